This design comes from an exercise in tuning for small area on the open sky130 flow, not from production work.
In this exercise RTL edits were held to simulation tests only and were not proved equivalent to the original.
Runs are listed by start time; runs that overlapped did not see each other's results, and the first one shown may already differ from the original design.
Some runs may be left out. An edit can pass the tests and still lose a function that they never use.
The clock cells of runs 11 to 16 come from the design's own scripts or RTL, not from TritonCTS.
The flow treats the clock pin as an ideal source. Dropping or thinning the clock tree relies on that and would not hold on a real chip.
Power figures rest on the tool's default switching activity, not on a simulated workload.

==> flow/design.v <==
package brfs_pkg;
    localparam logic [3:0] CMD_PUSH        = 4'd0;
    localparam logic [3:0] CMD_POP         = 4'd1;
    localparam logic [3:0] CMD_PEEK        = 4'd2;
    localparam logic [3:0] CMD_SEARCH      = 4'd3;
    localparam logic [3:0] CMD_SEARCH_CRLF = 4'd4;
    localparam logic [3:0] CMD_DROP_ONE    = 4'd5;
    localparam logic [3:0] CMD_ADVANCE     = 4'd6;
    localparam logic [3:0] CMD_DROP_CR     = 4'd7;
    localparam logic [3:0] CMD_DROP_CRLF   = 4'd8;
    localparam logic [3:0] CMD_EMPTY       = 4'd9;
    localparam logic [1:0] ST_OK        = 2'd0;
    localparam logic [1:0] ST_FULL      = 2'd1;
    localparam logic [1:0] ST_EMPTYBUF  = 2'd2;
    localparam logic [1:0] ST_NOT_FOUND = 2'd3;
    localparam logic [7:0] CH_CR     = 8'h0D;
    localparam logic [7:0] CH_LF     = 8'h0A;
endpackage
import brfs_pkg::*;
module brfs_cell (
    input  logic [7:0] byte_in,
    input  logic [7:0] key,
    output logic       key_hit,
    output logic       cr_hit,
    output logic       lf_hit
);
    assign key_hit = (byte_in == key);
    assign cr_hit  = (byte_in == CH_CR);
    assign lf_hit  = (byte_in == CH_LF);
endmodule
import brfs_pkg::*;
module byte_ring_fifo_with_search (
    input  logic               aclk,
    input  logic               aresetn,
    input  logic               s_valid,
    output logic               s_ready,
    input  logic [19:0]        s_data,
    output logic               m_valid,
    input  logic               m_ready,
    output logic [29:0]        m_data,
    input  logic               cfg_valid,
    output logic               cfg_ready,
    input  logic [6:0]         cfg_data
);
    localparam int N = 63;
    logic [8*N-1:0] ring;        
    logic [5:0]     pos;         
    logic [5:0]     fill_reg;    
    logic [5:0]     lm_reg;      
    logic           mv_reg;      
    logic           go_reg;      
    logic           cr_reg;      
    logic [1:0]     sts_reg;
    logic [7:0]     rb_reg;
    logic [5:0]     fp_reg;      
    logic [3:0]     op;
    logic [7:0]     kb, kp, pb;
    logic [5:0]     free_cnt;
    logic           full, empty, eq_f, eq_p, at_end, act;
    logic           key_hit, cr_hit, lf_hit;
    logic           done, wr, rm, rm_keep, clr, inc, rb_ld, fp_ld, fp_keep, cr_set;
    logic [1:0]     sts_n;
    logic [5:0]     cfg_lm;
    assign op = s_data[19:16];
    assign kb = s_data[15:8];
    assign kp = s_data[7:0];
    assign pb = ring[8*N-1 -: 8];
    brfs_cell u_cmp (
        .byte_in(pb),
        .key    (kb),
        .key_hit(key_hit),
        .cr_hit (cr_hit),
        .lf_hit (lf_hit)
    );
    assign free_cnt = lm_reg - fill_reg;
    assign full     = (free_cnt == 6'd0);
    assign empty    = (fill_reg == 6'd0);
    assign eq_f     = (pos == fill_reg);
    assign eq_p     = (kp[7:6] == 2'b00) && (pos == kp[5:0]);
    assign at_end   = eq_f || (go_reg && pos == 6'd0);
    assign act      = s_valid && !mv_reg && (go_reg || pos == 6'd0);
    always_comb begin
        done    = 1'b0;
        wr      = 1'b0;
        rm      = 1'b0;      
        rm_keep = 1'b0;      
        clr     = 1'b0;
        inc     = 1'b0;
        rb_ld   = 1'b0;
        fp_ld   = 1'b0;
        fp_keep = 1'b0;
        cr_set  = 1'b0;
        sts_n   = ST_OK;
        if (act) begin
            if (empty && op != CMD_PUSH && op <= CMD_DROP_CRLF) begin
                done  = 1'b1;
                sts_n = ST_EMPTYBUF;
            end else begin
                case (op)
                    CMD_PUSH: begin
                        if (full) begin
                            done  = 1'b1;
                            sts_n = ST_FULL;
                        end else if (eq_f) begin
                            done = 1'b1;
                            wr   = 1'b1;
                            inc  = 1'b1;
                        end
                    end
                    CMD_POP: begin
                        done  = 1'b1;
                        rm    = 1'b1;
                        rb_ld = 1'b1;
                    end
                    CMD_DROP_ONE: begin
                        done = 1'b1;
                        rm   = 1'b1;
                    end
                    CMD_PEEK: begin
                        if (at_end) begin
                            done  = 1'b1;
                            sts_n = ST_NOT_FOUND;
                        end else if (eq_p) begin
                            done  = 1'b1;
                            rb_ld = 1'b1;
                        end
                    end
                    CMD_SEARCH: begin
                        if (at_end || eq_p) begin
                            done  = 1'b1;
                            sts_n = ST_NOT_FOUND;
                        end else if (key_hit) begin
                            done  = 1'b1;
                            fp_ld = 1'b1;
                        end
                    end
                    CMD_SEARCH_CRLF, CMD_DROP_CRLF: begin
                        if (!cr_reg) begin
                            if (at_end) begin
                                done  = 1'b1;
                                sts_n = ST_NOT_FOUND;
                            end else if (cr_hit) begin
                                cr_set = 1'b1;
                                fp_ld  = 1'b1;
                            end
                        end else begin
                            done = 1'b1;
                            if (!at_end && lf_hit) begin
                                fp_keep = 1'b1;
                                rm      = (op == CMD_DROP_CRLF);
                            end else begin
                                sts_n = ST_NOT_FOUND;
                            end
                        end
                    end
                    CMD_DROP_CR: begin
                        if (at_end) begin
                            done  = 1'b1;
                            sts_n = ST_NOT_FOUND;
                        end else if (cr_hit) begin
                            done  = 1'b1;
                            fp_ld = 1'b1;
                            rm    = 1'b1;
                        end
                    end
                    CMD_ADVANCE: begin
                        if (at_end) begin
                            done = 1'b1;
                            clr  = 1'b1;
                        end else if (eq_p) begin
                            done    = 1'b1;
                            rm      = 1'b1;
                            rm_keep = 1'b1;
                        end
                    end
                    CMD_EMPTY: begin
                        done = 1'b1;
                        clr  = 1'b1;
                    end
                    default: begin
                        done  = 1'b1;
                        sts_n = ST_NOT_FOUND;
                    end
                endcase
            end
        end
    end
    assign cfg_lm = (cfg_data < 7'd2)  ? 6'd1 :
                    (cfg_data > 7'd64) ? 6'd63 : 6'(cfg_data - 7'd1);
    assign s_ready   = done;
    assign cfg_ready = !mv_reg;
    assign m_valid   = mv_reg;
    assign m_data    = {sts_reg, rb_reg, {2{&fp_reg}}, fp_reg, fill_reg, free_cnt};
    always_ff @(posedge aclk) begin
        ring <= {ring[8*N-9:0], wr ? kb : pb};
    end
    always_ff @(posedge aclk) begin
        if (!aresetn) begin
            pos <= 6'd0;
        end else if (rm) begin
            pos <= {5'd0, rm_keep};
        end else if (pos == 6'd62) begin
            pos <= 6'd0;
        end else begin
            pos <= pos + 6'd1;
        end
    end
    always_ff @(posedge aclk) begin
        if (!aresetn) begin
            fill_reg <= 6'd0;
            lm_reg   <= 6'd63;
            mv_reg   <= 1'b0;
        end else begin
            if (cfg_valid && !mv_reg) begin
                lm_reg   <= cfg_lm;
                fill_reg <= 6'd0;
            end else if (clr) begin
                fill_reg <= 6'd0;
            end else begin
                fill_reg <= fill_reg + (rm ? ~pos : 6'd0) + {5'd0, inc | rm_keep};
            end
            mv_reg <= mv_reg ? !m_ready : done;
        end
    end
    always_ff @(posedge aclk) begin
        go_reg <= act && !done;
        cr_reg <= act && !done && (cr_reg || cr_set);
        if (!mv_reg) begin
            sts_reg <= sts_n;
            rb_reg  <= rb_ld ? pb : 8'd0;
            if (fp_ld) begin
                fp_reg <= pos;
            end else if (!(cr_reg && (fp_keep || !done))) begin
                fp_reg <= 6'd63;
            end
        end
    end
endmodule
==> flow/run.sh <==
#!/bin/bash
# synth_recipe.tcl (not shown) runs the flow's synth.tcl, then flattens the netlist and writes it again
# the make line also repeats each setting of config.mk as NAME=value (left out here)
make -C /OpenROAD-flow-scripts/flow DESIGN_CONFIG=/design/flow/config.mk WORK_HOME=/design/flow/orfs CLKGATE_MAP_FILE= SYNTH_SCRIPT=/design/flow/synth_recipe.tcl finish
==> flow/config.mk <==
export PLATFORM = sky130hd
export DESIGN_NAME = byte_ring_fifo_with_search
export DESIGN_NICKNAME = byte_ring_fifo_with_search
export VERILOG_FILES = /design/flow/design.v
export SDC_FILE = /design/flow/constraint.sdc
export NUM_CORES = 4
export LEC_CHECK = 0
export CAP_MARGIN = 20
export CORE_MARGIN = 2
export CORE_UTILIZATION = 40
export SLEW_MARGIN = 20
==> flow/constraint.sdc <==
create_clock -name core_clock -period 7.0 [get_ports {aclk}]
set_input_delay 1.4000 -clock core_clock [delete_from_list [all_inputs] [get_ports {aclk}]]
set_output_delay 1.4000 -clock core_clock [all_outputs]
set_load 0.01 [all_outputs]
==> impl_results.md, run 1 <==
- Status: no timing/DRC/antenna violations
- Max reg flops: 504
- Area delta synth->final: 21.1%
- Setup bufs post-CTS: 0
- Dpl hpwl: 10.9 mm
- Grt total ovfl: 0
- Leakage: 6.29 nW
- Worst VDD drop: 0.249 mV
- Post-layout util: 0.495
- Antenna viol nets, final: 0
- Tmin final: 5.51 ns
- Number of synthesized register bits: 541
- Post-CTS resize count: 0
- CTS clock-pin slew for the worst setup and hold paths: about 0.060 ns
- Register-to-Register Path Depth: 16
- Hold_buf cts: 0
- Post-Synthesis Cells: 828
- Final cycle utilization of the critical path: 0.787
- CTS tree: done
- Number of library cell types mapped by synthesis: 68
- Clk sinks: between 500 and 600
- CP Class: in -> out
- Final-report max-slew violation count: 0
- Max-cap violations: 0
- Global-route wire length before repair: 30.2 mm
- Share of cells above drive strength 1: 0.112
- DRT Wirelength: 18.1 mm
- R2R Path End: fill_reg[5]
- Post-synth EDFFs: 16
- R2r setup slk: 2.53 ns
- Cell area power density: 380 nW/um^2
- Buf/Inv on CP: 2
- Pre-antenna DRT Iters: 4
- Initial antenna violation count: 2
- H-tree depth: 2
- Largest net degree at the start of global routing: 17
- Post-synthesis adder-cell area fraction: 0.0172
- Final #Nets: 973
- Instance count on the critical path: 8
- Max clock buf depth: 3
- Syn. warnings: 1
- Critical path endpoint category: primary output
- I/O Pins: 65
- Area fraction in compound gates after synthesis: 0.0335
- Hold Path Class: reg -> reg
- Xor-xnor portion of the synthesized cell area: 0.0242
- Crit-path max FO: 14
- RSZ-0062 raised after global routing: no
- Worst Skew: 0.0245 ns
- Core area: 31700 um^2
- Slew headroom: 0.295
- Most frequent cells in the layout: 525 x dfxtp_1, 64 x clkdlybuf4s50_1, 49 x clkbuf_16, 35 x nor2_1, 22 x nand2_1
- Startpoint Class: primary input
- Crit-path cells: clkdlybuf4s50_1 > or4_1 > nand3_1 > nor2_1 > nor4b_1 > o21a_1 > nor2_1 > clkdlybuf4s50_1
- Area share of and/or/nand/nor cells after synthesis: 0.0550
- PortBufs: 64
- Final Hold Viols: 0
- Synthesized area per cell: 15.7 um^2
- Synth Flop Type: dfxtp_1
- Req. time, crit path: between 5 and 6 ns
- Worst path slowest cell: or4_1
- Commonest non-fill, non-tap cell in the layout: dfxtp_1
- Fmax: 182 MHz
- CTS root buf: clkbuf_16
- Routed length per instance: 13.3 um
- Mux contribution to synthesized area: 0.00694
- Worst Tran Pin Value: 1.05 ns
- Routed vias: between 5000 and 6000
- Critical R2R Launch: fill_reg[1]
- Drt drc: 0
- Via density: about 4.2
- Async SR Flop Fraction: 0
- Endpoints failing setup: 0
- Chip height: ~180 um
- # rows: 65
- Setup_tns: 0 ns
- Critical Path End: s_ready
- Worst Setup SP: s_data[19]
- Die X: 184 um
- Die ar.: between 30000 and 40000 um^2
- Worst-Skew Late Latency: 0.56 ns
- RePlAce Congestion: approximately 0.83
- Initial Util: 0.409
- Vias in the first global route: 5852
- Synthesized Nets: a little under 900
- Largest family of logic cells by synthesized area: simple AND/OR/NAND/NOR gates
- TritonCTS buffer count: 48
- Synthesized cell area: 13000 um^2
- Delay-heaviest family, CP: simple AND/OR/NAND/NOR gates
- Tot GR Track Use: 0.113
- 1st-iter DRT viols: 283
- Arrival time worst endpoint: 4.11 ns
- Worst path max stage delay: 0.74 ns
- Seq/Total Area, Yosys: 0.847
-- worst min path at each step --
stage / start / to / cells after the start
global placement: ring[477] / ring[485] / 0
CTS: ring[443] / ring[451] / 0
global route: ring[443] / ring[451] / 0
finish: ring[324] / ring[332] / 0
detailed placement: ring[45] / ring[53] / 0
floorplan: ring[92] / ring[100] / 0
-- per-stage QoR --
step                      area (um^2)  setup WS, ns  hold WS [ns]  cells  total power, mW
after floorplan                 13000          2.66         0.310    828             3.28
after global placement          14000          1.50         0.310   1277             3.34
after detailed placement        14000          1.50         0.312   1277             3.35
after CTS                       15700          1.50         0.301   1365             6.06
after global routing            15700          1.31         0.313   1365             6.21
final                           15700          1.49         0.308   1367             5.98
-- power by group --
part	leakage [nW]	total, mW	internal, mW	switching, mW
Combinational	1.05	0.146	0.0722	0.0742
Clock	0.849	2.70	1.60	1.10
Sequential	4.39	3.13	3.12	0.0131
-- cell usage after synthesis, types with 4 or more instances --
library cell	n	area share
nor2_1	35	0.010
mux2_2	4	0.0035
buf_6	4	0.0035
mux2_1	4	0.0035
xnor2_1	16	0.011
a21oi_1	14	0.0054
edfxtp_1	16	0.037
buf_4	4	0.0023
ha_1	13	0.013
dfxtp_1	525	0.81
nand4_1	6	0.0029
or2_2	7	0.0034
nand3_1	10	0.0039
nor3_1	11	0.0042
and2_1	12	0.0058
xor2_1	18	0.012
nand2_1	22	0.0064
inv_1	21	0.0061
o21ai_0	6	0.0023
-- worst register-to-register path, cell delays in order (launching register included) --
cell      delay, ns
dfxtp_1        0.49
inv_1          0.14
ha_1           0.30
nor2b_1        0.14
o31a_1         0.27
a311oi_1       0.38
nand3_1        0.23
and3b_1        0.41
or2_2          0.38
fa_1           0.41
a21o_1         0.20
a21oi_1        0.24
o21bai_1       0.10
a21oi_1        0.19
xnor2_1        0.09
or3_1          0.33
a21oi_2        0.13
-- routing by layer --
| metal | track usage | up-vias | routed length, um |
|---|---|---|---|
| li1 | - | 2901 | - |
| met1 | 0.156 | 2667 | 9050 |
| met2 | 0.166 | 119 | 7550 |
| met3 | 0.0298 | 44 | 998 |
| met4 | 0.0490 | 0 | 538 |
| met5 | 0 | - | 0 |
-- area by class of cell --
cell class | instances | area (um^2)
diodes | 2 | 5.00
clock buffers | 67 | 1440
clock inverters | 21 | 274
fillers | 2692 | 16000
inverters | 21 | 78.8
multi-input cells | 249 | 1770
flip-flops and latches | 541 | 11000
well taps | 402 | 503
repair buffers | 64 | 641
-- kinds of logic (layout without fill, tap and decap cells) --
| kind of cell | count (synthesis) | in the layout |
|---|---|---|
| buffers and inverters | 38 | 173 |
| flip-flops | 541 | 541 |
| adder cells (fa/ha/maj) | 16 | 16 |
| other | 0 | 2 |
| XOR/XNOR | 35 | 35 |
| multiplexers | 8 | 8 |
| AND/OR/NAND/NOR | 131 | 131 |
| AO/OA/AOI/OAI | 59 | 59 |
==> run 2: changes to the inputs <==
--- a/flow/config.mk
+++ b/flow/config.mk
@@ -7,5 +7,7 @@
 export LEC_CHECK = 0
 export CAP_MARGIN = 20
 export CORE_MARGIN = 2
-export CORE_UTILIZATION = 40
+export CORE_UTILIZATION = 60
+export CTS_BUF_LIST = sky130_fd_sc_hd__clkbuf_4
+export CTS_CLUSTER_SIZE = 30
 export SLEW_MARGIN = 20
==> impl_results.md, run 2 <==
- Status: no timing/DRC/antenna violations
- Syn. warnings: 1 (unchanged)
- Startpoint Class: primary input
- I/O Pins: 65 (unchanged)
- Xor-xnor portion of the synthesized cell area: 0.0242 (unchanged)
- Max-cap violations: 0 (unchanged)
- Most frequent cells in the layout: 525 x dfxtp_1, 168 x clkbuf_4, 64 x clkdlybuf4s50_1, 35 x nor2_1, 22 x nand2_1
- Number of library cell types mapped by synthesis: 68 (unchanged)
- Area fraction in compound gates after synthesis: 0.0335 (unchanged)
- Fmax: 181 MHz (-0.35%)
- Commonest non-fill, non-tap cell in the layout: dfxtp_1
- Hold Path Depth: 0 (unchanged)
- Synth area leader: dfxtp_1
- Post-synth top cells: 525 x dfxtp_1, 35 x nor2_1, 22 x nand2_1
- Post-layout util: 0.719 (+0.224)
- Dpl hpwl: 10.7 mm (-1.7%)
- Share of cells above drive strength 1: 0.187 (+0.0750)
- DRT Wirelength: 18.2 mm (+0.53%)
- Setup bufs post-CTS: 0 (unchanged)
- Area delta synth->final: 17.3%
- Hold_buf cts: 0 (unchanged)
- H-tree depth: 3 (+1)
- Die X: 151 um (-18%)
- Worst Tran Pin Value: 0.975 ns (-0.0731 ns)
- Worst Skew: 0.0358 ns (+0.0113 ns)
- Final #Nets: 1038 (+6.7%)
- RePlAce Congestion: 0.801 (-3.5%)
- Register-to-Register Path Depth: 16 (unchanged)
- Async SR Flop Fraction: 0 (unchanged)
- Initial Util: 0.613 (+0.204)
- CTS root buf: clkbuf_4
- Worst Hold End: ring[339]
- Routed length per instance: 13.7 um (+2.9%)
- Routed vias: 6151 (+7.3%)
- Max reg flops: 504 (unchanged)
- Worst path slowest cell: or4_1
- Critical R2R Launch: fill_reg[1]
- Buf/Inv on CP: 2 (unchanged)
- Via density: 4.61 (+9.9%)
- Post-synthesis adder-cell area fraction: 0.0172 (unchanged)
- Delay-heaviest family, CP: simple AND/OR/NAND/NOR gates
- Cell area power density: 357 nW/um^2 (-6.2%)
- Crit-path max FO: 14 (unchanged)
- Ranking of synthesized cells by area: dfxtp_1 81%, edfxtp_1 3.7%, ha_1 1.3%, xor2_1 1.2%, xnor2_1 1.1%
- Core area: 21200 um^2 (-33%)
- Worst min-delay path startpoint: ring[331]
- Final-report max-slew violation count: 0 (unchanged)
- Final Hold Viols: 0 (unchanged)
- Slew headroom: 0.344 (+0.0496)
- 1st-iter DRT viols: 162 (-43%)
- CTS tree: done
- Worst path max stage delay: 0.74 ns (about the same)
- Largest net degree at the start of global routing: 19 (+2)
- Post-synth top area share: 0.810 (unchanged)
- Drt drc: 0 (unchanged)
- Largest family of logic cells by synthesized area: simple AND/OR/NAND/NOR gates
- Req. time, crit path: 5.60 ns (about the same)
- Placed Instances: 1150 (-9.9%)
- Tmin final: 5.53 ns (+0.0192 ns)
- Global-route wire length before repair: 30.3 mm (+0.18%)
- # rows: 53 (-18%)
- Max clock buf depth: 3 (unchanged)
- Endpoints failing setup: 0 (unchanged)
- Mux contribution to synthesized area: 0.00694 (unchanged)
- R2R Path End: fill_reg[5]
- Grt total ovfl: 0 (unchanged)
- Tot GR Track Use: 0.171 (+0.0583)
- Post-Layout Cell Count: 1335 (-2.3%)
- Die ar.: 22800 um^2 (-33%)
- Worst-Skew Late Latency: 0.72 ns (+0.16 ns)
- Post-synth EDFFs: 16 (unchanged)
- Count leader, synth: dfxtp_1
- Synthesized Nets: 876 (unchanged)
- Initial antenna violation count: 2 (unchanged)
- Synthesized area per cell: 15.7 um^2 (unchanged)
- CTS clock-pin slew for the worst setup and hold paths: 0.06 ns (about the same)
- Worst VDD drop: 0.219 mV (-12%)
- Crit-path cells: clkdlybuf4s50_1 > or4_1 > nand3_1 > nor2_1 > nor4b_1 > o21a_1 > nor2_1 > clkdlybuf4s50_1
- Critical path endpoint category: primary output
- Post-CTS resize count: 0 (unchanged)
- Hold Path Class: reg -> reg
- Final total power: 5.43 mW (-9.2%)
- Synthesized cell area: 13000 um^2 (unchanged)
- CP Class: in -> out
- Number of synthesized register bits: 541 (unchanged)
- Vias in the first global route: 6435 (+10%)
- Area share of and/or/nand/nor cells after synthesis: 0.0550 (unchanged)
- Setup_tns: 0 ns (unchanged)
- Pre-antenna DRT Iters: 4 (unchanged)
- R2r setup slk: 2.50 ns (-0.03 ns)
- RSZ-0062 raised after global routing: no
- Antenna viol nets, final: 0 (unchanged)
- Leakage: 6.26 nW (-0.41%)
- Chip height: 151 um (-18%)
- Seq/Total Area, Yosys: 0.847 (unchanged)
- Final cycle utilization of the critical path: 0.789 (+0.00274)
- Synth Flop Type: dfxtp_1
- PortBufs: 64 (unchanged)
- TritonCTS buffer count: 113 (+140%)
- Clk sinks: 541 (unchanged)
- Worst Setup SP: s_data[19]
- Post-Synthesis Cells: 828 (unchanged)
- Arrival time worst endpoint: 4.13 ns (+0.02 ns)
-- run 2: cell counts after synthesis --
No cell type changed its count.
-- run 2: stage by stage --
step	hold slack (ns)	setup WS (ns)	cell area [um^2]
after detailed placement	0.312	1.48	13800
after global placement	0.310	1.49	13800
after floorplan	0.310	2.66	13000
final	0.301	1.47	15200
after CTS	0.293	1.47	15200
after global routing	0.275	1.28	15200
-- run 2: cells by family (layout without fill, tap and decap cells) --
logic type,after synthesis,count (layout)
and+or+nand+nor,131,131
xor gates and xnor gates,35,35
AOI/OAI and AO/OA,59,59
buffers and inverters,38,268
adders and majority gates,16,16
muxes,8,8
other,0,2
DFF,541,541
-- run 2: power by group --
part	switching (mW)	internal, mW	leakage, nW
Combinational	0.0716	0.0722	1.05
Sequential	0.0140	3.12	4.39
Clock	1.03	1.13	0.823
-- run 2: metal layers --
metal	vias to the layer above	routed length [um]	share of wire	track usage
met2	126	8180	0.45	0.258
met4	0	457	0.025	0.0921
met1	2909	8890	0.49	0.224
li1	3082	-	-	-
met5	-	0	0	0
met3	34	693	0.038	0.0509
-- run 2: worst reg2reg max path, delay by kind of cell, from the launching register on --
| kind | cells | cell delay, ns |
|---|---|---|
| AOI/OAI and AO/OA | 7 | 1.43 |
| xor gates and xnor gates | 1 | 0.09 |
| adders and majority gates | 2 | 0.71 |
| buffers and inverters | 1 | 0.14 |
| DFF | 1 | 0.53 |
| and+or+nand+nor | 5 | 1.52 |
-- run 2: area by class of cell --
type	instances	area, um^2
sequential	541	11000
fill	1371	5930
multi-input combinational	249	1770
clock buffer	168	1260
timing repair buffer	64	641
tap	275	344
clock inverter	15	125
inverter	21	78.8
antenna	2	5.00
-- run 2: how the worst max path moves through the flow --
stage	endpoint	slack [ns]	cells after the start
2_1_floorplan	fill_reg[5]	2.66	16
3_3_place_gp	s_ready	1.49	8
3_5_place_dp	s_ready	1.48	8
4_1_cts	s_ready	1.47	8
5_1_grt	s_ready	1.28	8
6_report	s_ready	1.47	8
==> run 3: changes to the inputs <==
--- a/flow/config.mk
+++ b/flow/config.mk
@@ -8,6 +8,5 @@
 export CAP_MARGIN = 20
 export CORE_MARGIN = 2
 export CORE_UTILIZATION = 60
-export CTS_BUF_LIST = sky130_fd_sc_hd__clkbuf_4
-export CTS_CLUSTER_SIZE = 30
+export CTS_BUF_LIST = sky130_fd_sc_hd__clkbuf_2 sky130_fd_sc_hd__clkbuf_4 sky130_fd_sc_hd__clkbuf_8
 export SLEW_MARGIN = 20
==> impl_results.md, run 3 <==
- Vias in the first global route: 6236 (-3.1%)
- Fmax: 181 MHz (about the same)
- Setup WS pre-CTS: 1.48 ns (unchanged)
- Dpl hpwl: 10.7 mm (unchanged)
- Antenna viol nets, final: 0 (unchanged)
- Worst-Skew Late Latency: 0.58 ns (-0.14 ns)
- # rows: 53 (unchanged)
- Global-route wire length before repair: 31.5 mm (+3.8%)
- Routed vias: 5936 (-3.5%)
- Syn. warnings: 1 (unchanged)
- Leakage: 6.34 nW (+1.2%)
- Post-CTS resize count: 0 (unchanged)
- Ranking of synthesized cells by area: dfxtp_1 81%, edfxtp_1 3.7%, ha_1 1.3%, xor2_1 1.2%, xnor2_1 1.1%
- Initial Util: 0.613 (unchanged)
- CP Class: in -> out
- Synth area leader: dfxtp_1
- Seq/Total Area, Yosys: 0.847 (unchanged)
- Via density: 4.62 (+0.18%)
- Drt drc: 0 (unchanged)
- Startpoint Class: primary input
- CTS root buf: clkbuf_8
- Clk sinks: 541 (unchanged)
- Max-cap violations: 0 (unchanged)
- Xor-xnor portion of the synthesized cell area: 0.0242 (unchanged)
- Final-report max-slew violation count: 0 (unchanged)
- Final total power: 5.88 mW (+8.4%)
- Share of cells above drive strength 1: 0.156 (-0.0307)
- Final #Nets: 1000 (-3.7%)
- Tot GR Track Use: 0.180 (+0.00914)
- Top Metal Used: met4
- Hold Path Class: reg -> reg
- Synthesized area per cell: 15.7 um^2 (unchanged)
- Final Hold Viols: 0 (unchanged)
- Crit-path cells: clkdlybuf4s50_1 > or4_1 > nand3_1 > nor2_1 > nor4b_1 > o21a_1 > nor2_1 > clkdlybuf4s50_1
- Die X: 151 um (unchanged)
- Count leader, synth: dfxtp_1
- Synthesized Nets: 876 (unchanged)
- RePlAce Congestion: 0.801 (unchanged)
- Cell area power density: 379 nW/um^2 (+6.2%)
- Mux contribution to synthesized area: 0.00694 (unchanged)
- Endpoints failing setup: 0 (unchanged)
- H-tree depth: 3 (unchanged)
- Routed length per instance: 14.9 um (+9.0%)
- Req. time, crit path: 5.60 ns (about the same)
- Largest net degree at the start of global routing: 15 (-4)
- Design area: 15500 um^2 (+2.1%)
- Placed Area: 13800 um^2 (unchanged)
- RSZ-0062 raised after global routing: no
- Core area: 21200 um^2 (unchanged)
- Worst Tran Pin Value: 0.978 ns (+0.00257 ns)
- Chip height: 151 um (unchanged)
- Worst path max stage delay: 0.74 ns (about the same)
- Worst Skew: 0.0243 ns (-0.0114 ns)
- Final cycle utilization of the critical path: 0.789 (about the same)
- Critical path endpoint category: primary output
- Number of library cell types mapped by synthesis: 68 (unchanged)
- Most frequent cells in the layout: 525 x dfxtp_1, 96 x clkbuf_8, 64 x clkdlybuf4s50_1, 35 x nor2_1, 22 x nand2_1
- 1st-iter DRT viols: 176 (+8.6%)
- Post-Synthesis Cells: 828 (unchanged)
- Synth Flop Type: dfxtp_1
- Worst path slowest cell: or4_1
- Post-layout util: 0.734 (+0.0150)
- Met3 wire len: 888 um (+28%)
- Hold_buf cts: 0 (unchanged)
- Tmin final: 5.52 ns (-0.00124 ns)
- Pre-antenna DRT Iters: 4 (unchanged)
- Slew headroom: 0.343 (-0.00173)
- Worst VDD drop: 0.327 mV (+49%)
- PortBufs: 64 (unchanged)
- Setup bufs post-CTS: 0 (unchanged)
- CTS tree: done
- Post-synth top cells: 525 x dfxtp_1, 35 x nor2_1, 22 x nand2_1
- Met2 Wirelength: 8.78 mm (+7.3%)
- Largest family of logic cells by synthesized area: simple AND/OR/NAND/NOR gates
- I/O Pins: 65 (unchanged)
- CTS clock-pin slew for the worst setup and hold paths: 0.07 ns (about the same)
- Number of synthesized register bits: 541 (unchanged)
- Area fraction in compound gates after synthesis: 0.0335 (unchanged)
- Status: no timing/DRC/antenna violations
- Post-synthesis adder-cell area fraction: 0.0172 (unchanged)
- Die ar.: 22800 um^2 (unchanged)
- Max reg flops: 504 (unchanged)
- Grt total ovfl: 0 (unchanged)
- Post-synth top area share: 0.810 (unchanged)
- Synthesized cell area: 13000 um^2 (unchanged)
- Arrival time worst endpoint: 4.12 ns (about the same)
- Crit-path max FO: 14 (unchanged)
- Post-synth EDFFs: 16 (unchanged)
- Max clock buf depth: 3 (unchanged)
- Initial antenna violation count: 1 (-1)
- PnR worst setup slack: 1.48 ns (+0.00124 ns)
- DRT Wirelength: 19.1 mm (+5.0%)
- Metal1 wirelength: 9.05 mm (+1.7%)
- TritonCTS buffer count: 75 (-34%)
- Area share of and/or/nand/nor cells after synthesis: 0.0550 (unchanged)
- Async SR Flop Fraction: 0 (unchanged)
- Commonest non-fill, non-tap cell in the layout: dfxtp_1
- Area delta synth->final: 19.7%
- Setup_tns: 0 ns (unchanged)
[run 3: cell types whose count changed in the layout (fill, tap and decap cells not counted), sizes merged]
cell    before  now
bufinv       1    4
clkbuf     168  115
diode        2    1
inv         23   25
[run 3: layer usage]
metal,global-route usage,vias to the layer above
met1,0.238,2804
met2,0.277,126
met3,0.0500,36
li1,-,2970
met5,0,-
met4,0.0855,0
[run 3: where the power goes]
group	internal [mW]	switching, mW	total (mW)
logic	0.0722	0.0712	0.143
clock network	1.50	1.11	2.61
registers	3.12	0.0141	3.13
[run 3: cells by family after synthesis]
| kind of cell | count (synthesis) |
|---|---|
| muxes | 8 |
| buffers and inverters | 38 |
| adders and majority gates | 16 |
| and+or+nand+nor | 131 |
| DFF | 541 |
| xor gates and xnor gates | 35 |
| AOI/OAI and AO/OA | 59 |
[run 3: area by class of cell]
type | instances | area (um^2)
antenna | 1 | 2.50
clock buffer | 115 | 1460
clock inverter | 20 | 241
fill | 1275 | 5620
inverter | 21 | 78.8
multi-input combinational | 249 | 1770
sequential | 541 | 11000
tap | 275 | 344
timing repair buffer | 64 | 641
[run 3: path summary, 6_finish.rpt]
check / start / to / slack [ns] / cells after the start
worst min register to register: ring[75] / ring[83] / 0.32 / 0
worst max register to register: fill_reg[1] / fill_reg[5] / 2.53 / 16
worst max-delay path: s_data[19] / s_ready / 1.48 / 8
worst min-delay path: ring[75] / ring[83] / 0.32 / 0
[run 3: metrics by stage]
step | instances | hold WS (ns)
detailed placement | 1150 | 0.312
floorplan | 828 | 0.310
global placement | 1150 | 0.310
finish | 1286 | 0.315
global route | 1286 | 0.306
CTS | 1285 | 0.302
[run 3: worst max-delay path, delay by kind of cell]
kind                   cells  cell delay, ns
AOI/OAI and AO/OA          1            0.25
buffers and inverters      2            1.17
and+or+nand+nor            5            1.31
==> run 4: changes to the inputs <==
==> flow/flow/run.sh (new file) <==
#!/bin/bash
# Own layout flow: the standard flow (standard synthesis unchanged), with the port
# buffers made of the smallest buffer cell and the clock tree built with the options below.
set -euo pipefail
export BUFFER_PORTS_ARGS="-buffer_cell sky130_fd_sc_hd__buf_1"
export CTS_ARGS="-sink_clustering_enable -repair_clock_nets -dont_use_dummy_load"
bash standard.sh > standard_flow.log 2>&1
==> flow/standard.sh (new file) <==
#!/bin/bash
# synth_recipe.tcl (not shown) runs the flow's synth.tcl, then flattens the netlist and writes it again
# the make line also repeats each setting of config.mk as NAME=value (left out here)
make -C /OpenROAD-flow-scripts/flow DESIGN_CONFIG=/design/flow/config.mk WORK_HOME=/design/flow/orfs CLKGATE_MAP_FILE= SYNTH_SCRIPT=/design/flow/synth_recipe.tcl "${@:-finish}"
--- a/flow/config.mk
+++ b/flow/config.mk
@@ -7,6 +7,5 @@
 export LEC_CHECK = 0
 export CAP_MARGIN = 20
 export CORE_MARGIN = 2
-export CORE_UTILIZATION = 60
-export CTS_BUF_LIST = sky130_fd_sc_hd__clkbuf_2 sky130_fd_sc_hd__clkbuf_4 sky130_fd_sc_hd__clkbuf_8
+export CORE_UTILIZATION = 40
 export SLEW_MARGIN = 20
removed: flow/run.sh
==> impl_results.md, run 4 <==
- Seq/Total Area, Yosys: 0.847 (unchanged)
- Max clock buf depth: 3 (unchanged)
- Setup bufs post-CTS: 0 (unchanged)
- Largest family of logic cells by synthesized area: simple AND/OR/NAND/NOR gates
- Commonest non-fill, non-tap cell in the layout: dfxtp_1
- Critical path endpoint category: primary output
- DRT Wirelength: 17.4 mm (-8.9%)
- Synthesized cell area: 13000 um^2 (unchanged)
- Share of cells above drive strength 1: 0.0769 (-0.0795)
- Syn. warnings: 1 (unchanged)
- Fmax: 209 MHz (+16%)
- Req. time, crit path: 5.60 ns (about the same)
- CP Class: in -> out
- Worst-Skew Late Latency: 0.54 ns (-0.04 ns)
- Final-report max-slew violation count: 0 (unchanged)
- Worst VDD drop: 0.233 mV (-29%)
- Area delta synth->final: 13.9%
- Synthesized area per cell: 15.7 um^2 (unchanged)
- Area share of and/or/nand/nor cells after synthesis: 0.0550 (unchanged)
- Slew headroom: 0.341 (-0.00150)
- Arrival time worst endpoint: 3.38 ns (-0.74 ns)
- Number of synthesized register bits: 541 (unchanged)
- Chip height: 184 um (+22%)
- Setup WS pre-CTS: 2.14 ns (+0.659 ns)
- Hold Path Class: reg -> reg
- Final total power: 5.37 mW (-8.8%)
- CTS root buf: clkbuf_16
- Post-Synthesis Cells: 828 (unchanged)
- Tot GR Track Use: 0.106 (-0.0735)
- Worst Skew: 0.0594 ns (+0.0350 ns)
- Ranking of synthesized cells by area: dfxtp_1 81%, edfxtp_1 3.7%, ha_1 1.3%, xor2_1 1.2%, xnor2_1 1.1%
- Setup_tns: 0 ns (unchanged)
- PortBufs: 64 (unchanged)
- Routed vias: 5638 (-5.0%)
- Synth Flop Type: dfxtp_1
- Synth area leader: dfxtp_1
- Pre-antenna DRT Iters: 4 (unchanged)
- Number of library cell types mapped by synthesis: 68 (unchanged)
- Post-synth top area share: 0.810 (unchanged)
- Mux contribution to synthesized area: 0.00694 (unchanged)
- Core area: 31700 um^2 (+50%)
- Die ar.: 33900 um^2 (+49%)
- Largest net degree at the start of global routing: 17 (+2)
- Cell area power density: 363 nW/um^2 (-4.1%)
- 1st-iter DRT viols: 247 (+40%)
- Initial antenna violation count: 1 (unchanged)
- Clk sinks: 541 (unchanged)
- RSZ-0062 raised after global routing: no
- Post-layout util: 0.466 (-0.269)
- Grt total ovfl: 0 (unchanged)
- Final cycle utilization of the critical path: 0.683 (-0.106)
- RePlAce Congestion: 0.851 (+6.2%)
- Drt drc: 0 (unchanged)
- PnR worst setup slack: 2.22 ns (+0.745 ns)
- Synthesized Nets: 876 (unchanged)
- Post-synthesis adder-cell area fraction: 0.0172 (unchanged)
- H-tree depth: 2 (-1)
- TritonCTS buffer count: 47 (-37%)
- Die X: 184 um (+22%)
- Hold Slack: 0.274 ns (-0.0415 ns)
- Routed length per instance: 13.1 um (-12%)
- CTS clock-pin slew for the worst setup and hold paths: 0.05 ns (-0.02 ns)
- Startpoint Class: primary input
- CTS tree: done
- Post-synth top cells: 525 x dfxtp_1, 35 x nor2_1, 22 x nand2_1
- Hold_buf cts: 0 (unchanged)
- Vias in the first global route: 5492 (-12%)
- Count leader, synth: dfxtp_1
- Xor-xnor portion of the synthesized cell area: 0.0242 (unchanged)
- Leakage: 5.85 nW (-7.7%)
- Max reg flops: 504 (unchanged)
- Area fraction in compound gates after synthesis: 0.0335 (unchanged)
- Max-cap violations: 0 (unchanged)
- Post-synth EDFFs: 16 (unchanged)
- Status: no timing/DRC/antenna violations
- Via density: 4.25 (-8.0%)
- Post-CTS resize count: 0 (unchanged)
- Crit-path max FO: 14 (unchanged)
- Initial Util: 0.409 (-0.204)
- I/O Pins: 65 (unchanged)
- Async SR Flop Fraction: 0 (unchanged)
- Final #Nets: 973 (-2.7%)
- Antenna viol nets, final: 0 (unchanged)
- Endpoints failing setup: 0 (unchanged)
- Tmin final: 4.78 ns (-0.745 ns)
- Dpl hpwl: 10.8 mm (+0.69%)
- Final Hold Viols: 0 (unchanged)
- Worst Tran Pin Value: 0.979 ns (+0.00158 ns)
- Most frequent cells in the layout: 525 x dfxtp_1, 64 x buf_1, 47 x clkbuf_16, 35 x nor2_1, 22 x nand2_1
- # rows: 65 (+23%)
- Global-route wire length before repair: 28.4 mm (-9.8%)
==> run 4: critical path, stage by stage <==
cell and delay [ns]:
buf_1 0.26, or4_1 0.72, nand3_1 0.12, nor2_1 0.05, nor4b_1 0.34, o21a_1 0.25
nor2_1 0.06, buf_1 0.17
==> run 4: final timing paths <==
check	startpoint	to	slack, ns	cells after the start
worst min-delay path	ring[309]	ring[317]	0.27	0
worst min register to register	ring[309]	ring[317]	0.27	0
worst max-delay path	s_data[19]	s_ready	2.22	8
worst max register to register	fill_reg[1]	fill_reg[5]	2.52	16
==> run 4: layer usage <==
metal	global-route usage	vias to the layer above	share of wire
li1	-	2864	-
met1	0.148	2599	0.51
met2	0.156	129	0.40
met3	0.0292	46	0.063
met4	0.0442	0	0.028
met5	0	-	0
==> run 4: per-stage QoR <==
stage               instances  area, um^2
floorplan                 828       13000
global placement         1278       13600
detailed placement       1278       13600
CTS                      1325       14800
global route             1325       14800
finish                   1328       14800
==> run 4: kinds of logic after synthesis <==
group | after synthesis
AOI/OAI and AO/OA | 59
and+or+nand+nor | 131
buffers and inverters | 38
xor gates and xnor gates | 35
adders and majority gates | 16
DFF | 541
muxes | 8
==> run 4: final cells by class <==
cell class / instances / area, um^2
fillers: 2771 / 16900
clock buffers: 47 / 1180
multi-input cells: 249 / 1770
well taps: 402 / 503
flip-flops and latches: 541 / 11000
inverters: 21 / 78.8
diodes: 3 / 7.51
repair buffers: 65 / 248
==> run 4: report_power, final <==
part / total [mW] / internal [mW] / switching, mW
registers: 3.13 / 3.12 / 0.0138
clock network: 2.12 / 1.18 / 0.943
logic: 0.118 / 0.0449 / 0.0729
total: 5.37 / 4.34 / 1.03
==> run 5: changes to the inputs <==
==> flow/flow/run.sh (replaced) <==
#!/bin/bash
# Own layout flow: the standard flow (standard synthesis unchanged), with the port
# buffers made of the smallest buffer cell and the clock tree built with the options below.
set -euo pipefail
export BUFFER_PORTS_ARGS="-buffer_cell sky130_fd_sc_hd__buf_1"
export CTS_ARGS="-sink_clustering_enable -repair_clock_nets -dont_use_dummy_load -sink_clustering_size 30 -sink_clustering_max_diameter 100 -buf_list {sky130_fd_sc_hd__clkbuf_8 sky130_fd_sc_hd__clkbuf_16}"
bash standard.sh > standard_flow.log 2>&1
==> impl_results.md, run 5 <==
- Drt drc: 0 (unchanged)
- PortBufs: 64 (unchanged)
- CP Class: in -> out
- H-tree depth: 1 (-1)
- Pre-antenna DRT Iters: 4 (unchanged)
- DRT Wirelength: 16.9 mm (-3.3%)
- Startpoint Class: primary input
- 1st-iter DRT viols: 265 (+7.3%)
- Critical Path End: s_ready
- CTS clock-pin slew for the worst setup and hold paths: 0.10 ns (+0.05 ns)
- Post-layout util: 0.446 (-0.0198)
- Number of library cell types mapped by synthesis: 68 (unchanged)
- Number of synthesized register bits: 541 (unchanged)
- Die ar.: 33900 um^2 (unchanged)
- Largest family of logic cells by synthesized area: simple AND/OR/NAND/NOR gates
- Via density: 4.23 (-0.45%)
- Worst Tran Pin Value: 0.962 ns (-0.0176 ns)
- Global-route wire length before repair: 27.3 mm (-3.9%)
- Grt total ovfl: 0 (unchanged)
- Arrival time worst endpoint: 3.38 ns (about the same)
- Leakage: 5.54 nW (-5.3%)
- Filler Cells Inserted: 2843 (+2.6%)
- Critical R2R Launch: fill_reg[1]
- Ranking of synthesized cells by area: dfxtp_1 81%, edfxtp_1 3.7%, ha_1 1.3%, xor2_1 1.2%, xnor2_1 1.1%
- Area delta synth->final: 9.03%
- Worst path max stage delay: 0.73 ns (about the same)
- Worst Skew: 0.0654 ns (+0.00600 ns)
- Commonest non-fill, non-tap cell in the layout: dfxtp_1
- Final-report max-slew violation count: 0 (unchanged)
- Syn. warnings: 1 (unchanged)
- Final cycle utilization of the critical path: 0.683 (about the same)
- Max-cap violations: 0 (unchanged)
- Post-synth EDFFs: 16 (unchanged)
- Worst min-delay path startpoint: ring[287]
- Hold Path Class: reg -> reg
- Core area: 31700 um^2 (unchanged)
- Worst VDD drop: 0.164 mV (-30%)
- Mux contribution to synthesized area: 0.00694 (unchanged)
- Post-CTS resize count: 0 (unchanged)
- Post-Synthesis Cells: 828 (unchanged)
- Max clock buf depth: 3 (unchanged)
- Final Hold Viols: 0 (unchanged)
- Critical path endpoint category: primary output
- Crit-path cells: buf_1 > or4_1 > nand3_1 > nor2_1 > nor4b_1 > o21a_1 > nor2_1 > buf_1
- Die X: 184 um (unchanged)
- Max reg flops: 504 (unchanged)
- Area share of and/or/nand/nor cells after synthesis: 0.0550 (unchanged)
- Routed length per instance: 13.0 um (-1.4%)
- Tot GR Track Use: 0.101 (-0.00549)
- Async SR Flop Fraction: 0 (unchanged)
- Synth Flop Type: dfxtp_1
- Crit-path max FO: 14 (unchanged)
- Initial Util: 0.409 (unchanged)
- Area fraction in compound gates after synthesis: 0.0335 (unchanged)
- Initial antenna violation count: 1 (unchanged)
- Synth area leader: dfxtp_1
- Status: no timing/DRC/antenna violations
- Chip height: 184 um (unchanged)
- Cell area power density: 327 nW/um^2 (-10%)
- R2R Path End: fill_reg[5]
- Xor-xnor portion of the synthesized cell area: 0.0242 (unchanged)
- Routed vias: 5503 (-2.4%)
- Vias in the first global route: 5218 (-5.0%)
- RePlAce Congestion: 0.851 (unchanged)
- Post-synthesis adder-cell area fraction: 0.0172 (unchanged)
- Dpl hpwl: 10.8 mm (unchanged)
- TritonCTS buffer count: 22 (-53%)
- R2r setup slk: 2.50 ns (-0.02 ns)
- Share of cells above drive strength 1: 0.0512 (-0.0257)
- Fmax: 209 MHz (about the same)
- Final #Nets: 948 (-2.6%)
- RSZ-0062 raised after global routing: no
- Hold_buf cts: 0 (unchanged)
- Count leader, synth: dfxtp_1
- Req. time, crit path: 5.60 ns (about the same)
- Setup_tns: 0 ns (unchanged)
- Most frequent cells in the layout: 525 x dfxtp_1, 64 x buf_1, 35 x nor2_1, 22 x nand2_1, 22 x clkbuf_16
- Final total power: 4.63 mW (-14%)
- # rows: 65 (unchanged)
- Endpoints failing setup: 0 (unchanged)
- Tmin final: 4.78 ns (+0.00317 ns)
- Antenna viol nets, final: 0 (unchanged)
- Synthesized cell area: 13000 um^2 (unchanged)
- Worst Setup SP: s_data[19]
- Post-synth top area share: 0.810 (unchanged)
- Worst path slowest cell: or4_1
- Post-synth top cells: 525 x dfxtp_1, 35 x nor2_1, 22 x nand2_1
- Largest net degree at the start of global routing: 31 (+14)
- CTS root buf: clkbuf_16
- Synthesized area per cell: 15.7 um^2 (unchanged)
- Clk sinks: 541 (unchanged)
- Synthesized Nets: 876 (unchanged)
- Setup bufs post-CTS: 0 (unchanged)
- Slew headroom: 0.353 (+0.0119)
- I/O Pins: 65 (unchanged)
- CTS tree: done
- Seq/Total Area, Yosys: 0.847 (unchanged)
- Worst-Skew Late Latency: 0.53 ns (about the same)
- Register-to-Register Path Depth: 16 (unchanged)
run 5: how the worst min path moves through the flow:
stage,end,depth (start not counted)
6_report,ring[295],0
5_1_grt,ring[295],0
4_1_cts,ring[295],0
3_5_place_dp,ring[167],0
3_3_place_gp,ring[8],0
2_1_floorplan,ring[100],0
run 5: metal layers:
metal / share of wire / vias up / track usage
met3: 0.045 / 34 / 0.0202
met5: 0 / - / 0
met1: 0.53 / 2573 / 0.148
met4: 0.027 / 0 / 0.0301
met2: 0.40 / 92 / 0.151
li1: - / 2804 / -
run 5: final cells by class:
cell class,instances,area [um^2],share of cell area
Tap cell,402,503,0.0355
Antenna cell,2,5.00,0.000354
Multi-Input combinational cell,249,1770,0.125
Timing Repair Buffer,65,248,0.0175
Inverter,21,78.8,0.00557
Clock buffer,22,551,0.0389
Sequential cell,541,11000,0.777
run 5: kinds of logic after synthesis:
family,Yosys count
xor gates and xnor gates,35
and+or+nand+nor,131
AOI/OAI and AO/OA,59
DFF,541
buffers and inverters,38
adders and majority gates,16
muxes,8
run 5: power by group:
group | internal (mW) | leakage (nW) | switching (mW)
clock | 0.567 | 0.271 | 0.815
combinational | 0.0449 | 0.880 | 0.0730
sequential | 3.12 | 4.39 | 0.0140
run 5: stage by stage:
step | area [um^2] | cells | setup WS, ns | hold WS, ns
after floorplan | 13000 | 828 | 2.66 | 0.310
after global placement | 13600 | 1278 | 2.24 | 0.311
after detailed placement | 13600 | 1278 | 2.14 | 0.312
after CTS | 14100 | 1300 | 2.22 | 0.258
after global routing | 14100 | 1300 | 2.02 | 0.249
final | 14100 | 1302 | 2.22 | 0.255
run 5: critical path, delay by kind of cell:
family                 cells  cell delay [ns]
buffers and inverters      2             0.43
AOI/OAI and AO/OA          1             0.25
and+or+nand+nor            5             1.30
==> run 6: changes to the inputs <==
--- a/flow/design.v
+++ b/flow/design.v
@@ -46,13 +46,15 @@
     logic [8*N-1:0] ring;        
     logic [5:0]     pos;         
     logic [5:0]     fill_reg;    
-    logic [5:0]     lm_reg;      
+    logic [5:0]     len_reg;     
     logic           mv_reg;      
     logic           go_reg;      
     logic           cr_reg;      
     logic [1:0]     sts_reg;
-    logic [7:0]     rb_reg;
-    logic [5:0]     fp_reg;      
+    logic           rbv_reg;     
+    logic [7:0]     val_reg;     
+    logic [7:0]     rb_out;
+    logic [5:0]     fp_out;
     logic [3:0]     op;
     logic [7:0]     kb, kp, pb;
     logic [5:0]     free_cnt;
@@ -60,7 +62,7 @@
     logic           key_hit, cr_hit, lf_hit;
     logic           done, wr, rm, rm_keep, clr, inc, rb_ld, fp_ld, fp_keep, cr_set;
     logic [1:0]     sts_n;
-    logic [5:0]     cfg_lm;
+    logic [5:0]     cfg_len;
     assign op = s_data[19:16];
     assign kb = s_data[15:8];
     assign kp = s_data[7:0];
@@ -72,7 +74,7 @@
         .cr_hit (cr_hit),
         .lf_hit (lf_hit)
     );
-    assign free_cnt = lm_reg - fill_reg;
+    assign free_cnt = len_reg + ~fill_reg;     
     assign full     = (free_cnt == 6'd0);
     assign empty    = (fill_reg == 6'd0);
     assign eq_f     = (pos == fill_reg);
@@ -185,12 +187,14 @@
             end
         end
     end
-    assign cfg_lm = (cfg_data < 7'd2)  ? 6'd1 :
-                    (cfg_data > 7'd64) ? 6'd63 : 6'(cfg_data - 7'd1);
+    assign cfg_len = (cfg_data < 7'd2)   ? 6'd2 :
+                     (cfg_data >= 7'd64) ? 6'd0 : cfg_data[5:0];
     assign s_ready   = done;
     assign cfg_ready = !mv_reg;
     assign m_valid   = mv_reg;
-    assign m_data    = {sts_reg, rb_reg, {2{&fp_reg}}, fp_reg, fill_reg, free_cnt};
+    assign rb_out    = rbv_reg ? val_reg : 8'd0;
+    assign fp_out    = rbv_reg ? 6'd63 : val_reg[5:0];
+    assign m_data    = {sts_reg, rb_out, {2{&fp_out}}, fp_out, fill_reg, free_cnt};
     always_ff @(posedge aclk) begin
         ring <= {ring[8*N-9:0], wr ? kb : pb};
     end
@@ -208,11 +212,11 @@
     always_ff @(posedge aclk) begin
         if (!aresetn) begin
             fill_reg <= 6'd0;
-            lm_reg   <= 6'd63;
+            len_reg  <= 6'd0;
             mv_reg   <= 1'b0;
         end else begin
             if (cfg_valid && !mv_reg) begin
-                lm_reg   <= cfg_lm;
+                len_reg  <= cfg_len;
                 fill_reg <= 6'd0;
             end else if (clr) begin
                 fill_reg <= 6'd0;
@@ -227,11 +231,14 @@
         cr_reg <= act && !done && (cr_reg || cr_set);
         if (!mv_reg) begin
             sts_reg <= sts_n;
-            rb_reg  <= rb_ld ? pb : 8'd0;
-            if (fp_ld) begin
-                fp_reg <= pos;
+            rbv_reg       <= rb_ld;
+            val_reg[7:6]  <= pb[7:6];
+            if (rb_ld) begin
+                val_reg[5:0] <= pb[5:0];
+            end else if (fp_ld) begin
+                val_reg[5:0] <= pos;
             end else if (!(cr_reg && (fp_keep || !done))) begin
-                fp_reg <= 6'd63;
+                val_reg[5:0] <= 6'd63;
             end
         end
     end
==> flow/flow/run.sh (replaced) <==
#!/bin/bash
# Own layout flow: the standard flow (standard synthesis unchanged), with the port
# buffers made of the smallest buffer cell and the clock tree built with the options below.
set -euo pipefail
export BUFFER_PORTS_ARGS="-buffer_cell sky130_fd_sc_hd__buf_1"
export CTS_ARGS="-sink_clustering_enable -repair_clock_nets -dont_use_dummy_load -sink_clustering_size 30 -sink_clustering_max_diameter 60 -buf_list {sky130_fd_sc_hd__clkbuf_16}"
bash standard.sh > standard_flow.log 2>&1
==> impl_results.md, run 6 <==
- Delay-heaviest family, CP: simple AND/OR/NAND/NOR gates
- Most frequent cells in the layout: 525 x dfxtp_1, 64 x buf_1, 37 x nor2_1, 27 x clkbuf_16, 24 x xor2_1
- Post-synth top area share: 0.829 (+0.0194)
- Die X: 182 um (-1.2%)
- Synthesized cell area: 12700 um^2 (-2.3%)
- Crit-path cells: buf_1 > nor2b_1 > or3b_1 > a21bo_2 > a2bb2oi_1 > a2111oi_0 > and3b_1 > nor2_1 > buf_1
- Final cycle utilization of the critical path: 0.707 (+0.0241)
- Critical R2R Launch: fill_reg[0]
- Worst path max stage delay: 0.46 ns (-0.27 ns)
- # rows: 65 (unchanged)
- Async SR Flop Fraction: 0 (unchanged)
- Largest net degree at the start of global routing: 31 (unchanged)
- Hold_buf cts: 0 (unchanged)
- Setup WS pre-CTS: 2.10 ns (-0.0427 ns)
- Routed length per instance: 12.9 um (-0.67%)
- Final #Nets: 932 (-1.7%)
- Synth area leader: dfxtp_1
- Initial Util: 0.404 (-0.00545)
- Worst path slowest cell: buf_1
- Commonest non-fill, non-tap cell in the layout: dfxtp_1
- Max reg flops: 504 (unchanged)
- Synthesized area per cell: 15.8 um^2 (+0.57%)
- Cell area power density: 338 nW/um^2 (+3.2%)
- Req. time, crit path: 5.60 ns (about the same)
- Setup bufs post-CTS: 0 (unchanged)
- Synthesized Nets: 851 (-2.9%)
- Final Hold Viols: 0 (unchanged)
- PnR worst setup slack: 2.05 ns (-0.168 ns)
- Crit-path max FO: 14 (unchanged)
- Number of synthesized register bits: 536 (-0.92%)
- Synth Flop Type: dfxtp_1
- Tmin final: 4.95 ns (+0.168 ns)
- Global-route wire length before repair: 27.4 mm (+0.36%)
- CP dominant cell by count: buf_1
- Vias in the first global route: 5315 (+1.9%)
- Critical path endpoint category: primary output
- Max-cap violations: 0 (unchanged)
- Count leader, synth: dfxtp_1
- CTS clock-pin slew for the worst setup and hold paths: 0.10 ns (about the same)
- Buf/Inv on CP: 2 (unchanged)
- Core area: 31400 um^2 (-1.0%)
- Chip height: 182 um (-1.2%)
- Ranking of synthesized cells by area: dfxtp_1 83%, edfxtp_1 2.6%, xor2_1 1.7%, ha_1 1.2%, nor2_1 1.1%
- Routed vias: 5382 (-2.2%)
- Worst Hold End: ring[280]
- Seq/Total Area, Yosys: 0.855 (+0.00847)
- Initial antenna violation count: 0 (-1)
- Post-synth top cells: 525 x dfxtp_1, 37 x nor2_1, 24 x xor2_1
- Drt drc: 0 (unchanged)
- Tot GR Track Use: 0.102 (+0.00148)
- Post-Synthesis Cells: 804 (-2.9%)
- Grt total ovfl: 0 (unchanged)
- Number of library cell types mapped by synthesis: 59 (-13%)
- Post-CTS resize count: 0 (unchanged)
- Met1 global-route usage: 0.153 (+0.00521)
- # diodes: 0 (-2)
- Final-report max-slew violation count: 0 (unchanged)
- Status: no timing/DRC/antenna violations
- Antenna viol nets, final: 0 (unchanged)
- Hold Path Class: reg -> reg
- Endpoints failing setup: 0 (unchanged)
- Share of cells above drive strength 1: 0.0600 (+0.00880)
- I/O Pins: 65 (unchanged)
- Pre-antenna DRT Iters: 4 (unchanged)
- Top Usage Layer GRT: met1
- Via density: 4.19 (-0.90%)
- M2 GR Usage: 0.144 (-0.00727)
- Setup_tns: 0 ns (unchanged)
- Startpoint Class: primary input
- Worst-Skew Late Latency: 0.56 ns (+0.03 ns)
- CTS tree: done
- CP Class: in -> out
- Final total power: 4.73 mW (+2.3%)
- Post-synth EDFFs: 11 (-5)
- PortBufs: 64 (unchanged)
- Area delta synth->final: 10.7%
- Worst min-delay path startpoint: ring[272]
- Hold Path Depth: 0 (unchanged)
- Max clock buf depth: 3 (unchanged)
- Die ar.: 33100 um^2 (-2.3%)
- Syn. warnings: 1 (unchanged)
- TritonCTS buffer count: 27 (+23%)
- Filler Cells Inserted: 2781 (-2.2%)
- Fmax: 202 MHz (-3.4%)
- R2r setup slk: 2.85 ns (+0.35 ns)
- Worst Skew: 0.0507 ns (-0.0146 ns)
- Slew headroom: 0.439 (+0.0855)
- Dpl hpwl: 10.1 mm (-6.3%)
- RSZ-0062 raised after global routing: no
- Leakage: 5.46 nW (-1.5%)
- DRT Wirelength: 16.5 mm (-2.0%)
- 1st-iter DRT viols: 281 (+6.0%)
- H-tree depth: 1 (unchanged)
- Met3 Track Usage GR: 0.0227 (+0.00251)
- Register-to-Register Path Depth: 18 (+2)
- Instance count on the critical path: 9 (+1)
- Clk sinks: 536 (-0.92%)
- Worst VDD drop: 0.231 mV (+41%)
- R2R Path End: fill_reg[5]
- Arrival time worst endpoint: 3.55 ns (+0.17 ns)
- RePlAce Congestion: 0.759 (-11%)
- CTS root buf: clkbuf_16
- Worst Tran Pin Value: 0.834 ns (-0.127 ns)
## run 6: how the worst max path moves through the flow
stage               start       to  slack [ns]
6_report       s_data[18]  s_ready        2.05
4_1_cts        s_data[18]  s_ready        2.08
2_1_floorplan  s_data[16]  s_ready        2.66
3_3_place_gp   s_data[18]  s_ready        2.09
3_5_place_dp   s_data[18]  s_ready        2.10
5_1_grt        s_data[18]  s_ready        1.72
## run 6: cell type report
class                   instances  area (um^2)  share of cell area
clock buffers                  27          676              0.0482
inverters                      22         82.6             0.00589
multi-input cells             233         1670               0.119
flip-flops and latches        536        10800               0.773
well taps                     402          503              0.0359
repair buffers                 65          248              0.0177
## run 6: where the power goes
| part | switching, mW | total, mW | internal (mW) |
|---|---|---|---|
| Combinational | 0.0704 | 0.114 | 0.0441 |
| Clock | 0.840 | 1.53 | 0.686 |
| Sequential | 0.0134 | 3.09 | 3.08 |
| Total | 0.924 | 4.73 | 3.81 |
## run 6: cells by family after synthesis
kind of cell               Yosys count  share of synthesized area
and+or+nand+nor                    126                     0.0558
DFF                                536                      0.855
adders and majority gates           15                     0.0166
AOI/OAI and AO/OA                   50                     0.0291
buffers and inverters               35                     0.0125
xor gates and xnor gates            34                     0.0235
muxes                                8                    0.00711
## run 6: routing by layer
layer  part of all wire  wire [um]
met1               0.53       8830
met2               0.39       6400
met3              0.045        742
met4              0.034        556
met5                  0          0
## run 6: through the flow
| stage | hold WS (ns) | util | std cells | area, um^2 |
|---|---|---|---|---|
| after global placement | 0.310 | 0.425 | 1258 | 13300 |
| after floorplan | 0.310 | - | 804 | 12700 |
| after global routing | 0.275 | 0.447 | 1285 | 14000 |
| after CTS | 0.278 | 0.447 | 1285 | 14000 |
| after detailed placement | 0.312 | 0.425 | 1258 | 13300 |
| final | 0.276 | 0.447 | 1285 | 14000 |
==> run 7: changes to the inputs <==
==> flow/flow/run.sh (replaced) <==
#!/bin/bash
# Own layout flow: the standard flow (standard synthesis unchanged), with the port
# buffers made of the smallest buffer cell and the clock tree built with the options below.
set -euo pipefail
export BUFFER_PORTS_ARGS="-buffer_cell sky130_fd_sc_hd__buf_1"
export CTS_ARGS="-sink_clustering_enable -repair_clock_nets -dont_use_dummy_load -sink_clustering_size 36 -sink_clustering_max_diameter 60 -buf_list {sky130_fd_sc_hd__clkbuf_16}"
bash standard.sh > standard_flow.log 2>&1
==> impl_results.md, run 7 <==
- Status: no timing/DRC/antenna violations
- Slew headroom: 0.453 (+0.0148)
- Max clock buf depth: 3 (unchanged)
- Synth area leader: dfxtp_1
- Met3 wire len: 658 um (-11%)
- Crit-path cells: buf_1 > nor2b_1 > or3b_1 > a21bo_2 > a2bb2oi_1 > a2111oi_0 > and3b_1 > nor2_1 > buf_1
- Endpoints failing setup: 0 (unchanged)
- CTS tree: done
- PortBufs: 64 (unchanged)
- Fmax: 202 MHz (about the same)
- Vias in the first global route: 5268 (-0.88%)
- Critical path endpoint category: primary output
- Commonest non-fill, non-tap cell in the layout: dfxtp_1
- Clk sinks: 536 (unchanged)
- CP Class: in -> out
- Synthesized cell area: 12700 um^2 (unchanged)
- Cell area power density: 335 nW/um^2 (-0.87%)
- Number of synthesized register bits: 536 (unchanged)
- TritonCTS buffer count: 25 (-7.4%)
- Metal1 wirelength: 8.79 mm (-0.50%)
- Final cycle utilization of the critical path: 0.707 (about the same)
- Pre-antenna DRT Iters: 4 (unchanged)
- Final #Nets: 930 (-0.21%)
- RSZ-0062 raised after global routing: no
- Worst path max stage delay: 0.46 ns (about the same)
- Dpl hpwl: 10.1 mm (unchanged)
- Setup bufs post-CTS: 0 (unchanged)
- Seq/Total Area, Yosys: 0.855 (unchanged)
- CTS clock-pin slew for the worst setup and hold paths: 0.12 ns (+0.02 ns)
- Area of the multi-input gates: 1670 um^2 (unchanged)
- Global-route wire length before repair: 27.2 mm (-0.53%)
- Routed length per instance: 12.9 um (+0.22%)
- Post-synth top area share: 0.829 (unchanged)
- DRT Wirelength: 16.5 mm (about the same)
- Filler Cells Inserted: 2786 (+0.18%)
- # rows: 65 (unchanged)
- Grt total ovfl: 0 (unchanged)
- Initial Util: 0.404 (unchanged)
- Final Hold Viols: 0 (unchanged)
- Drt drc: 0 (unchanged)
- Worst-Skew Late Latency: 0.56 ns (about the same)
- Max reg flops: 504 (unchanged)
- I/O Pins: 65 (unchanged)
- RePlAce Congestion: 0.759 (unchanged)
- Hold_buf cts: 0 (unchanged)
- Setup_tns: 0 ns (unchanged)
- Antenna viol nets, final: 0 (unchanged)
- Post-synth EDFFs: 11 (unchanged)
- Post-CTS resize count: 0 (unchanged)
- Worst VDD drop: 0.159 mV (-31%)
- Req. time, crit path: 5.60 ns (about the same)
- H-tree depth: 1 (unchanged)
- CTS root buf: clkbuf_16
- Worst Skew: 0.0742 ns (+0.0235 ns)
- Worst path slowest cell: buf_1
- Die ar.: 33100 um^2 (unchanged)
- Synthesized area per cell: 15.8 um^2 (unchanged)
- Die X: 182 um (unchanged)
- Arrival time worst endpoint: 3.55 ns (about the same)
- Hold Slack: 0.287 ns (+0.0113 ns)
- Leakage: 5.43 nW (-0.45%)
- Crit-path max FO: 14 (unchanged)
- Startpoint Class: primary input
- 1st-iter DRT viols: 283 (+0.71%)
- Tmin final: 4.95 ns (-0.00292 ns)
- Post-synth top cells: 525 x dfxtp_1, 37 x nor2_1, 24 x xor2_1
- Routed vias: 5380 (-0.037%)
- CP dominant cell by count: buf_1
- Synthesized Nets: 851 (unchanged)
- Max-cap violations: 0 (unchanged)
- Syn. warnings: 1 (unchanged)
- Top Metal Used: met4
- Async SR Flop Fraction: 0 (unchanged)
- Worst Tran Pin Value: 0.812 ns (-0.0220 ns)
- Most frequent cells in the layout: 525 x dfxtp_1, 64 x buf_1, 37 x nor2_1, 25 x clkbuf_16, 24 x xor2_1
- Share of cells above drive strength 1: 0.0579 (-0.00213)
- Met2 Wirelength: 6.46 mm (+0.97%)
- Initial antenna violation count: 0 (unchanged)
- Largest net degree at the start of global routing: 37 (+19%)
- Number of library cell types mapped by synthesis: 59 (unchanged)
- Chip height: 182 um (unchanged)
- Synth Flop Type: dfxtp_1
- Count leader, synth: dfxtp_1
- Hold Path Class: reg -> reg
- Via density: 4.19 (+0.12%)
- # diodes: 0 (unchanged)
- Final-report max-slew violation count: 0 (unchanged)
- FF+latch area: 10800 um^2 (unchanged)
- Core area: 31400 um^2 (unchanged)
- Post-Synthesis Cells: 804 (unchanged)
- Area delta synth->final: 10.3%
- Tot GR Track Use: 0.102 (-0.000483)
- Ranking of synthesized cells by area: dfxtp_1 83%, edfxtp_1 2.6%, xor2_1 1.7%, ha_1 1.2%, nor2_1 1.1%
==> run 7: worst paths after layout <==
| path | to | cells past startpoint | start | slack (ns) |
|---|---|---|---|---|
| min reg2reg | ring[445] | 0 | ring[437] | 0.29 |
| min | ring[445] | 0 | ring[437] | 0.29 |
| max | s_ready | 9 | s_data[18] | 2.05 |
| max reg2reg | fill_reg[5] | 18 | fill_reg[0] | 2.89 |
==> run 7: logic make-up after synthesis <==
kind of cell             after synthesis  share of synthesized area
XOR/XNOR                              34                     0.0235
flip-flops                           536                      0.855
buffers and inverters                 35                     0.0125
adder cells (fa/ha/maj)               15                     0.0166
AO/OA/AOI/OAI                         50                     0.0291
AND/OR/NAND/NOR                      126                     0.0558
multiplexers                           8                    0.00711
==> run 7: metrics by stage <==
| step | worst slack (ns) | util | cells | power (mW) | cell area [um^2] |
|---|---|---|---|---|---|
| finish | 2.05 | 0.445 | 1283 | 4.68 | 14000 |
| global route | 1.72 | 0.445 | 1283 | 4.87 | 14000 |
| CTS | 2.08 | 0.445 | 1283 | 4.74 | 14000 |
| detailed placement | 2.10 | 0.425 | 1258 | 3.28 | 13300 |
| global placement | 2.09 | 0.425 | 1258 | 3.28 | 13300 |
| floorplan | 2.66 | - | 804 | 3.24 | 12700 |
==> run 7: area by class of cell <==
type / count / area share
Tap cell: 402 / 0.0360
Sequential cell: 536 / 0.776
Multi-Input combinational cell: 233 / 0.120
Timing Repair Buffer: 65 / 0.0177
Inverter: 22 / 0.00591
Clock buffer: 25 / 0.0448
==> run 7: metal layers <==
layer	vias up	track usage
met5	-	0
met4	0	0.0419
met3	43	0.0197
met2	101	0.144
met1	2494	0.153
li1	2742	-
==> run 7: where the power goes <==
part / switching (mW) / internal, mW
sequential: 0.0134 / 3.08
clock: 0.830 / 0.638
combinational: 0.0706 / 0.0441
total: 0.914 / 3.76
==> run 7: critical path, delay by kind of cell <==
family                 cells  cell delay [ns]
buffers and inverters      2             0.60
and+or+nand+nor            4             0.92
AOI/OAI and AO/OA          3             0.63
==> run 8: changes to the inputs <==
==> flow/flow/run.sh (replaced) <==
#!/bin/bash
# Own layout flow: the standard flow (standard synthesis unchanged), with the port
# buffers made of the smallest buffer cell and the clock tree built with the options below.
set -euo pipefail
export BUFFER_PORTS_ARGS="-buffer_cell sky130_fd_sc_hd__buf_1"
export CTS_ARGS="-sink_clustering_enable -repair_clock_nets -dont_use_dummy_load -sink_clustering_size 32 -sink_clustering_max_diameter 50 -buf_list {sky130_fd_sc_hd__clkbuf_16}"
bash standard.sh > standard_flow.log 2>&1
--- a/flow/config.mk
+++ b/flow/config.mk
@@ -7,5 +7,6 @@
 export LEC_CHECK = 0
 export CAP_MARGIN = 20
 export CORE_MARGIN = 2
-export CORE_UTILIZATION = 40
+export CORE_UTILIZATION = 70
+export PLACE_DENSITY = 0.85
 export SLEW_MARGIN = 20
==> impl_results.md, run 8 <==
- Commonest non-fill, non-tap cell in the layout: dfxtp_1
- Crit-path cells: buf_1 > nor2b_1 > or3b_1 > a21bo_2 > a2bb2oi_1 > a2111oi_0 > and3b_1 > nor2_1 > buf_1
- Worst Setup SP: s_data[18]
- Syn. warnings: 1 (unchanged)
- # rows: 49 (-25%)
- Critical Path End: s_ready
- Post-Synthesis Cells: 804 (unchanged)
- CP dominant cell by count: buf_1
- Setup WS pre-CTS: 2.05 ns (-0.0420 ns)
- Worst Tran Pin Value: 0.658 ns (-0.154 ns)
- Tmin final: 4.98 ns (+0.0289 ns)
- Worst Skew: 0.0637 ns (-0.0105 ns)
- Synthesized cell area: 12700 um^2 (unchanged)
- Instance count on the critical path: 9 (unchanged)
- Most frequent cells in the layout: 525 x dfxtp_1, 64 x buf_1, 37 x nor2_1, 27 x clkbuf_16, 24 x xor2_1
- H-tree depth: 1 (unchanged)
- Vias in the first global route: 5789 (+9.9%)
- Setup_tns: 0 ns (unchanged)
- Max clock buf depth: 3 (unchanged)
- Final-report max-slew violation count: 0 (unchanged)
- Global-route wire length before repair: 30.8 mm (+13%)
- Synth Flop Type: dfxtp_1
- Area of the multi-input gates: 1670 um^2 (unchanged)
- RSZ-0062 raised after global routing: no
- Dpl hpwl: 11.1 mm (+9.6%)
- Worst VDD drop: 0.300 mV (+88%)
- Synthesized area per cell: 15.8 um^2 (unchanged)
- Synth area leader: dfxtp_1
- Leakage: 5.45 nW (+0.37%)
- Ranking of synthesized cells by area: dfxtp_1 83%, edfxtp_1 2.6%, xor2_1 1.7%, ha_1 1.2%, nor2_1 1.1%
- Cell area power density: 344 nW/um^2 (+2.8%)
- Chip height: 139 um (-24%)
- Synthesized Nets: 851 (unchanged)
- Setup bufs post-CTS: 0 (unchanged)
- Fmax: 201 MHz (-0.58%)
- Filler Cells Inserted: 989 (-65%)
- Arrival time worst endpoint: 3.58 ns (+0.03 ns)
- TritonCTS buffer count: 27 (+8.0%)
- CTS tree: done
- RePlAce Congestion: 0.925 (+22%)
- Final Hold Viols: 0 (unchanged)
- Tot GR Track Use: 0.205 (+0.103)
- Worst path max stage delay: 0.44 ns (-0.02 ns)
- Buf/Inv on CP: 2 (unchanged)
- Die X: 139 um (-24%)
- Final cycle utilization of the critical path: 0.711 (+0.00412)
- Hold_buf cts: 0 (unchanged)
- Max-cap violations: 0 (unchanged)
- Core area: 17800 um^2 (-43%)
- Register-to-Register Path Depth: 18 (unchanged)
- # diodes: 0 (unchanged)
- Req. time, crit path: 5.60 ns (about the same)
- Post-CTS resize count: 0 (unchanged)
- Delay-heaviest family, CP: simple AND/OR/NAND/NOR gates
- Drt drc: 0 (unchanged)
- Number of library cell types mapped by synthesis: 59 (unchanged)
- Max reg flops: 504 (unchanged)
- Share of cells above drive strength 1: 0.0590 (+0.00107)
- Post-synth EDFFs: 11 (unchanged)
- Worst-Skew Late Latency: 0.56 ns (about the same)
- Initial Util: 0.710 (+0.307)
- Pre-antenna DRT Iters: 4 (unchanged)
- DRT Wirelength: 19.4 mm (+17%)
- FF+latch area: 10800 um^2 (unchanged)
- Worst path slowest cell: buf_1
- Routed vias: 5625 (+4.6%)
- CP Class: in -> out
- I/O Pins: 65 (unchanged)
- R2r setup slk: 2.82 ns (-0.07 ns)
- Via density: 5.06 (+21%)
- Initial antenna violation count: 1 (+1)
- Largest net degree at the start of global routing: 33 (-11%)
- Slew headroom: 0.560 (+0.106)
- Count leader, synth: dfxtp_1
- R2R Path End: fill_reg[5]
- Antenna viol nets, final: 0 (unchanged)
- PnR worst setup slack: 2.02 ns (-0.0289 ns)
- PortBufs: 64 (unchanged)
- Hold Path Class: reg -> reg
- Post-Layout Cell Count: 1111 (-13%)
- CTS clock-pin slew for the worst setup and hold paths: 0.11 ns (about the same)
- Critical R2R Launch: fill_reg[0]
- Startpoint Class: primary input
- Post-synth top cells: 525 x dfxtp_1, 37 x nor2_1, 24 x xor2_1
- Status: no timing/DRC/antenna violations
- Hold Slack: 0.285 ns (-0.00180 ns)
- Routed length per instance: 17.4 um (+35%)
- Crit-path max FO: 14 (unchanged)
- Clk sinks: 536 (unchanged)
- Async SR Flop Fraction: 0 (unchanged)
- CTS root buf: clkbuf_16
- Grt total ovfl: 0 (unchanged)
- Endpoints failing setup: 0 (unchanged)
- Area delta synth->final: 8.89%
- 1st-iter DRT viols: 372 (+31%)
- Post-synth top area share: 0.829 (unchanged)
- Die ar.: 19200 um^2 (-42%)
- Number of synthesized register bits: 536 (unchanged)
- Critical path endpoint category: primary output
- Final total power: 4.75 mW (+1.6%)
- Final #Nets: 931 (+0.11%)
- Placed Instances: 1084 (-14%)
- Seq/Total Area, Yosys: 0.855 (unchanged)
## run 8: power breakdown
part	leakage (nW)	switching, mW	internal (mW)
logic	0.786	0.0681	0.0431
registers	4.33	0.0152	3.08
clock network	0.333	0.856	0.687
total	5.45	0.939	3.81
## run 8: metal layers
layer / wire (um) / share of wire / global-route usage
met3: 935 / 0.048 / 0.0307
met4: 554 / 0.029 / 0.0618
met5: 0 / 0 / 0
met2: 9350 / 0.48 / 0.344
met1: 8530 / 0.44 / 0.281
## run 8: cells by family after synthesis
family,synth area share
flops,0.855
simple gates,0.0558
compound gates,0.0291
buf+inv,0.0125
xor+xnor,0.0235
fa+ha+maj,0.0166
mux,0.00711
## run 8: area by class of cell
type / count / share of cell area
clock buffer: 27 / 0.0490
inverter: 22 / 0.00598
multi-input combinational: 233 / 0.121
sequential: 536 / 0.786
tap: 229 / 0.0208
timing repair buffer: 64 / 0.0174
## run 8: how the worst min path moves through the flow
stage                   start         to  slack [ns]  cells past startpoint
finish              ring[483]  ring[491]        0.29                      0
global route        ring[483]  ring[491]        0.28                      0
CTS                 ring[483]  ring[491]        0.28                      0
detailed placement  ring[288]  ring[296]        0.31                      0
global placement    ring[491]  ring[499]        0.31                      0
floorplan            ring[92]  ring[100]        0.31                      0
## run 8: metrics by stage
step / utilization / area [um^2]
CTS: 0.773 / 13800
global route: 0.773 / 13800
global placement: 0.736 / 13100
detailed placement: 0.736 / 13100
finish: 0.773 / 13800
floorplan: - / 12700
==> run 9: changes to the inputs <==
==> flow/flow/run.sh (replaced) <==
#!/bin/bash
# Own layout flow: the standard flow (standard synthesis unchanged), with the port
# buffers made of the smallest buffer cell and the clock tree built with the options below.
set -euo pipefail
export BUFFER_PORTS_ARGS="-buffer_cell sky130_fd_sc_hd__buf_1"
export CTS_ARGS="-sink_clustering_enable -repair_clock_nets -dont_use_dummy_load -sink_clustering_size 36 -sink_clustering_max_diameter 45 -buf_list {sky130_fd_sc_hd__clkbuf_16}"
bash standard.sh > standard_flow.log 2>&1
==> impl_results.md, run 9 <==
- Post-Layout Cell Count: 1114 (+0.27%)
- CTS root buf: clkbuf_16
- Worst Setup SP: s_data[18]
- Fmax: 196 MHz (-2.5%)
- Synthesized area per cell: 15.8 um^2 (unchanged)
- Synthesized cell area: 12700 um^2 (unchanged)
- R2r setup slk: 2.63 ns (-0.19 ns)
- PnR worst setup slack: 1.89 ns (-0.129 ns)
- Via density: 5.11 (+0.88%)
- R2R Path End: fill_reg[5]
- Post-CTS resize count: 0 (unchanged)
- Endpoints failing setup: 0 (unchanged)
- Die ar.: 19200 um^2 (unchanged)
- Worst VDD drop: 0.288 mV (-4.0%)
- Slew headroom: 0.569 (+0.00969)
- Count leader, synth: dfxtp_1
- Worst Tran Pin Value: 0.644 ns (-0.0145 ns)
- Worst Skew: 0.0760 ns (+0.0123 ns)
- Post-Synthesis Cells: 804 (unchanged)
- DRT Wirelength: 20.0 mm (+3.3%)
- Filler Cells Inserted: 982 (-0.71%)
- Worst-Skew Late Latency: 0.58 ns (+0.02 ns)
- Critical path endpoint category: primary output
- Largest net degree at the start of global routing: 34 (+3.0%)
- Placed Instances: 1084 (unchanged)
- Req. time, crit path: 5.60 ns (about the same)
- Arrival time worst endpoint: 3.71 ns (+0.13 ns)
- Max clock buf depth: 3 (unchanged)
- Worst min-delay path startpoint: ring[473]
- Dpl hpwl: 11.1 mm (unchanged)
- Cell area power density: 349 nW/um^2 (+1.3%)
- Max-cap violations: 0 (unchanged)
- Area of the multi-input gates: 1670 um^2 (unchanged)
- Critical Path End: s_ready
- Area delta synth->final: 9.48%
- Setup_tns: 0 ns (unchanged)
- Hold Slack: 0.284 ns (-0.00165 ns)
- Post-synth EDFFs: 11 (unchanged)
- Initial Util: 0.710 (unchanged)
- FF+latch area: 10800 um^2 (unchanged)
- Seq/Total Area, Yosys: 0.855 (unchanged)
- CTS clock-pin slew for the worst setup and hold paths: 0.11 ns (about the same)
- Vias in the first global route: 5759 (-0.52%)
- Synth area leader: dfxtp_1
- Most frequent cells in the layout: 525 x dfxtp_1, 64 x buf_1, 37 x nor2_1, 30 x clkbuf_16, 24 x xor2_1
- CP Class: in -> out
- Global-route wire length before repair: 31.6 mm (+2.6%)
- Register-to-Register Path Depth: 16 (-2)
- Ranking of synthesized cells by area: dfxtp_1 83%, edfxtp_1 2.6%, xor2_1 1.7%, ha_1 1.2%, nor2_1 1.1%
- Commonest non-fill, non-tap cell in the layout: dfxtp_1
- Initial antenna violation count: 1 (unchanged)
- Chip height: 139 um (unchanged)
- Setup bufs post-CTS: 0 (unchanged)
- Share of cells above drive strength 1: 0.0621 (+0.00319)
- PortBufs: 64 (unchanged)
- Final Hold Viols: 0 (unchanged)
- CTS tree: done
- I/O Pins: 65 (unchanged)
- Routed length per instance: 18.0 um (+3.0%)
- Pre-antenna DRT Iters: 5 (+1)
- Tot GR Track Use: 0.212 (+0.00663)
- Hold_buf cts: 0 (unchanged)
- Clk sinks: 536 (unchanged)
- Drt drc: 0 (unchanged)
- 1st-iter DRT viols: 328 (-12%)
- Number of library cell types mapped by synthesis: 59 (unchanged)
- # rows: 49 (unchanged)
- Post-synth top cells: 525 x dfxtp_1, 37 x nor2_1, 24 x xor2_1
- Core area: 17800 um^2 (unchanged)
- Number of synthesized register bits: 536 (unchanged)
- RePlAce Congestion: 0.925 (unchanged)
- Hold Path Class: reg -> reg
- # diodes: 0 (unchanged)
- Antenna viol nets, final: 0 (unchanged)
- Syn. warnings: 1 (unchanged)
- Critical R2R Launch: pos[0]
- Async SR Flop Fraction: 0 (unchanged)
- Post-synth top area share: 0.829 (unchanged)
- Synth Flop Type: dfxtp_1
- Routed vias: 5690 (+1.2%)
- Leakage: 5.49 nW (+0.68%)
- Final #Nets: 934 (+0.32%)
- TritonCTS buffer count: 30 (+11%)
- RSZ-0062 raised after global routing: no
- Final total power: 4.84 mW (+1.9%)
- Max reg flops: 504 (unchanged)
- Startpoint Class: primary input
- Synthesized Nets: 851 (unchanged)
- Die X: 139 um (unchanged)
- Grt total ovfl: 0 (unchanged)
- Final-report max-slew violation count: 0 (unchanged)
- Setup WS pre-CTS: 2.05 ns (unchanged)
- Status: no timing/DRC/antenna violations
- H-tree depth: 1 (unchanged)
- Tmin final: 5.11 ns (+0.129 ns)
- Final cycle utilization of the critical path: 0.729 (+0.0184)
- Crit-path max FO: 14 (unchanged)
==> run 9: layout make-up <==
class                           instances  share of cell area
Sequential cell                       536               0.781
Clock buffer                           30              0.0541
Timing Repair Buffer                   64              0.0173
Inverter                               22             0.00595
Multi-Input combinational cell        233               0.121
Tap cell                              229              0.0207
==> run 9: report_power, final <==
| part | internal, mW | switching [mW] | leakage, nW |
|---|---|---|---|
| Sequential | 3.08 | 0.0158 | 4.33 |
| Combinational | 0.0432 | 0.0694 | 0.786 |
| Clock | 0.758 | 0.872 | 0.370 |
==> run 9: kinds of logic (layout without fill, tap and decap cells) <==
| family | count (synthesis) | after routing | synth area share |
|---|---|---|---|
| compound gates | 50 | 50 | 0.0291 |
| xor+xnor | 34 | 34 | 0.0235 |
| fa+ha+maj | 15 | 15 | 0.0166 |
| buf+inv | 35 | 116 | 0.0125 |
| flops | 536 | 536 | 0.855 |
| mux | 8 | 8 | 0.00711 |
| simple gates | 126 | 126 | 0.0558 |
==> run 9: worst min path at each step <==
stage | end | slack (ns) | depth (start not counted)
2_1_floorplan | ring[100] | 0.31 | 0
3_3_place_gp | ring[499] | 0.31 | 0
3_5_place_dp | ring[296] | 0.31 | 0
4_1_cts | ring[493] | 0.29 | 0
5_1_grt | ring[491] | 0.29 | 0
6_report | ring[481] | 0.28 | 0
==> run 9: metrics by stage <==
stage,utilization,cell area (um^2)
after detailed placement,0.736,13100
after CTS,0.778,13900
after floorplan,-,12700
after global routing,0.778,13900
after global placement,0.736,13100
final,0.778,13900
==> run 9: worst max-delay path, stage by stage <==
cell       delay [ns]
buf_1            0.45
nor2b_1          0.12
or3b_1           0.40
a21bo_2          0.23
a2bb2oi_1        0.12
a2111oi_0        0.41
and3b_1          0.35
nor2_1           0.06
buf_1            0.15
==> run 9: metal layers <==
metal / vias up / wire, um / track usage
met5: - / 0 / 0
met4: 0 / 488 / 0.0542
met3: 46 / 978 / 0.0356
met2: 179 / 9590 / 0.357
met1: 2717 / 8950 / 0.291
li1: 2748 / - / -
==> run 10: changes to the inputs <==
==> flow/flow/run.sh (replaced) <==
#!/bin/bash
# Own layout flow: the standard synthesis unchanged, then an area-oriented remapping of the
# combinational logic only (registers, their names and cell types untouched), then the rest of
# the standard layout with the smallest buffer cell on the ports and the clock tree built
# with the options below. Every tool writes its full output to a log in this folder.
set -euo pipefail
WORK=$(pwd)
RES=$WORK/orfs/results/$FLOW_PLATFORM/byte_ring_fifo_with_search/base
LIB=$FLOW_HOME/platforms/$FLOW_PLATFORM/lib/sky130_fd_sc_hd__tt_025C_1v80.lib

bash standard.sh synth > standard_synth.log 2>&1

cp "$RES/1_2_yosys.v" "$WORK/std_synth.v"
sed -e "s#@LIB@#$LIB#g" -e "s#@TOP@#$FLOW_TOP#g" -e "s#@IN@#$WORK/std_synth.v#g" \
    -e "s#@OUT@#$WORK/resyn.v#g" -e "s#@ABC@#$WORK/flow/area.abc#g" flow/resyn.ys > resyn.ys
${YOSYS_EXE:-yosys} -s resyn.ys > resyn.log 2>&1
sed -e "s#@LIB@#$LIB#g" -e "s#@TOP@#$FLOW_TOP#g" -e "s#@GOLD@#$WORK/std_synth.v#g" \
    -e "s#@GATE@#$WORK/resyn.v#g" flow/equiv.ys > equiv.ys
${YOSYS_EXE:-yosys} -s equiv.ys > equiv.log 2>&1
cp "$WORK/resyn.v" "$RES/1_2_yosys.v"
rm -f "$RES/1_synth.odb" "$RES/1_synth.sdc"

export BUFFER_PORTS_ARGS="-buffer_cell sky130_fd_sc_hd__buf_1"
export CTS_ARGS="-sink_clustering_enable -repair_clock_nets -dont_use_dummy_load -sink_clustering_size 36 -sink_clustering_max_diameter 60 -buf_list {sky130_fd_sc_hd__clkbuf_16}"
bash standard.sh > standard_flow.log 2>&1
==> flow/flow/area.abc (new file) <==
strash
dc2
dc2
dch -f
amap
==> flow/flow/equiv.ys (new file) <==
# Prove the remapped netlist equivalent to the standard synthesis: flip-flops are black boxes
# paired by instance name, the logic between them is compared.
read_liberty -ignore_miss_func @LIB@
read_verilog @GOLD@
rename @TOP@ gold
read_verilog @GATE@
rename @TOP@ gate
setattr -mod -set keep_hierarchy 1 sky130_fd_sc_hd__df* sky130_fd_sc_hd__edf* sky130_fd_sc_hd__sdf* sky130_fd_sc_hd__conb_1
flatten -noscopeinfo gold gate
blackbox sky130_fd_sc_hd__df* sky130_fd_sc_hd__edf* sky130_fd_sc_hd__sdf* sky130_fd_sc_hd__conb_1
rename -hide w:* x:* %d
opt_clean
equiv_make gold gate equiv
hierarchy -top equiv
equiv_simple
equiv_status -assert
==> flow/flow/resyn.ys (new file) <==
# Remap the combinational cells of the standard synthesis for area. Flip-flops and tie cells
# stay as they are (same instances, names and cell types).
read_liberty -ignore_miss_func @LIB@
read_verilog @IN@
hierarchy -top @TOP@
setattr -mod -set keep_hierarchy 1 sky130_fd_sc_hd__df* sky130_fd_sc_hd__edf* sky130_fd_sc_hd__sdf* sky130_fd_sc_hd__conb_1
flatten -noscopeinfo
opt_clean
abc -liberty @LIB@ -dont_use sky130_fd_sc_hd__probe_p_8 -dont_use sky130_fd_sc_hd__probec_p_8 -dont_use sky130_fd_sc_hd__lpflow_* -script @ABC@ @TOP@
# cell interfaces for the checks below (the flip-flop modules become black boxes)
read_liberty -lib -overwrite -ignore_miss_func @LIB@
opt_clean -purge
splitnets
hilomap -singleton -hicell sky130_fd_sc_hd__conb_1 HI -locell sky130_fd_sc_hd__conb_1 LO @TOP@
insbuf -buf sky130_fd_sc_hd__buf_4 A X @TOP@
opt_clean -purge
tee -o resyn_stat.txt stat -liberty @LIB@
check -assert -mapped @TOP@
select @TOP@
write_verilog -noattr -nohex -nodec -selected @OUT@
--- a/flow/config.mk
+++ b/flow/config.mk
@@ -7,6 +7,5 @@
 export LEC_CHECK = 0
 export CAP_MARGIN = 20
 export CORE_MARGIN = 2
-export CORE_UTILIZATION = 70
-export PLACE_DENSITY = 0.85
+export CORE_UTILIZATION = 40
 export SLEW_MARGIN = 20
==> impl_results.md, run 10 <==
- Status: no timing/DRC/antenna violations
- Clk sinks: 536 (unchanged)
- Slew headroom: 0.414 (-0.156)
- Largest net degree at the start of global routing: 37 (+8.8%)
- Max reg flops: 504 (unchanged)
- CTS root buf: clkbuf_16
- Hold Path Depth: 0 (unchanged)
- Final cycle utilization of the critical path: 0.723 (-0.00649)
- 1st-iter DRT viols: 310 (-5.5%)
- Setup_tns: 0 ns (unchanged)
- Antenna viol nets, final: 0 (unchanged)
- RePlAce Congestion: 0.831 (-10%)
- Worst-Skew Late Latency: 0.56 ns (-0.02 ns)
- Synthesized cell area: 12500 um^2 (-1.1%)
- DRT Wirelength: 16.8 mm (-16%)
- Startpoint Class: primary input
- Worst min-delay path startpoint: ring[261]
- Setup WS pre-CTS: 1.52 ns (-0.530 ns)
- Die ar.: 32800 um^2 (+71%)
- TritonCTS buffer count: 26 (-13%)
- # diodes: 0 (unchanged)
- Design area: 13700 um^2 (-1.1%)
- Initial antenna violation count: 0 (-1)
- Leakage: 5.19 nW (-5.5%)
- R2r setup slk: 2.17 ns (-0.46 ns)
- Worst Skew: 0.0549 ns (-0.0211 ns)
- Tmin final: 5.06 ns (-0.0454 ns)
- Dpl hpwl: 10.5 mm (-5.2%)
- Initial Util: 0.408 (-0.303)
- Routed vias: 5662 (-0.49%)
- Chip height: 181 um (+31%)
- PnR worst setup slack: 1.94 ns (+0.0454 ns)
- Worst Tran Pin Value: 0.874 ns (+0.230 ns)
- Crit-path max FO: 8 (-6)
- Hold Slack: 0.274 ns (-0.00961 ns)
- Post-Synthesis Cells: 859 (+6.8%)
- Register-to-Register Path Depth: 23 (+7)
- CTS clock-pin slew for the worst setup and hold paths: 0.09 ns (-0.02 ns)
- Final-report max-slew violation count: 0 (unchanged)
- Final Hold Viols: 0 (unchanged)
- Core area: 30700 um^2 (+72%)
- Most frequent cells in the layout: 525 x dfxtp_1, 72 x nor2_1, 64 x buf_1, 59 x clkinv_1, 26 x clkbuf_16
- Worst Hold End: ring[269]
- RSZ-0062 raised after global routing: no
- Arrival time worst endpoint: 5.43 ns (+1.72 ns)
- Worst VDD drop: 0.172 mV (-40%)
- Tot GR Track Use: 0.101 (-0.111)
- Cell area power density: 342 nW/um^2 (-1.9%)
- # rows: 64 (+31%)
- Die X: 181 um (+31%)
- Max clock buf depth: 3 (unchanged)
- Critical path endpoint category: flop
- CP Class: in -> reg
- Synthesized area per cell: 14.6 um^2 (-7.4%)
- I/O Pins: 65 (unchanged)
- Hold Path Class: reg -> reg
- Vias in the first global route: 5265 (-8.6%)
- Hold_buf cts: 0 (unchanged)
- Pre-antenna DRT Iters: 4 (-1)
- Filler Cells Inserted: 2847 (+190%)
- Grt total ovfl: 0 (unchanged)
- Critical R2R Launch: fill_reg[2]
- PortBufs: 64 (unchanged)
- Commonest non-fill, non-tap cell in the layout: dfxtp_1
- Via density: 4.30 (-16%)
- Share of cells above drive strength 1: 0.0293 (-0.0329)
- Final total power: 4.69 mW (-3.0%)
- Max-cap violations: 0 (unchanged)
- Global-route wire length before repair: 27.1 mm (-14%)
- Syn. warnings: 1 (unchanged)
- Req. time, crit path: 7.37 ns (+1.77 ns)
- H-tree depth: 1 (unchanged)
- Setup bufs post-CTS: 0 (unchanged)
- R2R Path End: fill_reg[5]
- Fmax: 198 MHz (+0.90%)
- Placed Area: 13100 um^2 (-0.44%)
- Synthesized Nets: 891 (+4.7%)
- Area delta synth->final: 9.44% (about the same)
- Endpoints failing setup: 0 (unchanged)
- CTS tree: done
- Final #Nets: 956 (+2.4%)
- Post-CTS resize count: 0 (unchanged)
- Drt drc: 0 (unchanged)
- Routed length per instance: 12.7 um (-29%)
run 10: cell count changes in the layout (fill, tap and decap cells not counted), moves of 9 or more:
| cell | previous run | this run |
|---|---|---|
| nand2_1 | 8 | 17 |
| nor2_1 | 37 | 72 |
| o22ai_1 | 1 | 11 |
| xnor2_1 | 10 | 0 |
| and2_1 | 9 | 0 |
| ha_1 | 12 | 0 |
| clkinv_1 | 0 | 59 |
| a22oi_1 | 1 | 12 |
| a21oi_1 | 13 | 25 |
| inv_1 | 22 | 0 |
| o21ai_0 | 7 | 16 |
| xor2_1 | 24 | 0 |
| nor3b_1 | 10 | 1 |
run 10: per-stage QoR:
stage                      util  cells
after floorplan               -    859
after global placement    0.425   1292
after detailed placement  0.425   1292
after CTS                 0.446   1318
after global routing      0.446   1318
final                     0.446   1318
run 10: worst max-delay path, stage by stage:
cell	delay [ns]
buf_1	0.24
clkinv_1	0.24
nor2_1	0.18
or4_1	0.14
a211oi_1	0.07
nor2_1	0.24
clkinv_1	0.15
nor2_1	0.26
nand3_1	0.14
o211ai_1	0.55
clkinv_1	0.37
nor2_1	0.23
clkinv_1	0.10
a22oi_1	0.22
nand2_1	0.09
o21ai_0	0.10
nor2b_1	0.20
o21bai_1	0.16
o21ai_0	0.16
nor2_1	0.14
a211oi_1	0.05
run 10: how the worst max path moves through the flow:
stage | depth (start not counted) | end | slack, ns | start
after floorplan | 18 | fill_reg[5] | 2.41 | s_data[0]
after global placement | 21 | fill_reg[4] | 1.72 | s_data[19]
after detailed placement | 21 | fill_reg[5] | 1.52 | s_data[19]
after CTS | 11 | s_ready | 2.05 | fill_reg[2]
after global routing | 21 | fill_reg[4] | 1.54 | s_data[19]
final | 21 | fill_reg[5] | 1.94 | s_data[19]
run 10: power breakdown:
part	switching (mW)	total, mW	internal, mW
registers	0.00984	3.09	3.08
clock network	0.835	1.50	0.662
logic	0.0698	0.102	0.0324
run 10: cell type report:
class	count	area [um^2]	area share
Clock buffer	26	651	0.0474
Inverter	59	221	0.0161
Timing Repair Buffer	65	248	0.0181
Multi-Input combinational cell	236	1260	0.0919
Tap cell	396	495	0.0361
Sequential cell	536	10800	0.790
run 10: per-layer routing:
| metal | global-route usage | up-vias | share of wire |
|---|---|---|---|
| li1 | - | 2870 | - |
| met2 | 0.142 | 112 | 0.38 |
| met5 | 0 | - | 0 |
| met4 | 0.0345 | 0 | 0.030 |
| met1 | 0.154 | 2645 | 0.54 |
| met3 | 0.0206 | 35 | 0.046 |
==> run 11: changes to the inputs <==
--- a/flow/flow/run.sh
+++ b/flow/flow/run.sh
@@ -2,7 +2,7 @@
 # Own layout flow: the standard synthesis unchanged, then an area-oriented remapping of the
 # combinational logic only (registers, their names and cell types untouched), then the rest of
 # the standard layout with the smallest buffer cell on the ports and the clock tree built
-# with the options below. Every tool writes its full output to a log in this folder.
+# by flow/cts_tree.tcl. Every tool writes its full output to a log in this folder.
 set -euo pipefail
 WORK=$(pwd)
 RES=$WORK/orfs/results/$FLOW_PLATFORM/byte_ring_fifo_with_search/base
@@ -21,5 +21,7 @@
 rm -f "$RES/1_synth.odb" "$RES/1_synth.sdc"
 
 export BUFFER_PORTS_ARGS="-buffer_cell sky130_fd_sc_hd__buf_1"
-export CTS_ARGS="-sink_clustering_enable -repair_clock_nets -dont_use_dummy_load -sink_clustering_size 36 -sink_clustering_max_diameter 60 -buf_list {sky130_fd_sc_hd__clkbuf_16}"
+export PRE_CTS_TCL=$WORK/flow/cts_tree.tcl
+export CLK_TREE_BUF=sky130_fd_sc_hd__clkbuf_16
+export CLK_GROUP_MAX=36
 bash standard.sh > standard_flow.log 2>&1
==> flow/flow/area.abc (replaced) <==
strash
&get -n
&deepsyn -T 180
&put
dch -f
amap
==> flow/flow/cts_tree.tcl (new file) <==
# Clock tree built in place of TritonCTS (sourced as the PRE_CTS hook of ORFS's cts step).
# The clock port drives one root clkbuf_16; the root drives one clkbuf_16 per group of
# flip-flops; the groups come from splitting the placed flip-flops at the median, along the
# wider side, until each group holds at most CLK_GROUP_MAX of them. Each buffer sits at the
# centre of what it drives; the detailed placement that follows in cts.tcl legalizes it.
set block [ord::get_db_block]
set db [ord::get_db]
set buf_master [$db findMaster $::env(CLK_TREE_BUF)]
set group_max $::env(CLK_GROUP_MAX)

set clk_port [lindex [get_property [lindex [all_clocks] 0] sources] 0]
set clk_net [$block findNet [get_full_name $clk_port]]

set sinks {}
foreach it [$clk_net getITerms] {
  if { [$it isInputSignal] } {
    set bb [[$it getInst] getBBox]
    lappend sinks [list $it [expr {([$bb xMin] + [$bb xMax]) / 2}] [expr {([$bb yMin] + [$bb yMax]) / 2}]]
  }
}
puts "clock tree: [llength $sinks] sinks on [$clk_net getName]"

proc split_groups { items group_max } {
  if { [llength $items] <= $group_max } {
    return [list $items]
  }
  set xs [lmap i $items {lindex $i 1}]
  set ys [lmap i $items {lindex $i 2}]
  set dx [expr {[tcl::mathfunc::max {*}$xs] - [tcl::mathfunc::min {*}$xs]}]
  set dy [expr {[tcl::mathfunc::max {*}$ys] - [tcl::mathfunc::min {*}$ys]}]
  set key [expr {$dx >= $dy ? 1 : 2}]
  set sorted [lsort -integer -index $key $items]
  set half [expr {[llength $sorted] / 2}]
  return [concat [split_groups [lrange $sorted 0 [expr {$half - 1}]] $group_max] \
                 [split_groups [lrange $sorted $half end] $group_max]]
}

proc centre { items } {
  set sx 0
  set sy 0
  foreach i $items {
    set sx [expr {$sx + [lindex $i 1]}]
    set sy [expr {$sy + [lindex $i 2]}]
  }
  set n [llength $items]
  return [list [expr {$sx / $n}] [expr {$sy / $n}]]
}

proc place_at { inst xy } {
  set m [$inst getMaster]
  $inst setLocation [expr {[lindex $xy 0] - [$m getWidth] / 2}] [expr {[lindex $xy 1] - [$m getHeight] / 2}]
  $inst setPlacementStatus PLACED
}

set root_net [odb::dbNet_create $block clk_root]
$root_net setSigType CLOCK
set leaves {}
set n 0
foreach g [split_groups $sinks $group_max] {
  set inst [odb::dbInst_create $block $buf_master clkbuf_leaf_$n]
  set net [odb::dbNet_create $block clk_leaf_$n]
  $net setSigType CLOCK
  foreach i $g {
    set it [lindex $i 0]
    $it disconnect
    $it connect $net
  }
  [$inst findITerm X] connect $net
  [$inst findITerm A] connect $root_net
  set xy [centre $g]
  place_at $inst $xy
  lappend leaves [list $inst {*}$xy]
  puts "clock tree: clkbuf_leaf_$n drives [llength $g] sinks"
  incr n
}
set root [odb::dbInst_create $block $buf_master clkbuf_root]
[$root findITerm A] connect $clk_net
[$root findITerm X] connect $root_net
place_at $root [centre $leaves]
puts "clock tree: $n leaf buffers and one root buffer"

# the tree is built: make the step's call to TritonCTS only switch to propagated clocks
proc clock_tree_synthesis { args } {
  set_propagated_clock [all_clocks]
}
==> impl_results.md, run 11 <==
- Final total power: 4.42 mW (-5.8%)
- Placed Instances: 1267 (-1.9%)
- Setup WS pre-CTS: 1.37 ns (-0.154 ns)
- PnR worst setup slack: 1.58 ns (-0.355 ns)
- Fmax: 185 MHz (-6.6%)
- Slew headroom: 0.411 (-0.00240)
- CTS clock-pin slew for the worst setup and hold paths: 0.12 ns (+0.03 ns)
- Most frequent cells in the layout: 525 x dfxtp_1, 64 x buf_1, 56 x nor2_1, 45 x clkinv_1, 27 x o21ai_0
- Drt drc: 0 (unchanged)
- Final-report max-slew violation count: 0 (unchanged)
- Hold Path Depth: 0 (unchanged)
- Post-CTS resize count: 0 (unchanged)
- Antenna viol nets, final: 0 (unchanged)
- Arrival time worst endpoint: 4.02 ns (-1.41 ns)
- Worst Skew: 0.0180 ns (-0.0369 ns)
- Chip height: 180 um (-0.41%)
- Core area: 30600 um^2 (-0.52%)
- Status: no timing/DRC/antenna violations
- Initial antenna violation count: 0 (unchanged)
- I/O Pins: 65 (unchanged)
- Synthesized area per cell: 14.9 um^2 (+2.0%)
- Endpoints failing setup: 0 (unchanged)
- Final cycle utilization of the critical path: 0.774 (+0.0507)
- Grt total ovfl: 0 (unchanged)
- Die ar.: 32500 um^2 (-0.83%)
- 1st-iter DRT viols: 325 (+4.8%)
- Die X: 180 um (-0.41%)
- Cell area power density: 330 nW/um^2 (-3.4%)
- Share of cells above drive strength 1: 0.0191 (-0.0101)
- Global-route wire length before repair: 25.9 mm (-4.3%)
- PortBufs: 64 (unchanged)
- R2R Path End: fill_reg[5]
- Setup bufs post-CTS: 0 (unchanged)
- Final Hold Viols: 0 (unchanged)
- Syn. warnings: 1 (unchanged)
- Worst-Skew Late Latency: 0.49 ns (-0.07 ns)
- Routed length per instance: 12.4 um (-2.2%)
- # rows: 64 (unchanged)
- Worst Tran Pin Value: 0.874 ns (-0.000364 ns)
- Post-layout util: 0.437 (-0.00875)
- # diodes: 0 (unchanged)
- Startpoint Class: flop
- RSZ-0062 raised after global routing: no
- CP Class: reg -> out
- Hold Path Class: reg -> reg
- Critical R2R Launch: fill_reg[1]
- Tmin final: 5.42 ns (+0.355 ns)
- Critical path endpoint category: primary output
- Post-Synthesis Cells: 835 (-2.8%)
- Routed vias: 5342 (-5.7%)
- Req. time, crit path: 5.60 ns (-1.77 ns)
- Post-Layout Cell Count: 1284 (-2.6%)
- Register-to-Register Path Depth: 28 (+22%)
- Initial Util: 0.406 (-0.00134)
- Worst Setup SP: fill_reg[1]
- Via density: 4.16 (-3.2%)
- Area delta synth->final: 7.65%
- Synthesized Nets: 867 (-2.7%)
- Leakage: 5.07 nW (-2.3%)
- Commonest non-fill, non-tap cell in the layout: dfxtp_1
- Pre-antenna DRT Iters: 5 (+1)
- Filler Cells Inserted: 2746 (-3.5%)
- R2r setup slk: 1.78 ns (-0.39 ns)
- Final #Nets: 922 (-3.6%)
- RePlAce Congestion: 0.837 (+0.70%)
- Critical Path End: s_ready
- DRT Wirelength: 16.0 mm (-4.7%)
- Tot GR Track Use: 0.0945 (-0.00645)
- Hold_buf cts: 0 (unchanged)
- Max reg flops: 504 (unchanged)
- Vias in the first global route: 4955 (-5.9%)
- Crit-path max FO: 7 (-1)
- Worst VDD drop: 0.210 mV (+22%)
- Setup_tns: 0 ns (unchanged)
- Largest net degree at the start of global routing: 35 (-5.4%)
- Dpl hpwl: 10.3 mm (-2.0%)
- Max-cap violations: 0 (unchanged)
- Synthesized cell area: 12400 um^2 (-0.85%)
run 11: critical path, stage by stage, from the launching register on:
cell and delay (ns):
dfxtp_1 0.47, clkinv_1 0.18, a22oi_1 0.28, nand2_1 0.10, o21ai_0 0.11, nand2_1 0.10
o21ai_0 0.13, nand2_1 0.11, o21a_1 0.13, nand2_1 0.07, o21ai_0 0.12, nor2_1 0.12
a21oi_1 0.06, o41ai_1 0.60, clkinv_1 0.21, a41oi_1 0.22, nor4b_1 0.10, nor2_1 0.23
buf_1 0.18
run 11: per-stage QoR:
stage	area (um^2)	hold WS, ns
after floorplan	12400	0.310
after global placement	13000	0.310
after detailed placement	13000	0.312
after CTS	13400	0.331
after global routing	13400	0.330
final	13400	0.326
run 11: cell type report:
| type | instances | area [um^2] | share of cell area |
|---|---|---|---|
| timing repair buffer | 64 | 240 | 0.0180 |
| tap | 396 | 495 | 0.0370 |
| sequential | 536 | 10800 | 0.810 |
| buffer | 17 | 425 | 0.0318 |
| inverter | 45 | 169 | 0.0126 |
| multi-input combinational | 226 | 1210 | 0.0903 |
run 11: worst min path at each step:
stage	start	end	slack, ns
floorplan	ring[92]	ring[100]	0.31
global placement	ring[479]	ring[487]	0.31
detailed placement	ring[122]	ring[130]	0.31
CTS	ring[450]	ring[458]	0.33
global route	ring[465]	ring[473]	0.33
finish	ring[464]	ring[472]	0.33
run 11: metal layers:
metal / global-route usage / vias up / share of wire
met2: 0.134 / 99 / 0.38
met3: 0.00869 / 31 / 0.037
met5: 0 / - / 0
met4: 0.0248 / 0 / 0.030
li1: - / 2771 / -
met1: 0.153 / 2441 / 0.55
run 11: report_power, final:
group	total, mW	internal [mW]	leakage, nW	switching (mW)
logic	0.112	0.0371	0.509	0.0748
registers	3.10	3.09	4.36	0.0129
clock network	1.21	0.438	0.209	0.773
==> run 12: changes to the inputs <==
--- a/flow/design.v
+++ b/flow/design.v
@@ -49,10 +49,10 @@
     logic [5:0]     len_reg;     
     logic           mv_reg;      
     logic           go_reg;      
-    logic           cr_reg;      
-    logic [1:0]     sts_reg;
+    logic           cr_found;    
     logic           rbv_reg;     
     logic [7:0]     val_reg;     
+    logic [1:0]     sts_out;
     logic [7:0]     rb_out;
     logic [5:0]     fp_out;
     logic [3:0]     op;
@@ -60,7 +60,7 @@
     logic [5:0]     free_cnt;
     logic           full, empty, eq_f, eq_p, at_end, act;
     logic           key_hit, cr_hit, lf_hit;
-    logic           done, wr, rm, rm_keep, clr, inc, rb_ld, fp_ld, fp_keep, cr_set;
+    logic           done, wr, rm, rm_keep, clr, inc, rb_ld, fp_ld, fp_keep;
     logic [1:0]     sts_n;
     logic [5:0]     cfg_len;
     assign op = s_data[19:16];
@@ -81,6 +81,7 @@
     assign eq_p     = (kp[7:6] == 2'b00) && (pos == kp[5:0]);
     assign at_end   = eq_f || (go_reg && pos == 6'd0);
     assign act      = s_valid && !mv_reg && (go_reg || pos == 6'd0);
+    assign cr_found = go_reg && !(&val_reg[5:0]);
     always_comb begin
         done    = 1'b0;
         wr      = 1'b0;
@@ -91,8 +92,7 @@
         rb_ld   = 1'b0;
         fp_ld   = 1'b0;
         fp_keep = 1'b0;
-        cr_set  = 1'b0;
-        sts_n   = ST_OK;
+                sts_n   = ST_OK;
         if (act) begin
             if (empty && op != CMD_PUSH && op <= CMD_DROP_CRLF) begin
                 done  = 1'b1;
@@ -137,12 +137,11 @@
                         end
                     end
                     CMD_SEARCH_CRLF, CMD_DROP_CRLF: begin
-                        if (!cr_reg) begin
+                        if (!cr_found) begin
                             if (at_end) begin
                                 done  = 1'b1;
                                 sts_n = ST_NOT_FOUND;
                             end else if (cr_hit) begin
-                                cr_set = 1'b1;
                                 fp_ld  = 1'b1;
                             end
                         end else begin
@@ -192,9 +191,10 @@
     assign s_ready   = done;
     assign cfg_ready = !mv_reg;
     assign m_valid   = mv_reg;
+    assign sts_out   = rbv_reg ? ST_OK : val_reg[7:6];
     assign rb_out    = rbv_reg ? val_reg : 8'd0;
     assign fp_out    = rbv_reg ? 6'd63 : val_reg[5:0];
-    assign m_data    = {sts_reg, rb_out, {2{&fp_out}}, fp_out, fill_reg, free_cnt};
+    assign m_data    = {sts_out, rb_out, {2{&fp_out}}, fp_out, fill_reg, free_cnt};
     always_ff @(posedge aclk) begin
         ring <= {ring[8*N-9:0], wr ? kb : pb};
     end
@@ -228,16 +228,14 @@
     end
     always_ff @(posedge aclk) begin
         go_reg <= act && !done;
-        cr_reg <= act && !done && (cr_reg || cr_set);
         if (!mv_reg) begin
-            sts_reg <= sts_n;
             rbv_reg       <= rb_ld;
-            val_reg[7:6]  <= pb[7:6];
+            val_reg[7:6]  <= rb_ld ? pb[7:6] : sts_n;
             if (rb_ld) begin
                 val_reg[5:0] <= pb[5:0];
             end else if (fp_ld) begin
                 val_reg[5:0] <= pos;
-            end else if (!(cr_reg && (fp_keep || !done))) begin
+            end else if (!fp_keep) begin
                 val_reg[5:0] <= 6'd63;
             end
         end
--- a/flow/flow/run.sh
+++ b/flow/flow/run.sh
@@ -23,5 +23,6 @@
 export BUFFER_PORTS_ARGS="-buffer_cell sky130_fd_sc_hd__buf_1"
 export PRE_CTS_TCL=$WORK/flow/cts_tree.tcl
 export CLK_TREE_BUF=sky130_fd_sc_hd__clkbuf_16
-export CLK_GROUP_MAX=36
+export CLK_GROUP_MAX=34
+export CLK_ROOTS=2
 bash standard.sh > standard_flow.log 2>&1
==> flow/flow/area.abc (replaced) <==
strash
&get -n
&deepsyn -T 60
&put
dch -f
amap
==> flow/flow/cts_tree.tcl (replaced) <==
# Clock tree built in place of TritonCTS (sourced as the PRE_CTS hook of ORFS's cts step).
# The clock port drives CLK_ROOTS root buffers; they drive one leaf buffer per group of
# flip-flops, with at most CLK_GROUP_MAX flip-flops in a group. Groups (of flip-flops, and of
# leaf buffers for the roots) come from cutting the placed cells across their wider side, in
# proportion to the number of groups on each side, so that groups are compact and even. Each
# buffer sits at the centre of what it drives; the detailed placement that follows in cts.tcl
# legalizes it.
set block [ord::get_db_block]
set db [ord::get_db]
set buf_master [$db findMaster $::env(CLK_TREE_BUF)]
set group_max $::env(CLK_GROUP_MAX)
set n_roots $::env(CLK_ROOTS)

set clk_port [lindex [get_property [lindex [all_clocks] 0] sources] 0]
set clk_net [$block findNet [get_full_name $clk_port]]

set sinks {}
foreach it [$clk_net getITerms] {
  if { [$it isInputSignal] } {
    set bb [[$it getInst] getBBox]
    lappend sinks [list $it [expr {([$bb xMin] + [$bb xMax]) / 2}] [expr {([$bb yMin] + [$bb yMax]) / 2}]]
  }
}
puts "clock tree: [llength $sinks] sinks on [$clk_net getName]"

# split items ({obj x y} lists) into k groups
proc split_groups { items k } {
  if { $k <= 1 } {
    return [list $items]
  }
  set xs [lmap i $items {lindex $i 1}]
  set ys [lmap i $items {lindex $i 2}]
  set dx [expr {[tcl::mathfunc::max {*}$xs] - [tcl::mathfunc::min {*}$xs]}]
  set dy [expr {[tcl::mathfunc::max {*}$ys] - [tcl::mathfunc::min {*}$ys]}]
  set key [expr {$dx >= $dy ? 1 : 2}]
  set sorted [lsort -integer -index $key $items]
  set k1 [expr {$k / 2}]
  set cut [expr {([llength $sorted] * $k1 + $k / 2) / $k}]
  return [concat [split_groups [lrange $sorted 0 [expr {$cut - 1}]] $k1] \
                 [split_groups [lrange $sorted $cut end] [expr {$k - $k1}]]]
}

proc centre { items } {
  set sx 0
  set sy 0
  foreach i $items {
    set sx [expr {$sx + [lindex $i 1]}]
    set sy [expr {$sy + [lindex $i 2]}]
  }
  set n [llength $items]
  return [list [expr {$sx / $n}] [expr {$sy / $n}]]
}

proc place_at { inst xy } {
  set m [$inst getMaster]
  $inst setLocation [expr {[lindex $xy 0] - [$m getWidth] / 2}] [expr {[lindex $xy 1] - [$m getHeight] / 2}]
  $inst setPlacementStatus PLACED
}

set n_leaves [expr {([llength $sinks] + $group_max - 1) / $group_max}]
set leaves {}
set n 0
foreach g [split_groups $sinks $n_leaves] {
  set inst [odb::dbInst_create $block $buf_master clkbuf_leaf_$n]
  set net [odb::dbNet_create $block clk_leaf_$n]
  $net setSigType CLOCK
  foreach i $g {
    set it [lindex $i 0]
    $it disconnect
    $it connect $net
  }
  [$inst findITerm X] connect $net
  set xy [centre $g]
  place_at $inst $xy
  lappend leaves [list $inst {*}$xy]
  puts "clock tree: clkbuf_leaf_$n drives [llength $g] sinks"
  incr n
}
set r 0
foreach g [split_groups $leaves $n_roots] {
  set root [odb::dbInst_create $block $buf_master clkbuf_root_$r]
  set net [odb::dbNet_create $block clk_root_$r]
  $net setSigType CLOCK
  [$root findITerm A] connect $clk_net
  [$root findITerm X] connect $net
  foreach i $g {
    [[lindex $i 0] findITerm A] connect $net
  }
  place_at $root [centre $g]
  puts "clock tree: clkbuf_root_$r drives [llength $g] leaf buffers"
  incr r
}

# the tree is built: make the step's call to TritonCTS only switch to propagated clocks
proc clock_tree_synthesis { args } {
  set_propagated_clock [all_clocks]
}
--- a/flow/config.mk
+++ b/flow/config.mk
@@ -7,5 +7,6 @@
 export LEC_CHECK = 0
 export CAP_MARGIN = 20
 export CORE_MARGIN = 2
-export CORE_UTILIZATION = 40
+export CORE_UTILIZATION = 65
+export PLACE_DENSITY = 0.8
 export SLEW_MARGIN = 20
==> impl_results.md, run 12 <==
- Routed vias: 5556 (+4.0%)
- Final cycle utilization of the critical path: 0.764 (-0.00911)
- Setup bufs post-CTS: 0 (unchanged)
- Die X: 142 um (-21%)
- Max reg flops: 504 (unchanged)
- Leakage: 5.06 nW (-0.31%)
- Tmin final: 5.35 ns (-0.0638 ns)
- Final #Nets: 939 (+1.8%)
- Core area: 18700 um^2 (-39%)
- Status: no timing/DRC/antenna violations
- Synthesized Nets: 885 (+2.1%)
- PortBufs: 64 (unchanged)
- CP Class: reg -> reg
- Worst Skew: 0.0275 ns (+0.00956 ns)
- Initial antenna violation count: 3 (+3)
- Instance count on the critical path: 20 (+2)
- Routed length per instance: 14.8 um (+19%)
- Critical Path End: fill_reg[5]
- Antenna viol nets, final: 0 (unchanged)
- Buf/Inv on CP: 3 (unchanged)
- Arrival time worst endpoint: 5.64 ns (+1.62 ns)
- Worst Setup SP: pos[3]
- Drt drc: 0 (unchanged)
- RePlAce Congestion: 0.940 (+12%)
- CTS clock-pin slew for the worst setup and hold paths: 0.12 ns (about the same)
- Worst Tran Pin Value: 1.12 ns (+0.248 ns)
- DRT Wirelength: 16.8 mm (+5.5%)
- 1st-iter DRT viols: 246 (-24%)
- Worst-Skew Late Latency: 0.40 ns (-0.09 ns)
- Final Hold Viols: 0 (unchanged)
- Post-Layout Cell Count: 1141 (-11%)
- Startpoint Class: flop
- Crit-path cells: clkinv_1 > a221oi_1 > nand3_1 > a2111oi_0 > clkinv_1 > nor4_1 > clkinv_1 > o21ai_0 > o21ai_0 > o21ai_0 > nor2_1 > a21oi_1 > nor2_1 > a21oi_1 > nor2_1 > a21oi_1 > and3_1 > nor2_1 > a21oi_1 > nor2_1
- Most frequent cells in the layout: 524 x dfxtp_1, 73 x nor2_1, 64 x buf_1, 47 x clkinv_1, 39 x nand2_1
- Setup_tns: 0 ns (unchanged)
- Max-cap violations: 0 (unchanged)
- Largest net degree at the start of global routing: 35 (unchanged)
- Worst path max stage delay: 0.83 ns (+0.23 ns)
- Via density: 4.87 (+17%)
- Post-Synthesis Cells: 853 (+2.2%)
- Hold Path Class: reg -> reg
- I/O Pins: 65 (unchanged)
- Synthesized area per cell: 14.5 um^2 (-2.6%)
- Commonest non-fill, non-tap cell in the layout: dfxtp_1
- Worst path slowest cell: nor4_1
- Grt total ovfl: 0 (unchanged)
- CP dominant cell by count: nor2_1
- Req. time, crit path: 7.28 ns (+1.68 ns)
- Worst VDD drop: 0.315 mV (+50%)
- Crit-path max FO: 13 (+6)
- Global-route wire length before repair: 26.8 mm (+3.4%)
- Final-report max-slew violation count: 0 (unchanged)
- Critical path endpoint category: flop
- Area delta synth->final: 6.17%
- Endpoints failing setup: 0 (unchanged)
- Filler Cells Inserted: 1217 (-56%)
- Pre-antenna DRT Iters: 5 (unchanged)
- R2r setup slk: 1.65 ns (-0.13 ns)
- Synthesized cell area: 12400 um^2 (-0.45%)
- Tot GR Track Use: 0.166 (+0.0717)
- Cell area power density: 335 nW/um^2 (+1.4%)
- R2R Path End: fill_reg[5]
- Vias in the first global route: 5221 (+5.4%)
- Slew headroom: 0.243 (-0.169)
- Share of cells above drive strength 1: 0.0199 (+0.000745)
- # rows: 50 (-22%)
- Syn. warnings: 1 (unchanged)
- Dpl hpwl: 10.9 mm (+6.1%)
- RSZ-0062 raised after global routing: no
- Post-CTS resize count: 0 (unchanged)
- Register-to-Register Path Depth: 20 (-29%)
- Chip height: 142 um (-21%)
- Initial Util: 0.661 (+0.255)
- Delay-heaviest family, CP: compound AO/OA/AOI/OAI gates
- Fmax: 187 MHz (+1.2%)
- Placed Instances: 1121 (-12%)
- Critical R2R Launch: pos[3]
- Die ar.: 20200 um^2 (-38%)
- Hold_buf cts: 0 (unchanged)
- Hold Slack: 0.310 ns (-0.0163 ns)
[run 12: cell types whose count changed in the layout (fill, tap and decap cells not counted), sizes merged, moves of 3 or more]
cell	previous run	this run
o22a	3	0
a21oi	24	30
nor2	56	73
nor2b	11	1
or2	5	2
a22oi	4	7
nand3	8	4
a211oi	3	6
o22ai	9	4
nand2	21	39
[run 12: power by group]
part / total [mW] / leakage (nW) / internal, mW / switching (mW)
clock: 1.23 / 0.222 / 0.470 / 0.764
combinational: 0.0962 / 0.513 / 0.0315 / 0.0647
sequential: 3.07 / 4.32 / 3.06 / 0.0115
[run 12: area by class of cell]
cell class              instances  area [um^2]  share of cell area
flip-flops and latches        533        10800               0.819
multi-input cells             243         1210              0.0920
plain buffers                  18          450              0.0343
well taps                     234          293              0.0223
repair buffers                 64          240              0.0183
inverters                      47          176              0.0134
diodes                          2         5.00            0.000381
[run 12: per-layer routing]
layer | vias to the layer above | global-route usage | wire (um)
met5 | - | 0 | 13
met4 | 2 | 0.0489 | 493
met3 | 36 | 0.0266 | 971
met2 | 162 | 0.249 | 7030
met1 | 2539 | 0.253 | 8340
li1 | 2817 | - | -
[run 12: how the worst min path moves through the flow]
| stage | end | start | cells after the start | slack [ns] |
|---|---|---|---|---|
| 2_1_floorplan | ring[100] | ring[92] | 0 | 0.31 |
| 3_3_place_gp | ring[256] | ring[248] | 0 | 0.31 |
| 3_5_place_dp | ring[64] | ring[56] | 0 | 0.31 |
| 4_1_cts | ring[394] | ring[386] | 0 | 0.32 |
| 5_1_grt | ring[232] | ring[224] | 0 | 0.33 |
| 6_report | ring[394] | ring[386] | 0 | 0.31 |
[run 12: metrics by stage]
stage / worst slack [ns] / power [mW] / util / instance area (um^2)
floorplan: 2.07 / 3.21 / - / 12400
global placement: 1.57 / 3.23 / 0.678 / 12700
detailed placement: 1.44 / 3.24 / 0.678 / 12700
CTS: 1.74 / 4.43 / 0.702 / 13100
global route: 0.939 / 4.55 / 0.702 / 13100
finish: 1.65 / 4.40 / 0.702 / 13100
==> run 13: changes to the inputs <==
--- a/flow/flow/run.sh
+++ b/flow/flow/run.sh
@@ -23,6 +23,6 @@
 export BUFFER_PORTS_ARGS="-buffer_cell sky130_fd_sc_hd__buf_1"
 export PRE_CTS_TCL=$WORK/flow/cts_tree.tcl
 export CLK_TREE_BUF=sky130_fd_sc_hd__clkbuf_16
-export CLK_GROUP_MAX=34
+export CLK_GROUP_MAX=39
 export CLK_ROOTS=2
 bash standard.sh > standard_flow.log 2>&1
==> impl_results.md, run 13 <==
- Status: no timing/DRC/antenna violations
- Placed Area: 12700 um^2 (unchanged)
- Dpl hpwl: 10.9 mm (unchanged)
- RSZ-0062 raised after global routing: no
- Max reg flops: 504 (unchanged)
- Worst path max stage delay: 0.84 ns (about the same)
- Drt drc: 0 (unchanged)
- Hold_buf cts: 0 (unchanged)
- Initial antenna violation count: 2 (-1)
- Largest net degree at the start of global routing: 40 (+14%)
- PnR worst setup slack: 1.59 ns (-0.0544 ns)
- Slew headroom: 0.225 (-0.0176)
- Buf/Inv on CP: 3 (unchanged)
- Worst-Skew Late Latency: 0.39 ns (about the same)
- Initial Util: 0.661 (unchanged)
- CTS clock-pin slew for the worst setup and hold paths: 0.12 ns (about the same)
- Grt total ovfl: 0 (unchanged)
- Placed Instances: 1121 (unchanged)
- Fmax: 185 MHz (-1.0%)
- Post-Layout Cell Count: 1138 (-0.26%)
- Worst Skew: 0.0112 ns (-0.0163 ns)
- R2r setup slk: 1.59 ns (-0.05 ns)
- Post-Synthesis Cells: 853 (unchanged)
- Tot GR Track Use: 0.166 (+0.000209)
- Max-cap violations: 0 (unchanged)
- Critical R2R Launch: pos[3]
- Post-CTS resize count: 0 (unchanged)
- Global-route wire length before repair: 26.9 mm (+0.23%)
- Synthesized Nets: 885 (unchanged)
- Worst path slowest cell: nor4_1
- Worst min-delay path startpoint: ring[227]
- Hold Path Depth: 0 (unchanged)
- Setup bufs post-CTS: 0 (unchanged)
- Cell area power density: 332 nW/um^2 (-0.79%)
- Filler Cells Inserted: 1214 (-0.25%)
- Worst VDD drop: 0.346 mV (+9.9%)
- RePlAce Congestion: 0.940 (unchanged)
- Vias in the first global route: 5166 (-1.1%)
- Chip height: 142 um (unchanged)
- Die ar.: 20200 um^2 (unchanged)
- Crit-path cells: clkinv_1 > a221oi_1 > nand3_1 > a2111oi_0 > clkinv_1 > nor4_1 > clkinv_1 > o21ai_0 > o21ai_0 > o21ai_0 > nor2_1 > a21oi_1 > nor2_1 > a21oi_1 > a21oi_1 > and3_1 > nor2_1 > nor2_1 > a21oi_1 > nor2_1
- Routed vias: 5516 (-0.72%)
- 1st-iter DRT viols: 316 (+28%)
- Synthesized cell area: 12400 um^2 (unchanged)
- Req. time, crit path: 7.27 ns (about the same)
- Worst Tran Pin Value: 1.15 ns (+0.0260 ns)
- # rows: 50 (unchanged)
- Syn. warnings: 1 (unchanged)
- Post-layout util: 0.699 (-0.00281)
- Final-report max-slew violation count: 0 (unchanged)
- Tmin final: 5.41 ns (+0.0544 ns)
- Area delta synth->final: 5.74%
- Final Hold Viols: 0 (unchanged)
- Antenna viol nets, final: 0 (unchanged)
- Area of the multi-input gates: 1210 um^2 (unchanged)
- Most frequent cells in the layout: 524 x dfxtp_1, 73 x nor2_1, 64 x buf_1, 47 x clkinv_1, 39 x nand2_1
- Final total power: 4.35 mW (-1.2%)
- CP dominant cell by count: nor2_1
- Share of cells above drive strength 1: 0.0177 (-0.00217)
- Routed length per instance: 14.9 um (+0.73%)
- Core area: 18700 um^2 (unchanged)
- Die X: 142 um (unchanged)
- Commonest non-fill, non-tap cell in the layout: dfxtp_1
- I/O Pins: 65 (unchanged)
- Setup WS pre-CTS: 1.44 ns (unchanged)
- Synthesized area per cell: 14.5 um^2 (unchanged)
- Hold Slack: 0.332 ns (+0.0220 ns)
- Worst Hold End: ring[235]
- Register-to-Register Path Depth: 20 (unchanged)
- Critical path endpoint category: flop
- Pre-antenna DRT Iters: 5 (unchanged)
- Startpoint Class: flop
- Crit-path max FO: 13 (unchanged)
- Arrival time worst endpoint: 5.68 ns (+0.04 ns)
- R2R Path End: fill_reg[5]
- Final #Nets: 937 (-0.21%)
- Leakage: 5.03 nW (-0.49%)
- CP Class: reg -> reg
- Design area: 13100 um^2 (-0.40%)
- Via density: 4.85 (-0.46%)
- Hold Path Class: reg -> reg
- Endpoints failing setup: 0 (unchanged)
- Final cycle utilization of the critical path: 0.772 (+0.00777)
- DRT Wirelength: 16.9 mm (+0.46%)
- Delay-heaviest family, CP: compound AO/OA/AOI/OAI gates
- FF+latch area: 10800 um^2 (unchanged)
- PortBufs: 64 (unchanged)
- Setup_tns: 0 ns (unchanged)
run 13: where the power goes:
part / switching, mW / internal [mW] / total (mW)
combinational: 0.0645 / 0.0315 / 0.0961
clock: 0.759 / 0.421 / 1.18
sequential: 0.0114 / 3.06 / 3.07
total: 0.835 / 3.51 / 4.35
run 13: how the worst max path moves through the flow:
stage,from,endpoint,slack [ns],cells past startpoint
floorplan,s_data[17],fill_reg[5],2.07,23
global placement,s_data[17],fill_reg[5],1.57,24
detailed placement,s_data[17],fill_reg[5],1.44,24
CTS,pos[3],fill_reg[5],1.75,20
global route,fill_reg[1],fill_reg[5],0.92,29
finish,pos[3],fill_reg[5],1.59,20
run 13: layer usage:
layer,up-vias,global-route usage,wire [um]
li1,2808,-,-
met1,2505,0.257,8450
met2,162,0.248,6910
met3,39,0.0256,992
met4,2,0.0447,547
met5,-,0,12
run 13: layout make-up:
| class | instances | area share |
|---|---|---|
| repair buffers | 64 | 0.0184 |
| multi-input cells | 243 | 0.0924 |
| plain buffers | 16 | 0.0306 |
| flip-flops and latches | 533 | 0.823 |
| well taps | 234 | 0.0224 |
| inverters | 47 | 0.0135 |
| diodes | 1 | 0.000191 |
run 13: worst register-to-register path, delay by kind of cell, from the launching register on:
| family | cells | cell delay (ns) |
|---|---|---|
| flops | 1 | 0.55 |
| simple gates | 8 | 1.57 |
| buf+inv | 3 | 1.03 |
| compound gates | 9 | 2.14 |
==> run 14: changes to the inputs <==
--- a/flow/flow/run.sh
+++ b/flow/flow/run.sh
@@ -23,6 +23,6 @@
 export BUFFER_PORTS_ARGS="-buffer_cell sky130_fd_sc_hd__buf_1"
 export PRE_CTS_TCL=$WORK/flow/cts_tree.tcl
 export CLK_TREE_BUF=sky130_fd_sc_hd__clkbuf_16
-export CLK_GROUP_MAX=39
+export CLK_GROUP_MAX=34
 export CLK_ROOTS=2
 bash standard.sh > standard_flow.log 2>&1
==> flow/flow/area.abc (replaced) <==
strash
&get -n
&deepsyn -T 180
&put
dch -f
amap
==> impl_results.md, run 14 <==
- Max reg flops: 504 (unchanged)
- 1st-iter DRT viols: 254 (-20%)
- PnR worst setup slack: 1.82 ns (+0.221 ns)
- Slew headroom: 0.508 (+0.283)
- P_sw: 0.860 mW (+3.0%)
- Post-Synthesis Cells: 845 (-0.94%)
- Share of cells above drive strength 1: 0.0212 (+0.00346)
- Filler Cells Inserted: 1257 (+3.5%)
- Endpoints failing setup: 0 (unchanged)
- Worst Skew: 0.0152 ns (+0.00401 ns)
- Global-route wire length before repair: 27.5 mm (+2.5%)
- Arrival time worst endpoint: 5.45 ns (-0.23 ns)
- Initial antenna violation count: 1 (-1)
- Flop pwr share: 0.694 (-0.013)
- Hold Path Class: reg -> reg
- Most frequent cells in the layout: 524 x dfxtp_1, 77 x nor2_1, 64 x buf_1, 49 x clkinv_1, 29 x nand2_1
- Max-cap violations: 0 (unchanged)
- Area of the multi-input gates: 1190 um^2 (-1.3%)
- Commonest non-fill, non-tap cell in the layout: dfxtp_1
- Routed length per instance: 15.7 um (+5.5%)
- Worst VDD drop: 0.301 mV (-13%)
- PortBufs: 64 (unchanged)
- Die ar.: 20100 um^2 (-0.13%)
- Hold_buf cts: 0 (unchanged)
- Tmin final: 5.18 ns (-0.221 ns)
- DRT Wirelength: 17.8 mm (+5.0%)
- CTS clock-pin slew for the worst setup and hold paths: 0.12 ns (about the same)
- FF+latch area: 10800 um^2 (unchanged)
- I/O Pins: 65 (unchanged)
- Post-layout util: 0.702 (+0.00221)
- Startpoint Class: primary input
- Setup bufs post-CTS: 0 (unchanged)
- Routed vias: 5364 (-2.8%)
- Worst-Skew Late Latency: 0.39 ns (about the same)
- Syn. warnings: 1 (unchanged)
- Post-CTS resize count: 0 (unchanged)
- Placed Area: 12700 um^2 (-0.13%)
- Via density: 4.74 (-2.2%)
- Final #Nets: 931 (-0.64%)
- # rows: 50 (unchanged)
- Tot GR Track Use: 0.175 (+0.00859)
- Design area: 13100 um^2 (+0.32%)
- Final-report max-slew violation count: 0 (unchanged)
- Core area: 18700 um^2 (unchanged)
- Leakage: 5.04 nW (+0.12%)
- Status: no timing/DRC/antenna violations
- Die X: 142 um (about the same)
- Vias in the first global route: 5148 (-0.35%)
- Synthesized cell area: 12400 um^2 (-0.13%)
- Initial Util: 0.660 (-0.000870)
- Fmax: 193 MHz (+4.3%)
- Net Sw Frac: 0.194 (+0.00252)
- Synthesized area per cell: 14.6 um^2 (+0.81%)
- Drt drc: 0 (unchanged)
- Pre-antenna DRT Iters: 4 (-1)
- Dpl hpwl: 11.0 mm (+0.46%)
- Req. time, crit path: 7.27 ns (about the same)
- Chip height: 142 um (about the same)
- Critical path endpoint category: flop
- Combinational power share: 0.023 (about the same)
- RePlAce Congestion: 0.948 (+0.82%)
- Worst Tran Pin Value: 0.730 ns (-0.418 ns)
- CP Class: in -> reg
- RSZ-0062 raised after global routing: no
- Final cycle utilization of the critical path: 0.741 (-0.0316)
- Final Hold Viols: 0 (unchanged)
- Crit-path max FO: 6 (-7)
- Setup WS pre-CTS: 1.47 ns (+0.0303 ns)
- Pint: 3.56 mW (+1.4%)
- Area delta synth->final: 6.22%
- Grt total ovfl: 0 (unchanged)
- Setup_tns: 0 ns (unchanged)
- Cell area power density: 337 nW/um^2 (+1.4%)
- Clock share of power: 0.283 (+0.012)
- Synthesized Nets: 877 (-0.90%)
- Largest net degree at the start of global routing: 35 (-13%)
- Antenna viol nets, final: 0 (unchanged)
run 14: cell count changes in the layout (fill, tap and decap cells not counted), sizes merged, moves of 2 or more:
cell | previous run | this run
o41ai | 0 | 2
o22ai | 4 | 7
nor2 | 73 | 77
a211oi | 6 | 8
nand2 | 39 | 29
o221ai | 0 | 4
clkbuf | 16 | 18
clkinv | 47 | 49
nor3 | 13 | 10
o21ai | 28 | 21
or2 | 2 | 4
a21oi | 30 | 28
run 14: path summary, 6_finish.rpt:
kind	start	end	slack, ns	cells past startpoint
worst max-delay path	s_data[17]	fill_reg[5]	1.82	19
worst min register to register	ring[461]	ring[469]	0.33	0
worst max register to register	fill_reg[1]	fill_reg[5]	2.24	24
worst min-delay path	ring[461]	ring[469]	0.33	0
run 14: critical path, stage by stage:
cell,delay (ns)
buf_1,0.20
clkinv_1,0.18
or3_1,0.40
or4_1,0.40
or4_1,0.42
or2_0,0.29
nor2_1,0.22
nor2_1,0.15
nor2_1,0.18
o21ai_0,0.12
nor2_1,0.15
a21oi_1,0.07
o21ai_0,0.29
o21ai_0,0.15
o21ai_0,0.29
o21ai_0,0.15
nor2_1,0.18
xnor2_1,0.13
nor2_1,0.05
run 14: per-stage QoR:
step	hold WS [ns]	instances	total power, mW
2_1_floorplan	0.310	845	3.22
3_3_place_gp	0.310	1113	3.24
3_5_place_dp	0.312	1113	3.24
4_1_cts	0.326	1131	4.43
5_1_grt	0.338	1131	4.54
6_report	0.327	1132	4.42
run 14: routing by layer:
metal,vias to the layer above,track usage,part of all wire
li1,2786,-,-
met1,2461,0.259,0.49
met2,92,0.282,0.44
met3,25,0.0189,0.038
met4,0,0.0421,0.027
met5,-,0,0
run 14: area by class of cell:
cell class | count | share of cell area
Sequential cell | 533 | 0.820
Multi-Input combinational cell | 233 | 0.0909
Buffer | 18 | 0.0343
Tap cell | 234 | 0.0223
Timing Repair Buffer | 64 | 0.0183
Inverter | 49 | 0.0140
Antenna cell | 1 | 0.000191
run 14: power groups by stage:
stage | combinational [mW] | sequential, mW | clock, mW
finish | 0.102 | 3.07 | 1.25
global route | 0.113 | 3.07 | 1.36
CTS | 0.100 | 3.07 | 1.26
detailed placement | 0.0997 | 3.14 | 0
global placement | 0.100 | 3.14 | 0
floorplan | 0.0802 | 3.14 | 0
==> run 15: changes to the inputs <==
--- a/flow/flow/run.sh
+++ b/flow/flow/run.sh
@@ -25,4 +25,5 @@
 export CLK_TREE_BUF=sky130_fd_sc_hd__clkbuf_16
 export CLK_GROUP_MAX=34
 export CLK_ROOTS=2
+export CLK_ROOT_BUF=sky130_fd_sc_hd__clkbuf_8
 bash standard.sh > standard_flow.log 2>&1
==> flow/flow/area.abc (replaced) <==
strash
&get -n
&deepsyn -T 60
&put
dch -f
amap
--- a/flow/flow/cts_tree.tcl
+++ b/flow/flow/cts_tree.tcl
@@ -1,5 +1,5 @@
 # Clock tree built in place of TritonCTS (sourced as the PRE_CTS hook of ORFS's cts step).
-# The clock port drives CLK_ROOTS root buffers; they drive one leaf buffer per group of
+# The clock port drives CLK_ROOTS root buffers (CLK_ROOT_BUF, else CLK_TREE_BUF); they drive one leaf buffer per group of
 # flip-flops, with at most CLK_GROUP_MAX flip-flops in a group. Groups (of flip-flops, and of
 # leaf buffers for the roots) come from cutting the placed cells across their wider side, in
 # proportion to the number of groups on each side, so that groups are compact and even. Each
@@ -8,6 +8,10 @@
 set block [ord::get_db_block]
 set db [ord::get_db]
 set buf_master [$db findMaster $::env(CLK_TREE_BUF)]
+set root_master $buf_master
+if { [info exists ::env(CLK_ROOT_BUF)] } {
+  set root_master [$db findMaster $::env(CLK_ROOT_BUF)]
+}
 set group_max $::env(CLK_GROUP_MAX)
 set n_roots $::env(CLK_ROOTS)
 
@@ -78,7 +82,7 @@
 }
 set r 0
 foreach g [split_groups $leaves $n_roots] {
-  set root [odb::dbInst_create $block $buf_master clkbuf_root_$r]
+  set root [odb::dbInst_create $block $root_master clkbuf_root_$r]
   set net [odb::dbNet_create $block clk_root_$r]
   $net setSigType CLOCK
   [$root findITerm A] connect $clk_net
==> impl_results.md, run 15 <==
- Core area: 18700 um^2 (unchanged)
- # rows: 50 (unchanged)
- Endpoints failing setup: 0 (unchanged)
- 1st-iter DRT viols: 260 (+2.4%)
- Synthesized Nets: 885 (+0.91%)
- Post-Synthesis Cells: 853 (+0.95%)
- Status: no timing/DRC/antenna violations
- Met1 global-route usage: 0.253 (-0.00617)
- Flop pwr share: 0.702 (+0.008)
- Die ar.: 20200 um^2 (+0.13%)
- Req. time, crit path: 7.35 ns (+0.08 ns)
- CP Class: reg -> reg
- Synthesized area per cell: 14.5 um^2 (-0.81%)
- CP dominant cell by count: nor2_1
- Largest net degree at the start of global routing: 35 (unchanged)
- Initial Util: 0.661 (+0.000870)
- Setup bufs post-CTS: 0 (unchanged)
- Worst VDD drop: 0.311 mV (+3.3%)
- Worst path max stage delay: 0.83 ns (+0.41 ns)
- Most frequent cells in the layout: 524 x dfxtp_1, 73 x nor2_1, 64 x buf_1, 47 x clkinv_1, 39 x nand2_1
- Setup WS pre-CTS: 1.44 ns (-0.0303 ns)
- Clock share of power: 0.276 (-0.007)
- Final Hold Viols: 0 (unchanged)
- Fmax: 186 MHz (-3.4%)
- Worst Tran Pin Value: 1.13 ns (+0.399 ns)
- Crit-path max FO: 13 (+7)
- Setup_tns: 0 ns (unchanged)
- Share of cells above drive strength 1: 0.0199 (-0.00129)
- Worst path slowest cell: nor4_1
- Final #Nets: 939 (+0.86%)
- Critical path endpoint category: flop
- Pre-antenna DRT Iters: 5 (+1)
- I/O Pins: 65 (unchanged)
- Delay-heaviest family, CP: compound AO/OA/AOI/OAI gates
- Buf/Inv on CP: 3 (+1)
- Drt drc: 0 (unchanged)
- Commonest non-fill, non-tap cell in the layout: dfxtp_1
- Post-layout util: 0.701 (about the same)
- Dpl hpwl: 10.9 mm (-0.46%)
- Die X: 142 um (about the same)
- Startpoint Class: flop
- Met3 Track Usage GR: 0.0266 (+0.00768)
- Tot GR Track Use: 0.165 (-0.00991)
- Syn. warnings: 1 (unchanged)
- P_sw: 0.842 mW (-2.1%)
- Max-cap violations: 0 (unchanged)
- Routed vias: 5502 (+2.6%)
- Initial antenna violation count: 3 (+2)
- DRT Wirelength: 16.7 mm (-5.9%)
- Final cycle utilization of the critical path: 0.766 (+0.0258)
- Leakage: 5.05 nW (+0.16%)
- Vias in the first global route: 5201 (+1.0%)
- Synthesized cell area: 12400 um^2 (+0.13%)
- CTS clock-pin slew for the worst setup and hold paths: 0.12 ns (about the same)
- RePlAce Congestion: 0.940 (-0.81%)
- Slew headroom: 0.238 (-0.270)
- Post-CTS resize count: 0 (unchanged)
- M2 GR Usage: 0.246 (-0.0368)
- Tmin final: 5.37 ns (+0.181 ns)
- Final-report max-slew violation count: 0 (unchanged)
- RSZ-0062 raised after global routing: no
- Routed length per instance: 14.6 um (-6.7%)
- Placed Area: 12700 um^2 (+0.13%)
- Hold Path Class: reg -> reg
- Max reg flops: 504 (unchanged)
- PnR worst setup slack: 1.63 ns (-0.181 ns)
- Arrival time worst endpoint: 5.71 ns (+0.26 ns)
- Via density: 4.82 (+1.8%)
- Worst Skew: 0.0306 ns (+0.0154 ns)
- Top Usage Layer GRT: met1
- Chip height: 142 um (about the same)
- Area delta synth->final: 5.99%
- Cell area power density: 334 nW/um^2 (-1.1%)
- Grt total ovfl: 0 (unchanged)
- Pint: 3.53 mW (-0.90%)
- Crit-path cells: clkinv_1 > a221oi_1 > nand3_1 > a2111oi_0 > clkinv_1 > nor4_1 > clkinv_1 > o21ai_0 > o21ai_0 > o21ai_0 > nor2_1 > a21oi_1 > nor2_1 > a21oi_1 > nor2_1 > a21oi_1 > and3_1 > nor2_1 > a21oi_1 > nor2_1
- Antenna viol nets, final: 0 (unchanged)
- PortBufs: 64 (unchanged)
- Global-route wire length before repair: 26.7 mm (-3.1%)
- Hold_buf cts: 0 (unchanged)
- Net Sw Frac: 0.192 (-0.00197)
- Design area: 13100 um^2 (about the same)
- Worst-Skew Late Latency: 0.46 ns (+0.07 ns)
- Combinational power share: 0.022 (about the same)
==> run 15: final timing paths <==
kind         cells after the start          end      start  slack, ns
min reg2reg                      0    ring[394]  ring[386]       0.31
max                             20  fill_reg[5]     pos[3]       1.63
min                              0    ring[394]  ring[386]       0.31
max reg2reg                     20  fill_reg[5]     pos[3]       1.63
==> run 15: metrics by stage <==
step,hold WS (ns),power [mW],std cells
after floorplan,0.310,3.21,853
after global placement,0.310,3.23,1121
after detailed placement,0.312,3.24,1121
after CTS,0.314,4.40,1139
after global routing,0.326,4.52,1140
final,0.307,4.37,1141
==> run 15: layout make-up <==
type	count	area [um^2]
multi-input cells	243	1210
inverters	47	176
plain buffers	18	428
diodes	2	5.00
flip-flops and latches	533	10800
well taps	234	293
repair buffers	64	240
fillers	1217	5590
==> run 15: routing by layer <==
layer  routed length (um)  up-vias
met3                  950       38
li1                     -     2812
met5                   13        -
met4                  580        2
met2                 6820      140
met1                 8340     2510
==> run 15: power groups by stage <==
stage | clock network [mW] | logic [mW] | registers (mW)
detailed placement | 0 | 0.0950 | 3.14
global placement | 0 | 0.0938 | 3.14
global route | 1.34 | 0.108 | 3.08
CTS | 1.23 | 0.0954 | 3.07
floorplan | 0 | 0.0769 | 3.14
finish | 1.21 | 0.0959 | 3.07
==> run 16: changes to the inputs <==
==> flow/flow/area.abc (replaced) <==
strash
&get -n
&deepsyn -T 180
&put
dch -f
amap
==> impl_results.md, run 16 <==
- Crit-path max FO: 6 (-7)
- Final-report max-slew violation count: 0 (unchanged)
- DRT Wirelength: 17.6 mm (+5.4%)
- Core area: 18700 um^2 (unchanged)
- Status: no timing/DRC/antenna violations
- Filler Cells Inserted: 1257 (+3.3%)
- RePlAce Congestion: 0.948 (+0.82%)
- Design area: 13100 um^2 (about the same)
- I/O Pins: 65 (unchanged)
- Area delta synth->final: 6.04% (about the same)
- Slew headroom: 0.524 (+0.286)
- CTS clock-pin slew for the worst setup and hold paths: 0.12 ns (about the same)
- # rows: 50 (unchanged)
- R2r setup slk: 2.22 ns (+0.59 ns)
- Placed Area: 12700 um^2 (-0.13%)
- Setup WS pre-CTS: 1.47 ns (+0.0303 ns)
- PortBufs: 64 (unchanged)
- Most frequent cells in the layout: 524 x dfxtp_1, 77 x nor2_1, 64 x buf_1, 49 x clkinv_1, 29 x nand2_1
- Max-cap violations: 0 (unchanged)
- Synthesized area per cell: 14.6 um^2 (+0.81%)
- Post-Synthesis Cells: 845 (-0.94%)
- P_sw: 0.854 mW (+1.4%)
- Initial Util: 0.660 (-0.000870)
- Via density: 4.78 (-0.96%)
- Grt total ovfl: 0 (unchanged)
- CP Class: in -> out
- Setup_tns: 0 ns (unchanged)
- Hold_buf cts: 0 (unchanged)
- Req. time, crit path: 5.60 ns (-1.75 ns)
- Tot GR Track Use: 0.174 (+0.00917)
- Antenna viol nets, final: 0 (unchanged)
- Net Sw Frac: 0.195 (+0.00213)
- Clock share of power: 0.277 (about the same)
- Die X: 142 um (about the same)
- PnR worst setup slack: 1.87 ns (+0.235 ns)
- Tmin final: 5.13 ns (-0.235 ns)
- Pre-antenna DRT Iters: 4 (-1)
- Post-CTS resize count: 0 (unchanged)
- Hold Path Class: reg -> reg
- Worst VDD drop: 0.297 mV (-4.5%)
- Routed vias: 5406 (-1.7%)
- Worst-Skew Late Latency: 0.46 ns (about the same)
- Worst path max stage delay: 0.42 ns (-0.41 ns)
- Final cycle utilization of the critical path: 0.733 (-0.0336)
- Share of cells above drive strength 1: 0.0212 (+0.00129)
- Synthesized cell area: 12400 um^2 (-0.13%)
- Flop pwr share: 0.700 (-0.002)
- Critical path endpoint category: primary output
- Register-to-Register Path Depth: 24 (+20%)
- Delay-heaviest family, CP: simple AND/OR/NAND/NOR gates
- Syn. warnings: 1 (unchanged)
- Setup bufs post-CTS: 0 (unchanged)
- R2R Path End: fill_reg[5]
- Endpoints failing setup: 0 (unchanged)
- Worst min-delay path startpoint: ring[461]
- Area of the multi-input gates: 1190 um^2 (-1.3%)
- FF+latch area: 10800 um^2 (unchanged)
- Commonest non-fill, non-tap cell in the layout: dfxtp_1
- Dpl hpwl: 11.0 mm (+0.46%)
- Worst path slowest cell: or4_1
- Max reg flops: 504 (unchanged)
- Worst Tran Pin Value: 0.706 ns (-0.422 ns)
- Buf/Inv on CP: 3 (unchanged)
- Cell area power density: 335 nW/um^2 (+0.40%)
- Combinational power share: 0.023 (about the same)
- Drt drc: 0 (unchanged)
- Fmax: 195 MHz (+4.6%)
- Crit-path cells: buf_1 > clkinv_1 > or3_1 > or4_1 > or4_1 > o21a_1 > nor2_1 > nor3_1 > nor2_1 > buf_1
- Leakage: 5.03 nW (-0.36%)
- Initial antenna violation count: 1 (-2)
- Vias in the first global route: 5143 (-1.1%)
- RSZ-0062 raised after global routing: no
- Global-route wire length before repair: 27.4 mm (+2.9%)
- Routed length per instance: 15.6 um (+6.2%)
- Synthesized Nets: 877 (-0.90%)
- Final Hold Viols: 0 (unchanged)
- Die ar.: 20100 um^2 (-0.13%)
- Final #Nets: 931 (-0.85%)
- 1st-iter DRT viols: 223 (-14%)
- Hold Path Depth: 0 (unchanged)
- Critical R2R Launch: fill_reg[1]
- Worst Skew: 0.0175 ns (-0.0131 ns)
- Pint: 3.53 mW (about the same)
- Worst Hold End: ring[469]
- Chip height: 142 um (about the same)
- Startpoint Class: primary input
- Largest net degree at the start of global routing: 35 (unchanged)
- Arrival time worst endpoint: 3.73 ns (-1.98 ns)
run 16: through the flow:
step,std cells,hold WS (ns),power [mW],util
2_1_floorplan,845,0.310,3.22,-
3_3_place_gp,1113,0.310,3.24,0.677
5_1_grt,1131,0.340,4.51,0.700
3_5_place_dp,1113,0.312,3.24,0.677
4_1_cts,1131,0.327,4.40,0.700
6_report,1132,0.322,4.39,0.700
run 16: layout make-up:
type | count | share of cell area
timing repair buffer | 64 | 0.0183
inverter | 49 | 0.0140
sequential | 533 | 0.821
buffer | 18 | 0.0327
antenna | 1 | 0.000191
multi-input combinational | 233 | 0.0910
tap | 234 | 0.0223
run 16: power by group through the flow:
stage	sequential [mW]	clock, mW	combinational (mW)
2_1_floorplan	3.14	0	0.0802
3_3_place_gp	3.14	0	0.100
3_5_place_dp	3.14	0	0.0997
4_1_cts	3.07	1.23	0.100
5_1_grt	3.07	1.32	0.113
6_report	3.07	1.21	0.102
run 16: how the worst max path moves through the flow:
stage	from	endpoint	slack, ns	cells after the start
finish	s_data[17]	s_ready	1.87	10
CTS	s_data[17]	s_ready	1.88	10
global placement	s_data[17]	fill_reg[5]	1.64	21
floorplan	s_data[17]	fill_reg[5]	2.22	20
global route	s_data[17]	fill_reg[5]	1.43	21
detailed placement	s_data[17]	fill_reg[5]	1.47	21
run 16: metal layers:
| layer | global-route usage | vias up | wire length (um) |
|---|---|---|---|
| met2 | 0.282 | 103 | 7820 |
| met1 | 0.259 | 2482 | 8590 |
| met4 | 0.0416 | 0 | 504 |
| met3 | 0.0165 | 32 | 686 |
| met5 | 0 | - | 0 |
| li1 | - | 2789 | - |
run 16: worst reg2reg max path, stage by stage, from the launching register on:
cell,delay (ns)
dfxtp_1,0.56
clkinv_1,0.21
a22oi_1,0.26
nand2_1,0.10
o21ai_0,0.11
nand2_1,0.10
o21ai_0,0.13
nand2_1,0.11
o21a_1,0.12
or4_1,0.43
nor3_1,0.29
nor4_1,0.13
a221oi_1,0.38
nor2_1,0.11
a21oi_1,0.20
nor2_1,0.09
a21oi_1,0.16
nand2_1,0.08
o21ai_0,0.13
o21ai_0,0.15
o21ai_0,0.29
o21ai_0,0.15
nor2_1,0.18
xnor2_1,0.13
nor2_1,0.05

[afterwards: timing with drivers on the ports]
No port has a modelled driver above. Below, the same layouts with a new extraction and two added sets of constraints. Step 1: set_driving_cell puts a clkbuf_16 on aclk and a buf_2 on each other input, an assumption about the parent block. Step 2 also shifts input and output timing later by t, the mid clock arrival at the registers, as if the neighbouring blocks saw the same clock. a / b / c = ideal / step 1 / step 2; a / b = the first two.
| run | shift t [ns] | setup WS [ns] | slew at the worst register clock pin (ns) |
|---|---|---|---|
| run 1 | 0.590 | 1.494 / 1.456 / 1.456 | 0.06 / 0.06 |
| run 2 | 0.736 | 1.474 / 1.447 / 1.447 | 0.07 / 0.07 |
| run 3 | 0.613 | 1.476 / 1.448 / 1.448 | 0.07 / 0.07 |
| run 4 | 0.562 | 2.221 / 2.185 / 2.062 | 0.06 / 0.06 |
| run 5 | 0.538 | 2.218 / 2.179 / 2.108 | 0.11 / 0.11 |
| run 6 | 0.574 | 2.049 / 2.018 / 2.018 | 0.10 / 0.10 |
| run 7 | 0.573 | 2.052 / 2.021 / 2.021 | 0.12 / 0.12 |
| run 8 | 0.570 | 2.023 / 1.976 / 1.976 | 0.11 / 0.11 |
| run 9 | 0.582 | 1.894 / 1.844 / 1.844 | 0.12 / 0.12 |
| run 10 | 0.576 | 1.940 / 1.951 / 1.375 | 0.12 / 0.12 |
| run 11 | 0.528 | 1.585 / 1.540 / 1.327 | 0.12 / 0.12 |
| run 12 | 0.439 | 1.649 / 1.649 / 1.331 | 0.12 / 0.12 |
| run 13 | 0.440 | 1.594 / 1.594 / 1.283 | 0.12 / 0.12 |
| run 14 | 0.438 | 1.815 / 1.849 / 1.411 | 0.12 / 0.12 |
| run 15 | 0.496 | 1.635 / 1.635 / 1.342 | 0.12 / 0.12 |
| run 16 | 0.494 | 1.870 / 1.848 / 1.412 | 0.12 / 0.12 |
After both steps setup and hold are still met in every run listed. For run 10, which loses most, drivers alone change the setup slack by +0.011 ns; drivers and shift together by -0.565 ns.
